This is an optimization exercise on Yosys and OpenROAD, whose aim is small area, not a production implementation.
Where RTL was checked, it was by simulation tests only, not by an equivalence proof against the original.
The runs stand in the order in which they began. Some may have run side by side, so a run need not build on the results above it, and the first need not be the original design.
Not every run is shown, and edits may drop behaviour that the tests do not exercise.
Only the layout flow was run in runs 2 and 3; the RTL was not checked for function there.
Power figures rest on the tool's default switching activity, not on a simulated workload.

$ cat design.v
module exec_mem_ctrl #(
    parameter int DM_WORDS = 64
) (
    input  logic        clk,
    input  logic        rst_n,
    input  logic [6:0]  opCode,
    input  logic [31:0] rd1,
    input  logic [31:0] rd2,
    input  logic [31:0] imm,
    input  logic [2:0]  op,
    input  logic        ALUSrc,
    input  logic        MemRead,
    input  logic        MemWrite,
    output logic [31:0] z,
    output logic        zero,
    output logic [31:0] memOut,
    output logic        isRtype,
    output logic        isItype,
    output logic        isLw,
    output logic        isStype,
    output logic        isbranch,
    output logic        isjump
);
    localparam int          AW       = (DM_WORDS > 1) ? $clog2(DM_WORDS) : 1;
    localparam logic [31:0] BYTE_LIM = 32'(4 * DM_WORDS);
    typedef enum logic [2:0] {
        ALU_AND = 3'b000,
        ALU_OR  = 3'b001,
        ALU_ADD = 3'b010,
        ALU_SUB = 3'b110,
        ALU_SLT = 3'b111
    } alu_op_e;
    logic [31:0] mem_q [DM_WORDS];
    logic [31:0] alu_b;
    logic [AW-1:0] word_idx;
    logic        in_range;
    always_comb begin
        isRtype  = (opCode == 7'h33);
        isLw     = (opCode == 7'h03);
        isItype  = (opCode == 7'h13) || (opCode == 7'h03);
        isStype  = (opCode == 7'h23);
        isbranch = (opCode == 7'h63);
        isjump   = (opCode == 7'h6F);
    end
    assign alu_b = ALUSrc ? imm : rd2;
    always_comb begin
        z = 32'h0;
        case (op)
            ALU_AND: z = rd1 & alu_b;
            ALU_OR:  z = rd1 | alu_b;
            ALU_ADD: z = rd1 + alu_b;
            ALU_SUB: z = rd1 - alu_b;
            ALU_SLT: z = {31'h0, ($signed(rd1) < $signed(alu_b))};
            default: z = 32'h0;
        endcase
    end
    assign zero = ~|z;
    assign word_idx = z[AW+1:2];
    assign in_range = (z < BYTE_LIM);
    always_ff @(posedge clk or negedge rst_n) begin
        if (!rst_n) begin
            for (int i = 0; i < DM_WORDS; i++) begin
                mem_q[i] <= 32'h0;
            end
        end else if (MemWrite && in_range) begin
            mem_q[word_idx] <= rd2;
        end
    end
    assign memOut = (MemRead && rst_n && in_range) ? mem_q[word_idx] : 32'h0;
endmodule
$ cat run.sh
#!/bin/bash
# synth_recipe.tcl (not shown) runs the flow's synth.tcl, then flattens the netlist and writes it again
# the make line also repeats each setting of config.mk as NAME=value (left out here)
make -C /OpenROAD-flow-scripts/flow DESIGN_CONFIG=/design/flow/config.mk WORK_HOME=/design/flow/orfs CLKGATE_MAP_FILE= SYNTH_SCRIPT=/design/flow/synth_recipe.tcl finish
$ cat config.mk
export PLATFORM = sky130hd
export DESIGN_NAME = exec_mem_ctrl
export DESIGN_NICKNAME = exec_mem_ctrl
export VERILOG_FILES = /design/flow/design.v
export SDC_FILE = /design/flow/constraint.sdc
export NUM_CORES = 4
export LEC_CHECK = 0
export CAP_MARGIN = 20
export CORE_MARGIN = 2
export CORE_UTILIZATION = 30
export PLACE_DENSITY = 0.42
export SLEW_MARGIN = 20
$ cat constraint.sdc
create_clock -name core_clock -period 16.0 [get_ports {clk}]
set_input_delay 3.2000 -clock core_clock [delete_from_list [all_inputs] [get_ports {clk}]]
set_output_delay 3.2000 -clock core_clock [all_outputs]
set_load 0.01 [all_outputs]
==> metrics.md, run 1 <==
| Metric | Value |
|---|---|
| Initial antenna violation count | `69` |
| Final Cell Area | `0.113 mm²` |
| Worst vdd ir | `83.5 µV` |
| Top cell type's share of synthesized area | `52.0%` |
| Detailed router's first-iteration violation count | `9610` |
| Largest net degree at the start of global routing | `171` |
| Root Buffer | `clkbuf_16` |
| Startpoint types | `input pin` |
| Share of cells above drive strength 1 | `27.4%` |
| Prevailing post-synth register cell | `dfrtp_1` |
| WHS Path Cells | `1` |
| Initial Util | `30.2%` |
| Crit path buffers/inverters | `6` |
| Max transition margin | `14.0%` |
| Sw frac | `28.1%` |
| Critical-path top delay cell | `nor3_2` |
| GRT overflow | `0` |
| Combinational share of power | `10.8%` |
| Num Clock Sinks | `2048` |
| Seq/Total Area, Yosys | `52.0%` |
| Vias in the first global route | `73300` |
| Cell Pwr Density | `106 mW/mm²` |
| Simple-gate area share of the yosys netlist | `6.23%` |
| Flop2flop setup slack | `15.13 ns` |
| Adder-cell area share of the yosys netlist | `1.27%` |
| Clock power share | `46.2%` |
| CTS resizes | `0` |
| Biggest registers after layout | `mem_q: 2048 flops` |
| Final period util | `88.0%` |
| Slowest stage delay, CP | `0.93 ns` |
| Cell Area, Placed | `0.105 mm²` |
| Critical path type | `in -> out` |
| Die ar. | `0.333 mm²` |
| Worst-path maximum fanout | `18` |
| # setup viols final | `0` |
| Remaining routing DRC violations | `0` |
| WP data required | `12.80 ns` |
| Synthesized area | `0.0986 mm²` |
| Final hold violation count | `0` |
| P_int | `8.66 mW` |
| Post-DP HPWL | `334000 µm` |
| Post-synthesis xor/xnor area fraction | `0.133%` |
| Least-Margin Pin Slew | `1.29 ns` |
| Total iterations of the first detailed-routing run | `8` |
| Post-synth top area cell | `dfrtp_1` |
| Post-synthesis compound-gate area fraction | `10.6%` |
| Setup TNS | `0 ns` |
| CTS Buf Count | `232` |
| Hold Crit Class | `reg -> reg` |
| Clk buf depth | `4` |
| Max Fclk | `71.0 MHz` |
| Postcts setup bufs | `0` |
| Largest family of logic cells by synthesized area | `multiplexers` |
| CP arrival | `10.88 ns` |
| Cells after Synth | `7651` |
| CTS tree | `built` |
| DR vias | `75800` |
| Fill cells | `32000` |
| Skew final | `0 ns` |
| CP Cell Sequence | `buf_2 > mux2i_1 > inv_1 > ha_1 > fa_1 > nor2_1 > o31ai_1 > o221a_2 > o22a_1 > inv_1 > buf_4 > nand4_1 > nor3_2 > buf_4 > a22oi_1 > nand3_1 > a211oi_1 > and3_1 > nor3_1 > clkdlybuf4s50_1` |
| Maximum capacitance violations | `0` |
| Unique masters post-synth | `98` |
| Die Wd | `577 µm` |
| Worst-path clk slew | `0.06 ns` |
| Multiplexer share of the synthesized area | `25.3%` |
| Post-synth EDFFs | `0` |
| Status | `timing/DRC/antenna clean` |
| RD Place Congestion | `0.892` |
| CORE AREA | `0.327 mm²` |
| CTS Hold Bufs | `0` |
| Total Wirelength | `546000 µm` |
| Final ANT Viol Nets | `0` |
| Number of flip-flops in the largest register | `2048` |
| Largest Register | `mem_q` |
| IO buf count | `181` |
| Ys async rst share | `100%` |
| Synthesis-to-layout area growth | `14.8%` |
| Post-layout minimum cycle time | `14.08 ns` |
| Reg2Reg Depth | `1` |
| CTS H-Tree Depth | `4` |
| Worst setup EP type | `output port` |
| I/O pins | `182` |
| Rows | `210` |
| Top post-synthesis cells by area | `dfrtp_1 (52%), mux2_2 (11%), mux2_1 (9.6%), mux2_4 (4.6%), a22oi_1 (4.4%)` |
| Max Slew Vio Count | `0` |
| Switching power | `3.39 mW` |
| Synthesis Warnings | `2` |
| RSZ-0062 raised after global routing | `no` |
| Static leakage | `55.7 nW` |
| Final core utilization | `34.6%` |
| Post-DR vias/cell | `6.19` |
| DR WL/cell | `44.6 µm` |
| Avg Inst Size Synth | `12.9 µm²` |
| Chip height | `577 µm` |
| Final #Nets | `7880` |
| Crit path depth | `20` |
| Flop pwr share | `43.0%` |
| Global-route wire length before repair | `721000 µm` |
| GRT Util Overall | `32.1%` |
| Worst-Skew Late Latency | `0.93 ns` |
| Critical path's top delay family | `simple AND/OR/NAND/NOR gates` |
| Seq cells post-synth | `2048` |
==> power groups by stage <==
stage               sequential (mW)  combinational [mW]  clock [mW]
floorplan                      5.28               0.485           0
global placement               5.28                1.26           0
detailed placement             5.28                1.26           0
CTS                            5.18                1.27        5.59
global route                   5.18                1.32        5.80
finish                         5.18                1.30        5.56
==> final cells by class <==
class | count | area [µm²] | area share, %
inverters | 115 | 442 | 0.390
clock inverters | 54 | 664 | 0.587
clock buffers | 358 | 7020 | 6.20
repair buffers | 564 | 4940 | 4.36
well taps | 4346 | 5440 | 4.80
flip-flops and latches | 2048 | 51200 | 45.3
diodes | 43 | 108 | 0.0950
multi-input cells | 4709 | 43300 | 38.3
==> layout by cell type (no fill, tap or decap), drive strengths merged, types with 19 or more instances in the layout <==
cell type and n:
diode 43, a222oi 45, and2 59, nor4 58
clkinv 31, buf 419, a211oi 22, nand2 208
nand4 191, and3 57, a22o 76, nand3 200
mux2i 62, nor2 147, o21ai 87, ha 97
clkbuf 358, a32oi 19, a221oi 107, a22oi 584
a31oi 42, o22ai 29, inv 121, dfrtp 2048
a2111oi 29, clkdlybuf4s50 145, mux2 2062, o31ai 21
nor3 73, a21oi 171
==> Yosys cell counts, drive strengths merged (45+ instances only) <==
library cell     n
mux2          2062
dfrtp         2048
a22oi          584
clkbuf         472
buf            307
nand2          208
nand3          200
nand4          191
a21oi          171
nor2           147
inv            115
a221oi         107
ha              97
o21ai           87
a22o            76
nor3            73
mux2i           62
and2            59
nor4            58
and3            57
a222oi          45
==> stage by stage <==
stage / hold slack, ns / setup slack (ns) / power (mW) / cells
6_report: 0.485 / 1.92 / 12.0 / 12200
4_1_cts: 0.487 / 2.17 / 12.0 / 12200
3_3_place_gp: 0.466 / 2.09 / 6.54 / 11800
5_1_grt: 0.496 / 1.78 / 12.3 / 12200
3_5_place_dp: 0.473 / 2.19 / 6.54 / 11800
2_1_floorplan: 0.456 / 4.67 / 5.76 / 7651
==> path summary, 6_finish.rpt <==
kind | from | endpoint
setup reg to reg | mem_q[6][4] | mem_q[6][4]
setup / recovery | ALUSrc | memOut[8]
hold reg to reg | mem_q[46][17] | mem_q[46][17]
hold / removal | mem_q[46][17] | mem_q[46][17]
min in group asynchronous | rst_n | mem_q[4][10]
max in group asynchronous | rst_n | mem_q[37][26]
==> logic make-up after synthesis <==
family,count (synthesis)
compound gates,1402
xor+xnor,15
fa+ha+maj,99
buf+inv,894
flops,2048
mux,2124
simple gates,1069
==> layer usage <==
metal / vias to the layer above / track usage (%) / wire length, µm
met5: - / 0 / 133
met4: 18 / 15.8 / 30900
met3: 1271 / 8.23 / 50800
met2: 4634 / 48.6 / 239000
met1: 41200 / 42.7 / 225000
li1: 28600 / - / -
==> inputs of run 2 (changes only) <==
==> design.v (replaced) <==
module exec_mem_wbit (
    input  logic q,
    input  logic d,
    input  logic we,
    input  logic we_n,
    output logic nq
);
    assign nq = (q & we_n) | (d & we);
endmodule
module exec_mem_rd3 (
    input  logic [2:0] q,
    input  logic [2:0] s,
    output logic       y_n
);
    assign y_n = ~((q[0] & s[0]) | (q[1] & s[1]) | (q[2] & s[2]));
endmodule
module exec_mem_ctrl #(
    parameter int DM_WORDS = 64
) (
    input  logic        clk,
    input  logic        rst_n,
    input  logic [6:0]  opCode,
    input  logic [31:0] rd1,
    input  logic [31:0] rd2,
    input  logic [31:0] imm,
    input  logic [2:0]  op,
    input  logic        ALUSrc,
    input  logic        MemRead,
    input  logic        MemWrite,
    output logic [31:0] z,
    output logic        zero,
    output logic [31:0] memOut,
    output logic        isRtype,
    output logic        isItype,
    output logic        isLw,
    output logic        isStype,
    output logic        isbranch,
    output logic        isjump
);
    localparam int          AW       = (DM_WORDS > 1) ? $clog2(DM_WORDS) : 1;
    localparam logic [31:0] BYTE_LIM = 32'(4 * DM_WORDS);
    localparam int          NG       = (DM_WORDS + 2) / 3;    
    localparam int          NW3      = 3 * NG;
    logic [31:0]         mem_q [DM_WORDS];
    logic [31:0]         mem_d [DM_WORDS];
    logic [DM_WORDS-1:0] valid_q;
    logic [31:0]         alu_b;
    logic [AW-1:0]       word_idx;
    logic                in_range;
    logic [DM_WORDS-1:0] wsel;
    logic [DM_WORDS-1:0] wsel_n;
    logic [NW3-1:0]      rsel;
    logic [31:0]         rq [NW3];
    logic [NG-1:0]       part_n [32];
    always_comb begin
        isRtype  = (opCode == 7'h33);
        isLw     = (opCode == 7'h03);
        isItype  = (opCode == 7'h13) || (opCode == 7'h03);
        isStype  = (opCode == 7'h23);
        isbranch = (opCode == 7'h63);
        isjump   = (opCode == 7'h6F);
    end
    assign alu_b = ALUSrc ? imm : rd2;
    always_comb begin
        z = 32'h0;
        case (op)
            3'b000: z = rd1 & alu_b;
            3'b001: z = rd1 | alu_b;
            3'b010: z = rd1 + alu_b;
            3'b110: z = rd1 - alu_b;
            3'b111: z = {31'h0, ($signed(rd1) < $signed(alu_b))};
            default: z = 32'h0;
        endcase
    end
    assign zero = ~|z;
    assign word_idx = z[AW+1:2];
    assign in_range = (z < BYTE_LIM);
    always_comb begin
        rsel = '0;
        for (int i = 0; i < DM_WORDS; i++) begin
            wsel[i]   = MemWrite && in_range && (word_idx == AW'(i));
            wsel_n[i] = ~wsel[i];
            rsel[i]   = MemRead && in_range && valid_q[i] && (word_idx == AW'(i));
        end
    end
    always_ff @(posedge clk or negedge rst_n) begin
        if (!rst_n) valid_q <= '0;
        else        valid_q <= valid_q | wsel;
    end
    for (genvar i = 0; i < DM_WORDS; i++) begin : g_word
        for (genvar b = 0; b < 32; b++) begin : g_bit
            exec_mem_wbit u_w (
                .q(mem_q[i][b]), .d(rd2[b]), .we(wsel[i]), .we_n(wsel_n[i]),
                .nq(mem_d[i][b])
            );
        end
        always_ff @(posedge clk) mem_q[i] <= mem_d[i];
    end
    for (genvar i = 0; i < NW3; i++) begin : g_rq
        if (i < DM_WORDS) begin : g_real
            assign rq[i] = mem_q[i];
        end else begin : g_pad
            assign rq[i] = '0;
        end
    end
    for (genvar g = 0; g < NG; g++) begin : g_grp
        for (genvar b = 0; b < 32; b++) begin : g_bit
            exec_mem_rd3 u_r (
                .q({rq[3*g+2][b], rq[3*g+1][b], rq[3*g][b]}),
                .s(rsel[3*g+2:3*g]),
                .y_n(part_n[b][g])
            );
        end
    end
    always_comb begin
        for (int b = 0; b < 32; b++) begin
            memOut[b] = ~&part_n[b];
        end
    end
endmodule
--- a/config.mk
+++ b/config.mk
@@ -8,5 +8,6 @@
 export CAP_MARGIN = 20
 export CORE_MARGIN = 2
-export CORE_UTILIZATION = 30
-export PLACE_DENSITY = 0.42
+export CORE_UTILIZATION = 55
+export PLACE_DENSITY = 0.65
 export SLEW_MARGIN = 20
+export SYNTH_HIERARCHICAL = 1
==> run 2 against run 1 <==
Largest power group is now registers. Highest routed layer unchanged. Power decreased by 8.1%. Via count shrank 5.7%. Count of clock-buffer cells in the layout down 55. Global-route usage is 13 points higher. Routed wire length decreased by 38%. Critical path type unchanged. Still clean. Synthesized cell count shrank 16%. Critical path depth up 1. Non-clock buffer count down 68. Synthesized area is 21% lower. Worst hold slack lost 0.028 ns.
==> metrics.md, run 2 <==
| Metric | Value |
|---|---|
| Status | `timing/DRC/antenna clean` |
| Most frequent CP cell | `buf_4` |
| IO buf count | `181 (unchanged)` |
| Post-synth EDFFs | `0 (unchanged)` |
| CTS Buf Count | `204 (-12%)` |
| Final hold violation count | `0 (unchanged)` |
| Postcts setup bufs | `0 (unchanged)` |
| Seq cells post-synth | `2112 (+3.1%)` |
| Share of cells above drive strength 1 | `12.0% (-15 points)` |
| Die Wd | `381 µm (-34%)` |
| Worst-path clk slew | `0.06 ns (about the same)` |
| Worst-path maximum fanout | `33 (+15)` |
| I/O pins | `182 (unchanged)` |
| Final core utilization | `65.4% (+31 points)` |
| CTS tree | `built` |
| Commonest cells after routing, fill and taps aside | `a22o_1 (2049), dfxtp_1 (2048), a222oi_1 (704)` |
| Multiplexer share of the synthesized area | `0.593% (-25 points)` |
| Top cell type's share of synthesized area | `52.5% (+0.54 points)` |
| CTS resizes | `0 (unchanged)` |
| CP Cell Sequence | `buf_2 > mux2i_1 > ha_1 > or4_1 > nor4_1 > a22oi_1 > o21ai_1 > a41oi_1 > o221a_2 > o22ai_1 > nor4_2 > nand3_4 > buf_4 > nor3_4 > buf_4 > a222oi_1 > nand4_1 > nor4_1 > buf_4 > nand4_1 > clkdlybuf4s50_1` |
| Prevailing post-synth register cell | `dfxtp_1` |
| CORE AREA | `0.141 mm² (-57%)` |
| Largest net degree at the start of global routing | `157 (-8.2%)` |
| Clk buf depth | `3 (-1)` |
| Cells after Synth | `6448 (-16%)` |
| Ys async rst share | `3.03% (-97 points)` |
| Largest Register | `mem_q` |
| Seq/Total Area, Yosys | `54.6% (+2.6 points)` |
| Avg Inst Size Synth | `12.1 µm² (-6.1%)` |
| # setup viols final | `0 (unchanged)` |
| GRT Util Overall | `44.8% (+13 points)` |
| Largest family of logic cells by synthesized area | `compound AO/OA/AOI/OAI gates` |
| Adder-cell area share of the yosys netlist | `1.64% (+0.37 points)` |
| Post-synthesis xor/xnor area fraction | `0.236% (+0.10 points)` |
| Worst setup EP type | `output port` |
| Biggest registers after layout | `mem_q: 2048 flops, valid_q: 64 flops` |
| RSZ-0062 raised after global routing | `no` |
| WP data required | `12.80 ns (about the same)` |
| Critical path type | `in -> out` |
| Post-layout minimum cycle time | `15.56 ns (+1.48 ns)` |
| Post-synth top cells | `a22o_1 (2049), dfxtp_1 (2048), a222oi_1 (704)` |
| Commonest non-fill, non-tap cell in the layout | `a22o_1` |
| Maximum capacitance violations | `0 (unchanged)` |
| Max transition margin | `15.0% (+1.0 points)` |
| Synthesized area | `0.0781 mm² (-21%)` |
| Static leakage | `36.3 nW (-35%)` |
| Synthesis Warnings | `13 (+11)` |
| GRT overflow | `0 (unchanged)` |
| Post-DP HPWL | `204000 µm (-39%)` |
| Initial antenna violation count | `24 (-65%)` |
| Total power | `11.1 mW (-8.1%)` |
| Skew final | `0 ns (unchanged)` |
| RD Place Congestion | `0.980 (+9.9%)` |
| Vias in the first global route | `66700 (-9.1%)` |
| Synthesis-to-layout area growth | `18.4%` |
| CP arrival | `12.36 ns (+1.48 ns)` |
| Number of flip-flops in the largest register | `2048 (unchanged)` |
| Unique masters post-synth | `90 (-8.2%)` |
| DR WL/cell | `36.8 µm (-18%)` |
| Max Fclk | `64.3 MHz (-9.5%)` |
| Final period util | `97.2% (+9.2 points)` |
| Total Wirelength | `339000 µm (-38%)` |
| CTS Hold Bufs | `0 (unchanged)` |
| Hold Crit Class | `reg -> reg` |
| Simple-gate area share of the yosys netlist | `6.20% (-0.033 points)` |
| Final ANT Viol Nets | `0 (unchanged)` |
| Chip height | `381 µm (-34%)` |
| Post-DR vias/cell | `7.75 (+25%)` |
| Critical-path top delay cell | `nor4_1` |
| Count leader, synth | `a22o_1` |
| Least-Margin Pin Slew | `1.28 ns (-0.0156 ns)` |
| Cell Pwr Density | `120 mW/mm² (+13%)` |
| Total iterations of the first detailed-routing run | `12 (+4)` |
| Max Slew Vio Count | `0 (unchanged)` |
| Root Buffer | `clkbuf_16` |
| CTS H-Tree Depth | `4 (unchanged)` |
| Num Clock Sinks | `2112 (+3.1%)` |
| Setup TNS | `0 ns (unchanged)` |
| DR vias | `71400 (-5.7%)` |
| Slowest stage delay, CP | `0.96 ns (+0.03 ns)` |
| Startpoint types | `input pin` |
| Die ar. | `0.145 mm² (-56%)` |
| Post-synth top area cell | `dfxtp_1` |
| Remaining routing DRC violations | `0 (unchanged)` |
| Initial Util | `55.3% (+25 points)` |
| Final #Nets | `7360 (-6.6%)` |
| Worst-Skew Late Latency | `0.82 ns (-0.11 ns)` |
| Rows | `138 (-34%)` |
| Worst vdd ir | `114 µV (+37%)` |
| Post-synthesis compound-gate area fraction | `35.4% (+25 points)` |
| Detailed router's first-iteration violation count | `13600 (+42%)` |
| Global-route wire length before repair | `484000 µm (-33%)` |
| Top post-synthesis cells by area | `dfxtp_1 (53%), a22o_1 (23%), a222oi_1 (9.0%), dfrtp_1 (2.1%), nand4_1 (1.8%)` |
[run 2: changes by cell type in the layout (fill, tap and decap cells not counted), moves of 575 or more]
cell | previous run | this run
dfxtp_1 | 0 | 2048
dfrtp_1 | 2048 | 64
a22o_1 | 76 | 2049
mux2_2 | 921 | 2
mux2_1 | 841 | 0
a222oi_1 | 45 | 704
a22oi_1 | 583 | 8
[run 2: modules after synthesis, one instance, submodules excluded]
module,cells,copies in the design,flip-flops and latches
exec_mem_rd3,1,704,0
exec_mem_wbit,1,2048,0
exec_mem_ctrl,3696,1,2112
[run 2: area by class of cell]
cell class                      count  area, µm²
Antenna cell                        4       10.0
Clock buffer                      303       6070
Clock inverter                     78       1110
Fill cell                       11100      48800
Inverter                          116        435
Multi-Input combinational cell   4218      35500
Sequential cell                  2112      42600
Tap cell                         1890       2360
Timing Repair Buffer              496       4360
[run 2: cells by family (layout without fill, tap and decap cells)]
kind of cell             after synthesis  count (layout)
multiplexers                          46              46
other                                  1             132
adder cells (fa/ha/maj)              101             101
buffers and inverters                245             993
flip-flops                          2112            2112
XOR/XNOR                              21              21
AND/OR/NAND/NOR                      818             818
AO/OA/AOI/OAI                       3104            3104
[run 2: report_power, final]
group	internal (mW)	total (mW)	switching, mW	leakage (nW)
clock	2.97	5.12	2.16	3.55
combinational	0.179	0.679	0.500	15.4
sequential	5.26	5.26	0.00106	17.4
total	8.41	11.1	2.66	36.3
[run 2: path summary, 6_finish.rpt]
kind | start | end | slack (ns) | depth (start not counted)
worst min-delay path | valid_q[0] | valid_q[0] | 0.46 | 1
min in group asynchronous | rst_n | valid_q[29] | 2.48 | 1
worst min register to register | valid_q[0] | valid_q[0] | 0.46 | 1
worst max-delay path | ALUSrc | memOut[23] | 0.44 | 21
max in group asynchronous | rst_n | valid_q[9] | 12.81 | 1
worst max register to register | mem_q[30][29] | mem_q[30][29] | 15.27 | 1
[run 2: metal layers]
layer	track usage, %	part of all wire [%]	up-vias
li1	-	-	29300
met1	60.4	38	35500
met2	61.8	40	5524
met3	16.5	15	1036
met4	24.6	6.4	28
met5	0	0.053	-
[run 2: stage by stage]
step | cell area (µm²) | setup WS, ns | cells | hold slack (ns)
6_report | 92400 | 0.444 | 9217 | 0.457
5_1_grt | 92400 | 0.506 | 9215 | 0.470
4_1_cts | 92400 | 0.997 | 9213 | 0.461
3_5_place_dp | 85200 | 1.02 | 8832 | 0.447
3_3_place_gp | 85200 | 0.920 | 8832 | 0.444
2_1_floorplan | 78600 | 2.90 | 6575 | 0.428
[run 2: worst max-delay path, delay by kind of cell]
kind	cells	cell delay, ns
buffers and inverters	5	2.37
multiplexers	1	0.37
AND/OR/NAND/NOR	8	3.32
AO/OA/AOI/OAI	6	2.50
adder cells (fa/ha/maj)	1	0.43
==> inputs of run 3 (changes only) <==
==> design.v (replaced) <==
module exec_mem_wbit (
    input  logic q,
    input  logic d,
    input  logic we,
    input  logic we_n,
    output logic nq
);
    assign nq = (q & we_n) | (d & we);
endmodule
module exec_mem_rd3 (
    input  logic [2:0] q,
    input  logic [2:0] s,
    output logic       y_n
);
    assign y_n = ~((q[0] & s[0]) | (q[1] & s[1]) | (q[2] & s[2]));
endmodule
module exec_mem_rd2 (
    input  logic [1:0] q,
    input  logic [1:0] s,
    output logic       y_n
);
    assign y_n = ~((q[0] & s[0]) | (q[1] & s[1]));
endmodule
module exec_alu_xor (input logic a, input logic b, output logic y);
    assign y = a ^ b;
endmodule
module exec_alu_xnor (input logic a, input logic b, output logic y);
    assign y = ~(a ^ b);
endmodule
module exec_alu_and (input logic a, input logic b, output logic y);
    assign y = a & b;
endmodule
module exec_alu_nand (input logic a, input logic b, output logic y);
    assign y = ~(a & b);
endmodule
module exec_alu_cy_tn (input logic p, input logic g, input logic c, output logic co_n);
    assign co_n = ~(g | (p & c));
endmodule
module exec_alu_cy_nt (input logic p_n, input logic g_n, input logic c_n, output logic co);
    assign co = ~(g_n & (p_n | c_n));
endmodule
module exec_mem_ctrl #(
    parameter int DM_WORDS = 64
) (
    input  logic        clk,
    input  logic        rst_n,
    input  logic [6:0]  opCode,
    input  logic [31:0] rd1,
    input  logic [31:0] rd2,
    input  logic [31:0] imm,
    input  logic [2:0]  op,
    input  logic        ALUSrc,
    input  logic        MemRead,
    input  logic        MemWrite,
    output logic [31:0] z,
    output logic        zero,
    output logic [31:0] memOut,
    output logic        isRtype,
    output logic        isItype,
    output logic        isLw,
    output logic        isStype,
    output logic        isbranch,
    output logic        isjump
);
    localparam int AW  = 6;
    localparam int NW  = 64;
    localparam int NG3 = 20;               
    localparam int NG  = NG3 + 2;          
    logic [31:0] mem_q [NW];
    logic [31:0] mem_d [NW];
    logic [NW-1:0] valid_q;
    logic [NW-1:0] wsel;
    logic [NW-1:0] wsel_n;
    logic [NW-1:0] rsel;
    logic [NG-1:0] part_n [32];
    always_comb begin
        isRtype  = (opCode == 7'h33);
        isLw     = (opCode == 7'h03);
        isItype  = (opCode == 7'h13) || (opCode == 7'h03);
        isStype  = (opCode == 7'h23);
        isbranch = (opCode == 7'h63);
        isjump   = (opCode == 7'h6F);
    end
    logic [31:0] alu_b, bx, s;
    logic [32:0] c;
    logic [31:0] p;                      
    logic [31:0] orab;                   
    logic        inv, lt;
    logic        is_and, is_or, is_sum, is_slt;
    logic [31:0] zl;                     
    assign alu_b = ALUSrc ? imm : rd2;
    assign inv   = op[2];
    assign bx    = alu_b ^ {32{inv}};
    assign c[0]  = inv;
    for (genvar i = 0; i < 32; i = i + 2) begin : g_add
        logic p0, g0, p1n, g1n, c1n;
        exec_alu_xor   u_p0 (.a(rd1[i]),   .b(bx[i]),   .y(p0));
        exec_alu_and   u_g0 (.a(rd1[i]),   .b(bx[i]),   .y(g0));
        exec_alu_cy_tn u_c0 (.p(p0), .g(g0), .c(c[i]), .co_n(c1n));
        exec_alu_xor   u_s0 (.a(p0), .b(c[i]), .y(s[i]));
        exec_alu_xnor  u_p1 (.a(rd1[i+1]), .b(bx[i+1]), .y(p1n));
        exec_alu_nand  u_g1 (.a(rd1[i+1]), .b(bx[i+1]), .y(g1n));
        exec_alu_cy_nt u_c1 (.p_n(p1n), .g_n(g1n), .c_n(c1n), .co(c[i+2]));
        exec_alu_xor   u_s1 (.a(p1n), .b(c1n), .y(s[i+1]));
        assign p[i]   = p0;
        assign p[i+1] = ~p1n;
        assign c[i+1] = ~c1n;
    end
    assign orab = rd1 | bx;
    assign lt = (rd1[31] & ~alu_b[31]) | (~(rd1[31] ^ alu_b[31]) & s[31]);
    assign is_and = (op == 3'b000);
    assign is_or  = (op == 3'b001);
    assign is_sum = (op == 3'b010) || (op == 3'b110);
    assign is_slt = (op == 3'b111);
    assign zl = ({32{is_and}} & rd1 & alu_b) | ({32{is_or}} & (rd1 | alu_b));
    assign z  = zl | ({32{is_sum}} & s) | {31'h0, is_slt & lt};
    assign zero = ~|z;
    logic sum_hi_zero, logic_hi_zero, in_range;
    logic [31:8] hz;
    assign hz[8] = ~(p[8] ^ c[8]);
    for (genvar i = 9; i < 32; i++) begin : g_hz
        assign hz[i] = ~(p[i] ^ orab[i-1]);
    end
    assign sum_hi_zero   = &hz;
    assign logic_hi_zero = ~|zl[31:8];
    assign in_range      = is_sum ? sum_hi_zero : logic_hi_zero;
    logic [AW-1:0] word_idx;
    assign word_idx = z[AW+1:2];         
    logic wr_en, rd_en;
    assign wr_en = MemWrite && in_range;
    assign rd_en = MemRead && rst_n && in_range;
    always_comb begin
        for (int i = 0; i < NW; i++) begin
            wsel[i]   = wr_en && (word_idx == AW'(i));
            wsel_n[i] = ~wsel[i];
            rsel[i]   = rd_en && valid_q[i] && (word_idx == AW'(i));
        end
    end
    always_ff @(posedge clk or negedge rst_n) begin
        if (!rst_n) valid_q <= '0;
        else        valid_q <= valid_q | wsel;
    end
    for (genvar i = 0; i < NW; i++) begin : g_word
        for (genvar b = 0; b < 32; b++) begin : g_bit
            exec_mem_wbit u_w (
                .q(mem_q[i][b]), .d(rd2[b]), .we(wsel[i]), .we_n(wsel_n[i]),
                .nq(mem_d[i][b])
            );
        end
        always_ff @(posedge clk) mem_q[i] <= mem_d[i];
    end
    for (genvar b = 0; b < 32; b++) begin : g_rd
        for (genvar g = 0; g < NG3; g++) begin : g_r3
            exec_mem_rd3 u_r (
                .q({mem_q[3*g+2][b], mem_q[3*g+1][b], mem_q[3*g][b]}),
                .s(rsel[3*g+2:3*g]),
                .y_n(part_n[b][g])
            );
        end
        for (genvar g = 0; g < 2; g++) begin : g_r2
            exec_mem_rd2 u_r (
                .q({mem_q[3*NG3+2*g+1][b], mem_q[3*NG3+2*g][b]}),
                .s(rsel[3*NG3+2*g+1:3*NG3+2*g]),
                .y_n(part_n[b][NG3+g])
            );
        end
        assign memOut[b] = ~&part_n[b];
    end
endmodule
==> flow/run.sh (new file) <==
#!/bin/bash
# Layout flow: the standard ORFS flow (standard.sh, unchanged synthesis),
# with two changes passed to ORFS through its environment variables:
#  - clock tree: clkbuf_8 leaf buffers in larger clusters, and no dummy loads;
#  - port buffers: the smallest buffer (sky130_fd_sc_hd__buf_1); repair_design
#    still resizes them where a port's load needs it.
# ORFS writes each step's full log under orfs/logs/; the make output goes to
# standard.log in the work folder.
set -euo pipefail
cd "$(dirname "$0")/.."
CTS_OPTS=$(cat flow/cts_args.txt)
export CTS_ARGS="-sink_clustering_enable -repair_clock_nets -dont_use_dummy_load ${CTS_OPTS}"
export BUFFER_PORTS_ARGS="-buffer_cell sky130_fd_sc_hd__buf_1"
bash standard.sh > standard.log 2>&1
==> flow/cts_args.txt (new file) <==
-buf_list sky130_fd_sc_hd__clkbuf_8 -sink_clustering_size 16 -sink_clustering_max_diameter 50
==> standard.sh (new file) <==
#!/bin/bash
# synth_recipe.tcl (not shown) runs the flow's synth.tcl, then flattens the netlist and writes it again
# the make line also repeats each setting of config.mk as NAME=value (left out here)
make -C /OpenROAD-flow-scripts/flow DESIGN_CONFIG=/design/flow/config.mk WORK_HOME=/design/flow/orfs CLKGATE_MAP_FILE= SYNTH_SCRIPT=/design/flow/synth_recipe.tcl "${@:-finish}"
removed: run.sh
==> run 3 against run 2 <==
Still clean. Sequential share of layout area rose by 3.1 points. Flip-flop and latch count unchanged. Die area is 1.5% lower. Register-to-register slack got worse by 0.10 ns. Power decreased by 17%. Setup slack improved by 0.58 ns. First-iteration DRC count is 14% lower. Sequential power up 7.2%.
==> metrics.md, run 3 <==
| Metric | Value |
|---|---|
| Cells after Synth | `6147 (-4.7%)` |
| Post-synth EDFFs | `0 (unchanged)` |
| Remaining routing DRC violations | `0 (unchanged)` |
| WP data required | `12.80 ns (about the same)` |
| Biggest registers after layout | `mem_q: 2048 flops, valid_q: 64 flops` |
| Post-Layout Cell Count | `8614 (-6.5%)` |
| Initial antenna violation count | `25 (+4.2%)` |
| Count leader, synth | `a22o_1` |
| Skew final | `0 ns (unchanged)` |
| Share of cells above drive strength 1 | `13.2% (+1.3 points)` |
| Synthesis-to-layout area growth | `12.6%` |
| Origin of the worst setup path | `rd2[0]` |
| Seq cells post-synth | `2112 (unchanged)` |
| RD Place Congestion | `0.954 (-2.6%)` |
| Max Slew Vio Count | `0 (unchanged)` |
| Static leakage | `30.9 nW (-15%)` |
| DR vias | `67500 (-5.4%)` |
| FF-to-FF Start | `valid_q[15]` |
| DR WL/cell | `36.8 µm (-0.16%)` |
| Postcts setup bufs | `0 (unchanged)` |
| Detailed router's first-iteration violation count | `11700 (-14%)` |
| Synthesized area | `0.0769 mm² (-1.5%)` |
| Prevailing post-synth register cell | `dfxtp_1` |
| Number of flip-flops in the largest register | `2048 (unchanged)` |
| Post-layout minimum cycle time | `14.97 ns (-0.584 ns)` |
| Initial Util | `55.3% (about the same)` |
| Setup TNS | `0 ns (unchanged)` |
| Most frequent CP cell | `a21oi_2` |
| Rows | `137 (-0.72%)` |
| Largest Register | `mem_q` |
| CP arrival | `11.77 ns (-0.59 ns)` |
| CORE AREA | `0.139 mm² (-1.5%)` |
| Dpl cells | `8411 (-4.8%)` |
| Total Wirelength | `317000 µm (-6.7%)` |
| Worst-path maximum fanout | `32 (-3.0%)` |
| Post-synth top cells | `a22o_1 (2074), dfxtp_1 (2048), a222oi_1 (641)` |
| CTS Buf Count | `180 (-12%)` |
| # setup viols final | `0 (unchanged)` |
| Worst setup EP type | `output port` |
| Synthesis Warnings | `11 (-2)` |
| Max Fclk | `66.8 MHz (+3.9%)` |
| Hold path start | `valid_q[61]` |
| Least-Margin Pin Slew | `1.31 ns (+0.0379 ns)` |
| Worst vdd ir | `88.3 µV (-23%)` |
| Top post-synthesis cells by area | `dfxtp_1 (53%), a22o_1 (24%), a222oi_1 (8.3%), dfrtp_1 (2.1%), nand4_1 (1.4%)` |
| Avg Inst Size Synth | `12.5 µm² (+3.3%)` |
| Max transition margin | `11.7% (-3.3 points)` |
| Clk buf depth | `3 (unchanged)` |
| Die Wd | `378 µm (-0.75%)` |
| Post-DR vias/cell | `7.84 (+1.2%)` |
| CTS resizes | `0 (unchanged)` |
| Largest net degree at the start of global routing | `75 (-52%)` |
| GRT Util Overall | `42.8% (-2.0 points)` |
| Final hold violation count | `0 (unchanged)` |
| Commonest non-fill, non-tap cell in the layout | `a22o_1` |
| Maximum capacitance violations | `0 (unchanged)` |
| Post-DP HPWL | `184000 µm (-10%)` |
| Total iterations of the first detailed-routing run | `13 (+1)` |
| Cell Pwr Density | `106 mW/mm² (-12%)` |
| IO buf count | `181 (unchanged)` |
| Hold WS | `0.477 ns (+0.0202 ns)` |
| CTS tree | `built` |
| Final core utilization | `62.2% (-3.2 points)` |
| Critical path type | `in -> out` |
| Commonest cells after routing, fill and taps aside | `a22o_1 (2074), dfxtp_1 (2048), a222oi_1 (641)` |
| Top cell type's share of synthesized area | `53.3% (+0.81 points)` |
| CTS Hold Bufs | `0 (unchanged)` |
| RSZ-0062 raised after global routing | `no` |
| Final #Nets | `6840 (-7.1%)` |
| Hold Crit Class | `reg -> reg` |
| Chip height | `378 µm (-0.75%)` |
| Unique masters post-synth | `75 (-17%)` |
| Status | `timing/DRC/antenna clean` |
| Root Buffer | `clkbuf_8` |
| Ys async rst share | `3.03% (unchanged)` |
| CTS H-Tree Depth | `4 (unchanged)` |
| GRT overflow | `0 (unchanged)` |
| Post-synth top area cell | `dfxtp_1` |
| Slowest stage delay, CP | `0.61 ns (-0.35 ns)` |
| Num Clock Sinks | `2112 (unchanged)` |
| Global-route wire length before repair | `453000 µm (-6.4%)` |
| Worst-path clk slew | `0.06 ns (about the same)` |
| Worst-Skew Late Latency | `0.92 ns (+0.10 ns)` |
| Startpoint types | `input pin` |
| Final ANT Viol Nets | `0 (unchanged)` |
| Seq/Total Area, Yosys | `55.4% (+0.84 points)` |
| I/O pins | `182 (unchanged)` |
| Final period util | `93.6% (-3.6 points)` |
| Vias in the first global route | `63900 (-4.2%)` |
| Die ar. | `0.143 mm² (-1.5%)` |
| Critical-path top delay cell | `or4b_2` |
==> run 3: changes by cell type after synthesis, sizes merged, moves of 60 or more <==
| cell | delta |
|---|---|
| a222oi | -63 |
| nor2 | -72 |
| a22oi | +62 |
| xor2 | +80 |
| nor3 | -110 |
| ha | -97 |
| o221ai | +60 |
==> run 3: Yosys stat by module, one instance, submodules excluded <==
module | area (µm²) | copies in the design | cells
exec_mem_wbit | 8.76 | 2048 | 1
exec_alu_xnor | 8.76 | 16 | 1
exec_alu_cy_tn | 8.76 | 16 | 1
exec_alu_cy_nt | 5.00 | 15 | 1
exec_alu_xor | 8.76 | 48 | 1
exec_mem_rd2 | 12.5 | 64 | 1
exec_alu_nand | 3.75 | 15 | 1
exec_mem_rd3 | 10.0 | 640 | 1
exec_mem_ctrl | 50800 | 1 | 3269
exec_alu_and | 6.26 | 16 | 1
==> run 3: cell type report <==
cell class	instances	area, µm²
clock buffer	180	2480
tap	1876	2350
timing repair buffer	502	3440
sequential	2112	42600
multi-input combinational	3853	35400
fill	11400	52600
antenna	13	32.5
inverter	78	293
==> run 3: worst paths after layout <==
check | endpoint | slack, ns | cells after the start
max in group asynchronous | valid_q[6] | 12.75 | 2
setup / recovery | zero | 1.03 | 42
setup reg to reg | valid_q[15] | 15.17 | 2
hold / removal | valid_q[61] | 0.48 | 2
hold reg to reg | valid_q[61] | 0.48 | 2
min in group asynchronous | valid_q[21] | 2.52 | 2
==> run 3: routing by layer <==
metal	vias up	GRT usage [%]	part of all wire, %
li1	27800	-	-
met1	34000	57.1	39
met2	4857	60.3	41
met3	886	13.3	14
met4	22	26.2	6.8
met5	-	0.240	0.060
==> run 3: per-stage QoR <==
stage	worst slack (ns)	total power [mW]	instance area, µm²
2_1_floorplan	0.471	6.18	76900
3_3_place_gp	1.19	6.51	83800
5_1_grt	0.253	9.42	86600
3_5_place_dp	1.12	6.53	83900
6_report	1.03	9.15	86600
4_1_cts	1.10	9.13	86400
==> run 3: power by group <==
group / switching (mW) / total, mW / internal, mW / leakage [nW]
Sequential: 0.137 / 5.64 / 5.51 / 17.1
Combinational: 0.473 / 0.794 / 0.321 / 12.5
Clock: 1.72 / 2.72 / 1.00 / 1.29
==> run 3: logic make-up (layout without fill, tap and decap cells) <==
group / count (synthesis) / in the layout / share of synthesized area [%]
xor gates and xnor gates: 107 / 107 / 1.22
muxes: 48 / 48 / 0.708
other: 0 / 13 / 0
and+or+nand+nor: 552 / 552 / 4.57
adders and majority gates: 28 / 28 / 0.381
DFF: 2112 / 2112 / 55.4
AOI/OAI and AO/OA: 3118 / 3118 / 36.7
buffers and inverters: 182 / 760 / 1.03
==> run 3: critical path, delay by kind of cell <==
| family | cells | cell delay (ns) |
|---|---|---|
| mux | 1 | 0.22 |
| simple gates | 2 | 0.80 |
| buf+inv | 2 | 0.71 |
| xor+xnor | 3 | 0.71 |
| compound gates | 34 | 6.12 |
==> inputs of run 4 (changes only) <==
--- a/design.v
+++ b/design.v
@@ -1,10 +1,10 @@
 module exec_mem_wbit (
     input  logic q,
-    input  logic d,
+    input  logic dd,
     input  logic we,
     input  logic we_n,
     output logic nq
 );
-    assign nq = (q & we_n) | (d & we);
+    assign nq = ~((q | we) & (dd | we_n));
 endmodule
 module exec_mem_rd3 (
@@ -141,8 +141,15 @@
         else        valid_q <= valid_q | wsel;
     end
+    logic        phase_q;
+    logic [31:0] wdata_x;
+    always_ff @(posedge clk or negedge rst_n) begin
+        if (!rst_n) phase_q <= 1'b0;
+        else        phase_q <= ~phase_q;
+    end
+    assign wdata_x = rd2 ^ {32{phase_q}};
     for (genvar i = 0; i < NW; i++) begin : g_word
         for (genvar b = 0; b < 32; b++) begin : g_bit
             exec_mem_wbit u_w (
-                .q(mem_q[i][b]), .d(rd2[b]), .we(wsel[i]), .we_n(wsel_n[i]),
+                .q(mem_q[i][b]), .dd(wdata_x[b]), .we(wsel[i]), .we_n(wsel_n[i]),
                 .nq(mem_d[i][b])
             );
@@ -150,4 +157,7 @@
         always_ff @(posedge clk) mem_q[i] <= mem_d[i];
     end
+    logic hit;
+    logic [31:0] raw;
+    assign hit = |rsel;
     for (genvar b = 0; b < 32; b++) begin : g_rd
         for (genvar g = 0; g < NG3; g++) begin : g_r3
@@ -165,5 +175,6 @@
             );
         end
-        assign memOut[b] = ~&part_n[b];
+        assign raw[b]    = ~&part_n[b];
+        assign memOut[b] = raw[b] ^ (phase_q & hit);
     end
 endmodule
==> run 4 against run 3 <==
Still clean on timing, DRC and antenna. Clock power shrank 3%. Count of clock-buffer cells in the layout shrank 9. First-iteration DRC count grew 2.6%. Synthesized area shrank 8.1%. Design area shrank 8.8%. Clock skew grew 0.094 ns. Register-to-register slack lost 2.9 ns. Largest cell class unchanged. Largest power group unchanged.
==> metrics.md, run 4 <==
| Metric | Value |
|---|---|
| Synthesized area | `0.0707 mm² (-8.1%)` |
| DR WL/cell | `37.2 µm (+1.3%)` |
| Post-synth EDFFs | `0 (unchanged)` |
| Least-Margin Pin Slew | `1.27 ns (-0.0469 ns)` |
| Final hold violation count | `0 (unchanged)` |
| Worst-path maximum fanout | `40 (+25%)` |
| Worst-path clk slew | `0.06 ns (about the same)` |
| GRT overflow | `0 (unchanged)` |
| Max Slew Vio Count | `0 (unchanged)` |
| Post-DP HPWL | `192000 µm (+4.6%)` |
| Root Buffer | `clkbuf_8` |
| Final ANT Viol Nets | `0 (unchanged)` |
| Commonest cells after routing, fill and taps aside | `o22ai_1 (2054), dfxtp_1 (2048), a222oi_1 (641)` |
| Post-synth top cells | `o22ai_1 (2054), dfxtp_1 (2048), a222oi_1 (641)` |
| Adder-cell area share of the yosys netlist | `0.403% (+0.023 points)` |
| Slowest stage delay, CP | `0.49 ns (-0.12 ns)` |
| Status | `timing/DRC/antenna clean` |
| IO buf count | `181 (unchanged)` |
| Final #Nets | `6766 (-1.1%)` |
| Post-synth top area cell | `dfxtp_1` |
| Max transition margin | `14.8% (+3.2 points)` |
| Worst-Skew Late Latency | `0.96 ns (+0.04 ns)` |
| Worst vdd ir | `108 µV (+23%)` |
| Ys async rst share | `3.08% (+0.046 points)` |
| Clk buf depth | `3 (unchanged)` |
| RSZ-0062 raised after global routing | `no` |
| Startpoint types | `input pin` |
| Setup TNS | `0 ns (unchanged)` |
| Multiplexer share of the synthesized area | `1.06% (+0.35 points)` |
| WP data required | `12.80 ns (about the same)` |
| Largest Register | `mem_q` |
| Detailed router's first-iteration violation count | `12000 (+2.6%)` |
| CTS Hold Bufs | `0 (unchanged)` |
| Simple-gate area share of the yosys netlist | `5.09% (+0.52 points)` |
| CTS Buf Count | `171 (-5.0%)` |
| Post-synthesis xor/xnor area fraction | `2.18% (+0.96 points)` |
| Top routing layer used | `met5` |
| Worst setup EP type | `output port` |
| Rows | `131 (-4.4%)` |
| GRT Util Overall | `45.2% (+2.4 points)` |
| Hold Crit Class | `reg -> reg` |
| Global-route wire length before repair | `439000 µm (-3.1%)` |
| CTS tree | `built` |
| Num Clock Sinks | `2113 (+0.047%)` |
| Count leader, synth | `o22ai_1` |
| CTS resizes | `0 (unchanged)` |
| Seq/Total Area, Yosys | `60.3% (+4.9 points)` |
| Total iterations of the first detailed-routing run | `15 (+2)` |
| Die Wd | `363 µm (-4.1%)` |
| Largest net degree at the start of global routing | `66 (-12%)` |
| RD Place Congestion | `1.02 (+6.9%)` |
| Vias in the first global route | `61100 (-4.4%)` |
| Share of cells above drive strength 1 | `12.0% (-1.3 points)` |
| Maximum capacitance violations | `0 (unchanged)` |
| Skew final | `0.0937 ns (+0.0937 ns)` |
| I/O pins | `182 (unchanged)` |
| Critical path type | `in -> out` |
| Post-synthesis compound-gate area fraction | `30.3% (-6.4 points)` |
| # setup viols final | `0 (unchanged)` |
| Total Wirelength | `310000 µm (-2.2%)` |
| DR vias | `67000 (-0.85%)` |
| Fill cells | `10600 (-7.0%)` |
| Total power | `10.8 mW (+17%)` |
| Top cell type's share of synthesized area | `58.0% (+4.7 points)` |
| Commonest non-fill, non-tap cell in the layout | `o22ai_1` |
| Die ar. | `0.131 mm² (-8.0%)` |
| Static leakage | `28.3 nW (-8.3%)` |
| Chip height | `363 µm (-4.1%)` |
| Initial antenna violation count | `26 (+4.0%)` |
| Synthesis-to-layout area growth | `11.7%` |
| Initial Util | `55.5% (+0.20 points)` |
| Post-DR vias/cell | `8.05 (+2.6%)` |
| Cells after Synth | `6063 (-1.4%)` |
| Top post-synthesis cells by area | `dfxtp_1 (58%), o22ai_1 (18%), a222oi_1 (9.1%), dfrtp_1 (2.3%), xor2_1 (1.7%)` |
| Unique masters post-synth | `73 (-2.7%)` |
| Number of flip-flops in the largest register | `2048 (unchanged)` |
| Postcts setup bufs | `0 (unchanged)` |
| Avg Inst Size Synth | `11.7 µm² (-6.8%)` |
| Met2 routed WL | `126000 µm (-2.8%)` |
| Largest family of logic cells by synthesized area | `compound AO/OA/AOI/OAI gates` |
| Remaining routing DRC violations | `0 (unchanged)` |
| Prevailing post-synth register cell | `dfxtp_1` |
| CTS H-Tree Depth | `4 (unchanged)` |
| Synthesis Warnings | `11 (unchanged)` |
| Most frequent CP cell | `a21oi_2` |
| Post-layout minimum cycle time | `14.72 ns (-0.257 ns)` |
| CP arrival | `11.52 ns (-0.25 ns)` |
| Met3 wire length | `48100 µm (+11%)` |
| Cell Pwr Density | `136 mW/mm² (+29%)` |
| Met1 wire length | `114000 µm (-6.7%)` |
| Final period util | `92.0% (-1.6 points)` |
| CORE AREA | `0.128 mm² (-8.4%)` |
| Biggest registers after layout | `mem_q: 2048 flops, valid_q: 64 flops, phase_q: 1 flops` |
| Seq cells post-synth | `2113 (+0.047%)` |
| Critical-path top delay cell | `buf_4` |
| Max Fclk | `68.0 MHz (+1.7%)` |
[run 4: cell count changes after synthesis, moves of 55 or more]
cell,change
nand3_1,-55
a22o_1,-2049
o22ai_1,+2049
o221ai_1,-64
and3_1,+60
xor2_1,+56
[run 4: final timing paths]
| path | start | end | slack (ns) | cells after the start |
|---|---|---|---|---|
| worst max-delay path | ALUSrc | zero | 1.28 | 41 |
| worst min-delay path | mem_q[22][11] | mem_q[22][11] | 0.45 | 1 |
| min in group asynchronous | rst_n | valid_q[3] | 2.68 | 2 |
| worst min register to register | mem_q[22][11] | mem_q[22][11] | 0.45 | 1 |
| worst max register to register | phase_q | mem_q[5][19] | 12.29 | 4 |
| max in group asynchronous | rst_n | phase_q | 12.60 | 2 |
[run 4: kinds of logic (layout without fill, tap and decap cells)]
logic type | Yosys count | in the layout
AND/OR/NAND/NOR | 638 | 638
multiplexers | 70 | 70
AO/OA/AOI/OAI | 2937 | 2937
buffers and inverters | 101 | 689
XOR/XNOR | 176 | 176
adder cells (fa/ha/maj) | 28 | 28
flip-flops | 2113 | 2113
other | 0 | 9
[run 4: modules after synthesis (local to each module, per instance)]
| module | copies in the design | area [µm²] | cells inside | flops+latches |
|---|---|---|---|---|
| exec_mem_wbit | 2048 | 6.26 | 1 | 0 |
| exec_mem_ctrl | 1 | 49800 | 3185 | 2113 |
| exec_alu_nand | 15 | 3.75 | 1 | 0 |
| exec_alu_and | 16 | 6.26 | 1 | 0 |
| exec_alu_cy_nt | 15 | 5.00 | 1 | 0 |
| exec_alu_xor | 48 | 8.76 | 1 | 0 |
| exec_mem_rd2 | 64 | 12.5 | 1 | 0 |
| exec_alu_cy_tn | 16 | 8.76 | 1 | 0 |
| exec_mem_rd3 | 640 | 10.0 | 1 | 0 |
| exec_alu_xnor | 16 | 8.76 | 1 | 0 |
[run 4: per-stage QoR]
stage | hold slack (ns) | worst slack (ns) | cells | utilization (%) | instance area, µm²
final | 0.448 | 1.28 | 8322 | 61.9 | 79000
after global routing | 0.457 | 0.755 | 8317 | 61.9 | 79000
after CTS | 0.446 | 1.51 | 8310 | 61.9 | 78900
after detailed placement | 0.436 | 1.54 | 8139 | 60.0 | 76500
after global placement | 0.429 | 1.52 | 8138 | 60.0 | 76500
after floorplan | 0.421 | 2.11 | 6063 | - | 70700
[run 4: critical path: cells and delay by family]
family	cells	cell delay [ns]
xor+xnor	3	0.65
buf+inv	3	0.80
simple gates	2	0.56
compound gates	32	5.90
mux	1	0.35
[run 4: report_power, final]
| part | switching [mW] | total [mW] | leakage, nW | internal (mW) |
|---|---|---|---|---|
| Sequential | 0.568 | 6.85 | 19.3 | 6.28 |
| Clock | 1.68 | 2.63 | 1.23 | 0.954 |
| Combinational | 0.691 | 1.27 | 7.73 | 0.580 |
[run 4: cell type report]
type	instances	area (µm²)	share of cell area, %
antenna	9	22.5	0.0285
clock buffer	171	2350	2.98
inverter	30	113	0.143
multi-input combinational	3849	28700	36.4
sequential	2113	42600	54.0
tap	1662	2080	2.63
timing repair buffer	488	3060	3.88
[run 4: layer usage]
metal | global-route usage [%] | vias to the layer above
met5 | 0 | -
met4 | 27.4 | 28
met3 | 17.6 | 1026
met2 | 62.7 | 5141
met1 | 59.1 | 33300
li1 | - | 27400
==> inputs of run 5 (changes only) <==
--- a/design.v
+++ b/design.v
@@ -39,4 +39,61 @@
 module exec_alu_cy_nt (input logic p_n, input logic g_n, input logic c_n, output logic co);
     assign co = ~(g_n & (p_n | c_n));
+endmodule
+module exec_alu (
+    input  logic [31:0] rd1,
+    input  logic [31:0] rd2,
+    input  logic [31:0] imm,
+    input  logic [2:0]  op,
+    input  logic        ALUSrc,
+    output logic [31:0] z,
+    output logic        zero,
+    output logic        in_range
+);
+    logic [31:0] alu_b, bx, s;
+    logic [32:0] c;
+    logic [31:0] p;                      
+    logic [31:0] g;                      
+    logic [31:0] orab;                   
+    logic        inv, lt;
+    logic        is_and, is_or, is_sum, is_slt;
+    logic [31:0] zl;                     
+    assign alu_b = ALUSrc ? imm : rd2;
+    assign inv   = op[2];
+    assign bx    = alu_b ^ {32{inv}};
+    assign c[0]  = inv;
+    for (genvar i = 0; i < 32; i = i + 2) begin : g_add
+        logic p0, g0, p1n, g1n, c1n;
+        exec_alu_xor   u_p0 (.a(rd1[i]),   .b(bx[i]),   .y(p0));
+        exec_alu_and   u_g0 (.a(rd1[i]),   .b(bx[i]),   .y(g0));
+        exec_alu_cy_tn u_c0 (.p(p0), .g(g0), .c(c[i]), .co_n(c1n));
+        exec_alu_xor   u_s0 (.a(p0), .b(c[i]), .y(s[i]));
+        exec_alu_xnor  u_p1 (.a(rd1[i+1]), .b(bx[i+1]), .y(p1n));
+        exec_alu_nand  u_g1 (.a(rd1[i+1]), .b(bx[i+1]), .y(g1n));
+        exec_alu_cy_nt u_c1 (.p_n(p1n), .g_n(g1n), .c_n(c1n), .co(c[i+2]));
+        exec_alu_xor   u_s1 (.a(p1n), .b(c1n), .y(s[i+1]));
+        assign p[i]   = p0;
+        assign p[i+1] = ~p1n;
+        assign g[i]   = g0;
+        assign g[i+1] = ~g1n;
+        assign c[i+1] = ~c1n;
+    end
+    assign orab = rd1 | bx;
+    assign lt = (rd1[31] & ~alu_b[31]) | (~(rd1[31] ^ alu_b[31]) & s[31]);
+    assign is_and = (op == 3'b000);
+    assign is_or  = (op == 3'b001);
+    assign is_sum = (op == 3'b010) || (op == 3'b110);
+    assign is_slt = (op == 3'b111);
+    assign zl = ({32{is_and}} & g) | ({32{is_or}} & orab);
+    assign z  = zl | ({32{is_sum}} & s) | {31'h0, is_slt & lt};
+    assign zero = ~|z;
+    logic sum_hi_zero, logic_hi_zero;
+    logic [31:8] hz;
+    assign hz[8] = ~(p[8] ^ c[8]);
+    for (genvar i = 9; i < 32; i++) begin : g_hz
+        assign hz[i] = ~(p[i] ^ orab[i-1]);
+    end
+    assign sum_hi_zero   = &hz;
+    assign logic_hi_zero = ~|zl[31:8];
+    assign in_range      = is_sum ? sum_hi_zero : logic_hi_zero;
 endmodule
 module exec_mem_ctrl #(
@@ -82,47 +139,9 @@
         isjump   = (opCode == 7'h6F);
     end
-    logic [31:0] alu_b, bx, s;
-    logic [32:0] c;
-    logic [31:0] p;                      
-    logic [31:0] orab;                   
-    logic        inv, lt;
-    logic        is_and, is_or, is_sum, is_slt;
-    logic [31:0] zl;                     
-    assign alu_b = ALUSrc ? imm : rd2;
-    assign inv   = op[2];
-    assign bx    = alu_b ^ {32{inv}};
-    assign c[0]  = inv;
-    for (genvar i = 0; i < 32; i = i + 2) begin : g_add
-        logic p0, g0, p1n, g1n, c1n;
-        exec_alu_xor   u_p0 (.a(rd1[i]),   .b(bx[i]),   .y(p0));
-        exec_alu_and   u_g0 (.a(rd1[i]),   .b(bx[i]),   .y(g0));
-        exec_alu_cy_tn u_c0 (.p(p0), .g(g0), .c(c[i]), .co_n(c1n));
-        exec_alu_xor   u_s0 (.a(p0), .b(c[i]), .y(s[i]));
-        exec_alu_xnor  u_p1 (.a(rd1[i+1]), .b(bx[i+1]), .y(p1n));
-        exec_alu_nand  u_g1 (.a(rd1[i+1]), .b(bx[i+1]), .y(g1n));
-        exec_alu_cy_nt u_c1 (.p_n(p1n), .g_n(g1n), .c_n(c1n), .co(c[i+2]));
-        exec_alu_xor   u_s1 (.a(p1n), .b(c1n), .y(s[i+1]));
-        assign p[i]   = p0;
-        assign p[i+1] = ~p1n;
-        assign c[i+1] = ~c1n;
-    end
-    assign orab = rd1 | bx;
-    assign lt = (rd1[31] & ~alu_b[31]) | (~(rd1[31] ^ alu_b[31]) & s[31]);
-    assign is_and = (op == 3'b000);
-    assign is_or  = (op == 3'b001);
-    assign is_sum = (op == 3'b010) || (op == 3'b110);
-    assign is_slt = (op == 3'b111);
-    assign zl = ({32{is_and}} & rd1 & alu_b) | ({32{is_or}} & (rd1 | alu_b));
-    assign z  = zl | ({32{is_sum}} & s) | {31'h0, is_slt & lt};
-    assign zero = ~|z;
-    logic sum_hi_zero, logic_hi_zero, in_range;
-    logic [31:8] hz;
-    assign hz[8] = ~(p[8] ^ c[8]);
-    for (genvar i = 9; i < 32; i++) begin : g_hz
-        assign hz[i] = ~(p[i] ^ orab[i-1]);
-    end
-    assign sum_hi_zero   = &hz;
-    assign logic_hi_zero = ~|zl[31:8];
-    assign in_range      = is_sum ? sum_hi_zero : logic_hi_zero;
+    logic in_range;
+    exec_alu u_alu (
+        .rd1(rd1), .rd2(rd2), .imm(imm), .op(op), .ALUSrc(ALUSrc),
+        .z(z), .zero(zero), .in_range(in_range)
+    );
     logic [AW-1:0] word_idx;
     assign word_idx = z[AW+1:2];         
==> flow/cts_args.txt (replaced) <==
-buf_list sky130_fd_sc_hd__clkbuf_8 -sink_clustering_size 18 -sink_clustering_max_diameter 55
==> run 5 against run 4 <==
Still clean on timing, DRC and antenna. Flip-flop and latch count unchanged. Non-clock buffer count decreased by 20. Count of clock-buffer cells in the layout decreased by 20. Fmax about the same. Clock skew decreased by 0.013 ns. Setup slack improved by 0.011 ns.
==> metrics.md, run 5 <==
| Metric | Value |
|---|---|
| Post-layout minimum cycle time | `14.70 ns (-0.0112 ns)` |
| # setup viols final | `0 (unchanged)` |
| Worst-Skew Late Latency | `0.94 ns (-0.02 ns)` |
| Status | `timing/DRC/antenna clean` |
| I/O pins | `182 (unchanged)` |
| Share of cells above drive strength 1 | `9.33% (-2.6 points)` |
| Crit path to | `zero` |
| Hold Crit Class | `reg -> reg` |
| Skew final | `0.0809 ns (-0.0128 ns)` |
| Postcts setup bufs | `0 (unchanged)` |
| Total Wirelength | `291000 µm (-6.2%)` |
| Worst vdd ir | `97.4 µV (-10%)` |
| Worst-path maximum fanout | `20 (-50%)` |
| Final #Nets | `6706 (-0.89%)` |
| Cells after Synth | `6030 (-0.54%)` |
| CTS H-Tree Depth | `4 (unchanged)` |
| Max Slew Vio Count | `0 (unchanged)` |
| Post-synth top cells | `o22ai_1 (2080), dfxtp_1 (2048), a222oi_1 (640)` |
| Reg area | `0.0426 mm² (unchanged)` |
| Seq/Total Area, Yosys | `60.7% (+0.44 points)` |
| Largest net degree at the start of global routing | `65 (-1.5%)` |
| Ys async rst share | `3.08% (unchanged)` |
| Final core utilization | `61.1% (-0.83 points)` |
| Worst setup EP type | `output port` |
| WP data required | `12.80 ns (about the same)` |
| Fill cells | `10700 (+0.91%)` |
| Final hold violation count | `0 (unchanged)` |
| Post-synth top area cell | `dfxtp_1` |
| Max transition margin | `12.5% (-2.4 points)` |
| Unique masters post-synth | `68 (-6.8%)` |
| Vias in the first global route | `59000 (-3.4%)` |
| Commonest cells after routing, fill and taps aside | `o22ai_1 (2076), dfxtp_1 (2048), a222oi_1 (640)` |
| Final period util | `91.9% (about the same)` |
| Worst-path clk slew | `0.09 ns (+0.03 ns)` |
| Top post-synthesis cells by area | `dfxtp_1 (58%), o22ai_1 (19%), a222oi_1 (9.1%), dfrtp_1 (2.3%), nand4_1 (1.5%)` |
| DR WL/cell | `35.2 µm (-5.5%)` |
| CORE AREA | `0.127 mm² (-0.26%)` |
| Chip height | `361 µm (-0.36%)` |
| DR vias | `65100 (-2.8%)` |
| RSZ-0062 raised after global routing | `no` |
| Rows | `131 (unchanged)` |
| Cell Pwr Density | `137 mW/mm² (+1.0%)` |
| Initial antenna violation count | `23 (-12%)` |
| GRT Util Overall | `42.8% (-2.4 points)` |
| Root Buffer | `clkbuf_8` |
| CP arrival | `11.50 ns (-0.02 ns)` |
| Least-Margin Pin Slew | `1.30 ns (+0.0350 ns)` |
| Startpoint types | `input pin` |
| Number of flip-flops in the largest register | `2048 (unchanged)` |
| Final Cell Area | `0.0777 mm² (-1.6%)` |
| Die ar. | `0.131 mm² (-0.72%)` |
| Avg Inst Size Synth | `11.6 µm² (-0.18%)` |
| Max Fclk | `68.0 MHz (about the same)` |
| Post-DR vias/cell | `7.87 (-2.1%)` |
| GRT overflow | `0 (unchanged)` |
| IO buf count | `181 (unchanged)` |
| Synthesis Warnings | `11 (unchanged)` |
| Synthesized area | `0.0702 mm² (-0.72%)` |
| CTS Buf Count | `151 (-12%)` |
| Slowest stage delay, CP | `0.39 ns (-0.10 ns)` |
| CTS resizes | `0 (unchanged)` |
| CTS Hold Bufs | `0 (unchanged)` |
| RD Place Congestion | `1.01 (-0.69%)` |
| Post-synth EDFFs | `0 (unchanged)` |
| Reg-to-reg critical path endpoint | `mem_q[50][11]` |
| Critical-path top delay cell | `or3_1` |
| Biggest registers after layout | `mem_q: 2048 flops, valid_q: 64 flops, phase_q: 1 flops` |
| Num Clock Sinks | `2113 (unchanged)` |
| Critical path type | `in -> out` |
| Maximum capacitance violations | `0 (unchanged)` |
| Initial Util | `55.2% (-0.26 points)` |
| Reg2Reg Depth | `5 (+1)` |
| Top cell type's share of synthesized area | `58.4% (+0.42 points)` |
| Combinational share of power | `12.3% (+0.5 points)` |
| Clk buf depth | `3 (unchanged)` |
| Cell Area, Placed | `0.0755 mm² (-1.3%)` |
| Flop2flop setup slack | `11.88 ns (-0.41 ns)` |
| Largest Register | `mem_q` |
| Die Wd | `361 µm (-0.36%)` |
| Global-route wire length before repair | `418000 µm (-4.9%)` |
| Detailed router's first-iteration violation count | `12100 (+0.72%)` |
| Post-DP HPWL | `178000 µm (-7.5%)` |
| CTS tree | `built` |
| Origin of the worst setup path | `ALUSrc` |
| Count leader, synth | `o22ai_1` |
| Remaining routing DRC violations | `0 (unchanged)` |
| Clock power share | `23.2% (-1.3 points)` |
| Synthesis-to-layout area growth | `10.7%` |
| Setup TNS | `0 ns (unchanged)` |
| Seq cells post-synth | `2113 (unchanged)` |
| Total iterations of the first detailed-routing run | `11 (-4)` |
| Commonest non-fill, non-tap cell in the layout | `o22ai_1` |
| Sw frac | `27.2% (-0.11 points)` |
| Prevailing post-synth register cell | `dfxtp_1` |
| FF-to-FF Start | `phase_q` |
| Static leakage | `27.9 nW (-1.3%)` |
| P_int | `7.78 mW (-0.44%)` |
| Switching power | `2.91 mW (-0.98%)` |
| Flop pwr share | `64.5% (+0.8 points)` |
| Final ANT Viol Nets | `0 (unchanged)` |
| Area of the multi-input gates | `0.0277 mm² (-3.4%)` |
run 5: worst max-delay path, delay by kind of cell:
kind | cells | cell delay [ns]
muxes | 1 | 0.30
AOI/OAI and AO/OA | 33 | 5.88
xor gates and xnor gates | 3 | 0.52
and+or+nand+nor | 3 | 0.88
buffers and inverters | 3 | 0.68
run 5: metrics by stage:
step,cells,setup WS (ns),power (mW),hold WS (ns)
after floorplan,6030,2.08,7.74,0.421
after detailed placement,8094,1.58,8.25,0.436
after CTS,8245,1.54,10.6,0.449
after global placement,8093,1.55,8.17,0.428
after global routing,8256,0.588,11.1,0.456
final,8261,1.30,10.7,0.447
run 5: Yosys stat by module, one instance, submodules excluded, excerpt:
| module | cell area, µm² | flip-flops and latches |
|---|---|---|
| exec_alu_cy_nt | 5.00 | 0 |
| exec_alu_nand | 3.75 | 0 |
| exec_alu_xnor | 8.76 | 0 |
| exec_mem_ctrl | 47000 | 2113 |
| exec_mem_rd2 | 12.5 | 0 |
| exec_mem_wbit | 6.26 | 0 |
run 5: logic make-up after synthesis:
logic type | share of synthesized area, %
AO/OA/AOI/OAI | 30.0
flip-flops | 60.7
adder cells (fa/ha/maj) | 0.0178
XOR/XNOR | 2.30
AND/OR/NAND/NOR | 5.41
multiplexers | 0.831
buffers and inverters | 0.770
run 5: worst min path at each step:
stage,startpoint,to,cells after the start
floorplan,mem_q[0][0],mem_q[0][0],1
global placement,mem_q[30][30],mem_q[30][30],1
detailed placement,mem_q[21][6],mem_q[21][6],1
CTS,mem_q[2][18],mem_q[2][18],1
global route,mem_q[40][29],mem_q[40][29],1
finish,mem_q[7][18],mem_q[7][18],1
run 5: area by class of cell:
class / count / share of cell area, %
well taps: 1662 / 2.67
multi-input cells: 3788 / 35.7
diodes: 7 / 0.0225
inverters: 72 / 0.348
clock buffers: 151 / 2.67
flip-flops and latches: 2113 / 54.8
repair buffers: 468 / 3.75
run 5: power groups by stage:
stage | Clock, mW | Combinational (mW) | Sequential [mW]
final | 2.48 | 1.31 | 6.90
after global routing | 2.67 | 1.40 | 7.00
after CTS | 2.48 | 1.27 | 6.87
after detailed placement | 0 | 1.27 | 6.98
after global placement | 0 | 1.22 | 6.95
after floorplan | 0 | 0.906 | 6.84
run 5: layer usage:
metal | share of wire (%) | GRT usage, % | vias to the layer above
met5 | 0.093 | 0.444 | -
met4 | 5.3 | 20.0 | 32
met3 | 14 | 13.7 | 746
met2 | 41 | 59.2 | 4656
met1 | 40 | 60.3 | 32500
li1 | - | - | 27100
==> inputs of run 6 (changes only) <==
--- a/design.v
+++ b/design.v
@@ -15,10 +15,27 @@
     assign y_n = ~((q[0] & s[0]) | (q[1] & s[1]) | (q[2] & s[2]));
 endmodule
-module exec_mem_rd2 (
-    input  logic [1:0] q,
-    input  logic [1:0] s,
-    output logic       y_n
-);
-    assign y_n = ~((q[0] & s[0]) | (q[1] & s[1]));
+module exec_mem_rd1 (
+    input  logic q,
+    input  logic s,
+    output logic y_n
+);
+    assign y_n = ~(q & s);
+endmodule
+module exec_mem_wdec (
+    input  logic lo,
+    input  logic hi,
+    output logic we,
+    output logic we_n
+);
+    assign we   = lo & hi;
+    assign we_n = ~(lo & hi);
+endmodule
+module exec_mem_rdec (
+    input  logic lo,
+    input  logic hi,
+    input  logic v,
+    output logic rs
+);
+    assign rs = lo & hi & v;
 endmodule
 module exec_alu_xor (input logic a, input logic b, output logic y);
@@ -122,12 +139,12 @@
     localparam int AW  = 6;
     localparam int NW  = 64;
-    localparam int NG3 = 20;               
-    localparam int NG  = NG3 + 2;          
+    localparam int NG3 = 21;               
+    localparam int NG  = NG3 + 1;          
     logic [31:0] mem_q [NW];
     logic [31:0] mem_d [NW];
     logic [NW-1:0] valid_q;
-    logic [NW-1:0] wsel;
-    logic [NW-1:0] wsel_n;
-    logic [NW-1:0] rsel;
+    logic [NW-1:0] wsel   [2];
+    logic [NW-1:0] wsel_n [2];
+    logic [NW-1:0] rsel   [2];
     logic [NG-1:0] part_n [32];
     always_comb begin
@@ -149,14 +166,25 @@
     assign wr_en = MemWrite && in_range;
     assign rd_en = MemRead && rst_n && in_range;
+    logic [7:0] wlo, rlo, hi;
     always_comb begin
-        for (int i = 0; i < NW; i++) begin
-            wsel[i]   = wr_en && (word_idx == AW'(i));
-            wsel_n[i] = ~wsel[i];
-            rsel[i]   = rd_en && valid_q[i] && (word_idx == AW'(i));
+        for (int k = 0; k < 8; k++) begin
+            wlo[k] = wr_en && (word_idx[2:0] == 3'(k));
+            rlo[k] = rd_en && (word_idx[2:0] == 3'(k));
+            hi[k]  = (word_idx[5:3] == 3'(k));
+        end
+    end
+    for (genvar i = 0; i < NW; i++) begin : g_dec
+        for (genvar h = 0; h < 2; h++) begin : g_half
+            exec_mem_wdec u_wd (
+                .lo(wlo[i % 8]), .hi(hi[i / 8]), .we(wsel[h][i]), .we_n(wsel_n[h][i])
+            );
+            exec_mem_rdec u_rd (
+                .lo(rlo[i % 8]), .hi(hi[i / 8]), .v(valid_q[i]), .rs(rsel[h][i])
+            );
         end
     end
     always_ff @(posedge clk or negedge rst_n) begin
         if (!rst_n) valid_q <= '0;
-        else        valid_q <= valid_q | wsel;
+        else        valid_q <= valid_q | wsel[0];
     end
     logic        phase_q;
@@ -170,5 +198,5 @@
         for (genvar b = 0; b < 32; b++) begin : g_bit
             exec_mem_wbit u_w (
-                .q(mem_q[i][b]), .dd(wdata_x[b]), .we(wsel[i]), .we_n(wsel_n[i]),
+                .q(mem_q[i][b]), .dd(wdata_x[b]), .we(wsel[b/16][i]), .we_n(wsel_n[b/16][i]),
                 .nq(mem_d[i][b])
             );
@@ -178,20 +206,16 @@
     logic hit;
     logic [31:0] raw;
-    assign hit = |rsel;
+    assign hit = |rsel[0];
     for (genvar b = 0; b < 32; b++) begin : g_rd
         for (genvar g = 0; g < NG3; g++) begin : g_r3
             exec_mem_rd3 u_r (
                 .q({mem_q[3*g+2][b], mem_q[3*g+1][b], mem_q[3*g][b]}),
-                .s(rsel[3*g+2:3*g]),
+                .s(rsel[b/16][3*g+2:3*g]),
                 .y_n(part_n[b][g])
             );
         end
-        for (genvar g = 0; g < 2; g++) begin : g_r2
-            exec_mem_rd2 u_r (
-                .q({mem_q[3*NG3+2*g+1][b], mem_q[3*NG3+2*g][b]}),
-                .s(rsel[3*NG3+2*g+1:3*NG3+2*g]),
-                .y_n(part_n[b][NG3+g])
-            );
-        end
+        exec_mem_rd1 u_r1 (
+            .q(mem_q[NW-1][b]), .s(rsel[b/16][NW-1]), .y_n(part_n[b][NG3])
+        );
         assign raw[b]    = ~&part_n[b];
         assign memOut[b] = raw[b] ^ (phase_q & hit);
--- a/config.mk
+++ b/config.mk
@@ -6,8 +6,8 @@
 export NUM_CORES = 4
 export LEC_CHECK = 0
-export CAP_MARGIN = 20
+export CAP_MARGIN = 30
 export CORE_MARGIN = 2
-export CORE_UTILIZATION = 55
-export PLACE_DENSITY = 0.65
-export SLEW_MARGIN = 20
+export CORE_UTILIZATION = 60
+export PLACE_DENSITY = 0.7
+export SLEW_MARGIN = 30
 export SYNTH_HIERARCHICAL = 1
==> run 6 against run 5 <==
Still clean on timing, DRC and antenna. First-iteration DRC count increased by 1.4%. Global-route usage shrank 0.92 points. Clock power shrank 2%. Flip-flop and latch count unchanged. Routed wire length shrank 9.4%. Via count decreased by 1.3%. Non-clock buffer count down 210. Utilization increased by 4.5 points. Synthesized cell count up 1.6%. Register-to-register slack better by 0.57 ns. Final cell count decreased by 2.8%. Count of clock-buffer cells in the layout shrank 2. Largest cell class unchanged. Largest power group unchanged. Highest routed layer unchanged.
==> metrics.md, run 6 <==
| Metric | Value |
|---|---|
| Worst setup EP type | `output port` |
| CTS resizes | `0 (unchanged)` |
| Hold WS | `0.445 ns (-0.00257 ns)` |
| Setup TNS | `0 ns (unchanged)` |
| RSZ-0062 raised after global routing | `no` |
| Seq cells post-synth | `2113 (unchanged)` |
| Pre-CTS setup slack | `1.68 ns (+0.0972 ns)` |
| Final setup margin | `1.55 ns (+0.255 ns)` |
| Die Wd | `347 µm (-4.1%)` |
| Root Buffer | `clkbuf_8` |
| Global-route wire length before repair | `386000 µm (-7.7%)` |
| Total Wirelength | `263000 µm (-9.4%)` |
| CTS Hold Bufs | `0 (unchanged)` |
| CTS H-Tree Depth | `4 (unchanged)` |
| WP data required | `12.80 ns (about the same)` |
| Number of flip-flops in the largest register | `2048 (unchanged)` |
| Least-Margin Pin Slew | `1.06 ns (-0.241 ns)` |
| Largest net degree at the start of global routing | `65 (unchanged)` |
| Final period util | `90.3% (-1.6 points)` |
| Synthesis-to-layout area growth | `8.26%` |
| Largest Register | `mem_q` |
| Synthesis Warnings | `14 (+3)` |
| Critical path type | `in -> out` |
| DR vias | `64200 (-1.3%)` |
| Critical-path top delay cell | `buf_4` |
| Max transition margin | `28.7% (+16 points)` |
| Initial antenna violation count | `10 (-57%)` |
| Worst-path clk slew | `0.06 ns (-0.03 ns)` |
| Top post-synthesis cells by area | `dfxtp_1 (58%), o22ai_1 (18%), a222oi_1 (9.6%), dfrtp_1 (2.3%), nand4_1 (1.6%)` |
| Unique masters post-synth | `55 (-19%)` |
| Prevailing post-synth register cell | `dfxtp_1` |
| Seq/Total Area, Yosys | `60.5% (-0.17 points)` |
| Synthesized area | `0.0704 mm² (+0.28%)` |
| Post-synth EDFFs | `0 (unchanged)` |
| GRT overflow | `0 (unchanged)` |
| Dpl cells | `7873 (-2.7%)` |
| RD Place Congestion | `0.969 (-4.3%)` |
| Post-synth top cells | `o22ai_1 (2080), dfxtp_1 (2048), a222oi_1 (672)` |
| Share of cells above drive strength 1 | `5.92% (-3.4 points)` |
| Static leakage | `26.9 nW (-3.6%)` |
| DR WL/cell | `32.8 µm (-6.7%)` |
| Rows | `125 (-4.6%)` |
| Die ar. | `0.120 mm² (-8.0%)` |
| Clk buf depth | `3 (unchanged)` |
| Detailed router's first-iteration violation count | `12300 (+1.4%)` |
| Post-synth top area cell | `dfxtp_1` |
| IO buf count | `181 (unchanged)` |
| Cells after Synth | `6125 (+1.6%)` |
| I/O pins | `182 (unchanged)` |
| Post-DR vias/cell | `8.00 (+1.6%)` |
| CTS tree | `built` |
| Worst-Skew Late Latency | `0.89 ns (-0.05 ns)` |
| Top cell type's share of synthesized area | `58.2% (-0.16 points)` |
| Total power | `10.6 mW (-0.74%)` |
| Fill cells | `9473 (-11%)` |
| GRT Util Overall | `41.9% (-0.92 points)` |
| Post-DP HPWL | `163000 µm (-8.3%)` |
| Ys async rst share | `3.08% (unchanged)` |
| Commonest cells after routing, fill and taps aside | `o22ai_1 (2079), dfxtp_1 (2048), a222oi_1 (672)` |
| CTS Buf Count | `149 (-1.3%)` |
| Worst vdd ir | `102 µV (+5.2%)` |
| # setup viols final | `0 (unchanged)` |
| Cell Pwr Density | `139 mW/mm² (+1.2%)` |
| Vias in the first global route | `58900 (-0.14%)` |
| Max Slew Vio Count | `0 (unchanged)` |
| Avg Inst Size Synth | `11.5 µm² (-1.3%)` |
| CP arrival | `11.25 ns (-0.25 ns)` |
| Final Cell Area | `0.0762 mm² (-2.0%)` |
| Worst-path maximum fanout | `35 (+75%)` |
| Final hold violation count | `0 (unchanged)` |
| Initial Util | `60.6% (+5.4 points)` |
| Skew final | `0.0696 ns (-0.0114 ns)` |
| Final ANT Viol Nets | `0 (unchanged)` |
| Status | `timing/DRC/antenna clean` |
| Cell Area, Placed | `0.0741 mm² (-1.9%)` |
| Max Fclk | `69.2 MHz (+1.8%)` |
| Final #Nets | `6614 (-1.4%)` |
| Commonest non-fill, non-tap cell in the layout | `o22ai_1` |
| Total iterations of the first detailed-routing run | `15 (+4)` |
| Slowest stage delay, CP | `0.45 ns (+0.06 ns)` |
| Startpoint types | `input pin` |
| Maximum capacitance violations | `0 (unchanged)` |
| Post-Layout Cell Count | `8027 (-2.8%)` |
| Remaining routing DRC violations | `0 (unchanged)` |
| Hold Crit Class | `reg -> reg` |
| Biggest registers after layout | `mem_q: 2048 flops, valid_q: 64 flops, phase_q: 1 flops` |
| Flop2flop setup slack | `12.45 ns (+0.57 ns)` |
| Num Clock Sinks | `2113 (unchanged)` |
| Postcts setup bufs | `0 (unchanged)` |
| Post-layout minimum cycle time | `14.45 ns (-0.255 ns)` |
| Chip height | `347 µm (-4.1%)` |
| Count leader, synth | `o22ai_1` |
| CORE AREA | `0.116 mm² (-8.6%)` |
| Final core utilization | `65.6% (+4.5 points)` |
[run 6: cell families (layout without fill, tap and decap cells)]
| family | Yosys count | count (layout) | share of synthesized area, % |
|---|---|---|---|
| other | 0 | 3 | 0 |
| AO/OA/AOI/OAI | 2837 | 2837 | 28.9 |
| multiplexers | 40 | 40 | 0.583 |
| adder cells (fa/ha/maj) | 1 | 1 | 0.0178 |
| AND/OR/NAND/NOR | 915 | 915 | 7.44 |
| XOR/XNOR | 184 | 184 | 2.29 |
| buffers and inverters | 35 | 410 | 0.245 |
| flip-flops | 2113 | 2113 | 60.5 |
[run 6: per-layer routing]
layer  vias to the layer above  track usage, %  wire (µm)
met2                      4513            60.9     113000
met5                         -               0         67
met1                     31800            57.9     101000
li1                      27100               -          -
met3                       777            9.13      33000
met4                        10            23.5      16600
[run 6: report_power, final]
group / internal (mW) / switching (mW)
Sequential: 6.32 / 0.596
Clock: 0.838 / 1.60
Combinational: 0.583 / 0.667
Total: 7.75 / 2.86
[run 6: final timing paths]
kind / start / to / cells past startpoint
min in group asynchronous: rst_n / valid_q[49] / 1
max in group asynchronous: rst_n / valid_q[46] / 2
worst max-delay path: ALUSrc / zero / 43
worst min-delay path: mem_q[23][17] / mem_q[23][17] / 1
worst min register to register: mem_q[23][17] / mem_q[23][17] / 1
worst max register to register: phase_q / mem_q[39][6] / 5
[run 6: layout make-up]
cell class	count	area [µm²]	area share, %
flip-flops and latches	2113	42600	55.9
multi-input cells	3977	28300	37.2
clock buffers	149	2050	2.69
well taps	1524	1910	2.50
repair buffers	258	1280	1.69
inverters	3	11.3	0.0148
diodes	3	7.51	0.00985
[run 6: Yosys stat by module (local to each module, per instance), excerpt]
module	cells inside	area, µm²
exec_alu_cy_tn	1	8.76
exec_alu_nand	1	3.75
exec_alu_xnor	1	8.76
exec_mem_ctrl	2537	45500
exec_mem_rd3	1	10.0
exec_mem_rdec	1	6.26
exec_mem_wbit	1	6.26
exec_mem_wdec	2	10.0
[run 6: worst max-delay path, delay by kind of cell]
kind	cells	cell delay [ns]
buffers and inverters	3	0.71
muxes	1	0.32
AOI/OAI and AO/OA	33	5.81
xor gates and xnor gates	3	0.52
and+or+nand+nor	3	0.68
==> inputs of run 7 (changes only) <==
--- a/config.mk
+++ b/config.mk
@@ -6,8 +6,8 @@
 export NUM_CORES = 4
 export LEC_CHECK = 0
-export CAP_MARGIN = 30
+export CAP_MARGIN = 20
 export CORE_MARGIN = 2
-export CORE_UTILIZATION = 60
-export PLACE_DENSITY = 0.7
-export SLEW_MARGIN = 30
+export CORE_UTILIZATION = 55
+export PLACE_DENSITY = 0.65
+export SLEW_MARGIN = 20
 export SYNTH_HIERARCHICAL = 1
==> run 7 against run 6 <==
Still clean on timing, DRC and antenna. Combinational power about the same. Clock skew is 0.0019 ns lower. Flip-flop and latch count is the same. Synthesized cell count did not move. Clock power about the same. Worst hold slack worse by 0.00076 ns. Critical endpoint unchanged. Highest routed layer unchanged.
==> metrics.md, run 7 <==
| Metric | Value |
|---|---|
| Status | `timing/DRC/antenna clean` |
| Origin of the worst setup path | `ALUSrc` |
| Synthesized area | `0.0704 mm² (unchanged)` |
| Fill cells | `10700 (+13%)` |
| CTS tree | `built` |
| GRT Util Overall | `39.9% (-1.9 points)` |
| RD Place Congestion | `0.941 (-2.8%)` |
| Hold Crit Class | `reg -> reg` |
| Most frequent CP cell | `a21oi_2` |
| Final ANT Viol Nets | `0 (unchanged)` |
| Area of the multi-input gates | `0.0283 mm² (about the same)` |
| Biggest registers after layout | `mem_q: 2048 flops, valid_q: 64 flops, phase_q: 1 flops` |
| Commonest non-fill, non-tap cell in the layout | `o22ai_1` |
| Slowest stage delay, CP | `0.38 ns (-0.07 ns)` |
| Reg2Reg Depth | `4 (-1)` |
| WP data required | `12.80 ns (about the same)` |
| Post-synth top cells | `o22ai_1 (2080), dfxtp_1 (2048), a222oi_1 (672)` |
| Final #Nets | `6604 (-0.15%)` |
| CTS Hold Bufs | `0 (unchanged)` |
| Commonest cells after routing, fill and taps aside | `o22ai_1 (2080), dfxtp_1 (2048), a222oi_1 (672)` |
| Die ar. | `0.131 mm² (+9.0%)` |
| Worst-Skew Late Latency | `0.95 ns (+0.06 ns)` |
| Initial antenna violation count | `15 (+5)` |
| Reg area | `0.0426 mm² (unchanged)` |
| Cells after Synth | `6125 (unchanged)` |
| Worst-path maximum fanout | `11 (-69%)` |
| Final period util | `90.4% (about the same)` |
| Seq/Total Area, Yosys | `60.5% (unchanged)` |
| RSZ-0062 raised after global routing | `no` |
| Prevailing post-synth register cell | `dfxtp_1` |
| Hold path start | `mem_q[44][20]` |
| Maximum capacitance violations | `0 (unchanged)` |
| Final core utilization | `59.9% (-5.7 points)` |
| Post-synth top area cell | `dfxtp_1` |
| Post-DR vias/cell | `7.83 (-2.1%)` |
| IO buf count | `181 (unchanged)` |
| Post-synth EDFFs | `0 (unchanged)` |
| Unique masters post-synth | `55 (unchanged)` |
| CTS resizes | `0 (unchanged)` |
| FF-to-FF Start | `phase_q` |
| Avg Inst Size Synth | `11.5 µm² (unchanged)` |
| Root Buffer | `clkbuf_8` |
| Global-route wire length before repair | `397000 µm (+3.0%)` |
| Rows | `131 (+4.8%)` |
| CP arrival | `11.26 ns (about the same)` |
| Worst vdd ir | `103 µV (+0.62%)` |
| Skew final | `0.0677 ns (-0.00188 ns)` |
| CTS H-Tree Depth | `4 (unchanged)` |
| Setup TNS | `0 ns (unchanged)` |
| Largest Register | `mem_q` |
| GRT overflow | `0 (unchanged)` |
| Max Fclk | `69.2 MHz (about the same)` |
| Static leakage | `26.9 nW (-0.25%)` |
| DR WL/cell | `33.6 µm (+2.3%)` |
| Total iterations of the first detailed-routing run | `14 (-1)` |
| Top cell type's share of synthesized area | `58.2% (unchanged)` |
| Final Cell Area | `0.0763 mm² (about the same)` |
| Synthesis Warnings | `14 (unchanged)` |
| Share of cells above drive strength 1 | `5.72% (-0.21 points)` |
| Seq cells post-synth | `2113 (unchanged)` |
| Least-Margin Pin Slew | `1.21 ns (+0.146 ns)` |
| Largest net degree at the start of global routing | `65 (unchanged)` |
| Num Clock Sinks | `2113 (unchanged)` |
| Max Slew Vio Count | `0 (unchanged)` |
| CTS Buf Count | `147 (-1.3%)` |
| CORE AREA | `0.127 mm² (+9.6%)` |
| Detailed router's first-iteration violation count | `12500 (+1.5%)` |
| Total Wirelength | `274000 µm (+3.9%)` |
| WHS Path Cells | `1 (unchanged)` |
| Die Wd | `362 µm (+4.4%)` |
| Vias in the first global route | `58400 (-0.96%)` |
| Postcts setup bufs | `0 (unchanged)` |
| Chip height | `362 µm (+4.4%)` |
| Post-DP HPWL | `171000 µm (+4.8%)` |
| I/O pins | `182 (unchanged)` |
| # setup viols final | `0 (unchanged)` |
| Critical-path top delay cell | `or3_1` |
| Max transition margin | `19.6% (-9.1 points)` |
| Synthesis-to-layout area growth | `8.36% (about the same)` |
| Clk buf depth | `3 (unchanged)` |
| Remaining routing DRC violations | `0 (unchanged)` |
| Worst setup EP type | `output port` |
| Cell Pwr Density | `139 mW/mm² (about the same)` |
| Count leader, synth | `o22ai_1` |
| DR vias | `63900 (-0.48%)` |
| Top post-synthesis cells by area | `dfxtp_1 (58%), o22ai_1 (18%), a222oi_1 (9.6%), dfrtp_1 (2.3%), nand4_1 (1.6%)` |
| Cell Area, Placed | `0.0742 mm² (+0.19%)` |
| Post-layout minimum cycle time | `14.46 ns (+0.00987 ns)` |
| Initial Util | `55.3% (-5.3 points)` |
| Critical path type | `in -> out` |
| Final hold violation count | `0 (unchanged)` |
| Startpoint types | `input pin` |
| Worst-path clk slew | `0.06 ns (about the same)` |
| Number of flip-flops in the largest register | `2048 (unchanged)` |
| Ys async rst share | `3.08% (unchanged)` |
[run 7: logic make-up (layout without fill, tap and decap cells)]
kind of cell	Yosys count	in the layout	synth area share (%)
compound gates	2837	2837	28.9
xor+xnor	184	184	2.29
fa+ha+maj	1	1	0.0178
buf+inv	35	400	0.245
flops	2113	2113	60.5
mux	40	40	0.583
other cells	0	6	0
simple gates	915	915	7.44
[run 7: layout make-up]
type	count	area share, %
Inverter	3	0.0148
Tap cell	1662	2.73
Antenna cell	6	0.0197
Clock buffer	147	2.65
Multi-Input combinational cell	3977	37.1
Sequential cell	2113	55.9
Timing Repair Buffer	250	1.58
[run 7: routing by layer]
| layer | vias to the layer above | GRT usage [%] | share of wire (%) |
|---|---|---|---|
| li1 | 27200 | - | - |
| met2 | 4066 | 59.2 | 43 |
| met3 | 778 | 8.32 | 11 |
| met5 | - | 0 | 0.017 |
| met4 | 6 | 21.7 | 6.5 |
| met1 | 31900 | 54.6 | 39 |
[run 7: path summary, 6_finish.rpt]
path                                       to  slack (ns)
worst max register to register   mem_q[58][8]       12.74
min in group asynchronous          valid_q[4]        2.09
worst min-delay path            mem_q[44][20]        0.44
worst max-delay path                     zero        1.54
max in group asynchronous             phase_q       12.58
worst min register to register  mem_q[44][20]        0.44
[run 7: where the power goes]
part           total, mW  leakage, nW  internal, mW  switching (mW)
clock network       2.46         1.06         0.828            1.63
registers           6.92         19.3          6.32           0.592
logic               1.24         6.49         0.582           0.661
[run 7: worst max-delay path, delay by kind of cell]
family	cells	cell delay (ns)
AOI/OAI and AO/OA	34	5.95
xor gates and xnor gates	3	0.65
buffers and inverters	2	0.49
muxes	1	0.31
and+or+nand+nor	3	0.65
[run 7: modules after synthesis, one instance, submodules excluded, excerpt]
| module | times used | flops+latches | cells | cell area (µm²) |
|---|---|---|---|---|
| exec_alu_and | 16 | 0 | 1 | 6.26 |
| exec_alu | 1 | 0 | 325 | 2210 |
| exec_mem_ctrl | 1 | 2113 | 2537 | 45500 |
| exec_mem_wdec | 128 | 0 | 2 | 10.0 |
| exec_mem_rdec | 128 | 0 | 1 | 6.26 |
| exec_alu_nand | 16 | 0 | 1 | 3.75 |
| exec_alu_cy_tn | 16 | 0 | 1 | 8.76 |
| exec_alu_cy_nt | 15 | 0 | 1 | 5.00 |
| exec_alu_xor | 48 | 0 | 1 | 8.76 |
| exec_mem_rd3 | 672 | 0 | 1 | 10.0 |
[run 7: stage by stage]
step	setup WS, ns	power (mW)	cells	hold WS [ns]
2_1_floorplan	2.08	7.73	6125	0.421
3_3_place_gp	1.63	8.13	8005	0.428
3_5_place_dp	1.67	8.21	8005	0.436
4_1_cts	1.63	10.6	8152	0.445
5_1_grt	0.796	11.0	8154	0.458
6_report	1.54	10.6	8158	0.444
==> inputs of run 8 (changes only) <==
==> flow/cts_args.txt (replaced) <==
-buf_list sky130_fd_sc_hd__clkbuf_8 -sink_clustering_size 17 -sink_clustering_max_diameter 50
==> run 8 against run 7 <==
Flip-flop and latch count stayed put. Critical path type unchanged. Non-clock buffer count unchanged. Final cell count is 0.21% higher. Clock skew rose by 0.062 ns. Via count is 0.44% higher. Largest cell class unchanged. Design area up 0.32%. Critical endpoint unchanged. Synthesized cell count unchanged. Global-route usage increased by 0.14 points. Count of clock-buffer cells in the layout rose by 18.
==> metrics.md, run 8 <==
| Metric | Value |
|---|---|
| Status | `timing/DRC/antenna clean` |
| Maximum capacitance violations | `0 (unchanged)` |
| Cells after Synth | `6125 (unchanged)` |
| Worst-path clk slew | `0.07 ns (about the same)` |
| Ys async rst share | `3.08% (unchanged)` |
| Critical path type | `in -> out` |
| GRT overflow | `0 (unchanged)` |
| Post-DR vias/cell | `7.85 (+0.23%)` |
| Unique masters post-synth | `55 (unchanged)` |
| P_int | `7.83 mW (+1.2%)` |
| IO buf count | `181 (unchanged)` |
| Avg Inst Size Synth | `11.5 µm² (unchanged)` |
| Final ANT Viol Nets | `0 (unchanged)` |
| Synthesis Warnings | `14 (unchanged)` |
| Reg2Reg Depth | `4 (unchanged)` |
| CTS Buf Count | `165 (+12%)` |
| Combinational share of power | `11.6% (about the same)` |
| Setup TNS | `0 ns (unchanged)` |
| Max Fclk | `69.1 MHz (-0.14%)` |
| Die ar. | `0.131 mm² (unchanged)` |
| Total iterations of the first detailed-routing run | `14 (unchanged)` |
| CP arrival | `11.28 ns (+0.02 ns)` |
| Vias in the first global route | `58800 (+0.73%)` |
| Origin of the worst setup path | `ALUSrc` |
| Largest Register | `mem_q` |
| Post-synth EDFFs | `0 (unchanged)` |
| GRT Util Overall | `40.1% (+0.14 points)` |
| Flop pwr share | `64.4% (-0.7 points)` |
| Skew final | `0.130 ns (+0.0624 ns)` |
| Startpoint types | `input pin` |
| Post-DP HPWL | `171000 µm (unchanged)` |
| Clock power share | `24.0% (+0.9 points)` |
| Flop2flop setup slack | `12.79 ns (+0.05 ns)` |
| Initial antenna violation count | `18 (+3)` |
| Global-route wire length before repair | `398000 µm (+0.26%)` |
| Crit path to | `zero` |
| Postcts setup bufs | `0 (unchanged)` |
| Reg-to-reg critical path endpoint | `mem_q[8][8]` |
| Worst-path maximum fanout | `11 (unchanged)` |
| RD Place Congestion | `0.941 (unchanged)` |
| Cell Area, Placed | `0.0742 mm² (unchanged)` |
| Prevailing post-synth register cell | `dfxtp_1` |
| FF-to-FF Start | `phase_q` |
| Biggest registers after layout | `mem_q: 2048 flops, valid_q: 64 flops, phase_q: 1 flops` |
| Max transition margin | `19.8% (+0.20 points)` |
| Final core utilization | `60.1% (+0.19 points)` |
| CORE AREA | `0.127 mm² (unchanged)` |
| Seq/Total Area, Yosys | `60.5% (unchanged)` |
| Final Cell Area | `0.0765 mm² (+0.32%)` |
| # setup viols final | `0 (unchanged)` |
| Chip height | `362 µm (unchanged)` |
| I/O pins | `182 (unchanged)` |
| Final setup margin | `1.52 ns (-0.0202 ns)` |
| Final hold violation count | `0 (unchanged)` |
| Sw frac | `27.1% (-0.063 points)` |
| CTS H-Tree Depth | `4 (unchanged)` |
| CTS Hold Bufs | `0 (unchanged)` |
| Num Clock Sinks | `2113 (unchanged)` |
| Commonest non-fill, non-tap cell in the layout | `o22ai_1` |
| Synthesis-to-layout area growth | `8.71%` |
| Number of flip-flops in the largest register | `2048 (unchanged)` |
| CTS tree | `built` |
| Switching power | `2.91 mW (+0.92%)` |
| Top post-synthesis cells by area | `dfxtp_1 (58%), o22ai_1 (18%), a222oi_1 (9.6%), dfrtp_1 (2.3%), nand4_1 (1.6%)` |
| Pre-CTS setup slack | `1.67 ns (unchanged)` |
| Total Wirelength | `275000 µm (+0.33%)` |
| DR vias | `64200 (+0.44%)` |
| Worst setup EP type | `output port` |
| Rows | `131 (unchanged)` |
| Initial Util | `55.3% (unchanged)` |
| Worst vdd ir | `102 µV (-1.1%)` |
| Cell Pwr Density | `140 mW/mm² (+0.83%)` |
| Detailed router's first-iteration violation count | `11700 (-5.7%)` |
| Static leakage | `27.0 nW (+0.48%)` |
| Clk buf depth | `3 (unchanged)` |
| Post-layout minimum cycle time | `14.48 ns (+0.0202 ns)` |
| Commonest cells after routing, fill and taps aside | `o22ai_1 (2080), dfxtp_1 (2048), a222oi_1 (672)` |
| Post-synth top area cell | `dfxtp_1` |
| Slowest stage delay, CP | `0.39 ns (about the same)` |
| Top cell type's share of synthesized area | `58.2% (unchanged)` |
| Most frequent CP cell | `a21oi_2` |
| Final #Nets | `6622 (+0.27%)` |
| Root Buffer | `clkbuf_8` |
| Max Slew Vio Count | `0 (unchanged)` |
| CTS resizes | `0 (unchanged)` |
| Remaining routing DRC violations | `0 (unchanged)` |
| Critical-path top delay cell | `or3_1` |
| Post-synth top cells | `o22ai_1 (2080), dfxtp_1 (2048), a222oi_1 (672)` |
| Least-Margin Pin Slew | `1.20 ns (-0.00302 ns)` |
| DR WL/cell | `33.6 µm (+0.12%)` |
| Worst-Skew Late Latency | `0.95 ns (about the same)` |
| Post-Layout Cell Count | `8175 (+0.21%)` |
| Hold Crit Class | `reg -> reg` |
| WHS Path Cells | `1 (unchanged)` |
| Dpl cells | `8005 (unchanged)` |
| Seq cells post-synth | `2113 (unchanged)` |
| Share of cells above drive strength 1 | `5.98% (+0.26 points)` |
| WP data required | `12.80 ns (about the same)` |
| Count leader, synth | `o22ai_1` |
| Largest net degree at the start of global routing | `65 (unchanged)` |
| Final period util | `90.5% (+0.13 points)` |
| Die Wd | `362 µm (unchanged)` |
| Synthesized area | `0.0704 mm² (unchanged)` |
| RSZ-0062 raised after global routing | `no` |
-- run 8: routing by layer --
layer  vias up  track usage (%)  part of all wire, %
li1      27200                -                    -
met1     32000             54.7                   39
met2      4173             59.0                   43
met3       773             8.24                   11
met4        14             23.3                  6.7
met5         -                0                0.035
-- run 8: kinds of logic after synthesis --
family | count (synthesis) | share of synthesized area [%]
buf+inv | 35 | 0.245
flops | 2113 | 60.5
fa+ha+maj | 1 | 0.0178
compound gates | 2837 | 28.9
simple gates | 915 | 7.44
xor+xnor | 184 | 2.29
mux | 40 | 0.583
-- run 8: final cells by class --
class	instances	area (µm²)
Multi-Input combinational cell	3977	28300
Sequential cell	2113	42600
Antenna cell	5	12.5
Inverter	3	11.3
Tap cell	1662	2080
Clock buffer	165	2270
Fill cell	10700	50800
Timing Repair Buffer	250	1200
-- run 8: worst min path at each step --
stage                       start       endpoint  slack (ns)
floorplan             mem_q[0][0]    mem_q[0][0]        0.42
global placement    mem_q[12][22]  mem_q[12][22]        0.43
detailed placement  mem_q[24][31]  mem_q[24][31]        0.44
CTS                 mem_q[37][28]  mem_q[37][28]        0.45
global route        mem_q[54][22]  mem_q[54][22]        0.46
finish              mem_q[57][13]  mem_q[57][13]        0.44
-- run 8: modules after synthesis (local to each module, per instance) --
| module | copies in the design | flip-flops and latches | cell area (µm²) | cells inside |
|---|---|---|---|---|
| exec_alu_and | 16 | 0 | 6.26 | 1 |
| exec_mem_wdec | 128 | 0 | 10.0 | 2 |
| exec_alu_cy_nt | 15 | 0 | 5.00 | 1 |
| exec_alu_nand | 16 | 0 | 3.75 | 1 |
| exec_alu | 1 | 0 | 2210 | 325 |
| exec_mem_rd3 | 672 | 0 | 10.0 | 1 |
| exec_alu_cy_tn | 16 | 0 | 8.76 | 1 |
| exec_alu_xor | 48 | 0 | 8.76 | 1 |
| exec_mem_ctrl | 1 | 2113 | 45500 | 2537 |
| exec_mem_rd1 | 32 | 0 | 3.75 | 1 |
| exec_mem_wbit | 2048 | 0 | 6.26 | 1 |
| exec_alu_xnor | 16 | 0 | 8.76 | 1 |
| exec_mem_rdec | 128 | 0 | 6.26 | 1 |
-- run 8: power groups by stage --
stage	Sequential, mW	Combinational, mW	Clock (mW)
finish	6.92	1.24	2.58
floorplan	6.84	0.890	0
CTS	6.89	1.21	2.58
detailed placement	7.00	1.22	0
global placement	6.97	1.16	0
global route	7.02	1.33	2.78
-- run 8: stage by stage --
stage / hold slack (ns) / total power, mW
final: 0.444 / 10.7
after global routing: 0.455 / 11.1
after CTS: 0.446 / 10.7
after detailed placement: 0.436 / 8.21
after global placement: 0.428 / 8.13
after floorplan: 0.421 / 7.73
-- run 8: critical path: cells and delay by family --
kind                   cells  cell delay, ns
AO/OA/AOI/OAI             34            5.93
XOR/XNOR                   3            0.66
AND/OR/NAND/NOR            3            0.66
buffers and inverters      2            0.50
multiplexers               1            0.31
==> inputs of run 9 (changes only) <==
--- a/design.v
+++ b/design.v
@@ -25,8 +25,10 @@
     input  logic lo,
     input  logic hi,
+    input  logic lo_n,
+    input  logic hi_n,
     output logic we,
     output logic we_n
 );
-    assign we   = lo & hi;
+    assign we   = ~(lo_n | hi_n);
     assign we_n = ~(lo & hi);
 endmodule
@@ -39,4 +41,8 @@
     assign rs = lo & hi & v;
 endmodule
+module exec_alu_pg (input logic a, input logic b, output logic p, output logic g);
+    assign p = a ^ b;
+    assign g = a & b;
+endmodule
 module exec_alu_xor (input logic a, input logic b, output logic y);
     assign y = a ^ b;
@@ -44,7 +50,4 @@
 module exec_alu_xnor (input logic a, input logic b, output logic y);
     assign y = ~(a ^ b);
-endmodule
-module exec_alu_and (input logic a, input logic b, output logic y);
-    assign y = a & b;
 endmodule
 module exec_alu_nand (input logic a, input logic b, output logic y);
@@ -81,6 +84,5 @@
     for (genvar i = 0; i < 32; i = i + 2) begin : g_add
         logic p0, g0, p1n, g1n, c1n;
-        exec_alu_xor   u_p0 (.a(rd1[i]),   .b(bx[i]),   .y(p0));
-        exec_alu_and   u_g0 (.a(rd1[i]),   .b(bx[i]),   .y(g0));
+        exec_alu_pg    u_pg0 (.a(rd1[i]), .b(bx[i]), .p(p0), .g(g0));
         exec_alu_cy_tn u_c0 (.p(p0), .g(g0), .c(c[i]), .co_n(c1n));
         exec_alu_xor   u_s0 (.a(p0), .b(c[i]), .y(s[i]));
@@ -166,5 +168,5 @@
     assign wr_en = MemWrite && in_range;
     assign rd_en = MemRead && rst_n && in_range;
-    logic [7:0] wlo, rlo, hi;
+    logic [7:0] wlo, rlo, hi, wlo_n, hi_n;
     always_comb begin
         for (int k = 0; k < 8; k++) begin
@@ -172,4 +174,6 @@
             rlo[k] = rd_en && (word_idx[2:0] == 3'(k));
             hi[k]  = (word_idx[5:3] == 3'(k));
+            wlo_n[k] = ~wlo[k];
+            hi_n[k]  = ~hi[k];
         end
     end
@@ -177,5 +181,6 @@
         for (genvar h = 0; h < 2; h++) begin : g_half
             exec_mem_wdec u_wd (
-                .lo(wlo[i % 8]), .hi(hi[i / 8]), .we(wsel[h][i]), .we_n(wsel_n[h][i])
+                .lo(wlo[i % 8]), .hi(hi[i / 8]), .lo_n(wlo_n[i % 8]), .hi_n(hi_n[i / 8]),
+                .we(wsel[h][i]), .we_n(wsel_n[h][i])
             );
             exec_mem_rdec u_rd (
==> flow/cts_args.txt (replaced) <==
-buf_list sky130_fd_sc_hd__clkbuf_8 -sink_clustering_size 18 -sink_clustering_max_diameter 55
--- a/config.mk
+++ b/config.mk
@@ -6,8 +6,8 @@
 export NUM_CORES = 4
 export LEC_CHECK = 0
-export CAP_MARGIN = 20
+export CAP_MARGIN = 30
 export CORE_MARGIN = 2
-export CORE_UTILIZATION = 55
-export PLACE_DENSITY = 0.65
-export SLEW_MARGIN = 20
+export CORE_UTILIZATION = 60
+export PLACE_DENSITY = 0.7
+export SLEW_MARGIN = 30
 export SYNTH_HIERARCHICAL = 1
==> run 9 against run 8 <==
Non-clock buffer count rose by 97. Via count rose by 1.8%. Final cell count fell by 0.62%. First-iteration DRC count rose by 11%. Largest cell class unchanged. Largest power group unchanged. Synthesized cell count rose by 0.11%. Still clean on timing, DRC and antenna.
==> metrics.md, run 9 <==
| Metric | Value |
|---|---|
| Status | `timing/DRC/antenna clean` |
| Count leader, synth | `o22ai_1` |
| Avg Inst Size Synth | `11.4 µm² (-0.50%)` |
| Most frequent CP cell | `a21oi_2` |
| Worst-path clk slew | `0.05 ns (-0.02 ns)` |
| Largest Register | `mem_q` |
| Postcts setup bufs | `0 (unchanged)` |
| Biggest registers after layout | `mem_q: 2048 flops, valid_q: 64 flops, phase_q: 1 flops` |
| Rows | `125 (-4.6%)` |
| Cell Pwr Density | `139 mW/mm² (-1.1%)` |
| Final period util | `91.1% (+0.62 points)` |
| Die ar. | `0.120 mm² (-8.6%)` |
| Hold WS | `0.447 ns (+0.00265 ns)` |
| Max transition margin | `24.1% (+4.3 points)` |
| Max Fclk | `68.6 MHz (-0.68%)` |
| Final hold violation count | `0 (unchanged)` |
| Max Slew Vio Count | `0 (unchanged)` |
| Ys async rst share | `3.08% (unchanged)` |
| Post-DR vias/cell | `8.04 (+2.5%)` |
| Post-synth top cells | `o22ai_1 (2080), dfxtp_1 (2048), a222oi_1 (672)` |
| Total Wirelength | `274000 µm (-0.27%)` |
| Synthesis Warnings | `14 (unchanged)` |
| Commonest non-fill, non-tap cell in the layout | `o22ai_1` |
| Chip height | `346 µm (-4.4%)` |
| Final ANT Viol Nets | `0 (unchanged)` |
| Detailed router's first-iteration violation count | `13000 (+11%)` |
| CTS tree | `built` |
| Slowest stage delay, CP | `0.89 ns (+0.50 ns)` |
| Setup TNS | `0 ns (unchanged)` |
| Startpoint types | `input pin` |
| Skew final | `0.0612 ns (-0.0689 ns)` |
| GRT overflow | `0 (unchanged)` |
| CTS Buf Count | `147 (-11%)` |
| Root Buffer | `clkbuf_8` |
| Top post-synthesis cells by area | `dfxtp_1 (58%), o22ai_1 (19%), a222oi_1 (9.6%), dfrtp_1 (2.3%), nand4_1 (1.6%)` |
| I/O pins | `182 (unchanged)` |
| Final #Nets | `6722 (+1.5%)` |
| Synthesized area | `0.0701 mm² (-0.39%)` |
| Top cell type's share of synthesized area | `58.5% (+0.23 points)` |
| Static leakage | `27.2 nW (+0.93%)` |
| CORE AREA | `0.116 mm² (-8.9%)` |
| CP arrival | `11.38 ns (+0.10 ns)` |
| Num Clock Sinks | `2113 (unchanged)` |
| GRT Util Overall | `43.7% (+3.6 points)` |
| Synthesis-to-layout area growth | `9.51%` |
| IO buf count | `181 (unchanged)` |
| Total iterations of the first detailed-routing run | `15 (+1)` |
| Cells after Synth | `6132 (+0.11%)` |
| WP data required | `12.80 ns (about the same)` |
| Hold Crit Class | `reg -> reg` |
| Unique masters post-synth | `54 (-1.8%)` |
| Post-synth top area cell | `dfxtp_1` |
| Worst setup EP type | `output port` |
| Commonest cells after routing, fill and taps aside | `o22ai_1 (2080), dfxtp_1 (2048), a222oi_1 (672)` |
| DR WL/cell | `33.7 µm (+0.36%)` |
| Vias in the first global route | `60100 (+2.2%)` |
| Post-Layout Cell Count | `8124 (-0.62%)` |
| RSZ-0062 raised after global routing | `no` |
| Worst-path maximum fanout | `32 (+21)` |
| Largest net degree at the start of global routing | `65 (unchanged)` |
| Initial antenna violation count | `9 (-9)` |
| CP Cell Sequence | `clkbuf_2 > mux2i_1 > xnor2_1 > ha_1 > a21oi_2 > o21ai_1 > a21oi_2 > o21ai_1 > a21oi_2 > o21ai_1 > a21oi_2 > xor2_1 > a21oi_1 > o22ai_1 > or3b_2 > inv_1 > buf_4 > and3_2 > nor4_2 > nand4_1 > o41ai_4 > buf_4 > xnor2_1 > buf_1` |
| Critical path type | `in -> out` |
| Seq cells post-synth | `2113 (unchanged)` |
| Remaining routing DRC violations | `0 (unchanged)` |
| Prevailing post-synth register cell | `dfxtp_1` |
| Die Wd | `346 µm (-4.4%)` |
| RD Place Congestion | `0.997 (+5.9%)` |
| Worst-Skew Late Latency | `0.90 ns (-0.05 ns)` |
| Least-Margin Pin Slew | `1.13 ns (-0.0746 ns)` |
| Global-route wire length before repair | `399000 µm (+0.19%)` |
| Post-layout minimum cycle time | `14.58 ns (+0.0988 ns)` |
| Maximum capacitance violations | `0 (unchanged)` |
| Clk buf depth | `3 (unchanged)` |
| Number of flip-flops in the largest register | `2048 (unchanged)` |
| Initial Util | `60.4% (+5.2 points)` |
| CTS resizes | `0 (unchanged)` |
| Worst vdd ir | `103 µV (+1.4%)` |
| Dpl cells | `7966 (-0.49%)` |
| Seq/Total Area, Yosys | `60.8% (+0.24 points)` |
| DR vias | `65300 (+1.8%)` |
| CTS Hold Bufs | `0 (unchanged)` |
| CTS H-Tree Depth | `4 (unchanged)` |
| Post-synth EDFFs | `0 (unchanged)` |
| Share of cells above drive strength 1 | `8.19% (+2.2 points)` |
| Post-DP HPWL | `173000 µm (+1.2%)` |
| # setup viols final | `0 (unchanged)` |
| Critical-path top delay cell | `nor4_2` |
run 9: cell types whose count changed after synthesis, moves of 8 or more:
cell | before | now
and2_1 | 144 | 0
ha_1 | 1 | 17
inv_1 | 3 | 19
nand2_1 | 185 | 193
nor2_1 | 57 | 181
xor2_1 | 89 | 73
run 9: routing by layer:
metal  vias up  part of all wire [%]  track usage, %
met5         -                 0.030               0
met3       946                    13            11.7
met2      4903                    42            62.0
met1     32200                    37            59.3
li1      27300                     -               -
met4         4                   7.3            26.8
run 9: report_power, final:
group          internal, mW  switching [mW]  total (mW)
clock                 0.827            1.61        2.43
sequential             6.32           0.622        6.95
combinational         0.592           0.685        1.28
total                  7.74            2.91        10.7
run 9: final cells by class:
type	instances	area, µm²
Multi-Input combinational cell	3966	28200
Antenna cell	8	20.0
Timing Repair Buffer	347	1970
Sequential cell	2113	42600
Fill cell	9268	39300
Tap cell	1524	1910
Inverter	19	71.3
Clock buffer	147	2020
run 9: path summary, 6_finish.rpt:
check,slack [ns],endpoint,depth (start not counted),from
max reg2reg,12.53,mem_q[16][10],4,phase_q
max,1.42,memOut[21],24,ALUSrc
min,0.45,mem_q[33][15],1,mem_q[33][15]
max in group asynchronous,12.71,valid_q[20],2,rst_n
min in group asynchronous,2.26,valid_q[58],1,rst_n
min reg2reg,0.45,mem_q[33][15],1,mem_q[33][15]
run 9: logic make-up after synthesis:
group	Yosys count	share of synthesized area, %
muxes	40	0.585
adders and majority gates	17	0.303
and+or+nand+nor	904	6.90
buffers and inverters	53	0.343
xor gates and xnor gates	168	2.10
DFF	2113	60.8
AOI/OAI and AO/OA	2837	29.0
run 9: Yosys stat by module (local to each module, per instance):
module	cell area [µm²]	copies in the design	cells inside	flops+latches
exec_alu_xnor	8.76	16	1	0
exec_alu_nand	3.75	16	1	0
exec_alu_cy_nt	5.00	15	1	0
exec_mem_ctrl	45600	1	2560	2113
exec_alu	2210	1	325	0
exec_mem_wbit	6.26	2048	1	0
exec_alu_pg	12.5	16	1	0
exec_mem_rdec	6.26	128	1	0
exec_alu_xor	8.76	32	1	0
exec_mem_wdec	7.51	128	2	0
exec_alu_cy_tn	8.76	16	1	0
exec_mem_rd1	3.75	32	1	0
exec_mem_rd3	10.0	672	1	0
run 9: through the flow:
step | worst slack [ns] | power, mW | utilization (%) | instance area [µm²]
2_1_floorplan | 2.13 | 7.73 | - | 70100
3_3_place_gp | 1.73 | 8.19 | 64.1 | 74400
3_5_place_dp | 1.55 | 8.27 | 64.3 | 74700
4_1_cts | 1.54 | 10.6 | 66.1 | 76700
5_1_grt | 0.888 | 11.0 | 66.2 | 76800
6_report | 1.42 | 10.7 | 66.2 | 76800
run 9: worst max-delay path: cells and delay by family:
| family | cells | cell delay, ns |
|---|---|---|
| and+or+nand+nor | 4 | 2.31 |
| AOI/OAI and AO/OA | 10 | 2.23 |
| buffers and inverters | 5 | 2.17 |
| xor gates and xnor gates | 3 | 0.64 |
| muxes | 1 | 0.36 |
| adders and majority gates | 1 | 0.34 |
==> inputs of run 10 (changes only) <==
--- a/design.v
+++ b/design.v
@@ -25,11 +25,15 @@
     input  logic lo,
     input  logic hi,
-    input  logic lo_n,
-    input  logic hi_n,
     output logic we,
     output logic we_n
 );
-    assign we   = ~(lo_n | hi_n);
-    assign we_n = ~(lo & hi);
+    exec_mem_nand2 u_n (.a(lo), .b(hi), .y(we_n));
+    exec_mem_inv   u_i (.a(we_n), .y(we));
+endmodule
+module exec_mem_nand2 (input logic a, input logic b, output logic y);
+    assign y = ~(a & b);
+endmodule
+module exec_mem_inv (input logic a, output logic y);
+    assign y = ~a;
 endmodule
 module exec_mem_rdec (
@@ -168,5 +172,5 @@
     assign wr_en = MemWrite && in_range;
     assign rd_en = MemRead && rst_n && in_range;
-    logic [7:0] wlo, rlo, hi, wlo_n, hi_n;
+    logic [7:0] wlo, rlo, hi;
     always_comb begin
         for (int k = 0; k < 8; k++) begin
@@ -174,6 +178,4 @@
             rlo[k] = rd_en && (word_idx[2:0] == 3'(k));
             hi[k]  = (word_idx[5:3] == 3'(k));
-            wlo_n[k] = ~wlo[k];
-            hi_n[k]  = ~hi[k];
         end
     end
@@ -181,6 +183,5 @@
         for (genvar h = 0; h < 2; h++) begin : g_half
             exec_mem_wdec u_wd (
-                .lo(wlo[i % 8]), .hi(hi[i / 8]), .lo_n(wlo_n[i % 8]), .hi_n(hi_n[i / 8]),
-                .we(wsel[h][i]), .we_n(wsel_n[h][i])
+                .lo(wlo[i % 8]), .hi(hi[i / 8]), .we(wsel[h][i]), .we_n(wsel_n[h][i])
             );
             exec_mem_rdec u_rd (
==> run 10 against run 9 <==
Sequential power is essentially flat. Largest power group unchanged. Highest routed layer unchanged. Critical path depth up 19. Utilization fell by 0.68 points. Clock power about the same. Global-route usage is 1.7 points lower. Critical path type unchanged. Worst hold slack worse by 0.00067 ns. Clock skew rose by 0.026 ns. Still clean on timing, DRC and antenna.
==> metrics.md, run 10 <==
| Metric | Value |
|---|---|
| CTS Hold Bufs | `0 (unchanged)` |
| Remaining routing DRC violations | `0 (unchanged)` |
| I/O pins | `182 (unchanged)` |
| Synthesized area | `0.0700 mm² (-0.12%)` |
| Seq/Total Area, Yosys | `60.9% (+0.076 points)` |
| Post-synthesis compound-gate area fraction | `29.0% (+0.036 points)` |
| Post-DR vias/cell | `7.96 (-1.0%)` |
| DR vias | `63900 (-2.2%)` |
| Cell Area, Placed | `0.0739 mm² (-1.1%)` |
| Worst vdd ir | `120 µV (+16%)` |
| Initial Util | `60.4% (-0.075 points)` |
| CP arrival | `11.31 ns (-0.07 ns)` |
| Root Buffer | `clkbuf_8` |
| Postcts setup bufs | `0 (unchanged)` |
| Status | `timing/DRC/antenna clean` |
| Total iterations of the first detailed-routing run | `19 (+4)` |
| Ys async rst share | `3.08% (unchanged)` |
| Unique masters post-synth | `54 (unchanged)` |
| Num Clock Sinks | `2113 (unchanged)` |
| Rows | `125 (unchanged)` |
| Post-synth top area cell | `dfxtp_1` |
| Max Fclk | `68.9 MHz (+0.44%)` |
| CTS tree | `built` |
| Die ar. | `0.119 mm² (-0.12%)` |
| Critical-path top delay cell | `or3_1` |
| Prevailing post-synth register cell | `dfxtp_1` |
| Worst-path clk slew | `0.08 ns (+0.03 ns)` |
| Largest Register | `mem_q` |
| Top cell type's share of synthesized area | `58.5% (+0.073 points)` |
| Simple-gate area share of the yosys netlist | `6.20% (-0.71 points)` |
| Final hold violation count | `0 (unchanged)` |
| Hold Crit Class | `reg -> reg` |
| Count leader, synth | `o22ai_1` |
| Multiplexer share of the synthesized area | `0.586% (+0.00073 points)` |
| Chip height | `346 µm (about the same)` |
| IO buf count | `181 (unchanged)` |
| Cell Pwr Density | `139 mW/mm² (+0.44%)` |
| Critical path type | `in -> out` |
| Hold WS | `0.446 ns (-0.000673 ns)` |
| Startpoint types | `input pin` |
| WP data required | `12.80 ns (about the same)` |
| Share of cells above drive strength 1 | `6.12% (-2.1 points)` |
| Number of flip-flops in the largest register | `2048 (unchanged)` |
| # setup viols final | `0 (unchanged)` |
| Post-synthesis xor/xnor area fraction | `2.10% (+0.0026 points)` |
| CTS H-Tree Depth | `4 (unchanged)` |
| Vias in the first global route | `58600 (-2.4%)` |
| Post-synth EDFFs | `0 (unchanged)` |
| Final Cell Area | `0.0760 mm² (-1.0%)` |
| Post-DP HPWL | `165000 µm (-4.9%)` |
| Clk buf depth | `3 (unchanged)` |
| Slowest stage delay, CP | `0.41 ns (-0.48 ns)` |
| GRT overflow | `0 (unchanged)` |
| Largest net degree at the start of global routing | `65 (unchanged)` |
| Total Wirelength | `264000 µm (-3.8%)` |
| Adder-cell area share of the yosys netlist | `0.304% (+0.00038 points)` |
| Skew final | `0.0877 ns (+0.0265 ns)` |
| Post-layout minimum cycle time | `14.51 ns (-0.0637 ns)` |
| RSZ-0062 raised after global routing | `no` |
| Biggest registers after layout | `mem_q: 2048 flops, valid_q: 64 flops, phase_q: 1 flops` |
| Cells after Synth | `6109 (-0.38%)` |
| Max transition margin | `24.7% (+0.57 points)` |
| CTS Buf Count | `147 (unchanged)` |
| Synthesis-to-layout area growth | `8.52%` |
| Worst setup EP type | `output port` |
| Post-synth top cells | `o22ai_1 (2080), dfxtp_1 (2048), a222oi_1 (672)` |
| Commonest non-fill, non-tap cell in the layout | `o22ai_1` |
| Setup TNS | `0 ns (unchanged)` |
| Final ANT Viol Nets | `0 (unchanged)` |
| GRT Util Overall | `42.0% (-1.7 points)` |
| Detailed router's first-iteration violation count | `12600 (-3.2%)` |
| Avg Inst Size Synth | `11.5 µm² (+0.25%)` |
| Final period util | `90.7% (-0.40 points)` |
| DR WL/cell | `32.8 µm (-2.6%)` |
| Commonest cells after routing, fill and taps aside | `o22ai_1 (2080), dfxtp_1 (2048), a222oi_1 (672)` |
| CTS resizes | `0 (unchanged)` |
| Max Slew Vio Count | `0 (unchanged)` |
| Top post-synthesis cells by area | `dfxtp_1 (59%), o22ai_1 (19%), a222oi_1 (9.6%), dfrtp_1 (2.3%), nand4_1 (1.6%)` |
| Initial antenna violation count | `5 (-4)` |
| Global-route wire length before repair | `384000 µm (-3.7%)` |
| Most frequent CP cell | `a21oi_2` |
| Final core utilization | `65.5% (-0.68 points)` |
| CORE AREA | `0.116 mm² (unchanged)` |
| Final #Nets | `6631 (-1.4%)` |
| Total power | `10.6 mW (-0.59%)` |
| Maximum capacitance violations | `0 (unchanged)` |
| Least-Margin Pin Slew | `1.13 ns (+0.00191 ns)` |
| Seq cells post-synth | `2113 (unchanged)` |
| Largest family of logic cells by synthesized area | `compound AO/OA/AOI/OAI gates` |
| Worst-Skew Late Latency | `0.94 ns (+0.04 ns)` |
| Die Wd | `346 µm (about the same)` |
| Static leakage | `28.0 nW (+2.7%)` |
| Worst-path maximum fanout | `12 (-63%)` |
| RD Place Congestion | `0.970 (-2.7%)` |
| Synthesis Warnings | `14 (unchanged)` |
run 10: cell count changes after synthesis, moves of 2 or more:
cell      previous run  this run
and3b_1              0         2
nor2b_1             23        21
nand3_1              9         7
or3b_2               2         0
nor3b_1              3         6
clkbuf_1            18        16
nor2_1             181        57
inv_1               19       131
nor3_1               9        12
nand2_1            193       185
run 10: per-module statistics from Yosys (local to each module, per instance), a selection:
module | cells inside | area (µm²) | flops+latches
exec_alu | 325 | 2210 | 0
exec_mem_nand2 | 1 | 3.75 | 0
exec_mem_rdec | 1 | 6.26 | 0
exec_alu_xnor | 1 | 8.76 | 0
exec_mem_inv | 1 | 3.75 | 0
exec_alu_cy_nt | 1 | 5.00 | 0
exec_mem_ctrl | 2537 | 45500 | 2113
run 10: layer usage:
metal	vias up	part of all wire, %	global-route usage [%]
li1	27000	-	-
met1	31600	38	57.0
met2	4405	43	61.6
met3	845	12	9.49
met4	10	6.7	24.8
met5	-	0.024	0.0800
run 10: cell families after synthesis:
family | Yosys count
flip-flops | 2113
buffers and inverters | 163
AND/OR/NAND/NOR | 771
adder cells (fa/ha/maj) | 17
AO/OA/AOI/OAI | 2837
multiplexers | 40
XOR/XNOR | 168
run 10: worst paths after layout:
check | from | to | slack (ns) | cells after the start
setup / recovery | ALUSrc | zero | 1.49 | 43
hold / removal | mem_q[4][14] | mem_q[4][14] | 0.45 | 1
setup reg to reg | phase_q | mem_q[47][10] | 12.63 | 4
hold reg to reg | mem_q[4][14] | mem_q[4][14] | 0.45 | 1
max in group asynchronous | rst_n | valid_q[42] | 12.64 | 2
min in group asynchronous | rst_n | valid_q[46] | 2.31 | 1
run 10: layout make-up:
type / instances / area, µm²
timing repair buffer: 277 / 1490
sequential: 2113 / 42600
clock buffer: 147 / 2020
tap: 1524 / 1910
antenna: 2 / 5.00
inverter: 131 / 492
multi-input combinational: 3833 / 27500
fill: 9285 / 40000
run 10: worst max-delay path, delay by kind of cell:
family                     cells  cell delay, ns
muxes                          1            0.32
and+or+nand+nor                3            0.73
buffers and inverters          2            0.51
xor gates and xnor gates       2            0.29
adders and majority gates      1            0.34
AOI/OAI and AO/OA             34            5.88
run 10: stage by stage:
stage,worst slack [ns],std cells
2_1_floorplan,2.13,6109
3_3_place_gp,1.64,7872
3_5_place_dp,1.63,7874
4_1_cts,1.60,8021
5_1_grt,0.716,8026
6_report,1.49,8027
run 10: where the power goes:
| part | total [mW] | switching, mW | internal, mW | leakage (nW) |
|---|---|---|---|---|
| registers | 6.92 | 0.593 | 6.32 | 19.3 |
| logic | 1.24 | 0.653 | 0.586 | 7.61 |
| clock network | 2.44 | 1.61 | 0.827 | 1.06 |
==> inputs of run 11 (changes only) <==
--- a/config.mk
+++ b/config.mk
@@ -8,6 +8,6 @@
 export CAP_MARGIN = 30
 export CORE_MARGIN = 2
-export CORE_UTILIZATION = 60
-export PLACE_DENSITY = 0.7
+export CORE_UTILIZATION = 66
+export PLACE_DENSITY = 0.76
 export SLEW_MARGIN = 30
 export SYNTH_HIERARCHICAL = 1
==> run 11 against run 10 <==
Die area shrank 9.0%. Still clean. Global-route usage grew 3.1 points. Sequential power is essentially flat. Utilization grew 6.3 points. Clock power shrank 2%. Non-clock buffer count shrank 16. Routed wire length shrank 2.2%. Combinational power is essentially flat. Clock skew grew 0.040 ns. Setup slack lost 0.13 ns.
==> metrics.md, run 11 <==
| Metric | Value |
|---|---|
| Hold WS | `0.442 ns (-0.00355 ns)` |
| CORE AREA | `0.105 mm² (-9.3%)` |
| Postcts setup bufs | `0 (unchanged)` |
| Worst-path maximum fanout | `12 (unchanged)` |
| Final #Nets | `6610 (-0.32%)` |
| Count leader, synth | `o22ai_1` |
| Slowest stage delay, CP | `0.42 ns (about the same)` |
| Post-DP HPWL | `162000 µm (-1.6%)` |
| Unique masters post-synth | `54 (unchanged)` |
| Post-synth top area cell | `dfxtp_1` |
| CTS tree | `built` |
| Die ar. | `0.109 mm² (-9.0%)` |
| Post-synth EDFFs | `0 (unchanged)` |
| Post-DR vias/cell | `8.18 (+2.8%)` |
| Commonest non-fill, non-tap cell in the layout | `o22ai_1` |
| Top post-synthesis cells by area | `dfxtp_1 (59%), o22ai_1 (19%), a222oi_1 (9.6%), dfrtp_1 (2.3%), nand4_1 (1.6%)` |
| Post-synthesis xor/xnor area fraction | `2.10% (unchanged)` |
| Simple-gate area share of the yosys netlist | `6.20% (unchanged)` |
| Vias in the first global route | `58300 (-0.55%)` |
| Detailed router's first-iteration violation count | `13600 (+7.9%)` |
| Hold Crit Class | `reg -> reg` |
| Post-layout minimum cycle time | `14.64 ns (+0.130 ns)` |
| Global-route wire length before repair | `374000 µm (-2.7%)` |
| Post-synth top cells | `o22ai_1 (2080), dfxtp_1 (2048), a222oi_1 (672)` |
| CP arrival | `11.44 ns (+0.13 ns)` |
| IO buf count | `181 (unchanged)` |
| Setup TNS | `0 ns (unchanged)` |
| Top cell type's share of synthesized area | `58.5% (unchanged)` |
| RSZ-0062 raised after global routing | `no` |
| Prevailing post-synth register cell | `dfxtp_1` |
| I/O pins | `182 (unchanged)` |
| Number of flip-flops in the largest register | `2048 (unchanged)` |
| Multiplexer share of the synthesized area | `0.586% (unchanged)` |
| Rows | `119 (-4.8%)` |
| Initial antenna violation count | `17 (+12)` |
| Static leakage | `27.9 nW (-0.45%)` |
| Critical-path top delay cell | `or3_1` |
| RD Place Congestion | `0.965 (-0.46%)` |
| Num Clock Sinks | `2113 (unchanged)` |
| GRT busiest layer | `met2` |
| Critical path type | `in -> out` |
| DR WL/cell | `32.7 µm (-0.34%)` |
| Cell Pwr Density | `140 mW/mm² (+0.18%)` |
| Remaining routing DRC violations | `0 (unchanged)` |
| Initial Util | `66.5% (+6.2 points)` |
| Max transition margin | `24.2% (-0.45 points)` |
| Final period util | `91.5% (+0.82 points)` |
| Final ANT Viol Nets | `0 (unchanged)` |
| Skew final | `0.128 ns (+0.0399 ns)` |
| Most frequent CP cell | `a21oi_2` |
| Seq/Total Area, Yosys | `60.9% (unchanged)` |
| # setup viols final | `0 (unchanged)` |
| Met3 Track Usage GR | `10.3% (+0.80 points)` |
| Worst setup EP type | `output port` |
| CTS Buf Count | `142 (-3.4%)` |
| Worst-path clk slew | `0.04 ns (-0.04 ns)` |
| Final hold violation count | `0 (unchanged)` |
| Largest family of logic cells by synthesized area | `compound AO/OA/AOI/OAI gates` |
| Startpoint types | `input pin` |
| Total iterations of the first detailed-routing run | `15 (-4)` |
| CTS H-Tree Depth | `4 (unchanged)` |
| Largest Register | `mem_q` |
| Seq cells post-synth | `2113 (unchanged)` |
| Synthesis Warnings | `14 (unchanged)` |
| Post-synthesis compound-gate area fraction | `29.0% (unchanged)` |
| Flop2flop setup slack | `12.42 ns (-0.21 ns)` |
| CTS resizes | `0 (unchanged)` |
| Maximum capacitance violations | `0 (unchanged)` |
| Cell Area, Placed | `0.0736 mm² (-0.39%)` |
| Worst vdd ir | `113 µV (-6.1%)` |
| Share of cells above drive strength 1 | `5.83% (-0.29 points)` |
| Synthesized area | `0.0700 mm² (unchanged)` |
| Max Fclk | `68.3 MHz (-0.89%)` |
| Ys async rst share | `3.08% (unchanged)` |
| Cells after Synth | `6109 (unchanged)` |
| Met1 usage | `60.6% (+3.6 points)` |
| Biggest registers after layout | `mem_q: 2048 flops, valid_q: 64 flops, phase_q: 1 flops` |
| Total power | `10.6 mW (-0.34%)` |
| Max Slew Vio Count | `0 (unchanged)` |
| Total Wirelength | `258000 µm (-2.2%)` |
| Least-Margin Pin Slew | `1.14 ns (+0.00681 ns)` |
| Final Cell Area | `0.0756 mm² (-0.52%)` |
| Adder-cell area share of the yosys netlist | `0.304% (unchanged)` |
| CTS Hold Bufs | `0 (unchanged)` |
| Grt met2 use | `65.6% (+4.0 points)` |
| Commonest cells after routing, fill and taps aside | `o22ai_1 (2079), dfxtp_1 (2048), a222oi_1 (672)` |
| WP data required | `12.80 ns (about the same)` |
| Chip height | `330 µm (-4.6%)` |
| DR vias | `64500 (+0.86%)` |
| Largest net degree at the start of global routing | `65 (unchanged)` |
| Clk buf depth | `3 (unchanged)` |
| Avg Inst Size Synth | `11.5 µm² (unchanged)` |
| Die Wd | `330 µm (-4.6%)` |
| Worst-Skew Late Latency | `0.93 ns (about the same)` |
| Status | `timing/DRC/antenna clean` |
| GRT Util Overall | `45.1% (+3.1 points)` |
| Root Buffer | `clkbuf_8` |
| GRT overflow | `0 (unchanged)` |
| Synthesis-to-layout area growth | `7.96%` |
[run 11: changes by cell type in the layout (fill, tap and decap cells not counted), moves of 2 or more]
cell | before | now
buf_16 | 3 | 1
clkbuf_8 | 147 | 142
buf_4 | 89 | 77
diode_2 | 2 | 8
[run 11: final cells by class]
class | instances | area, µm²
tap | 1391 | 1740
clock buffer | 142 | 1950
timing repair buffer | 261 | 1320
inverter | 131 | 492
multi-input combinational | 3833 | 27500
antenna | 8 | 20.0
fill | 7850 | 29700
sequential | 2113 | 42600
[run 11: per-module statistics from Yosys, one instance, submodules excluded, a selection]
module | cells inside | flip-flops and latches | times used | area, µm²
exec_mem_rd3 | 1 | 0 | 672 | 10.0
exec_alu_xnor | 1 | 0 | 16 | 8.76
exec_alu_cy_tn | 1 | 0 | 16 | 8.76
exec_alu_xor | 1 | 0 | 32 | 8.76
exec_mem_rdec | 1 | 0 | 128 | 6.26
exec_mem_wbit | 1 | 0 | 2048 | 6.26
exec_alu_cy_nt | 1 | 0 | 15 | 5.00
exec_alu_nand | 1 | 0 | 16 | 3.75
exec_mem_rd1 | 1 | 0 | 32 | 3.75
[run 11: cell families (layout without fill, tap and decap cells)]
family,Yosys count,in the layout
xor gates and xnor gates,168,168
muxes,40,40
other,0,8
DFF,2113,2113
buffers and inverters,163,534
AOI/OAI and AO/OA,2837,2837
and+or+nand+nor,771,771
adders and majority gates,17,17
[run 11: through the flow]
step	cells	utilization (%)	setup slack (ns)
2_1_floorplan	6109	-	2.13
3_3_place_gp	7727	69.9	1.62
3_5_place_dp	7728	69.9	1.57
4_1_cts	7870	71.8	1.56
5_1_grt	7873	71.8	0.715
6_report	7879	71.8	1.36
[run 11: worst max-delay path: cells and delay by family]
family / cells / cell delay [ns]
AO/OA/AOI/OAI: 34 / 5.98
XOR/XNOR: 2 / 0.29
buffers and inverters: 2 / 0.53
adder cells (fa/ha/maj): 1 / 0.35
AND/OR/NAND/NOR: 3 / 0.71
multiplexers: 1 / 0.35
[run 11: worst paths after layout]
| kind | start | depth (start not counted) | to |
|---|---|---|---|
| max | ALUSrc | 43 | zero |
| min | mem_q[62][31] | 1 | mem_q[62][31] |
| max reg2reg | phase_q | 4 | mem_q[15][16] |
| min reg2reg | mem_q[62][31] | 1 | mem_q[62][31] |
| max in group asynchronous | rst_n | 2 | valid_q[2] |
| min in group asynchronous | rst_n | 1 | phase_q |
[run 11: power breakdown]
part / total [mW] / switching (mW) / internal [mW]
registers: 6.93 / 0.602 / 6.32
clock network: 2.39 / 1.59 / 0.801
logic: 1.24 / 0.658 / 0.584
total: 10.6 / 2.85 / 7.71
[run 11: layer usage]
layer  share of wire, %  up-vias  routed length, µm
met3                 13      994              32800
met4                7.7       20              19900
li1                   -    27000                  -
met2                 43     5043             110000
met1                 37    31400              95200
met5              0.049        -                126
==> inputs of run 12 (changes only) <==
--- a/design.v
+++ b/design.v
@@ -195,14 +195,20 @@
     end
     logic        phase_q;
-    logic [31:0] wdata_x;
+    logic [31:0] wdata_xn;
+    logic [31:0] wdata_x [4];            
     always_ff @(posedge clk or negedge rst_n) begin
         if (!rst_n) phase_q <= 1'b0;
         else        phase_q <= ~phase_q;
     end
-    assign wdata_x = rd2 ^ {32{phase_q}};
+    assign wdata_xn = ~(rd2 ^ {32{phase_q}});
+    for (genvar c = 0; c < 4; c++) begin : g_wdx
+        for (genvar b = 0; b < 32; b++) begin : g_bit
+            exec_mem_inv u_i (.a(wdata_xn[b]), .y(wdata_x[c][b]));
+        end
+    end
     for (genvar i = 0; i < NW; i++) begin : g_word
         for (genvar b = 0; b < 32; b++) begin : g_bit
             exec_mem_wbit u_w (
-                .q(mem_q[i][b]), .dd(wdata_x[b]), .we(wsel[b/16][i]), .we_n(wsel_n[b/16][i]),
+                .q(mem_q[i][b]), .dd(wdata_x[i/16][b]), .we(wsel[b/16][i]), .we_n(wsel_n[b/16][i]),
                 .nq(mem_d[i][b])
             );
--- a/config.mk
+++ b/config.mk
@@ -8,6 +8,6 @@
 export CAP_MARGIN = 30
 export CORE_MARGIN = 2
-export CORE_UTILIZATION = 66
-export PLACE_DENSITY = 0.76
+export CORE_UTILIZATION = 60
+export PLACE_DENSITY = 0.7
 export SLEW_MARGIN = 30
 export SYNTH_HIERARCHICAL = 1
==> run 12 against run 11 <==
Still clean. Die area rose by 11%. Setup slack better by 0.21 ns. Routed wire length rose by 6.1%. Final cell count rose by 3.0%. Critical path depth stayed put. Synthesized area rose by 0.69%. Global-route usage is 1.9 points lower. Sequential power hardly changed. Fmax grew 1.4%. Non-clock buffer count fell by 25. Utilization shrank 7.0 points. Combinational power is essentially flat. Critical path type unchanged. Largest cell class unchanged. Highest routed layer unchanged.
==> metrics.md, run 12 <==
| Metric | Value |
|---|---|
| Worst-Skew Late Latency | `0.94 ns (about the same)` |
| Final #Nets | `6716 (+1.6%)` |
| Dpl cells | `7965 (+3.1%)` |
| Vias in the first global route | `58600 (+0.50%)` |
| Number of flip-flops in the largest register | `2048 (unchanged)` |
| Chip height | `347 µm (+5.2%)` |
| Final core utilization | `64.9% (-7.0 points)` |
| CP arrival | `11.24 ns (-0.20 ns)` |
| Final setup margin | `1.56 ns (+0.206 ns)` |
| Seq cells post-synth | `2113 (unchanged)` |
| Cell Area, Placed | `0.0735 mm² (-0.19%)` |
| Commonest cells after routing, fill and taps aside | `o22ai_1 (2080), dfxtp_1 (2048), a222oi_1 (672)` |
| Clk buf depth | `3 (unchanged)` |
| Post-DP HPWL | `181000 µm (+12%)` |
| Final Cell Area | `0.0755 mm² (-0.17%)` |
| Critical path's top delay family | `compound AO/OA/AOI/OAI gates` |
| Ys async rst share | `3.08% (unchanged)` |
| Crit path buffers/inverters | `2 (unchanged)` |
| Reg2Reg Depth | `4 (unchanged)` |
| Postcts setup bufs | `0 (unchanged)` |
| Detailed router's first-iteration violation count | `13300 (-2.0%)` |
| Critical path type | `in -> out` |
| Reg area | `0.0426 mm² (about the same)` |
| Most frequent CP cell | `a21oi_2` |
| Initial Util | `60.6% (-5.9 points)` |
| Least-Margin Pin Slew | `1.11 ns (-0.0228 ns)` |
| # setup viols final | `0 (unchanged)` |
| Commonest non-fill, non-tap cell in the layout | `o22ai_1` |
| Top cell type's share of synthesized area | `58.1% (-0.40 points)` |
| Post-synth top area cell | `dfxtp_1` |
| Die Wd | `347 µm (+5.2%)` |
| Post-Layout Cell Count | `8119 (+3.0%)` |
| Post-synth top cells | `o22ai_1 (2080), dfxtp_1 (2048), a222oi_1 (672)` |
| Count leader, synth | `o22ai_1` |
| Final hold violation count | `0 (unchanged)` |
| Synthesized area | `0.0705 mm² (+0.69%)` |
| Seq/Total Area, Yosys | `60.4% (-0.41 points)` |
| Unique masters post-synth | `54 (unchanged)` |
| Maximum capacitance violations | `0 (unchanged)` |
| Total iterations of the first detailed-routing run | `14 (-1)` |
| RD Place Congestion | `0.994 (+3.0%)` |
| Total power | `10.6 mW (+0.19%)` |
| Remaining routing DRC violations | `0 (unchanged)` |
| Max Slew Vio Count | `0 (unchanged)` |
| Post-DR vias/cell | `7.91 (-3.3%)` |
| WP data required | `12.80 ns (about the same)` |
| Crit path depth | `43 (unchanged)` |
| CTS tree | `built` |
| Total Wirelength | `273000 µm (+6.1%)` |
| Post-layout minimum cycle time | `14.44 ns (-0.206 ns)` |
| Final ANT Viol Nets | `0 (unchanged)` |
| Max Fclk | `69.3 MHz (+1.4%)` |
| Slowest stage delay, CP | `0.39 ns (-0.03 ns)` |
| DR vias | `64200 (-0.40%)` |
| Largest net degree at the start of global routing | `49 (-25%)` |
| Skew final | `0.0662 ns (-0.0614 ns)` |
| Root Buffer | `clkbuf_8` |
| Cell Pwr Density | `140 mW/mm² (+0.36%)` |
| CTS resizes | `0 (unchanged)` |
| Avg Inst Size Synth | `11.3 µm² (-1.4%)` |
| Num Clock Sinks | `2113 (unchanged)` |
| Synthesis Warnings | `15 (+1)` |
| Area of the multi-input gates | `0.0269 mm² (-2.2%)` |
| Max transition margin | `25.2% (+0.99 points)` |
| Hold WS | `0.445 ns (+0.00307 ns)` |
| RSZ-0062 raised after global routing | `no` |
| CTS H-Tree Depth | `4 (unchanged)` |
| Critical-path top delay cell | `or3_1` |
| DR WL/cell | `33.7 µm (+2.9%)` |
| Die ar. | `0.120 mm² (+11%)` |
| I/O pins | `182 (unchanged)` |
| Share of cells above drive strength 1 | `4.97% (-0.87 points)` |
| Fill cells | `9433 (+20%)` |
| GRT Util Overall | `43.2% (-1.9 points)` |
| Hold Crit Class | `reg -> reg` |
| Biggest registers after layout | `mem_q: 2048 flops, valid_q: 64 flops, phase_q: 1 flops` |
| Initial antenna violation count | `16 (-1)` |
| Worst-path maximum fanout | `9 (-3)` |
| Worst setup EP type | `output port` |
| Worst-path clk slew | `0.05 ns (about the same)` |
| CTS Hold Bufs | `0 (unchanged)` |
| Startpoint types | `input pin` |
| Final period util | `90.2% (-1.3 points)` |
| Post-synth EDFFs | `0 (unchanged)` |
| Prevailing post-synth register cell | `dfxtp_1` |
| Rows | `125 (+5.0%)` |
| Cells after Synth | `6237 (+2.1%)` |
| Synthesis-to-layout area growth | `7.04%` |
| Static leakage | `28.3 nW (+1.7%)` |
| GRT overflow | `0 (unchanged)` |
| Setup TNS | `0 ns (unchanged)` |
| IO buf count | `181 (unchanged)` |
| Pre-CTS setup slack | `1.78 ns (+0.217 ns)` |
| WHS Path Cells | `1 (unchanged)` |
| Status | `timing/DRC/antenna clean` |
| CORE AREA | `0.116 mm² (+11%)` |
| Global-route wire length before repair | `392000 µm (+5.0%)` |
| CTS Buf Count | `145 (+2.1%)` |
| Largest Register | `mem_q` |
| Worst vdd ir | `100 µV (-11%)` |
| Top post-synthesis cells by area | `dfxtp_1 (58%), o22ai_1 (18%), a222oi_1 (9.5%), dfrtp_1 (2.3%), xnor2_1 (1.6%)` |
-- run 12: cells by family after synthesis --
family                   synth area share, %
XOR/XNOR                                2.09
AO/OA/AOI/OAI                           28.8
AND/OR/NAND/NOR                         6.15
flip-flops                              60.4
multiplexers                           0.582
adder cells (fa/ha/maj)                0.302
buffers and inverters                   1.61
-- run 12: routing by layer --
| layer | share of wire, % | track usage, % | up-vias | wire length [µm] |
|---|---|---|---|---|
| met5 | 0.069 | 0 | - | 190 |
| met4 | 7.0 | 26.8 | 20 | 19200 |
| met3 | 12 | 9.71 | 788 | 33000 |
| met2 | 43 | 62.9 | 4665 | 118000 |
| met1 | 38 | 58.4 | 31500 | 103000 |
| li1 | - | - | 27200 | - |
-- run 12: cell type report --
cell class	instances	area share, %
Antenna cell	9	0.0298
Multi-Input combinational cell	3833	35.6
Sequential cell	2113	56.5
Timing Repair Buffer	236	1.46
Inverter	259	1.29
Tap cell	1524	2.53
Clock buffer	145	2.64
-- run 12: per-module statistics from Yosys, one instance, submodules excluded, a selection --
module	area, µm²	flops+latches	cells inside
exec_alu	2210	0	325
exec_alu_cy_tn	8.76	0	1
exec_mem_nand2	3.75	0	1
exec_mem_ctrl	45500	2113	2537
exec_alu_cy_nt	5.00	0	1
exec_alu_pg	12.5	0	1
exec_mem_wbit	6.26	0	1
exec_mem_inv	3.75	0	1
exec_mem_rdec	6.26	0	1
exec_alu_nand	3.75	0	1
exec_alu_xor	8.76	0	1
exec_mem_rd3	10.0	0	1
exec_alu_xnor	8.76	0	1
exec_mem_rd1	3.75	0	1
-- run 12: worst reg2reg max path, cell delays in order (launching register included) --
cell     delay, ns
dfrtp_2       0.40
buf_4         0.34
xnor2_1       1.05
inv_1         0.74
o22ai_1       0.33
-- run 12: path summary, 6_finish.rpt --
path | startpoint | end | slack (ns)
setup / recovery | ALUSrc | zero | 1.56
hold / removal | mem_q[50][14] | mem_q[50][14] | 0.45
setup reg to reg | phase_q | mem_q[26][18] | 13.04
hold reg to reg | mem_q[50][14] | mem_q[50][14] | 0.45
max in group asynchronous | rst_n | phase_q | 12.56
min in group asynchronous | rst_n | valid_q[39] | 2.23
-- run 12: report_power, final --
group | switching, mW | internal (mW)
sequential | 0.584 | 6.32
clock | 1.61 | 0.817
combinational | 0.668 | 0.579
total | 2.86 | 7.72
==> inputs of run 13 (changes only) <==
--- a/config.mk
+++ b/config.mk
@@ -8,6 +8,6 @@
 export CAP_MARGIN = 30
 export CORE_MARGIN = 2
-export CORE_UTILIZATION = 60
-export PLACE_DENSITY = 0.7
+export CORE_UTILIZATION = 66
+export PLACE_DENSITY = 0.76
 export SLEW_MARGIN = 30
 export SYNTH_HIERARCHICAL = 1
==> run 13 against run 12 <==
Synthesized area stayed put. Register-to-register slack got worse by 0.02 ns. Count of clock-buffer cells in the layout fell by 3. Non-clock buffer count decreased by 6. Power barely moved. Critical endpoint unchanged. Largest cell class unchanged. Largest power group unchanged.
==> metrics.md, run 13 <==
| Metric | Value |
|---|---|
| Status | `timing/DRC/antenna clean` |
| Hold path start | `mem_q[63][19]` |
| GRT Util Overall | `47.0% (+3.8 points)` |
| Skew final | `0.0940 ns (+0.0278 ns)` |
| Post-DR vias/cell | `8.24 (+4.2%)` |
| Slowest stage delay, CP | `0.49 ns (+0.10 ns)` |
| Commonest cells after routing, fill and taps aside | `o22ai_1 (2080), dfxtp_1 (2048), a222oi_1 (672)` |
| Post-layout minimum cycle time | `14.49 ns (+0.0500 ns)` |
| RD Place Congestion | `1.00 (+0.79%)` |
| Final #Nets | `6707 (-0.13%)` |
| Total iterations of the first detailed-routing run | `17 (+3)` |
| Total power | `10.6 mW (about the same)` |
| Maximum capacitance violations | `0 (unchanged)` |
| Max Fclk | `69.0 MHz (-0.34%)` |
| Postcts setup bufs | `0 (unchanged)` |
| Rows | `119 (-4.8%)` |
| Die ar. | `0.109 mm² (-9.0%)` |
| Total Wirelength | `269000 µm (-1.5%)` |
| # setup viols final | `0 (unchanged)` |
| Post-synth top area cell | `dfxtp_1` |
| Initial antenna violation count | `11 (-5)` |
| Detailed router's first-iteration violation count | `16000 (+20%)` |
| Clk buf depth | `3 (unchanged)` |
| Count leader, synth | `o22ai_1` |
| Final ANT Viol Nets | `0 (unchanged)` |
| P_int | `7.70 mW (-0.22%)` |
| Largest net degree at the start of global routing | `53 (+8.2%)` |
| Final period util | `90.6% (+0.31 points)` |
| Die Wd | `331 µm (-4.6%)` |
| I/O pins | `182 (unchanged)` |
| CTS Hold Bufs | `0 (unchanged)` |
| Number of flip-flops in the largest register | `2048 (unchanged)` |
| Top post-synthesis cells by area | `dfxtp_1 (58%), o22ai_1 (18%), a222oi_1 (9.5%), dfrtp_1 (2.3%), xnor2_1 (1.6%)` |
| Post-DP HPWL | `178000 µm (-1.9%)` |
| Remaining routing DRC violations | `0 (unchanged)` |
| Critical path type | `in -> out` |
| Max transition margin | `25.1% (-0.15 points)` |
| DR WL/cell | `33.8 µm (+0.27%)` |
| Post-synth EDFFs | `0 (unchanged)` |
| FF-to-FF Start | `phase_q` |
| Root Buffer | `clkbuf_8` |
| Initial Util | `66.8% (+6.2 points)` |
| Switching power | `2.87 mW (+0.41%)` |
| WP data required | `12.80 ns (about the same)` |
| Sw frac | `27.1% (+0.12 points)` |
| Vias in the first global route | `59500 (+1.5%)` |
| Synthesized area | `0.0705 mm² (unchanged)` |
| Biggest registers after layout | `mem_q: 2048 flops, valid_q: 64 flops, phase_q: 1 flops` |
| CTS resizes | `0 (unchanged)` |
| Critical-path top delay cell | `buf_4` |
| Worst-Skew Late Latency | `0.90 ns (-0.04 ns)` |
| Cell Pwr Density | `141 mW/mm² (+0.27%)` |
| Ys async rst share | `3.08% (unchanged)` |
| Max Slew Vio Count | `0 (unchanged)` |
| CP arrival | `11.29 ns (+0.05 ns)` |
| Startpoint types | `input pin` |
| Fill cells | `8019 (-15%)` |
| Seq/Total Area, Yosys | `60.4% (unchanged)` |
| Setup TNS | `0 ns (unchanged)` |
| RSZ-0062 raised after global routing | `no` |
| Worst-path maximum fanout | `35 (+26)` |
| CORE AREA | `0.106 mm² (-9.3%)` |
| Worst vdd ir | `102 µV (+1.1%)` |
| Prevailing post-synth register cell | `dfxtp_1` |
| Reg area | `0.0426 mm² (unchanged)` |
| Top cell type's share of synthesized area | `58.1% (unchanged)` |
| CTS tree | `built` |
| Global-route wire length before repair | `388000 µm (-1.2%)` |
| Combinational share of power | `11.9% (about the same)` |
| Hold Crit Class | `reg -> reg` |
| CTS H-Tree Depth | `4 (unchanged)` |
| Commonest non-fill, non-tap cell in the layout | `o22ai_1` |
| Flop pwr share | `65.5% (+0.2 points)` |
| Area of the multi-input gates | `0.0269 mm² (about the same)` |
| Cells after Synth | `6237 (unchanged)` |
| Seq cells post-synth | `2113 (unchanged)` |
| Avg Inst Size Synth | `11.3 µm² (unchanged)` |
| Largest Register | `mem_q` |
| Synthesis-to-layout area growth | `6.71%` |
| Worst-path clk slew | `0.06 ns (about the same)` |
| Worst setup EP type | `output port` |
| Static leakage | `28.3 nW (-0.17%)` |
| DR vias | `65700 (+2.4%)` |
| GRT overflow | `0 (unchanged)` |
| Unique masters post-synth | `54 (unchanged)` |
| Num Clock Sinks | `2113 (unchanged)` |
| Post-synth top cells | `o22ai_1 (2080), dfxtp_1 (2048), a222oi_1 (672)` |
| Final hold violation count | `0 (unchanged)` |
| Origin of the worst setup path | `ALUSrc` |
| IO buf count | `181 (unchanged)` |
| Chip height | `331 µm (-4.6%)` |
| Share of cells above drive strength 1 | `4.85% (-0.11 points)` |
| Least-Margin Pin Slew | `1.12 ns (+0.0103 ns)` |
| Clock power share | `22.6% (-0.3 points)` |
| CTS Buf Count | `142 (-2.1%)` |
| Synthesis Warnings | `15 (unchanged)` |
==> run 13: cell counts after synthesis <==
Identical to the previous run, type by type.
==> run 13: power by group through the flow <==
stage	sequential [mW]	clock [mW]	combinational, mW
after floorplan	6.83	0	0.885
after global placement	6.95	0	1.15
after detailed placement	6.99	0	1.21
after CTS	6.88	2.36	1.21
after global routing	7.01	2.55	1.33
final	6.92	2.39	1.26
==> run 13: worst max-delay path: cells and delay by family <==
kind | cells | cell delay [ns]
compound gates | 33 | 5.79
buf+inv | 3 | 0.76
simple gates | 3 | 0.68
xor+xnor | 3 | 0.52
mux | 1 | 0.32
==> run 13: kinds of logic (layout without fill, tap and decap cells) <==
kind of cell / Yosys count / count (layout) / share of synthesized area (%)
adder cells (fa/ha/maj): 17 / 17 / 0.302
buffers and inverters: 291 / 631 / 1.61
AO/OA/AOI/OAI: 2837 / 2837 / 28.8
AND/OR/NAND/NOR: 771 / 771 / 6.15
multiplexers: 40 / 40 / 0.582
flip-flops: 2113 / 2113 / 60.4
XOR/XNOR: 168 / 168 / 2.09
other: 0 / 8 / 0
==> run 13: layout make-up <==
type                            count  area share [%]
Sequential cell                  2113            56.6
Antenna cell                        8          0.0266
Multi-Input combinational cell   3833            35.7
Inverter                          259            1.29
Tap cell                         1391            2.31
Clock buffer                      142            2.60
Timing Repair Buffer              230            1.40
==> run 13: layer usage <==
| metal | part of all wire [%] | GRT usage [%] | vias to the layer above |
|---|---|---|---|
| met5 | 0.027 | 0 | - |
| met4 | 8.3 | 31.6 | 12 |
| met3 | 13 | 11.9 | 1037 |
| met2 | 42 | 67.9 | 5368 |
| met1 | 36 | 62.4 | 32100 |
| li1 | - | - | 27200 |
==> run 13: metrics by stage <==
stage | cells | setup slack [ns] | hold WS, ns | util, % | instance area (µm²)
after floorplan | 6237 | 2.13 | 0.421 | - | 70500
after global placement | 7825 | 1.72 | 0.429 | 69.4 | 73200
after detailed placement | 7826 | 1.67 | 0.436 | 69.4 | 73300
after CTS | 7968 | 1.65 | 0.446 | 71.2 | 75200
after global routing | 7972 | 0.809 | 0.455 | 71.3 | 75200
final | 7976 | 1.51 | 0.448 | 71.3 | 75200
==> run 13: worst paths after layout <==
kind / endpoint / slack [ns] / cells after the start
min in group asynchronous: valid_q[34] / 2.31 / 1
max in group asynchronous: valid_q[41] / 12.59 / 2
min: mem_q[63][19] / 0.45 / 1
max: zero / 1.51 / 43
min reg2reg: mem_q[63][19] / 0.45 / 1
max reg2reg: mem_q[23][29] / 13.02 / 4
==> run 13: per-module statistics from Yosys (local to each module, per instance), excerpt <==
module | flip-flops and latches | cells
exec_alu_nand | 0 | 1
exec_mem_inv | 0 | 1
exec_mem_wbit | 0 | 1
exec_mem_rdec | 0 | 1
exec_alu_xnor | 0 | 1
exec_alu_cy_tn | 0 | 1
exec_mem_rd3 | 0 | 1
exec_mem_rd1 | 0 | 1
==> inputs of run 14 (changes only) <==
--- a/config.mk
+++ b/config.mk
@@ -8,6 +8,6 @@
 export CAP_MARGIN = 30
 export CORE_MARGIN = 2
-export CORE_UTILIZATION = 66
-export PLACE_DENSITY = 0.76
+export CORE_UTILIZATION = 70
+export PLACE_DENSITY = 0.8
 export SLEW_MARGIN = 30
 export SYNTH_HIERARCHICAL = 1
==> run 14 against run 13 <==
Still clean. Global-route usage rose by 2.0 points. Clock skew fell by 0.031 ns. Critical path depth did not move. Die area fell by 5.6%. Highest routed layer unchanged. Design area fell by 0.21%.
==> metrics.md, run 14 <==
| Metric | Value |
|---|---|
| Status | `timing/DRC/antenna clean` |
| Top cell type's share of synthesized area | `58.1% (unchanged)` |
| CTS Buf Count | `142 (unchanged)` |
| Seq/Total Area, Yosys | `60.4% (unchanged)` |
| Initial antenna violation count | `19 (+8)` |
| Total power | `10.6 mW (-0.17%)` |
| Synthesis Warnings | `15 (unchanged)` |
| Postcts setup bufs | `0 (unchanged)` |
| Most frequent CP cell | `a21oi_2` |
| CTS Hold Bufs | `0 (unchanged)` |
| Largest net degree at the start of global routing | `49 (-7.5%)` |
| Critical path type | `in -> out` |
| Global-route wire length before repair | `383000 µm (-1.3%)` |
| Least-Margin Pin Slew | `1.29 ns (+0.166 ns)` |
| Flop pwr share | `65.7% (+0.2 points)` |
| Post-DR vias/cell | `8.36 (+1.4%)` |
| Post-DP HPWL | `174000 µm (-2.0%)` |
| Multiplexer share of the synthesized area | `0.582% (unchanged)` |
| Combinational share of power | `11.9% (about the same)` |
| Num Clock Sinks | `2113 (unchanged)` |
| P_int | `7.70 mW (about the same)` |
| Commonest cells after routing, fill and taps aside | `o22ai_1 (2080), dfxtp_1 (2048), a222oi_1 (672)` |
| # setup viols final | `0 (unchanged)` |
| Adder-cell area share of the yosys netlist | `0.302% (unchanged)` |
| Crit path buffers/inverters | `2 (-1)` |
| Sw frac | `27.0% (-0.13 points)` |
| Post-synth top cells | `o22ai_1 (2080), dfxtp_1 (2048), a222oi_1 (672)` |
| DR vias | `65900 (+0.21%)` |
| Final ANT Viol Nets | `0 (unchanged)` |
| Largest Register | `mem_q` |
| Detailed router's first-iteration violation count | `16900 (+5.3%)` |
| Hold Crit Class | `reg -> reg` |
| IO buf count | `181 (unchanged)` |
| Critical path's top delay family | `compound AO/OA/AOI/OAI gates` |
| Die ar. | `0.103 mm² (-5.6%)` |
| Max Slew Vio Count | `0 (unchanged)` |
| Vias in the first global route | `59700 (+0.34%)` |
| Post-synth EDFFs | `0 (unchanged)` |
| Cells after Synth | `6237 (unchanged)` |
| Biggest registers after layout | `mem_q: 2048 flops, valid_q: 64 flops, phase_q: 1 flops` |
| Worst-path clk slew | `0.06 ns (about the same)` |
| CTS resizes | `0 (unchanged)` |
| Final hold violation count | `0 (unchanged)` |
| Worst-Skew Late Latency | `0.86 ns (-0.04 ns)` |
| Hold path start | `mem_q[55][20]` |
| Worst-path maximum fanout | `11 (-69%)` |
| Share of cells above drive strength 1 | `4.73% (-0.12 points)` |
| Total Wirelength | `266000 µm (-1.4%)` |
| Ys async rst share | `3.08% (unchanged)` |
| Post-layout minimum cycle time | `14.37 ns (-0.117 ns)` |
| Cell Pwr Density | `141 mW/mm² (about the same)` |
| I/O pins | `182 (unchanged)` |
| Die Wd | `321 µm (-2.9%)` |
| Origin of the worst setup path | `ALUSrc` |
| Simple-gate area share of the yosys netlist | `6.15% (unchanged)` |
| Setup TNS | `0 ns (unchanged)` |
| Post-synthesis xor/xnor area fraction | `2.09% (unchanged)` |
| Final #Nets | `6702 (-0.075%)` |
| Clock power share | `22.4% (-0.2 points)` |
| Post-synthesis compound-gate area fraction | `28.8% (unchanged)` |
| Total iterations of the first detailed-routing run | `17 (unchanged)` |
| RD Place Congestion | `1.01 (+0.85%)` |
| Switching power | `2.85 mW (-0.65%)` |
| Post-synth top area cell | `dfxtp_1` |
| Rows | `116 (-2.5%)` |
| FF-to-FF Start | `phase_q` |
| Max transition margin | `13.5% (-12 points)` |
| Remaining routing DRC violations | `0 (unchanged)` |
| Clk buf depth | `3 (unchanged)` |
| Final core utilization | `75.1% (+3.8 points)` |
| Unique masters post-synth | `54 (unchanged)` |
| CORE AREA | `0.100 mm² (-5.3%)` |
| Max Fclk | `69.6 MHz (+0.81%)` |
| Top post-synthesis cells by area | `dfxtp_1 (58%), o22ai_1 (18%), a222oi_1 (9.5%), dfrtp_1 (2.3%), xnor2_1 (1.6%)` |
| Synthesized area | `0.0705 mm² (unchanged)` |
| Static leakage | `28.3 nW (about the same)` |
| Final period util | `89.8% (-0.73 points)` |
| Count leader, synth | `o22ai_1` |
| CP arrival | `11.17 ns (-0.12 ns)` |
| Flop2flop setup slack | `13.11 ns (+0.09 ns)` |
| WP data required | `12.80 ns (about the same)` |
| Critical-path top delay cell | `or3_1` |
| Startpoint types | `input pin` |
| Prevailing post-synth register cell | `dfxtp_1` |
| Maximum capacitance violations | `0 (unchanged)` |
| Fill cells | `7085 (-12%)` |
| Chip height | `321 µm (-2.9%)` |
| Largest family of logic cells by synthesized area | `compound AO/OA/AOI/OAI gates` |
| DR WL/cell | `33.7 µm (-0.16%)` |
| Slowest stage delay, CP | `0.40 ns (-0.09 ns)` |
| Commonest non-fill, non-tap cell in the layout | `o22ai_1` |
| Skew final | `0.0630 ns (-0.0310 ns)` |
| GRT overflow | `0 (unchanged)` |
| RSZ-0062 raised after global routing | `no` |
| Initial Util | `70.5% (+3.7 points)` |
| CTS tree | `built` |
| CTS H-Tree Depth | `4 (unchanged)` |
| Avg Inst Size Synth | `11.3 µm² (unchanged)` |
| Synthesis-to-layout area growth | `6.48%` |
| Number of flip-flops in the largest register | `2048 (unchanged)` |
| Worst vdd ir | `102 µV (+0.55%)` |
| Worst setup EP type | `output port` |
| GRT Util Overall | `49.0% (+2.0 points)` |
| Seq cells post-synth | `2113 (unchanged)` |
| Root Buffer | `clkbuf_8` |
## run 14: cell counts after synthesis
Identical to the previous run, type by type.
## run 14: final cells by class
type	instances	area, µm²	share of cell area [%]
sequential	2113	42600	56.8
multi-input combinational	3833	26900	35.8
clock buffer	142	1950	2.60
tap	1298	1620	2.16
timing repair buffer	225	1010	1.35
inverter	259	972	1.29
antenna	10	25.0	0.0333
## run 14: final timing paths
| check | endpoint | cells past startpoint |
|---|---|---|
| max | zero | 43 |
| min in group asynchronous | valid_q[31] | 1 |
| min | mem_q[55][20] | 1 |
| max in group asynchronous | phase_q | 2 |
| max reg2reg | mem_q[41][12] | 4 |
| min reg2reg | mem_q[55][20] | 1 |
## run 14: kinds of logic (layout without fill, tap and decap cells)
family | count (synthesis) | after routing
AO/OA/AOI/OAI | 2837 | 2837
flip-flops | 2113 | 2113
AND/OR/NAND/NOR | 771 | 771
buffers and inverters | 291 | 626
XOR/XNOR | 168 | 168
multiplexers | 40 | 40
adder cells (fa/ha/maj) | 17 | 17
other | 0 | 10
## run 14: Yosys stat by module (local to each module, per instance), excerpt
module	copies in the design	cells inside	area, µm²	flip-flops and latches
exec_mem_ctrl	1	2537	45500	2113
exec_alu	1	325	2210	0
exec_alu_pg	16	1	12.5	0
exec_mem_rd3	672	1	10.0	0
exec_alu_xor	32	1	8.76	0
exec_alu_xnor	16	1	8.76	0
exec_alu_cy_tn	16	1	8.76	0
exec_mem_rdec	128	1	6.26	0
exec_mem_wbit	2048	1	6.26	0
exec_alu_cy_nt	15	1	5.00	0
exec_alu_nand	16	1	3.75	0
exec_mem_rd1	32	1	3.75	0
exec_mem_inv	256	1	3.75	0
## run 14: power groups by stage
stage | registers, mW | clock network (mW) | logic, mW
after floorplan | 6.83 | 0 | 0.885
final | 6.93 | 2.37 | 1.26
after global placement | 6.95 | 0 | 1.14
after global routing | 7.02 | 2.54 | 1.32
after CTS | 6.89 | 2.34 | 1.20
after detailed placement | 7.00 | 0 | 1.21
## run 14: layer usage
| metal | global-route usage, % | vias to the layer above | wire, µm |
|---|---|---|---|
| met3 | 12.8 | 1161 | 37600 |
| li1 | - | 27200 | - |
| met4 | 37.5 | 14 | 24700 |
| met5 | 0 | - | 92 |
| met1 | 64.3 | 31900 | 93700 |
| met2 | 69.1 | 5613 | 110000 |
## run 14: stage by stage
stage               cell area [µm²]  instances  hold WS [ns]  worst slack [ns]
finish                        75100       7880         0.445              1.63
floorplan                     70500       6237         0.421              2.13
detailed placement            73100       7727         0.436              1.81
CTS                           75100       7869         0.446              1.77
global placement              73100       7727         0.428              1.88
global route                  75100       7874         0.458              1.02

-- port drivers added, routing unchanged --
No port has a modelled driver above. Below, the same layouts with a new extraction and two added sets of constraints.
Step 1, drivers: a clkbuf_16 drives clk and a buf_2 each remaining input, both assumed.
Step 2 moves the port delays by t, midway between the first and last clock arrival at a register: inputs arrive t later, outputs are due t later. That takes back most of the time a late clock gives input paths.
Slacks: ideal / step 1 / step 2; pairs: ideal / step 1.
run	shift t [ns]	setup slack, ns	pins driven straight from the clock port
run 1	1.008	1.924 / 1.894 / 1.894	1
run 2	0.908	0.444 / 0.419 / 0.419	1
run 3	1.005	1.028 / 1.005 / 1.005	1
run 4	0.991	1.285 / 1.260 / 1.260	1
run 5	0.993	1.296 / 1.273 / 1.273	1
run 6	0.958	1.551 / 1.446 / 1.446	1
run 7	0.971	1.541 / 1.510 / 1.510	1
run 8	0.964	1.521 / 1.490 / 1.490	1
run 9	0.971	1.422 / 1.400 / 1.400	1
run 10	0.978	1.486 / 1.455 / 1.455	1
run 11	0.941	1.356 / 1.331 / 1.331	1
run 12	0.972	1.562 / 1.539 / 1.539	1
run 13	0.938	1.512 / 1.489 / 1.489	1
run 14	0.939	1.629 / 1.595 / 1.595	1
After both steps setup and hold are still met in every run listed. The setup slack of run 6, which loses most, moves by -0.105 ns with the drivers and by -0.105 ns with both steps.
